Context: an optimization exercise on an open-source flow, tuned for a short achievable clock period and few clock cycles per item. The choices shown serve that exercise and are no tape-out recipe.
Function was checked by simulation only, so behaviour that the tests miss may differ from the original.
Order is by start time. A run may have started before the one above it ended, and the first run may already hold edits.
Not every run is shown, and edits may drop behaviour that the tests do not exercise.
The clock cells of runs 18 to 21 come from the design's own scripts or RTL, not from TritonCTS.
The clock port is modelled as an ideal driver, which makes a skipped or thinned clock tree look cheaper than it is; a real chip needs a root buffer or a tree.
Power and IR drop assume default switching activity.

--- config.mk ---
export PLATFORM = sky130hd
export DESIGN_NAME = luby_restart_scheduler
export DESIGN_NICKNAME = luby_restart_scheduler
export VERILOG_FILES = /design/flow/design.v
export SDC_FILE = /design/flow/constraint.sdc
export NUM_CORES = 4
export LEC_CHECK = 0
export CAP_MARGIN = 20
export CORE_MARGIN = 2
export CORE_UTILIZATION = 40
export SLEW_MARGIN = 20
--- constraint.sdc ---
create_clock -name core_clock -period 5.0 [get_ports {clk}]
set_input_delay 1.0000 -clock core_clock [delete_from_list [all_inputs] [get_ports {clk}]]
set_output_delay 1.0000 -clock core_clock [all_outputs]
set_load 0.01 [all_outputs]
--- design.v ---
`timescale 1ns / 1ps
`default_nettype none
package lrs_pkg;
    localparam int LRS_INDEX_BITS = 32;
    localparam int LRS_COUNT_W    = 48;
    localparam int LRS_UNIT_W     = 16;
    localparam int LRS_TOTAL_W    = 32;
    localparam int LRS_LIMIT_W    = LRS_COUNT_W + 1;
    localparam logic [LRS_UNIT_W-1:0] LRS_UNIT_RESET = LRS_UNIT_W'(100);
    typedef enum logic [2:0] {
        S_IDLE,
        S_CHECK,
        S_LUBY,
        S_SHIFT,
        S_UPDATE,
        S_DONE
    } lrs_state_t;
    typedef enum logic [1:0] {
        L_IDLE,
        L_GROW,
        L_REDUCE
    } lrs_luby_state_t;
endpackage
`default_nettype wire
`timescale 1ns / 1ps
`default_nettype none
import lrs_pkg::*;
module lrs_luby_unit #(
    parameter int INDEX_BITS = 32,
    parameter int SEQ_W      = 6
) (
    input  wire logic                  clk,
    input  wire logic                  rst_n,
    input  wire logic                  start,
    input  wire logic [INDEX_BITS-1:0] idx,
    output logic                       done,
    output logic [SEQ_W-1:0]           seq
);
    lrs_pkg::lrs_luby_state_t state_reg, state_next;
    logic [INDEX_BITS:0]   span_reg, span_next;
    logic [INDEX_BITS-1:0] idx_reg, idx_next;
    logic [SEQ_W-1:0]      seq_reg, seq_next;
    logic                  grow_more;
    logic                  reduce_hit;
    logic [INDEX_BITS:0]   span_half;
    logic                  idx_ge;
    assign grow_more  = span_reg <= {1'b0, idx_reg};
    assign reduce_hit = {span_reg[INDEX_BITS:1], 1'b0} == {1'b0, idx_reg};
    assign span_half  = {1'b0, span_reg[INDEX_BITS:1]};
    assign idx_ge     = {1'b0, idx_reg} >= span_half;
    always_comb
    begin
        state_next = state_reg;
        unique case (state_reg)
            L_IDLE:
            begin
                if (start)
                    state_next = L_GROW;
            end
            L_GROW:
            begin
                if (!grow_more)
                    state_next = L_REDUCE;
            end
            L_REDUCE:
            begin
                if (reduce_hit)
                    state_next = L_IDLE;
            end
            default: state_next = L_IDLE;
        endcase
    end
    always_comb
    begin
        span_next = span_reg;
        idx_next  = idx_reg;
        seq_next  = seq_reg;
        done      = 1'b0;
        unique case (state_reg)
            L_IDLE:
            begin
                if (start)
                begin
                    span_next = (INDEX_BITS+1)'(1);
                    idx_next  = idx;
                    seq_next  = '0;
                end
            end
            L_GROW:
            begin
                if (grow_more)
                begin
                    span_next = {span_reg[INDEX_BITS-1:0], 1'b1};
                    seq_next  = seq_reg + SEQ_W'(1);
                end
            end
            L_REDUCE:
            begin
                if (reduce_hit)
                    done = 1'b1;
                else
                begin
                    span_next = span_half;
                    seq_next  = seq_reg - SEQ_W'(1);
                    if (idx_ge)
                        idx_next = idx_reg - span_half[INDEX_BITS-1:0];
                end
            end
            default: done = 1'b0;
        endcase
    end
    always_ff @(posedge clk or negedge rst_n)
    begin
        if (!rst_n)
            state_reg <= L_IDLE;
        else
            state_reg <= state_next;
    end
    always_ff @(posedge clk)
    begin
        span_reg <= span_next;
        idx_reg  <= idx_next;
        seq_reg  <= seq_next;
    end
    assign seq = seq_reg;
endmodule
`default_nettype wire
`timescale 1ns / 1ps
`default_nettype none
import lrs_pkg::*;
module luby_restart_scheduler #(
    parameter int INDEX_BITS = lrs_pkg::LRS_INDEX_BITS
) (
    input  wire logic                              clk,
    input  wire logic                              rst_n,
    input  wire logic                              cfg_wr_en,
    input  wire logic [lrs_pkg::LRS_UNIT_W-1:0]    cfg_wr_data,
    input  wire logic                              in_valid,
    output logic                                   in_ready,
    input  wire logic [lrs_pkg::LRS_COUNT_W-1:0]   conflict_count,
    output logic                                   out_valid,
    input  wire logic                              out_ready,
    output logic                                   restart,
    output logic [lrs_pkg::LRS_TOTAL_W-1:0]        restart_total
);
    localparam int SEQ_W = $clog2(INDEX_BITS + 1);
    localparam int GAP_W = LRS_UNIT_W + INDEX_BITS;
    lrs_pkg::lrs_state_t state_reg, state_next;
    logic [LRS_UNIT_W-1:0]  unit_reg;
    logic [LRS_COUNT_W-1:0] count_reg;
    logic [LRS_LIMIT_W-1:0] limit_reg;
    logic [INDEX_BITS-1:0]  index_reg;
    logic [LRS_TOTAL_W-1:0] total_reg;
    logic                   fire_reg;
    logic [GAP_W-1:0]       gap_reg;
    logic                   out_valid_reg;
    logic                   restart_reg;
    logic [LRS_TOTAL_W-1:0] restart_total_reg;
    logic                   fire;
    logic                   luby_start;
    logic                   luby_done;
    logic [SEQ_W-1:0]       luby_seq;
    logic                   slot_free;
    logic                   accept;
    logic                   load_out;
    logic                   do_update;
    assign fire      = {1'b0, count_reg} > limit_reg;
    assign slot_free = !out_valid_reg || out_ready;
    assign accept    = in_valid && in_ready;
    lrs_luby_unit #(
        .INDEX_BITS (INDEX_BITS),
        .SEQ_W      (SEQ_W)
    ) u_luby (
        .clk   (clk),
        .rst_n (rst_n),
        .start (luby_start),
        .idx   (index_reg),
        .done  (luby_done),
        .seq   (luby_seq)
    );
    always_comb
    begin
        state_next = state_reg;
        unique case (state_reg)
            S_IDLE:
            begin
                if (in_valid)
                    state_next = S_CHECK;
            end
            S_CHECK:  state_next = fire ? S_LUBY : S_DONE;
            S_LUBY:
            begin
                if (luby_done)
                    state_next = S_SHIFT;
            end
            S_SHIFT:  state_next = S_UPDATE;
            S_UPDATE: state_next = S_DONE;
            S_DONE:
            begin
                if (slot_free)
                    state_next = S_IDLE;
            end
            default:  state_next = S_IDLE;
        endcase
    end
    always_comb
    begin
        in_ready   = 1'b0;
        luby_start = 1'b0;
        do_update  = 1'b0;
        load_out   = 1'b0;
        unique case (state_reg)
            S_IDLE:   in_ready   = 1'b1;
            S_CHECK:  luby_start = fire;
            S_LUBY:   in_ready   = 1'b0;
            S_SHIFT:  in_ready   = 1'b0;
            S_UPDATE: do_update  = 1'b1;
            S_DONE:   load_out   = slot_free;
            default:  in_ready   = 1'b0;
        endcase
    end
    always_ff @(posedge clk or negedge rst_n)
    begin
        if (!rst_n)
        begin
            state_reg     <= S_IDLE;
            unit_reg      <= LRS_UNIT_RESET;
            limit_reg     <= '0;
            index_reg     <= '0;
            total_reg     <= '0;
            out_valid_reg <= 1'b0;
        end
        else
        begin
            state_reg <= state_next;
            if (cfg_wr_en)
                unit_reg <= cfg_wr_data;
            if (do_update)
            begin
                limit_reg <= {1'b0, count_reg} + LRS_LIMIT_W'(gap_reg);
                if (index_reg != '1)
                    index_reg <= index_reg + INDEX_BITS'(1);
                if (total_reg != '1)
                    total_reg <= total_reg + LRS_TOTAL_W'(1);
            end
            if (load_out)
                out_valid_reg <= 1'b1;
            else if (out_ready)
                out_valid_reg <= 1'b0;
        end
    end
    always_ff @(posedge clk)
    begin
        if (accept)
            count_reg <= conflict_count;
        if (state_reg == S_CHECK)
            fire_reg <= fire;
        if (state_reg == S_SHIFT)
            gap_reg <= GAP_W'(unit_reg) << luby_seq;
        if (load_out)
        begin
            restart_reg       <= fire_reg;
            restart_total_reg <= total_reg;
        end
    end
    assign out_valid     = out_valid_reg;
    assign restart       = restart_reg;
    assign restart_total = restart_total_reg;
endmodule
`default_nettype wire
--- run.sh ---
#!/bin/bash
# synth_recipe.tcl (not shown) runs the flow's synth.tcl, then flattens the netlist and writes it again
# the make line also repeats each setting of config.mk as NAME=value (left out here)
make -C /OpenROAD-flow-scripts/flow DESIGN_CONFIG=/design/flow/config.mk WORK_HOME=/design/flow/orfs CLKGATE_MAP_FILE= SYNTH_SCRIPT=/design/flow/synth_recipe.tcl finish
==> metrics.cfg, run 1 <==
[synth]
syn_inst=2027
synthAdderAreaFrac_pct=10.6
synth_edf_count=201
yosysMostFrequentCell=edfxtp_1
ys_seq_area_share_pct=45.5
netlist.top_cell.by_area=edfxtp_1
synthTopCellsByArea=edfxtp_1 29%, dfrtp_1 16%, ha_1 10%
synth-seq-cells=336
synth_compound_gate_area_share_pct=16.3
yosys_warnings=2
yosysTopAreaCellShare_pct=29.2
yosysUniqueCellTypes=83
synthTopCellsByCount=201 x edfxtp_1, 170 x ha_1, 156 x inv_1
synth-simple-area-share_pct=14.0
synthXorXnorAreaFrac_pct=5.17
synthArstFlopShare_pct=40.2
synth_comb_area_leader=compound AO/OA/AOI/OAI gates
synthMuxAreaShare_pct=3.93
synth_area_per_cell_sq_um=10.2
syn_area_sq_um=20700
synth_flop_cell=edfxtp_1

[floorplan]
num_rows=83
coreArea_sq_um=51200
dieArea_sq_um=53500
ios=104
die_y_microns=231
die_w_microns=231
start_util_pct=40.4

[layout]
nets=2347
largest_register_ffs=49
syn_to_final_growth_pct=14.7
layout-drive-gt1-share_pct=8.05

[critical_path]
worstPathArrival_ns=4.09
slowest_stage=o211a_1
max_stage_delay_ns=0.70
path_max_fanout=21
cp_common_cell=nor3_1
endpoint_kind=flop
cp-start-kind=flop
path_class=flop to flop
cp.required_ns=5.24
crit_chain=ha_1, nand4_1, nor3_1, nand3_1, o221ai_1, nor3_1, buf_4, nor3_1, o211a_1, buf_4
reg2reg_depth=10

[timing]
fin_tns_setup_ns=0
fmax_mhz=259
relSlewSlack_pct=31.0
drv_slew=0
period_minus_slack_ns=3.86
finalSetupViolations=0
rsz0062_at_grt=false
hold_viol_final=0
fin_crit_sh_pct=77.1
fin_worst_skew_ns=0.0315
tightestPinTransition_ns=1.03

[place]
portBuffers=103
dp_hpwl_microns=38500
globalplace.congestion=0.905

[detailed_routing]
route.detailed.drc=0
drtIter0Drc=1168
routed_wl_microns=52200
postRouteAntennaNets=0
routedWlPerCell_microns=18.5
drt_pre_antenna_iters=6
avgViaCountPerCell=5.46
num_vias=15373

[global_route]
gr-usage-all-layers_pct=19.8
grt_pass1_wl_microns=83700
grt_pass1_vias=15281
grt_start_max_net_pins=82
antenna_found_initial=1
grt_overflow=0

[clock_tree]
cts_buffer_depth=3
cts_buffers=41
insertion_delay_ns=0.57
clk_pin_slew_ns=0.06
cts_tree=built
cts-resized-gates=0
post_cts_buffers=0
clock-sinks=336
h-tree-depth=2
ctsHoldBuffers=0
cts-root-buf=clkbuf_16

[pwr]
p_leak_nw=9.94
ir_worst_vdd_v=0.000252
power.density_nw_per_um2=596
power.total_mw=14.1

[run_status]
status=no timing/DRC/antenna violations

[flow_run]
cap_violations=0

[worst_hold_path]
worstHoldPathCells=0
min_path_type=flop to flop

[per-layer routing]
metal  routed length [microns]  vias to the layer above  GRT usage [%]
met5                         0                        -              0
met1                     24000                     7414           27.3
met4                      1330                        0           6.09
met3                      2490                       68           3.13
met2                     24400                      340           31.9
li1                          -                     7551              -
[critical path: cells and delay by family, from the launching register on]
family / cells / cell delay (ns)
AOI/OAI and AO/OA: 2 / 0.90
adders and majority gates: 1 / 0.32
buffers and inverters: 2 / 0.59
DFF: 1 / 0.42
and+or+nand+nor: 5 / 1.28
[report_power, final]
group	total [mW]	internal [mW]	switching, mW
Clock	2.95	1.74	1.21
Combinational	6.54	2.66	3.89
Sequential	4.65	3.97	0.684
Total	14.1	8.37	5.78
[stage by stage]
step / hold WS (ns) / instances / worst slack [ns] / area [sq um] / util (%)
5_1_grt: 0.480 / 2817 / 0.855 / 23700 / 46.3
2_1_floorplan: 0.400 / 2027 / 1.33 / 20700 / -
3_5_place_dp: 0.450 / 2741 / 1.15 / 22400 / 43.7
6_report: 0.458 / 2818 / 1.14 / 23700 / 46.3
4_1_cts: 0.464 / 2816 / 1.11 / 23700 / 46.3
3_3_place_gp: 0.457 / 2741 / 1.22 / 22400 / 43.7
[final timing paths]
| kind | from | endpoint | slack [ns] |
|---|---|---|---|
| worst max-delay path | count_reg[14] | u_luby.span_reg[24] | 1.14 |
| worst min register to register | total_reg[30] | restart_total_reg[30] | 0.46 |
| min in group asynchronous | rst_n | total_reg[14] | 0.50 |
| worst min-delay path | total_reg[30] | restart_total_reg[30] | 0.46 |
| worst max register to register | count_reg[14] | u_luby.span_reg[24] | 1.14 |
| max in group asynchronous | rst_n | unit_reg[6] | 3.52 |
[kinds of logic after synthesis]
family	count (synthesis)
and+or+nand+nor	579
AOI/OAI and AO/OA	504
DFF	336
buffers and inverters	243
adders and majority gates	173
xor gates and xnor gates	122
muxes	70
[area by class of cell]
type | count | area [sq um]
diodes | 1 | 2.50
clock buffers | 59 | 1170
clock inverters | 16 | 154
fillers | 4785 | 27500
inverters | 158 | 593
multi-input cells | 1448 | 10400
flip-flops and latches | 336 | 9420
well taps | 680 | 851
repair buffers | 120 | 1170
[layout by cell type (no fill, tap or decap), types with 17 or more instances in the layout]
master / synthesis / final
a21oi_1: 120 / 120
a31oi_1: 17 / 17
dfrtp_1: 132 / 132
nand2b_1: 18 / 18
xnor2_1: 78 / 78
clkbuf_16: 0 / 42
edfxtp_1: 201 / 201
inv_1: 156 / 156
xor2_1: 44 / 44
nand4_1: 53 / 53
nand3_1: 56 / 56
o21ai_0: 98 / 98
a22oi_1: 42 / 42
nor3_1: 31 / 31
ha_1: 170 / 169
mux2_2: 50 / 50
a21o_1: 85 / 85
nor2_1: 127 / 126
nor2b_1: 60 / 59
clkdlybuf4s50_1: 0 / 102
nand2_1: 147 / 146
Testbench counts, summed over its fixed seeds: cycles 394,634, items 22,400.
==> inputs of run 2 (changes only) <==
==> design.v (replaced) <==
`timescale 1ns / 1ps
`default_nettype none
package lrs_pkg;
    localparam int LRS_INDEX_BITS = 32;
    localparam int LRS_COUNT_W    = 48;
    localparam int LRS_UNIT_W     = 16;
    localparam int LRS_TOTAL_W    = 32;
    localparam int LRS_LIMIT_W    = LRS_COUNT_W + 1;
    localparam logic [LRS_UNIT_W-1:0] LRS_UNIT_RESET = LRS_UNIT_W'(100);
endpackage
`default_nettype wire
`timescale 1ns / 1ps
`default_nettype none
import lrs_pkg::*;
module lrs_luby_unit #(
    parameter int INDEX_BITS = 32,
    parameter int SEQ_W      = 6,
    parameter int GAP_W      = LRS_UNIT_W + INDEX_BITS - 1
) (
    input  wire logic                  clk,
    input  wire logic                  rst_n,
    input  wire logic [LRS_UNIT_W-1:0] unit,
    input  wire logic                  reload,    
    input  wire logic                  advance,   
    input  wire logic                  last,      
    output logic [GAP_W-1:0]           gap0,
    output logic [GAP_W-1:0]           gap1
);
    logic [INDEX_BITS-1:0] u_reg;     
    logic [INDEX_BITS-1:0] v_reg;     
    logic [SEQ_W-1:0]      e0_reg;    
    logic [SEQ_W-1:0]      e1_reg;    
    logic [GAP_W-1:0]      gap0_reg;
    logic [GAP_W-1:0]      gap1_reg;
    logic                  wrap;
    assign wrap = |(u_reg & v_reg);
    always_ff @(posedge clk or negedge rst_n)
    begin
        if (!rst_n)
        begin
            u_reg    <= INDEX_BITS'(2);
            v_reg    <= INDEX_BITS'(1);
            e0_reg   <= '0;
            e1_reg   <= '0;
            gap0_reg <= GAP_W'(LRS_UNIT_RESET);
            gap1_reg <= GAP_W'(LRS_UNIT_RESET);
        end
        else if (reload)
        begin
            gap0_reg <= GAP_W'(unit) << e0_reg;
            gap1_reg <= GAP_W'(unit) << e1_reg;
        end
        else if (advance)
        begin
            gap0_reg <= gap1_reg;
            e0_reg   <= e1_reg;
            if (!last)
            begin
                if (wrap)
                begin
                    u_reg    <= u_reg + INDEX_BITS'(1);
                    v_reg    <= INDEX_BITS'(1);
                    e1_reg   <= '0;
                    gap1_reg <= GAP_W'(unit);
                end
                else
                begin
                    v_reg    <= {v_reg[INDEX_BITS-2:0], 1'b0};
                    e1_reg   <= e1_reg + SEQ_W'(1);
                    gap1_reg <= {gap1_reg[GAP_W-2:0], 1'b0};
                end
            end
        end
    end
    assign gap0 = gap0_reg;
    assign gap1 = gap1_reg;
endmodule
`default_nettype wire
`timescale 1ns / 1ps
`default_nettype none
import lrs_pkg::*;
module luby_restart_scheduler #(
    parameter int INDEX_BITS = lrs_pkg::LRS_INDEX_BITS
) (
    input  wire logic                              clk,
    input  wire logic                              rst_n,
    input  wire logic                              cfg_wr_en,
    input  wire logic [lrs_pkg::LRS_UNIT_W-1:0]    cfg_wr_data,
    input  wire logic                              in_valid,
    output logic                                   in_ready,
    input  wire logic [lrs_pkg::LRS_COUNT_W-1:0]   conflict_count,
    output logic                                   out_valid,
    input  wire logic                              out_ready,
    output logic                                   restart,
    output logic [lrs_pkg::LRS_TOTAL_W-1:0]        restart_total
);
    localparam int SEQ_W = $clog2(INDEX_BITS);
    localparam int GAP_W = LRS_UNIT_W + INDEX_BITS - 1;
    localparam int QD    = 4;
    logic [LRS_UNIT_W-1:0]  unit_reg;
    logic                   reload_reg;
    logic                   in_ready_reg;
    logic [2:0]             occ_reg;
    logic [LRS_COUNT_W-1:0] a_count;
    logic                   a_valid;
    logic [LRS_LIMIT_W-1:0] b_sum0;      
    logic [LRS_LIMIT_W-1:0] b_sum1;      
    logic                   b_gt_lim;    
    logic                   b_gt_prev;   
    logic                   b_valid;
    logic                   prev_fire;   
    logic [LRS_LIMIT_W-1:0] limit_reg;
    logic [INDEX_BITS-1:0]  total_reg;   
    logic [QD-1:0]          q_valid;
    logic [QD-1:0]          q_fire;
    logic [INDEX_BITS-1:0]  q_total [QD];
    logic [GAP_W-1:0]       gap0;
    logic [GAP_W-1:0]       gap1;
    logic                   accept;
    logic                   take;
    logic                   fire;
    logic [LRS_LIMIT_W-1:0] b_sum;
    logic                   total_max;
    logic                   total_last;
    logic [INDEX_BITS-1:0]  total_next;
    assign accept = in_valid && in_ready_reg;
    assign take   = q_valid[0] && out_ready;
    always_ff @(posedge clk or negedge rst_n)
    begin
        if (!rst_n)
        begin
            unit_reg     <= LRS_UNIT_RESET;
            reload_reg   <= 1'b0;
            in_ready_reg <= 1'b1;
            occ_reg      <= '0;
            a_valid      <= 1'b0;
        end
        else
        begin
            if (cfg_wr_en)
                unit_reg <= cfg_wr_data;
            reload_reg <= cfg_wr_en;
            occ_reg    <= occ_reg + 3'(accept) - 3'(take);
            if (accept && !take)
                in_ready_reg <= occ_reg < 3'(QD - 1);
            else if (!accept && take)
                in_ready_reg <= 1'b1;
            else
                in_ready_reg <= occ_reg < 3'(QD);
            a_valid <= accept;
        end
    end
    always_ff @(posedge clk)
        a_count <= conflict_count;
    always_ff @(posedge clk)
    begin
        b_sum0    <= {1'b0, a_count} + LRS_LIMIT_W'(gap0);
        b_sum1    <= {1'b0, a_count} + LRS_LIMIT_W'(gap1);
        b_gt_lim  <= {1'b0, a_count} > limit_reg;
        b_gt_prev <= prev_fire ? ({1'b0, a_count} > b_sum1)
                               : ({1'b0, a_count} > b_sum0);
    end
    assign fire       = b_valid && (prev_fire ? b_gt_prev : b_gt_lim);
    assign b_sum      = prev_fire ? b_sum1 : b_sum0;
    assign total_max  = &total_reg;
    assign total_last = total_reg == {{(INDEX_BITS-1){1'b1}}, 1'b0};
    assign total_next = (fire && !total_max) ? total_reg + INDEX_BITS'(1) : total_reg;
    always_ff @(posedge clk or negedge rst_n)
    begin
        if (!rst_n)
        begin
            b_valid   <= 1'b0;
            prev_fire <= 1'b0;
            limit_reg <= '0;
            total_reg <= '0;
        end
        else
        begin
            b_valid   <= a_valid;
            prev_fire <= fire;
            if (fire)
                limit_reg <= b_sum;
            total_reg <= total_next;
        end
    end
    lrs_luby_unit #(
        .INDEX_BITS (INDEX_BITS),
        .SEQ_W      (SEQ_W),
        .GAP_W      (GAP_W)
    ) u_luby (
        .clk     (clk),
        .rst_n   (rst_n),
        .unit    (unit_reg),
        .reload  (reload_reg),
        .advance (fire && !total_max),
        .last    (total_last),
        .gap0    (gap0),
        .gap1    (gap1)
    );
    logic [QD:0]           s_valid;
    logic [QD:0]           s_fire;
    logic [INDEX_BITS-1:0] s_total [QD+1];
    logic [QD-1:0]         wr;
    always_comb
    begin
        for (int i = 0; i < QD; i++)
        begin
            if (take && i < QD - 1)
            begin
                s_valid[i] = q_valid[i+1];
                s_fire[i]  = q_fire[i+1];
                s_total[i] = q_total[i+1];
            end
            else
            begin
                s_valid[i] = take ? 1'b0 : q_valid[i];
                s_fire[i]  = q_fire[i];
                s_total[i] = q_total[i];
            end
        end
        s_valid[QD] = 1'b0;
        s_fire[QD]  = 1'b0;
        s_total[QD] = '0;
        for (int i = 0; i < QD; i++)
            wr[i] = b_valid && !s_valid[i] && (i == 0 || s_valid[i-1]);
    end
    always_ff @(posedge clk or negedge rst_n)
    begin
        if (!rst_n)
            q_valid <= '0;
        else
            for (int i = 0; i < QD; i++)
                q_valid[i] <= s_valid[i] || wr[i];
    end
    always_ff @(posedge clk)
    begin
        for (int i = 0; i < QD; i++)
        begin
            q_fire[i]  <= wr[i] ? fire : s_fire[i];
            q_total[i] <= wr[i] ? total_next : s_total[i];
        end
    end
    assign in_ready      = in_ready_reg;
    assign out_valid     = q_valid[0];
    assign restart       = q_fire[0];
    assign restart_total = LRS_TOTAL_W'(q_total[0]);
endmodule
`default_nettype wire
==> run 2 against run 1 <==
  * Still clean
  * Cell count rose by 55%
  * Non-clock buffer count rose by 10
  * Worst hold slack got worse by 0.11 ns
  * Design area rose by 48%
  * Core utilization fell by 0.65 points
  * Synthesized cell count rose by 59%
  * Maximum frequency rose by 12%
  * Critical path type unchanged
  * Critical endpoint is now b_sum1[42]
  * Largest cell class unchanged
  * Highest routed layer unchanged
==> metrics.cfg, run 2 <==
[synth]
yosysUniqueCellTypes=99
synthTopCellsByArea=dfrtp_1 21%, edfxtp_1 13%, ha_1 9.9%
synth_area_per_cell_sq_um=9.59
yosys_warnings=7
syn_area_sq_um=31000
synthTopCellsByCount=400 x nand2_1, 312 x o21ai_0, 265 x dfrtp_1
synth-seq-cells=557
syn_inst=3232
synth_edf_count=132
synthArstFlopShare_pct=49.7
synth_flop_cell=dfrtp_1
yosysMostFrequentCell=nand2_1
ys_seq_area_share_pct=44.7
netlist.top_cell.by_area=dfrtp_1
yosysTopAreaCellShare_pct=21.4

[critical_path]
cp_common_cell=a21oi_1
path_depth=11
crit_chain=ha_1, fa_1, a21o_1, a21oi_1, o21ai_0, a21oi_1, o31ai_1, a2bb2oi_1, a21boi_1, a31oi_1, xnor2_1
crit_buf_inv=0
slowest_stage=dfrtp_1
reg2reg_depth=11
path_class=flop to flop
path_delay_family=compound AO/OA/AOI/OAI gates
endpoint_kind=flop
cp.required_ns=5.55
worstPathArrival_ns=4.01
max_stage_delay_ns=0.43
path_max_fanout=4
cp-start-kind=flop

[layout]
final_common_cell=nand2_1
n_antenna_cell=0
layout-drive-gt1-share_pct=7.11
nets=3597
mostFrequentLayoutCells=397 x nand2_1, 310 x o21ai_0, 262 x dfrtp_1
largest_register_ffs=128
syn_to_final_growth_pct=13.6

[clock_tree]
cts-resized-gates=0
clock-sinks=557
h-tree-depth=3
insertion_delay_ns=0.64
cts_buffer_depth=3
cts-root-buf=clkbuf_16
cts_tree=built
cts_buffers=66
post_cts_buffers=0
clk_pin_slew_ns=0.06
ctsHoldBuffers=0

[worst_hold_path]
worstHoldPathCells=0
min_path_type=flop to flop

[timing]
layout_setup_ws_ns=1.54
period_minus_slack_ns=3.46
finalSetupViolations=0
rsz0062_at_grt=false
hold_viol_final=0
tightestPinTransition_ns=1.02
drv_slew=0
fin_tns_setup_ns=0
fin_crit_sh_pct=69.2
fmax_mhz=289
relSlewSlack_pct=32.0
fin_worst_skew_ns=0.0332

[floorplan]
num_rows=102
die_w_microns=282
dieArea_sq_um=79800
ios=104
die_y_microns=282
coreArea_sq_um=77100
start_util_pct=40.2

[place]
portBuffers=103
dp_hpwl_microns=61600
dp_slack_ns=1.36
globalplace.congestion=0.894

[global_route]
met2_usage_pct=31.4
gr-usage-all-layers_pct=20.9
grt_pass1_vias=22793
use_met3_pct=3.44
grt_pass1_wl_microns=130000
grt_start_max_net_pins=108
grt_overflow=0
antenna_found_initial=0
grt_use_met1_pct=30.5
busiest_layer=met2

[pwr]
ir_worst_vdd_v=0.000275
p_leak_nw=16.0
power.total_mw=19.8
power.density_nw_per_um2=563

[detailed_routing]
routed_wl_microns=82400
route.detailed.drc=0
postRouteAntennaNets=0
num_vias=23616
routedWlPerCell_microns=18.8
drtIter0Drc=1887
drt_pre_antenna_iters=5
avgViaCountPerCell=5.40

[run_status]
status=no timing/DRC/antenna violations

[flow_run]
cap_violations=0

## run 2: changes by cell type after synthesis, sizes merged, moves of 36 or more
cell | previous run | this run
nor2b | 60 | 22
dfrtp | 132 | 265
inv | 157 | 207
o22ai | 16 | 52
ha | 170 | 246
nor2 | 128 | 169
o21ai | 101 | 320
nand2 | 148 | 400
dfxtp | 0 | 148
a21oi | 121 | 195
mux2i | 16 | 122
edfxtp | 201 | 132
## run 2: per-stage QoR
step,cells,instance area [sq um],utilization (%),hold slack [ns]
final,4373,35200,45.7,0.352
after global routing,4373,35200,45.7,0.383
after global placement,4249,32900,42.7,0.336
after detailed placement,4249,32900,42.7,0.342
after CTS,4371,35200,45.6,0.355
after floorplan,3232,31000,-,0.331
## run 2: final timing paths
path	end	slack (ns)	start
hold reg to reg	b_valid	0.35	a_valid
min in group asynchronous	u_luby.gap1_reg[4]	0.38	rst_n
setup / recovery	b_sum1[42]	1.54	u_luby.gap1_reg[0]
setup reg to reg	b_sum1[42]	1.54	u_luby.gap1_reg[0]
max in group asynchronous	u_luby.v_reg[15]	3.51	rst_n
hold / removal	b_valid	0.35	a_valid
## run 2: cell type report
cell class                 instances  area (sq um)
clock buffer                      97          1900
inverter                         210           788
tap                             1040          1300
multi-input combinational       2314         15700
timing repair buffer             130          1270
fill                            7435         41900
sequential                       557         13900
clock inverter                    25           339
## run 2: cell families after synthesis
group	synth area share, %
simple gates	12.9
compound gates	17.8
fa+ha+maj	10.1
xor+xnor	4.12
mux	5.65
buf+inv	4.68
flops	44.7
## run 2: metal layers
metal  vias to the layer above  share of wire (%)
met3                       122                6.0
li1                      11655                  -
met1                     11240                 49
met2                       599                 43
met4                         0                2.5
met5                         -                  0
## run 2: report_power, final
part           leakage [nW]  switching, mW  total [mW]  internal, mW
Clock                  1.09           2.08        4.93          2.85
Combinational          8.84           4.47        7.62          3.15
Sequential             6.06           1.11        7.28          6.17
Testbench counts for the RTL of run 2, summed over its fixed seeds: cycles 22,496, items 22,400.
==> inputs of run 3 (changes only) <==
--- a/design.v
+++ b/design.v
@@ -27,19 +27,19 @@
     output logic [GAP_W-1:0]           gap1
 );
     logic [INDEX_BITS-1:0] u_reg;     
-    logic [INDEX_BITS-1:0] v_reg;     
     logic [SEQ_W-1:0]      e0_reg;    
     logic [SEQ_W-1:0]      e1_reg;    
     logic [GAP_W-1:0]      gap0_reg;
     logic [GAP_W-1:0]      gap1_reg;
-    logic                  wrap;
-    assign wrap = |(u_reg & v_reg);
+    logic                  wrap_reg;  
+    logic [INDEX_BITS-1:0] u_up;
+    assign u_up = u_reg >> 1;
     always_ff @(posedge clk or negedge rst_n)
     begin
         if (!rst_n)
         begin
             u_reg    <= INDEX_BITS'(2);
-            v_reg    <= INDEX_BITS'(1);
+            wrap_reg <= 1'b0;
             e0_reg   <= '0;
             e1_reg   <= '0;
             gap0_reg <= GAP_W'(LRS_UNIT_RESET);
@@ -56,16 +56,16 @@
             e0_reg   <= e1_reg;
             if (!last)
             begin
-                if (wrap)
+                if (wrap_reg)
                 begin
                     u_reg    <= u_reg + INDEX_BITS'(1);
-                    v_reg    <= INDEX_BITS'(1);
+                    wrap_reg <= !u_reg[0];
                     e1_reg   <= '0;
                     gap1_reg <= GAP_W'(unit);
                 end
                 else
                 begin
-                    v_reg    <= {v_reg[INDEX_BITS-2:0], 1'b0};
+                    wrap_reg <= u_up[e1_reg];
                     e1_reg   <= e1_reg + SEQ_W'(1);
                     gap1_reg <= {gap1_reg[GAP_W-2:0], 1'b0};
                 end
@@ -111,17 +111,18 @@
     logic                   prev_fire;   
     logic [LRS_LIMIT_W-1:0] limit_reg;
     logic [INDEX_BITS-1:0]  total_reg;   
+    logic                   total_max;   
+    logic                   total_last;  
+    logic                   total_pre;   
     logic [QD-1:0]          q_valid;
     logic [QD-1:0]          q_fire;
-    logic [INDEX_BITS-1:0]  q_total [QD];
+    logic [INDEX_BITS-1:0]  head_total;
     logic [GAP_W-1:0]       gap0;
     logic [GAP_W-1:0]       gap1;
     logic                   accept;
     logic                   take;
     logic                   fire;
     logic [LRS_LIMIT_W-1:0] b_sum;
-    logic                   total_max;
-    logic                   total_last;
     logic [INDEX_BITS-1:0]  total_next;
     assign accept = in_valid && in_ready_reg;
     assign take   = q_valid[0] && out_ready;
@@ -162,8 +163,6 @@
     end
     assign fire       = b_valid && (prev_fire ? b_gt_prev : b_gt_lim);
     assign b_sum      = prev_fire ? b_sum1 : b_sum0;
-    assign total_max  = &total_reg;
-    assign total_last = total_reg == {{(INDEX_BITS-1){1'b1}}, 1'b0};
     assign total_next = (fire && !total_max) ? total_reg + INDEX_BITS'(1) : total_reg;
     always_ff @(posedge clk or negedge rst_n)
     begin
@@ -171,8 +170,11 @@
         begin
             b_valid   <= 1'b0;
             prev_fire <= 1'b0;
-            limit_reg <= '0;
-            total_reg <= '0;
+            limit_reg  <= '0;
+            total_reg  <= '0;
+            total_max  <= 1'b0;
+            total_last <= 1'b0;
+            total_pre  <= 1'b0;
         end
         else
         begin
@@ -181,6 +183,12 @@
             if (fire)
                 limit_reg <= b_sum;
             total_reg <= total_next;
+            if (fire && !total_max)
+            begin
+                total_max  <= total_last;
+                total_last <= total_pre;
+                total_pre  <= total_reg == {{(INDEX_BITS-2){1'b1}}, 2'b00};
+            end
         end
     end
     lrs_luby_unit #(
@@ -199,8 +207,10 @@
     );
     logic [QD:0]           s_valid;
     logic [QD:0]           s_fire;
-    logic [INDEX_BITS-1:0] s_total [QD+1];
     logic [QD-1:0]         wr;
+    logic                  head_load;
+    logic                  head_fire;
+    logic [INDEX_BITS-1:0] head_inc;
     always_comb
     begin
         for (int i = 0; i < QD; i++)
@@ -209,40 +219,44 @@
             begin
                 s_valid[i] = q_valid[i+1];
                 s_fire[i]  = q_fire[i+1];
-                s_total[i] = q_total[i+1];
             end
             else
             begin
                 s_valid[i] = take ? 1'b0 : q_valid[i];
                 s_fire[i]  = q_fire[i];
-                s_total[i] = q_total[i];
             end
         end
         s_valid[QD] = 1'b0;
         s_fire[QD]  = 1'b0;
-        s_total[QD] = '0;
         for (int i = 0; i < QD; i++)
             wr[i] = b_valid && !s_valid[i] && (i == 0 || s_valid[i-1]);
     end
-    always_ff @(posedge clk or negedge rst_n)
-    begin
-        if (!rst_n)
-            q_valid <= '0;
+    assign head_load = (take && q_valid[1]) || wr[0];
+    assign head_fire = wr[0] ? fire : q_fire[1];
+    assign head_inc  = (&head_total) ? head_total : head_total + INDEX_BITS'(1);
+    always_ff @(posedge clk or negedge rst_n)
+    begin
+        if (!rst_n)
+        begin
+            q_valid    <= '0;
+            head_total <= '0;
+        end
         else
+        begin
             for (int i = 0; i < QD; i++)
                 q_valid[i] <= s_valid[i] || wr[i];
+            if (head_load && head_fire)
+                head_total <= head_inc;
+        end
     end
     always_ff @(posedge clk)
     begin
         for (int i = 0; i < QD; i++)
-        begin
-            q_fire[i]  <= wr[i] ? fire : s_fire[i];
-            q_total[i] <= wr[i] ? total_next : s_total[i];
-        end
+            q_fire[i] <= wr[i] ? fire : s_fire[i];
     end
     assign in_ready      = in_ready_reg;
     assign out_valid     = q_valid[0];
     assign restart       = q_fire[0];
-    assign restart_total = LRS_TOTAL_W'(q_total[0]);
+    assign restart_total = LRS_TOTAL_W'(head_total);
 endmodule
 `default_nettype wire
--- a/config.mk
+++ b/config.mk
@@ -5,7 +5,9 @@
 export SDC_FILE = /design/flow/constraint.sdc
 export NUM_CORES = 4
 export LEC_CHECK = 0
+export ABC_CLOCK_PERIOD_IN_PS = 2000
 export CAP_MARGIN = 20
 export CORE_MARGIN = 2
 export CORE_UTILIZATION = 40
+export SETUP_SLACK_MARGIN = 3.0
 export SLEW_MARGIN = 20
==> run 3 against run 2 <==
  * Non-clock buffer count rose by 315
  * Still clean on timing, DRC and antenna
  * Clock power is 23% lower
  * Largest cell class unchanged
  * Sequential power decreased by 21%
  * Routed wire length is 7.7% higher
==> metrics.cfg, run 3 <==
[run_status]
status=no timing/DRC/antenna violations

[place]
globalplace.congestion=0.947
dp_slack_ns=1.54
dp_hpwl_microns=58500
portBuffers=103

[timing]
layout_setup_ws_ns=1.93
timing.hold.ws_ns=0.350
period_minus_slack_ns=3.07
hold_viol_final=0
fmax_mhz=326
relSlewSlack_pct=33.3
fin_tns_setup_ns=0
finalSetupViolations=0
tightestPinTransition_ns=1.00
fin_worst_skew_ns=0.0365
drv_slew=0
fin_crit_sh_pct=61.3
rsz0062_at_grt=true

[detailed_routing]
route.detailed.drc=0
postRouteAntennaNets=0
avgViaCountPerCell=5.69
routed_wl_microns=88800
routedWlPerCell_microns=21.4
drt_pre_antenna_iters=6
drtIter0Drc=1967
num_vias=23594

[clock_tree]
clk_pin_slew_ns=0.06
h-tree-depth=2
cts_buffers=51
clock-sinks=433
cts-root-buf=clkbuf_16
cts_buffer_depth=3
cts_tree=built
insertion_delay_ns=0.62

[global_route]
grt_pass1_vias=23361
grt_start_max_net_pins=107
grt_overflow=0
gr-usage-all-layers_pct=24.8
antenna_found_initial=0
grt_pass1_wl_microns=133000

[critical_path]
max_stage_delay_ns=0.41
cp_common_cell=o21ai_4
cp.required_ns=5.46
path_delay_family=compound AO/OA/AOI/OAI gates
slowest_stage=dfrtp_1
crit_chain=ha_4, fa_2, a21o_1, a311o_1, o21ai_4, o221ai_4, a31oi_4, o21ai_4, a221oi_4, o31ai_2, xor2_1
r2r-end=b_sum1[36]
crit_buf_inv=0
endpoint_kind=flop
reg2reg_depth=11
path_max_fanout=4
path_class=flop to flop
rrSetupSlack_ns=1.93
worstPathArrival_ns=3.53
cp-start-kind=flop
rr_startpoint=u_luby.gap1_reg[0]

[layout]
n_antenna_cell=0
final_common_cell=dfrtp_1
layout-drive-gt1-share_pct=33.5
syn_to_final_growth_pct=40.4
mostFrequentLayoutCells=238 x dfrtp_1, 207 x nand2_1, 193 x ha_1
nFillCells=5416
nets=3571

[floorplan]
dieArea_sq_um=67700
ios=104
num_rows=93
coreArea_sq_um=64700
start_util_pct=40.6
die_w_microns=260
die_y_microns=260

[worst_hold_path]
worstHoldStart=a_valid
worstHoldPathCells=0
whs_endpoint=b_valid
min_path_type=flop to flop

[pwr]
power.density_nw_per_um2=569
ir_worst_vdd_v=0.000276
p_leak_nw=16.7

[synth]
synth_compound_gate_area_share_pct=17.8
synthXorXnorAreaFrac_pct=6.10
synth_comb_area_leader=compound AO/OA/AOI/OAI gates
synthMuxAreaShare_pct=7.35
synthTopCellsByCount=270 x dfrtp_1, 252 x nand2_1, 247 x ha_1
syn_area_sq_um=26300
synth_edf_count=4
synthTopCellsByArea=dfrtp_1 26%, ha_1 12%, dfxtp_1 11%
synth-seq-cells=433
yosysTopAreaCellShare_pct=25.7
synth-simple-area-share_pct=13.8
synth_area_per_cell_sq_um=9.19
netlist.top_cell.by_area=dfrtp_1
yosysMostFrequentCell=dfrtp_1
synthAdderAreaFrac_pct=12.0
yosysUniqueCellTypes=84
synth_flop_cell=dfrtp_1
ys_seq_area_share_pct=38.6
synthArstFlopShare_pct=64.9
yosys_warnings=5
syn_inst=2858

[flow_run]
cap_violations=0

-- run 3: cells by family after synthesis --
| family | after synthesis |
|---|---|
| AO/OA/AOI/OAI | 741 |
| XOR/XNOR | 183 |
| adder cells (fa/ha/maj) | 250 |
| buffers and inverters | 305 |
| flip-flops | 433 |
| multiplexers | 169 |
| AND/OR/NAND/NOR | 777 |
-- run 3: cell type report --
class / count / area, sq um / share of cell area, %
Multi-Input combinational cell: 2122 / 18500 / 50.1
Sequential cell: 433 / 10200 / 27.7
Timing Repair Buffer: 445 / 4630 / 12.6
Clock buffer: 86 / 1550 / 4.20
Tap cell: 855 / 1070 / 2.90
Inverter: 199 / 786 / 2.13
Clock inverter: 9 / 135 / 0.366
-- run 3: timing repair --
| action | 4_1_cts | 5_1_grt |
|---|---|---|
| gates resized for setup | 736 | 276 |
| setup buffers | 220 | 90 |
| endpoints found under the setup margin | 359 | 329 |
| hold buffers | 0 | 0 |
| cloned | 13 | 8 |
| pin swaps | 230 | 205 |
-- run 3: where the power goes --
group	switching [mW]	leakage (nW)	internal (mW)	total, mW
Clock	1.53	0.823	2.25	3.78
Combinational	5.96	11.0	5.45	11.4
Sequential	1.19	4.85	4.59	5.78
Total	8.68	16.7	12.3	21.0
-- run 3: worst register-to-register path, cell delays in order (launching register included) --
cell	delay, ns
dfrtp_1	0.41
ha_4	0.18
fa_2	0.34
a21o_1	0.19
a311o_1	0.40
o21ai_4	0.27
o221ai_4	0.18
a31oi_4	0.25
o21ai_4	0.12
a221oi_4	0.34
o31ai_2	0.10
xor2_1	0.15
-- run 3: worst max path at each step --
stage                       startpoint    endpoint  slack [ns]  cells past startpoint
finish              u_luby.gap1_reg[0]  b_sum1[36]        1.93                     11
global route        u_luby.gap1_reg[0]  b_sum1[46]        1.87                     11
CTS                 u_luby.gap1_reg[6]  b_sum1[45]        1.94                     10
detailed placement  u_luby.gap0_reg[0]  b_sum0[48]        1.54                     11
global placement    u_luby.gap0_reg[0]  b_sum0[48]        1.63                     11
floorplan           u_luby.gap0_reg[0]  b_sum0[48]        2.27                     11
-- run 3: metrics by stage --
| step | instances | power [mW] | utilization, % | instance area [sq um] |
|---|---|---|---|---|
| after global routing | 4149 | 22.2 | 57.0 | 36900 |
| after floorplan | 2858 | 10.9 | - | 27000 |
| after CTS | 4051 | 19.6 | 53.7 | 34800 |
| after global placement | 3723 | 13.1 | 44.4 | 28700 |
| final | 4149 | 21.0 | 57.0 | 36900 |
| after detailed placement | 3723 | 13.3 | 44.4 | 28800 |
-- run 3: metal layers --
layer | up-vias | wire (microns) | track usage [%]
li1 | 11042 | - | -
met1 | 11546 | 38900 | 34.1
met2 | 803 | 41300 | 40.2
met3 | 203 | 5190 | 3.27
met4 | 0 | 3440 | 8.81
met5 | - | 0 | 0
Testbench counts for the RTL of run 3, summed over its fixed seeds: cycles 22,496, items 22,400.
==> inputs of run 4 (changes only) <==
--- a/config.mk
+++ b/config.mk
@@ -5,9 +5,10 @@
 export SDC_FILE = /design/flow/constraint.sdc
 export NUM_CORES = 4
 export LEC_CHECK = 0
-export ABC_CLOCK_PERIOD_IN_PS = 2000
+export ABC_CLOCK_PERIOD_IN_PS = 2400
 export CAP_MARGIN = 20
 export CORE_MARGIN = 2
 export CORE_UTILIZATION = 40
-export SETUP_SLACK_MARGIN = 3.0
+export GPL_TIMING_DRIVEN = 1
+export SETUP_SLACK_MARGIN = 2.6
 export SLEW_MARGIN = 20
==> run 4 against run 3 <==
  * Critical path depth is 1 lower
  * Worst setup slack better by 0.048 ns
  * Die area stayed put
  * Critical endpoint is now b_sum1[45]
  * Design area is 10% lower
  * Global-route usage is 1.3 points lower
  * Clock skew is 0.0029 ns lower
  * First-iteration DRC count is 16% lower
  * Core utilization is 5.8 points lower
  * Largest cell class unchanged
  * Area after synthesis stayed put
==> metrics.cfg, run 4 <==
[floorplan]
ios=104
coreArea_sq_um=64700
num_rows=93
start_util_pct=40.6
die_y_microns=260
die_w_microns=260
dieArea_sq_um=67700

[synth]
synth-seq-cells=433
synthTopCellsByCount=270 x dfrtp_1, 252 x nand2_1, 247 x ha_1
yosysUniqueCellTypes=84
syn_inst=2858
synthAdderAreaFrac_pct=12.0
synth_flop_cell=dfrtp_1
synthArstFlopShare_pct=64.9
yosys_warnings=5
synth_area_per_cell_sq_um=9.19
yosysMostFrequentCell=dfrtp_1
yosysTopAreaCellShare_pct=25.7
synthTopCellsByArea=dfrtp_1 26%, ha_1 12%, dfxtp_1 11%
syn_area_sq_um=26300
synth_compound_gate_area_share_pct=17.8
synthMuxAreaShare_pct=7.35
synth_edf_count=4
synthXorXnorAreaFrac_pct=6.10
synth_comb_area_leader=compound AO/OA/AOI/OAI gates
ys_seq_area_share_pct=38.6
synth-simple-area-share_pct=13.8
netlist.top_cell.by_area=dfrtp_1

[layout]
final_common_cell=nand2_1
syn_to_final_growth_pct=26.2
layout-drive-gt1-share_pct=20.6
final_util_pct=51.2
nets=3398
n_antenna_cell=0
multiInputGateArea_sq_um=16900
seqCellArea_sq_um=10200
nFillCells=5857
mostFrequentLayoutCells=243 x nand2_1, 242 x dfrtp_1, 203 x nor2_1

[critical_path]
cp-start-kind=flop
reg2reg_depth=10
cp_common_cell=o31a_1
r2r-end=b_sum1[45]
path_max_fanout=8
path_class=flop to flop
crit_chain=ha_2, a21oi_1, o21ai_1, nand2_1, and4_1, o21ai_1, o31a_1, o31a_1, o31a_1, o211ai_1
endpoint_kind=flop
worstPathArrival_ns=3.54
rrSetupSlack_ns=1.98
max_stage_delay_ns=0.58
slowest_stage=dfrtp_1
cp.required_ns=5.52
rr_startpoint=u_luby.gap1_reg[20]

[global_route]
grt_pass1_vias=22367
antenna_found_initial=0
grt_overflow=0
grt_start_max_net_pins=121
gr-usage-all-layers_pct=23.5
grt_pass1_wl_microns=127000

[detailed_routing]
routed_wl_microns=81000
num_vias=22543
postRouteAntennaNets=0
drtIter0Drc=1652
avgViaCountPerCell=5.67
route.detailed.drc=0
routedWlPerCell_microns=20.4
drt_pre_antenna_iters=6

[flow_run]
cap_violations=0

[place]
globalplace.congestion=0.950
portBuffers=103
dp_hpwl_microns=58400

[pwr]
p_leak_nw=15.0
ir_worst_vdd_v=0.000290
power.density_nw_per_um2=568

[clock_tree]
cts_buffers=50
clock-sinks=433
h-tree-depth=2
insertion_delay_ns=0.63
cts_tree=built
ctsHoldBuffers=0
cts_buffer_depth=3
cts-root-buf=clkbuf_16
clk_pin_slew_ns=0.06

[timing]
drv_slew=0
fmax_mhz=331
rsz0062_at_grt=true
fin_worst_skew_ns=0.0337
hold_viol_final=0
period_minus_slack_ns=3.02
timing.hold.ws_ns=0.352
tightestPinTransition_ns=1.01
fin_tns_setup_ns=0
finalSetupViolations=0
fin_crit_sh_pct=60.4
relSlewSlack_pct=32.7

[worst_hold_path]
min_path_type=flop to flop
worstHoldPathCells=0
whs_endpoint=b_valid
worstHoldStart=a_valid

[run_status]
status=no timing/DRC/antenna violations

## run 4: cell counts after synthesis
Identical to the previous run, type by type.
## run 4: final cells by class
type / count / area share, %
multi-input combinational: 2121 / 50.9
clock inverter: 12 / 0.593
clock buffer: 80 / 4.39
tap: 855 / 3.23
timing repair buffer: 274 / 7.77
inverter: 199 / 2.29
sequential: 433 / 30.8
## run 4: logic make-up after synthesis
group	after synthesis
AO/OA/AOI/OAI	741
XOR/XNOR	183
adder cells (fa/ha/maj)	250
buffers and inverters	305
flip-flops	433
multiplexers	169
AND/OR/NAND/NOR	777
## run 4: critical path, delay by kind of cell, from the launching register on
family | cells | cell delay [ns]
DFF | 1 | 0.58
AOI/OAI and AO/OA | 7 | 1.56
and+or+nand+nor | 2 | 0.35
adders and majority gates | 1 | 0.44
## run 4: worst max-delay path by stage
stage,from,end,cells after the start
2_1_floorplan,u_luby.gap0_reg[0],b_sum0[48],11
3_5_place_dp,u_luby.gap1_reg[3],b_sum1[33],10
4_1_cts,u_luby.gap1_reg[0],b_sum1[46],11
3_3_place_gp,u_luby.gap1_reg[3],b_sum1[33],10
5_1_grt,u_luby.gap1_reg[6],b_sum1[45],10
6_report,u_luby.gap1_reg[20],b_sum1[45],10
## run 4: layer usage
metal  GRT usage (%)  vias to the layer above  wire [microns]
li1                -                    10689               -
met1            32.4                    11062           36500
met2            37.5                      658           37200
met3            3.49                      134            4590
met4            8.59                        0            2710
met5               0                        -               0
## run 4: power by group
| part | internal (mW) | switching (mW) | total, mW |
|---|---|---|---|
| clock | 2.15 | 1.53 | 3.68 |
| sequential | 4.58 | 1.14 | 5.72 |
| combinational | 4.23 | 5.18 | 9.41 |
## run 4: metrics by stage
stage	power [mW]	worst slack, ns	std cells	instance area [sq um]
6_report	18.8	1.98	3974	33100
5_1_grt	20.0	1.90	3974	33100
4_1_cts	17.9	2.01	3913	31800
3_5_place_dp	13.1	1.60	3728	28400
3_3_place_gp	13.0	1.71	3728	28400
2_1_floorplan	10.7	2.27	2858	26500
## run 4: what timing repair did
| item | CTS | global route |
|---|---|---|
| gates cloned | 2 | 0 |
| pin swaps | 73 | 99 |
| endpoints found under the hold margin | 0 | 0 |
| setup buffers | 91 | 61 |
| gates resized for setup | 279 | 191 |
| setup endpoints to repair | 329 | 207 |
==> inputs of run 5 (changes only) <==
==> design.v (replaced) <==
`timescale 1ns / 1ps
`default_nettype none
package lrs_pkg;
    localparam int LRS_INDEX_BITS = 32;
    localparam int LRS_COUNT_W    = 48;
    localparam int LRS_UNIT_W     = 16;
    localparam int LRS_TOTAL_W    = 32;
    localparam int LRS_LIMIT_W    = LRS_COUNT_W + 1;
    localparam logic [LRS_UNIT_W-1:0] LRS_UNIT_RESET = LRS_UNIT_W'(100);
endpackage
`default_nettype wire
`timescale 1ns / 1ps
`default_nettype none
import lrs_pkg::*;
module lrs_luby_unit #(
    parameter int INDEX_BITS = 32,
    parameter int SEQ_W      = 6,
    parameter int GAP_W      = LRS_UNIT_W + INDEX_BITS - 1
) (
    input  wire logic                  clk,
    input  wire logic                  rst_n,
    input  wire logic [LRS_UNIT_W-1:0] unit,
    input  wire logic                  reload,    
    input  wire logic                  advance,   
    input  wire logic                  last,      
    output logic [GAP_W-1:0]           gap0,
    output logic [GAP_W-1:0]           gap1
);
    logic [INDEX_BITS-1:0] u_reg;     
    logic [SEQ_W-1:0]      e0_reg;    
    logic [SEQ_W-1:0]      e1_reg;    
    logic [GAP_W-1:0]      gap0_reg;
    logic [GAP_W-1:0]      gap1_reg;
    logic                  wrap_reg;  
    logic [INDEX_BITS-1:0] u_up;
    logic [INDEX_BITS-1:0] u_inc;
    assign u_up = u_reg >> 1;
    lrs_counter #(.W(INDEX_BITS), .LO(2), .INIT(2)) u_u (
        .clk   (clk),
        .rst_n (rst_n),
        .inc   (advance && !last && wrap_reg),
        .value (u_reg)
    );
    always_ff @(posedge clk or negedge rst_n)
    begin
        if (!rst_n)
        begin
            wrap_reg <= 1'b0;
            e0_reg   <= '0;
            e1_reg   <= '0;
        end
        else if (advance)
        begin
            e0_reg <= e1_reg;
            if (!last)
            begin
                if (wrap_reg)
                begin
                    wrap_reg <= !u_reg[0];
                    e1_reg   <= '0;
                end
                else
                begin
                    wrap_reg <= u_up[e1_reg];
                    e1_reg   <= e1_reg + SEQ_W'(1);
                end
            end
        end
    end
    always_ff @(posedge clk)
    begin
        if (reload)
        begin
            gap0_reg <= GAP_W'(unit) << e0_reg;
            gap1_reg <= GAP_W'(unit) << e1_reg;
        end
        else if (advance)
        begin
            gap0_reg <= gap1_reg;
            if (!last)
                gap1_reg <= wrap_reg ? GAP_W'(unit) : {gap1_reg[GAP_W-2:0], 1'b0};
        end
    end
    assign gap0 = gap0_reg;
    assign gap1 = gap1_reg;
endmodule
module lrs_counter #(
    parameter int W    = 32,
    parameter int LO   = 4,
    parameter int INIT = 0
) (
    input  wire logic         clk,
    input  wire logic         rst_n,
    input  wire logic         inc,
    output logic [W-1:0]      value
);
    localparam logic [W-1:0] INIT_V = W'(INIT);
    logic [LO-1:0]   lo_reg;
    logic [W-LO-1:0] hi_reg;
    logic [W-LO-1:0] hi_up_reg;    
    always_ff @(posedge clk or negedge rst_n)
    begin
        if (!rst_n)
        begin
            lo_reg    <= INIT_V[LO-1:0];
            hi_reg    <= INIT_V[W-1:LO];
            hi_up_reg <= INIT_V[W-1:LO] + (W-LO)'(1);
        end
        else
        begin
            if (inc)
            begin
                lo_reg <= lo_reg + LO'(1);
                if (&lo_reg)
                    hi_reg <= hi_up_reg;
            end
            hi_up_reg <= hi_reg + (W-LO)'(1);
        end
    end
    assign value = {hi_reg, lo_reg};
endmodule
module lrs_cmp_part #(
    parameter int AW = 48,
    parameter int GW = 47
) (
    input  wire logic [AW-1:0] a,
    input  wire logic [AW-1:0] b,
    input  wire logic [GW-1:0] g,
    output logic [6:0]         grp_g,
    output logic [6:0]         grp_p,
    output logic               top
);
    logic [49:0] oa;
    logic [49:0] ob;
    logic [49:0] og;
    logic [49:0] x;
    logic [49:0] y;
    logic [48:0] bg;
    logic [48:0] bp;
    assign oa = {{(50-AW){1'b0}}, a};
    assign ob = ~{{(50-AW){1'b0}}, b};
    assign og = ~{{(50-GW){1'b0}}, g};
    assign x  = oa ^ ob ^ og;
    assign y  = {(oa[48:0] & ob[48:0]) | (oa[48:0] & og[48:0]) | (ob[48:0] & og[48:0]), 1'b1};
    assign bg = x[48:0] & y[48:0];
    assign bp = x[48:0] | y[48:0];
    always_comb
    begin
        for (int j = 0; j < 7; j++)
        begin
            grp_g[j] = 1'b0;
            grp_p[j] = 1'b1;
            for (int i = 0; i < 7; i++)
            begin
                grp_g[j] = bg[7*j+i] | (bp[7*j+i] & grp_g[j]);
                grp_p[j] = bp[7*j+i] & grp_p[j];
            end
        end
    end
    assign top = x[49] ^ y[49];
endmodule
module lrs_cmp_fin (
    input  wire logic [6:0] grp_g,
    input  wire logic [6:0] grp_p,
    input  wire logic       top,
    output logic            gt
);
    logic c;
    always_comb
    begin
        c = 1'b0;
        for (int j = 0; j < 7; j++)
            c = grp_g[j] | (grp_p[j] & c);
    end
    assign gt = !(top ^ c);
endmodule
`default_nettype wire
`timescale 1ns / 1ps
`default_nettype none
import lrs_pkg::*;
module luby_restart_scheduler #(
    parameter int INDEX_BITS = lrs_pkg::LRS_INDEX_BITS
) (
    input  wire logic                              clk,
    input  wire logic                              rst_n,
    input  wire logic                              cfg_wr_en,
    input  wire logic [lrs_pkg::LRS_UNIT_W-1:0]    cfg_wr_data,
    input  wire logic                              in_valid,
    output logic                                   in_ready,
    input  wire logic [lrs_pkg::LRS_COUNT_W-1:0]   conflict_count,
    output logic                                   out_valid,
    input  wire logic                              out_ready,
    output logic                                   restart,
    output logic [lrs_pkg::LRS_TOTAL_W-1:0]        restart_total
);
    localparam int SEQ_W = $clog2(INDEX_BITS);
    localparam int GAP_W = LRS_UNIT_W + INDEX_BITS - 1;
    localparam int QD    = 5;
    logic [LRS_UNIT_W-1:0]  unit_reg;
    logic                   reload_reg;
    logic                   in_ready_reg;
    logic [2:0]             occ_reg;
    logic [LRS_COUNT_W-1:0] a1_count;
    logic                   a1_valid;
    logic [LRS_COUNT_W-1:0] a2_count;
    logic                   a2_valid;
    logic [3:0][6:0]        a2_g;
    logic [3:0][6:0]        a2_p;
    logic [3:0]             a2_top;
    logic [LRS_COUNT_W-1:0] b_count;
    logic                   b_valid;
    logic                   b_gt_prev;
    logic                   b_gt_old;
    logic                   prev_fire;   
    logic [LRS_COUNT_W-1:0] lim_count;
    logic [GAP_W-1:0]       lim_gap;
    logic [INDEX_BITS-1:0]  total;       
    logic [QD-1:0]          q_valid;
    logic [QD-1:0]          q_fire;
    logic [INDEX_BITS-1:0]  head_total;
    logic [GAP_W-1:0]       gap0;
    logic [GAP_W-1:0]       gap1;
    logic                   accept;
    logic                   take;
    logic                   fire;
    logic                   total_max;   
    logic                   total_last;  
    logic                   total_step;
    logic                   head_max;
    logic                   head_step;
    assign accept = in_valid && in_ready_reg;
    assign take   = q_valid[0] && out_ready;
    always_ff @(posedge clk or negedge rst_n)
    begin
        if (!rst_n)
        begin
            unit_reg     <= LRS_UNIT_RESET;
            reload_reg   <= 1'b1;
            in_ready_reg <= 1'b0;
            occ_reg      <= '0;
            a1_valid     <= 1'b0;
        end
        else
        begin
            if (cfg_wr_en)
                unit_reg <= cfg_wr_data;
            reload_reg <= cfg_wr_en;    
            occ_reg    <= occ_reg + 3'(accept) - 3'(take);
            if (accept && !take)
                in_ready_reg <= occ_reg < 3'(QD - 1);
            else if (!accept && take)
                in_ready_reg <= 1'b1;
            else
                in_ready_reg <= occ_reg < 3'(QD);
            a1_valid <= accept;
        end
    end
    always_ff @(posedge clk)
        a1_count <= conflict_count;
    logic [3:0][6:0] a1_g;
    logic [3:0][6:0] a1_p;
    logic [3:0] a1_top;
    lrs_cmp_part #(.AW(LRS_COUNT_W), .GW(GAP_W)) u_cmp_p1g0 (
        .a (a1_count), .b (a2_count), .g (gap0),
        .grp_g (a1_g[0]), .grp_p (a1_p[0]), .top (a1_top[0]));
    lrs_cmp_part #(.AW(LRS_COUNT_W), .GW(GAP_W)) u_cmp_p1g1 (
        .a (a1_count), .b (a2_count), .g (gap1),
        .grp_g (a1_g[1]), .grp_p (a1_p[1]), .top (a1_top[1]));
    lrs_cmp_part #(.AW(LRS_COUNT_W), .GW(GAP_W)) u_cmp_p2 (
        .a (a1_count), .b (b_count), .g (gap0),
        .grp_g (a1_g[2]), .grp_p (a1_p[2]), .top (a1_top[2]));
    lrs_cmp_part #(.AW(LRS_COUNT_W), .GW(GAP_W)) u_cmp_lim (
        .a (a1_count), .b (lim_count), .g (lim_gap),
        .grp_g (a1_g[3]), .grp_p (a1_p[3]), .top (a1_top[3]));
    always_ff @(posedge clk)
    begin
        a2_count <= a1_count;
        a2_g     <= a1_g;
        a2_p     <= a1_p;
        a2_top   <= a1_top;
    end
    logic [3:0] a2_gt;
    for (genvar k = 0; k < 4; k++) begin : g_fin
        lrs_cmp_fin u_fin (
            .grp_g (a2_g[k]), .grp_p (a2_p[k]), .top (a2_top[k]), .gt (a2_gt[k]));
    end
    always_ff @(posedge clk)
    begin
        b_count   <= a2_count;
        b_gt_prev <= prev_fire ? a2_gt[1] : a2_gt[0];
        b_gt_old  <= prev_fire ? a2_gt[2] : a2_gt[3];
    end
    assign fire       = b_valid && (prev_fire ? b_gt_prev : b_gt_old);
    assign total_step = fire && !total_max;
    always_ff @(posedge clk or negedge rst_n)
    begin
        if (!rst_n)
        begin
            a2_valid  <= 1'b0;
            b_valid   <= 1'b0;
            prev_fire <= 1'b0;
            lim_count  <= '0;
            lim_gap    <= '0;
            total_max  <= 1'b0;
            total_last <= 1'b0;
        end
        else
        begin
            a2_valid  <= a1_valid;
            b_valid   <= a2_valid;
            prev_fire <= fire;
            if (fire)
            begin
                lim_count <= b_count;
                lim_gap   <= gap0;
            end
            if (total_step)
            begin
                total_max  <= total_last;
                total_last <= total == {{(INDEX_BITS-2){1'b1}}, 2'b01};
            end
        end
    end
    lrs_counter #(.W(INDEX_BITS), .LO(4), .INIT(0)) u_total (
        .clk   (clk),
        .rst_n (rst_n),
        .inc   (total_step),
        .value (total)
    );
    lrs_luby_unit #(
        .INDEX_BITS (INDEX_BITS),
        .SEQ_W      (SEQ_W),
        .GAP_W      (GAP_W)
    ) u_luby (
        .clk     (clk),
        .rst_n   (rst_n),
        .unit    (unit_reg),
        .reload  (reload_reg),
        .advance (total_step),
        .last    (total_last),
        .gap0    (gap0),
        .gap1    (gap1)
    );
    logic [QD:0]   s_valid;
    logic [QD:0]   s_fire;
    logic [QD-1:0] wr;
    logic          head_load;
    logic          head_fire;
    always_comb
    begin
        for (int i = 0; i < QD; i++)
        begin
            if (take && i < QD - 1)
            begin
                s_valid[i] = q_valid[i+1];
                s_fire[i]  = q_fire[i+1];
            end
            else
            begin
                s_valid[i] = take ? 1'b0 : q_valid[i];
                s_fire[i]  = q_fire[i];
            end
        end
        s_valid[QD] = 1'b0;
        s_fire[QD]  = 1'b0;
        for (int i = 0; i < QD; i++)
            wr[i] = b_valid && !s_valid[i] && (i == 0 || s_valid[i-1]);
    end
    assign head_load = (take && q_valid[1]) || wr[0];
    assign head_fire = wr[0] ? fire : q_fire[1];
    assign head_step = head_load && head_fire && !head_max;
    always_ff @(posedge clk or negedge rst_n)
    begin
        if (!rst_n)
        begin
            q_valid  <= '0;
            head_max <= 1'b0;
        end
        else
        begin
            for (int i = 0; i < QD; i++)
                q_valid[i] <= s_valid[i] || wr[i];
            if (head_step)
                head_max <= head_total == {{(INDEX_BITS-1){1'b1}}, 1'b0};
        end
    end
    always_ff @(posedge clk)
    begin
        for (int i = 0; i < QD; i++)
            q_fire[i] <= wr[i] ? fire : s_fire[i];
    end
    lrs_counter #(.W(INDEX_BITS), .LO(4), .INIT(0)) u_head_total (
        .clk   (clk),
        .rst_n (rst_n),
        .inc   (head_step),
        .value (head_total)
    );
    assign in_ready      = in_ready_reg;
    assign out_valid     = q_valid[0];
    assign restart       = q_fire[0];
    assign restart_total = LRS_TOTAL_W'(head_total);
endmodule
`default_nettype wire
--- a/config.mk
+++ b/config.mk
@@ -5,10 +5,10 @@
 export SDC_FILE = /design/flow/constraint.sdc
 export NUM_CORES = 4
 export LEC_CHECK = 0
-export ABC_CLOCK_PERIOD_IN_PS = 2400
+export ABC_CLOCK_PERIOD_IN_PS = 2000
 export CAP_MARGIN = 20
 export CORE_MARGIN = 2
 export CORE_UTILIZATION = 40
 export GPL_TIMING_DRIVEN = 1
-export SETUP_SLACK_MARGIN = 2.6
+export SETUP_SLACK_MARGIN = 3.0
 export SLEW_MARGIN = 20
==> run 5 against run 4 <==
  * Critical path type unchanged
  * Area after synthesis grew 14%
  * Worst setup slack better by 0.75 ns
  * Power increased by 20%
  * Clock power grew 49%
  * Clock skew shrank 0.0039 ns
==> metrics.cfg, run 5 <==
[detailed_routing]
drt_pre_antenna_iters=8
routed_wl_microns=78600
drtIter0Drc=1853
route.detailed.drc=0
num_vias=21473
avgViaCountPerCell=5.47
postRouteAntennaNets=0
routedWlPerCell_microns=20.0

[timing]
period_minus_slack_ns=2.26
timing.hold.ws_ns=0.350
relSlewSlack_pct=40.7
tightestPinTransition_ns=0.890
finalSetupViolations=0
rsz0062_at_grt=true
fin_worst_skew_ns=0.0297
layout_setup_ws_ns=2.74
fmax_mhz=442
fin_crit_sh_pct=45.3
drv_slew=0
fin_tns_setup_ns=0
hold_viol_final=0

[synth]
synth-simple-area-share_pct=10.4
synthTopCellsByArea=dfrtp_1 26%, dfxtp_1 13%, fa_1 13%
synthXorXnorAreaFrac_pct=2.60
yosysMostFrequentCell=nand2_1
synthMuxAreaShare_pct=8.50
synthTopCellsByCount=440 x nand2_1, 313 x dfrtp_1, 198 x dfxtp_1
netlist.top_cell.by_area=dfrtp_1
synthAdderAreaFrac_pct=14.0
synth_compound_gate_area_share_pct=10.8
ys_seq_area_share_pct=50.0
synth_edf_count=99
yosysTopAreaCellShare_pct=26.1
yosysUniqueCellTypes=70
synth_comb_area_leader=adder cells
yosys_warnings=9
synth_flop_cell=dfrtp_1
synthArstFlopShare_pct=51.9
synth_area_per_cell_sq_um=11.6
syn_inst=2582
syn_area_sq_um=30000
synth-seq-cells=618

[pwr]
power.density_nw_per_um2=591
ir_worst_vdd_v=0.000290
clkPwrFrac_pct=24.3
p_seq_share_pct=34.0
internal_power_mw=14.1
p_sw_mw=8.33
p_leak_nw=16.7
power.total_mw=22.5
combinationalPowerShare_pct=41.7
switching_share_pct=37.1

[place]
dp_slack_ns=1.73
dp_hpwl_microns=52100
place_inst=3582
globalplace.congestion=0.895
portBuffers=103

[clock_tree]
clk_pin_slew_ns=0.06
cts_buffer_depth=3
h-tree-depth=3
cts-root-buf=clkbuf_16
clock-sinks=618
cts_buffers=71
insertion_delay_ns=0.63
cts_tree=built

[global_route]
grt_pass1_vias=21834
grt_pass1_wl_microns=121000
grt_start_max_net_pins=102
gr-usage-all-layers_pct=19.7
grt_overflow=0
antenna_found_initial=0

[layout]
final_common_cell=nand2_1
nets=3170
n_antenna_cell=0
layout-drive-gt1-share_pct=28.3
final_cells=3924
syn_to_final_growth_pct=27.0
nFillCells=6310
mostFrequentLayoutCells=426 x nand2_1, 282 x dfrtp_1, 178 x dfxtp_1

[floorplan]
coreArea_sq_um=74300
die_y_microns=278
die_w_microns=278
ios=104
start_util_pct=40.3
num_rows=100
dieArea_sq_um=77100

[critical_path]
endpoint_kind=flop
crit_buf_inv=0
slowest_stage=fa_1
path_max_fanout=3
path_delay_family=adder cells
cp-start-kind=flop
cp.required_ns=5.56
crit_chain=fa_1, o31a_1, o221ai_1, nand3_1, maj3_2, maj3_2, nor2_2
reg2reg_depth=7
path_depth=7
worstPathArrival_ns=2.82
cp_common_cell=maj3_2
max_stage_delay_ns=0.54
path_class=flop to flop

[worst_hold_path]
min_path_type=primary input to asynchronous set/reset pin

[flow_run]
cap_violations=0

[run_status]
status=no timing/DRC/antenna violations

-- run 5: per-stage QoR --
step / util, % / area, sq um
2_1_floorplan: - / 30100
3_3_place_gp: 43.1 / 32000
5_1_grt: 51.2 / 38100
4_1_cts: 48.9 / 36400
6_report: 51.2 / 38100
3_5_place_dp: 43.1 / 32000
-- run 5: worst register-to-register path: cells and delay by family (launching register included) --
kind / cells / cell delay (ns)
AOI/OAI and AO/OA: 2 / 0.42
adders and majority gates: 3 / 1.15
DFF: 1 / 0.41
and+or+nand+nor: 2 / 0.23
-- run 5: path summary, 6_finish.rpt --
kind	startpoint	to	slack, ns
min reg2reg	a2_valid	b_valid	0.35
min in group core_clock	a2_valid	b_valid	0.35
max	lim_count[42]	a2_g[27]	2.74
min	rst_n	u_head_total.hi_reg[5]	0.35
max reg2reg	lim_count[42]	a2_g[27]	2.74
max in group asynchronous	rst_n	unit_reg[1]	3.48
-- run 5: area by class of cell --
type	count	area, sq um	share of cell area [%]
inverters	183	731	1.92
clock buffers	95	2010	5.28
repair buffers	329	3270	8.60
well taps	969	1210	3.19
multi-input cells	1693	15200	40.1
flip-flops and latches	618	15100	39.6
clock inverters	37	513	1.35
-- run 5: logic make-up after synthesis --
kind of cell               count (synthesis)
and+or+nand+nor                          710
buffers and inverters                    276
muxes                                    200
AOI/OAI and AO/OA                        463
xor gates and xnor gates                  89
adders and majority gates                226
DFF                                      618
-- run 5: power by group through the flow --
stage	Combinational [mW]	Sequential [mW]	Clock, mW
floorplan	5.32	7.18	0
global placement	6.60	7.76	0
detailed placement	6.80	7.82	0
CTS	8.22	7.61	5.58
global route	10.2	7.77	5.79
finish	9.38	7.64	5.47
-- run 5: metal layers --
metal	vias up	wire length, microns	global-route usage, %
met5	-	0	0
met4	0	2810	8.62
met3	175	5080	3.45
met2	744	37300	31.6
met1	10843	33400	26.4
li1	9711	-	-
-- run 5: timing repair --
action / CTS / global route
gates resized for setup: 396 / 263
cloned: 10 / 7
setup endpoints to repair: 457 / 344
setup buffers: 120 / 73
hold buffers: 0 / 0
pin swaps: 79 / 110
Testbench counts for the RTL of run 5, summed over its fixed seeds: cycles 22,528, items 22,400.
==> inputs of run 6 (changes only) <==
--- a/config.mk
+++ b/config.mk
@@ -8,7 +8,10 @@
 export ABC_CLOCK_PERIOD_IN_PS = 2000
 export CAP_MARGIN = 20
 export CORE_MARGIN = 2
-export CORE_UTILIZATION = 40
+export CORE_UTILIZATION = 60
+export CTS_CLUSTER_DIAMETER = 100
+export CTS_CLUSTER_SIZE = 30
 export GPL_TIMING_DRIVEN = 1
+export PLACE_DENSITY = 0.75
 export SETUP_SLACK_MARGIN = 3.0
 export SLEW_MARGIN = 20
==> run 6 against run 5 <==
  * Non-clock buffer count rose by 7
  * Clock power fell by 53%
  * Area after synthesis did not move
  * Worst hold slack improved by 0.0031 ns
  * Critical endpoint is now a2_g[13]
  * Routed wire length fell by 6.3%
  * Global-route usage rose by 8.4 points
==> metrics.cfg, run 6 <==
[run_status]
status=no timing/DRC/antenna violations

[synth]
synth_area_per_cell_sq_um=11.6
yosys_warnings=9
yosysUniqueCellTypes=70
syn_area_sq_um=30000
yosysMostFrequentCell=nand2_1
synth-seq-cells=618
synth_flop_cell=dfrtp_1
ys_seq_area_share_pct=50.0
yosysTopAreaCellShare_pct=26.1
netlist.top_cell.by_area=dfrtp_1
synthTopCellsByArea=dfrtp_1 26%, dfxtp_1 13%, fa_1 13%
synthTopCellsByCount=440 x nand2_1, 313 x dfrtp_1, 198 x dfxtp_1
synth_edf_count=99
synthArstFlopShare_pct=51.9
syn_inst=2582

[clock_tree]
cts-root-buf=clkbuf_16
clk_pin_slew_ns=0.12
clock-sinks=618
insertion_delay_ns=0.61
cts_buffers=25
ctsHoldBuffers=0
cts_tree=built
h-tree-depth=1
cts_buffer_depth=3

[timing]
drv_slew=0
fmax_mhz=444
finalSetupViolations=0
period_minus_slack_ns=2.25
fin_tns_setup_ns=0
rsz0062_at_grt=true
hold_viol_final=0
tightestPinTransition_ns=0.966
relSlewSlack_pct=35.6
fin_worst_skew_ns=0.0159
fin_crit_sh_pct=45.1

[layout]
syn_to_final_growth_pct=19.4
n_antenna_cell=0
final_common_cell=nand2_1
mostFrequentLayoutCells=426 x nand2_1, 288 x dfrtp_1, 181 x dfxtp_1
stdcell_area_sq_um=35800
layout-drive-gt1-share_pct=26.3
nFillCells=3235
nets=3132

[detailed_routing]
routedWlPerCell_microns=20.8
drt_pre_antenna_iters=9
routed_wl_microns=73600
avgViaCountPerCell=6.05
drtIter0Drc=2075
route.detailed.drc=0
num_vias=21414
postRouteAntennaNets=0

[critical_path]
reg2reg_depth=7
crit_chain=fa_1, or2_4, nand3_1, nand3_1, maj3_2, maj3_2, nor2_2
max_stage_delay_ns=0.53
rr_startpoint=u_luby.gap1_reg[45]
worstPathArrival_ns=2.79
cp-start-kind=flop
path_delay_family=adder cells
slowest_stage=fa_1
crit_buf_inv=0
endpoint_kind=flop
rrSetupSlack_ns=2.75
path_max_fanout=3
cp.required_ns=5.54
r2r-end=a2_g[13]
path_class=flop to flop

[worst_hold_path]
worstHoldPathCells=0
worstHoldStart=a1_count[43]
whs_endpoint=a2_count[43]
min_path_type=flop to flop

[pwr]
power.total_mw=19.7
power.density_nw_per_um2=550
p_leak_nw=15.8
ir_worst_vdd_v=0.000342

[floorplan]
coreArea_sq_um=49200
num_rows=81
start_util_pct=61.0
die_y_microns=227
ios=104
die_w_microns=227
dieArea_sq_um=51700

[place]
globalplace.congestion=0.938
postPlaceCellArea_sq_um=31600
dp_hpwl_microns=48400
portBuffers=103

[global_route]
grt_start_max_net_pins=121
grt_pass1_vias=21542
grt_overflow=0
gr-usage-all-layers_pct=28.1
antenna_found_initial=0
grt_pass1_wl_microns=114000

[flow_run]
cap_violations=0

-- run 6: cell counts after synthesis --
Identical to the previous run, type by type.
-- run 6: cell families after synthesis --
family,count (synthesis),share of synthesized area [%]
flip-flops,618,50.0
multiplexers,200,8.50
XOR/XNOR,89,2.60
AO/OA/AOI/OAI,463,10.8
buffers and inverters,276,3.72
AND/OR/NAND/NOR,710,10.4
adder cells (fa/ha/maj),226,14.0
-- run 6: worst register-to-register path, stage by stage, from the launching register on --
cell,delay (ns)
edfxtp_1,0.50
fa_1,0.53
or2_4,0.27
nand3_1,0.08
nand3_1,0.09
maj3_2,0.30
maj3_2,0.30
nor2_2,0.12
-- run 6: per-layer routing --
layer	wire (microns)	global-route usage [%]	vias up	part of all wire, %
met5	0	0	-	0
met4	2360	8.50	0	3.2
met3	5340	4.58	177	7.3
met2	35700	46.2	863	49
met1	30200	38.9	10781	41
li1	-	-	9593	-
-- run 6: area by class of cell --
class,instances,area [sq um],area share [%]
Multi-Input combinational cell,1692,15300,42.7
Timing Repair inverter,2,25.0,0.0699
Clock buffer,40,702,1.96
Inverter,183,726,2.03
Tap cell,664,831,2.32
Timing Repair Buffer,336,3120,8.72
Clock inverter,4,45.0,0.126
Sequential cell,618,15100,42.1
-- run 6: repair_timing --
action | in CTS | in global routing
resized for setup | 434 | 216
setup buffers | 129 | 82
pin swaps | 92 | 106
setup endpoints to repair | 430 | 306
gates cloned | 11 | 0
-- run 6: how the worst max path moves through the flow --
stage / startpoint / to / slack [ns] / cells after the start
final: u_luby.gap1_reg[45] / a2_g[13] / 2.75 / 7
after floorplan: out_ready / u_head_total.hi_reg[10] / 2.61 / 8
after detailed placement: out_ready / u_head_total.hi_reg[6] / 1.73 / 7
after global placement: out_ready / u_head_total.hi_reg[2] / 1.78 / 7
after global routing: u_luby.gap0_reg[42] / a2_g[6] / 2.68 / 7
after CTS: lim_count[42] / a2_g[27] / 2.76 / 7
-- run 6: stage by stage --
step	instances	util [%]	worst slack (ns)	hold WS, ns
2_1_floorplan	2582	-	2.61	0.331
3_3_place_gp	3273	64.3	1.78	0.337
3_5_place_dp	3273	64.3	1.73	0.336
4_1_cts	3457	70.0	2.76	0.354
5_1_grt	3539	72.8	2.68	0.364
6_report	3539	72.8	2.75	0.353
-- run 6: where the power goes --
group	total [mW]	internal, mW	switching, mW
logic	9.55	4.53	5.02
clock network	2.56	1.00	1.56
registers	7.57	6.41	1.16
total	19.7	11.9	7.75
==> inputs of run 7 (changes only) <==
--- a/design.v
+++ b/design.v
@@ -102,9 +102,8 @@
     begin
         if (!rst_n)
         begin
-            lo_reg    <= INIT_V[LO-1:0];
-            hi_reg    <= INIT_V[W-1:LO];
-            hi_up_reg <= INIT_V[W-1:LO] + (W-LO)'(1);
+            lo_reg <= INIT_V[LO-1:0];
+            hi_reg <= INIT_V[W-1:LO];
         end
         else
         begin
@@ -114,64 +113,84 @@
                 if (&lo_reg)
                     hi_reg <= hi_up_reg;
             end
-            hi_up_reg <= hi_reg + (W-LO)'(1);
         end
     end
+    always_ff @(posedge clk)
+        hi_up_reg <= hi_reg + (W-LO)'(1);
     assign value = {hi_reg, lo_reg};
 endmodule
+module lrs_gp_tree #(
+    parameter int N = 4
+) (
+    input  wire logic [N-1:0] g,
+    input  wire logic [N-1:0] p,
+    output logic              go,
+    output logic              po
+);
+    localparam int L = (N > 1) ? $clog2(N) : 1;
+    localparam int M = 1 << L;
+    logic [2*M-2:0] tg;    
+    logic [2*M-2:0] tp;
+    for (genvar i = 0; i < M; i++) begin : g_leaf
+        if (i < N) begin : g_in
+            assign tg[M-1+i] = g[i];
+            assign tp[M-1+i] = p[i];
+        end else begin : g_pad
+            assign tg[M-1+i] = 1'b0;
+            assign tp[M-1+i] = 1'b1;
+        end
+    end
+    for (genvar k = 0; k < M - 1; k++) begin : g_node
+        assign tg[k] = tg[2*k+2] | (tp[2*k+2] & tg[2*k+1]);
+        assign tp[k] = tp[2*k+2] & tp[2*k+1];
+    end
+    assign go = tg[0];
+    assign po = tp[0];
+endmodule
 module lrs_cmp_part #(
     parameter int AW = 48,
-    parameter int GW = 47
+    parameter int GW = 47,
+    parameter int NG = 13       
 ) (
     input  wire logic [AW-1:0] a,
     input  wire logic [AW-1:0] b,
     input  wire logic [GW-1:0] g,
-    output logic [6:0]         grp_g,
-    output logic [6:0]         grp_p,
+    output logic [NG-1:0]      grp_g,
+    output logic [NG-1:0]      grp_p,
     output logic               top
 );
-    logic [49:0] oa;
-    logic [49:0] ob;
-    logic [49:0] og;
-    logic [49:0] x;
-    logic [49:0] y;
-    logic [48:0] bg;
-    logic [48:0] bp;
+    logic [49:0]     oa;
+    logic [49:0]     ob;
+    logic [49:0]     og;
+    logic [49:0]     x;
+    logic [49:0]     y;
+    logic [4*NG-1:0] bg;
+    logic [4*NG-1:0] bp;
     assign oa = {{(50-AW){1'b0}}, a};
     assign ob = ~{{(50-AW){1'b0}}, b};
     assign og = ~{{(50-GW){1'b0}}, g};
     assign x  = oa ^ ob ^ og;
     assign y  = {(oa[48:0] & ob[48:0]) | (oa[48:0] & og[48:0]) | (ob[48:0] & og[48:0]), 1'b1};
-    assign bg = x[48:0] & y[48:0];
-    assign bp = x[48:0] | y[48:0];
-    always_comb
-    begin
-        for (int j = 0; j < 7; j++)
-        begin
-            grp_g[j] = 1'b0;
-            grp_p[j] = 1'b1;
-            for (int i = 0; i < 7; i++)
-            begin
-                grp_g[j] = bg[7*j+i] | (bp[7*j+i] & grp_g[j]);
-                grp_p[j] = bp[7*j+i] & grp_p[j];
-            end
-        end
+    assign bg = (4*NG)'(x[48:0] & y[48:0]);
+    assign bp = {{(4*NG-49){1'b1}}, x[48:0] | y[48:0]};
+    for (genvar j = 0; j < NG; j++) begin : g_grp
+        lrs_gp_tree #(.N(4)) u_grp (
+            .g (bg[4*j +: 4]), .p (bp[4*j +: 4]), .go (grp_g[j]), .po (grp_p[j]));
     end
     assign top = x[49] ^ y[49];
 endmodule
-module lrs_cmp_fin (
-    input  wire logic [6:0] grp_g,
-    input  wire logic [6:0] grp_p,
-    input  wire logic       top,
-    output logic            gt
+module lrs_cmp_fin #(
+    parameter int NG = 13
+) (
+    input  wire logic [NG-1:0] grp_g,
+    input  wire logic [NG-1:0] grp_p,
+    input  wire logic          top,
+    output logic               gt
 );
     logic c;
-    always_comb
-    begin
-        c = 1'b0;
-        for (int j = 0; j < 7; j++)
-            c = grp_g[j] | (grp_p[j] & c);
-    end
+    logic unused_p;
+    lrs_gp_tree #(.N(NG)) u_join (
+        .g (grp_g), .p (grp_p), .go (c), .po (unused_p));
     assign gt = !(top ^ c);
 endmodule
 `default_nettype wire
@@ -204,8 +223,8 @@
     logic                   a1_valid;
     logic [LRS_COUNT_W-1:0] a2_count;
     logic                   a2_valid;
-    logic [3:0][6:0]        a2_g;
-    logic [3:0][6:0]        a2_p;
+    logic [3:0][12:0]        a2_g;
+    logic [3:0][12:0]        a2_p;
     logic [3:0]             a2_top;
     logic [LRS_COUNT_W-1:0] b_count;
     logic                   b_valid;
@@ -217,48 +236,48 @@
     logic [INDEX_BITS-1:0]  total;       
     logic [QD-1:0]          q_valid;
     logic [QD-1:0]          q_fire;
-    logic [INDEX_BITS-1:0]  head_total;
     logic [GAP_W-1:0]       gap0;
     logic [GAP_W-1:0]       gap1;
     logic                   accept;
-    logic                   take;
     logic                   fire;
     logic                   total_max;   
     logic                   total_last;  
     logic                   total_step;
-    logic                   head_max;
-    logic                   head_step;
     assign accept = in_valid && in_ready_reg;
-    assign take   = q_valid[0] && out_ready;
+    logic [3:0][2:0] occ_opt;    
+    logic [3:0]      rdy_opt;
+    always_comb
+    begin
+        for (int k = 0; k < 4; k++)
+        begin
+            occ_opt[k] = occ_reg + 3'(k[1] && in_ready_reg) - 3'(k[0] && q_valid[0]);
+            rdy_opt[k] = occ_opt[k] < 3'(QD);
+        end
+    end
     always_ff @(posedge clk or negedge rst_n)
     begin
         if (!rst_n)
         begin
-            unit_reg     <= LRS_UNIT_RESET;
-            reload_reg   <= 1'b1;
-            in_ready_reg <= 1'b0;
-            occ_reg      <= '0;
-            a1_valid     <= 1'b0;
+            unit_reg   <= LRS_UNIT_RESET;
+            reload_reg <= 1'b1;
+            occ_reg    <= '0;
+            a1_valid   <= 1'b0;
         end
         else
         begin
             if (cfg_wr_en)
                 unit_reg <= cfg_wr_data;
             reload_reg <= cfg_wr_en;    
-            occ_reg    <= occ_reg + 3'(accept) - 3'(take);
-            if (accept && !take)
-                in_ready_reg <= occ_reg < 3'(QD - 1);
-            else if (!accept && take)
-                in_ready_reg <= 1'b1;
-            else
-                in_ready_reg <= occ_reg < 3'(QD);
-            a1_valid <= accept;
+            occ_reg    <= occ_opt[{in_valid, out_ready}];
+            a1_valid   <= accept;
         end
     end
     always_ff @(posedge clk)
+        in_ready_reg <= rdy_opt[{in_valid, out_ready}];
+    always_ff @(posedge clk)
         a1_count <= conflict_count;
-    logic [3:0][6:0] a1_g;
-    logic [3:0][6:0] a1_p;
+    logic [3:0][12:0] a1_g;
+    logic [3:0][12:0] a1_p;
     logic [3:0] a1_top;
     lrs_cmp_part #(.AW(LRS_COUNT_W), .GW(GAP_W)) u_cmp_p1g0 (
         .a (a1_count), .b (a2_count), .g (gap0),
@@ -341,63 +360,95 @@
         .gap0    (gap0),
         .gap1    (gap1)
     );
-    logic [QD:0]   s_valid;
-    logic [QD:0]   s_fire;
-    logic [QD-1:0] wr;
-    logic          head_load;
-    logic          head_fire;
+    localparam int LO = 4;
+    localparam int HI = INDEX_BITS - LO;
+    logic [1:0][QD-1:0]     n_valid;
+    logic [1:0][QD-1:0]     n_fire;
+    logic [1:0]             n_load;      
+    logic [1:0]             n_hfire;     
+    logic [LO-1:0]          head_lo;
+    logic [HI-1:0]          head_hi;
+    logic [HI-1:0]          head_hi_up;  
+    logic                   head_zero;   
+    logic                   head_max;    
     always_comb
     begin
-        for (int i = 0; i < QD; i++)
+        for (int t = 0; t < 2; t++)
         begin
-            if (take && i < QD - 1)
+            logic          tk;
+            logic [QD:0]   sv;
+            logic [QD:0]   sf;
+            logic [QD-1:0] wr;
+            tk = (t == 1) && q_valid[0];
+            for (int i = 0; i < QD; i++)
             begin
-                s_valid[i] = q_valid[i+1];
-                s_fire[i]  = q_fire[i+1];
+                sv[i] = tk ? ((i < QD - 1) ? q_valid[i+1] : 1'b0) : q_valid[i];
+                sf[i] = tk ? ((i < QD - 1) ? q_fire[i+1]  : 1'b0) : q_fire[i];
+            end
+            sv[QD] = 1'b0;
+            sf[QD] = 1'b0;
+            for (int i = 0; i < QD; i++)
+                wr[i] = b_valid && !sv[i] && (i == 0 || sv[i-1]);
+            for (int i = 0; i < QD; i++)
+            begin
+                n_valid[t][i] = sv[i] || wr[i];
+                n_fire[t][i]  = wr[i] ? fire : sf[i];
+            end
+            n_load[t]  = (tk && q_valid[1]) || wr[0];
+            n_hfire[t] = wr[0] ? fire : q_fire[1];
+        end
+    end
+    logic [1:0][LO-1:0] h_lo;
+    logic [1:0][HI-1:0] h_hi;
+    logic [1:0]         h_max;
+    always_comb
+    begin
+        for (int t = 0; t < 2; t++)
+        begin
+            logic step;
+            step = n_hfire[t] && (head_zero || !head_max);
+            if (head_zero)
+            begin
+                h_lo[t]  = LO'(n_hfire[t]);
+                h_hi[t]  = '0;
+                h_max[t] = 1'b0;
             end
             else
             begin
-                s_valid[i] = take ? 1'b0 : q_valid[i];
-                s_fire[i]  = q_fire[i];
+                h_lo[t]  = step ? head_lo + LO'(1) : head_lo;
+                h_hi[t]  = (step && &head_lo) ? head_hi_up : head_hi;
+                h_max[t] = head_max || (step && {head_hi, head_lo} == {{(INDEX_BITS-1){1'b1}}, 1'b0});
             end
         end
-        s_valid[QD] = 1'b0;
-        s_fire[QD]  = 1'b0;
-        for (int i = 0; i < QD; i++)
-            wr[i] = b_valid && !s_valid[i] && (i == 0 || s_valid[i-1]);
-    end
-    assign head_load = (take && q_valid[1]) || wr[0];
-    assign head_fire = wr[0] ? fire : q_fire[1];
-    assign head_step = head_load && head_fire && !head_max;
+    end
     always_ff @(posedge clk or negedge rst_n)
     begin
         if (!rst_n)
         begin
-            q_valid  <= '0;
-            head_max <= 1'b0;
+            q_valid   <= '0;
+            head_zero <= 1'b1;
         end
         else
         begin
-            for (int i = 0; i < QD; i++)
-                q_valid[i] <= s_valid[i] || wr[i];
-            if (head_step)
-                head_max <= head_total == {{(INDEX_BITS-1){1'b1}}, 1'b0};
+            q_valid <= n_valid[out_ready];
+            if (n_load[out_ready])
+                head_zero <= 1'b0;
         end
     end
     always_ff @(posedge clk)
     begin
-        for (int i = 0; i < QD; i++)
-            q_fire[i] <= wr[i] ? fire : s_fire[i];
+        q_fire <= n_fire[out_ready];
+        if (n_load[out_ready])
+        begin
+            head_lo  <= h_lo[out_ready];
+            head_hi  <= h_hi[out_ready];
+            head_max <= h_max[out_ready];
+        end
+        head_hi_up <= head_hi + HI'(1);
     end
-    lrs_counter #(.W(INDEX_BITS), .LO(4), .INIT(0)) u_head_total (
-        .clk   (clk),
-        .rst_n (rst_n),
-        .inc   (head_step),
-        .value (head_total)
-    );
     assign in_ready      = in_ready_reg;
     assign out_valid     = q_valid[0];
     assign restart       = q_fire[0];
-    assign restart_total = LRS_TOTAL_W'(head_total);
+    assign restart_total = LRS_TOTAL_W'({head_hi, head_lo});
 endmodule
 `default_nettype wire
--- a/config.mk
+++ b/config.mk
@@ -8,10 +8,7 @@
 export ABC_CLOCK_PERIOD_IN_PS = 2000
 export CAP_MARGIN = 20
 export CORE_MARGIN = 2
-export CORE_UTILIZATION = 60
-export CTS_CLUSTER_DIAMETER = 100
-export CTS_CLUSTER_SIZE = 30
+export CORE_UTILIZATION = 40
 export GPL_TIMING_DRIVEN = 1
-export PLACE_DENSITY = 0.75
 export SETUP_SLACK_MARGIN = 3.0
 export SLEW_MARGIN = 20
==> run 7 against run 6 <==
  * Clock power up 120%
  * Critical path depth is 6 lower
  * Clock skew grew 0.014 ns
  * Routed wire length is 15% higher
  * Area after synthesis rose by 4.7%
  * Count of clock-buffer cells in the layout rose by 69
  * Core utilization down 24 points
  * Combinational power is 2.8% higher
==> metrics.cfg, run 7 <==
[critical_path]
endpoint_kind=output pin
r2r-end=u_luby.gap1_reg[30]
max_stage_delay_ns=0.46
cp-start-kind=flop
crit_buf_inv=1
reg2reg_depth=6
slowest_stage=edfxtp_1
cp.required_ns=4.00
crit_chain=buf_2
path_delay_family=flip-flops
rrSetupSlack_ns=2.80
rr_startpoint=u_luby.e1_reg[0]
path_max_fanout=2
worstPathArrival_ns=1.28
path_class=flop to output pin

[floorplan]
num_rows=102
dieArea_sq_um=80700
start_util_pct=40.4
coreArea_sq_um=77600
ios=104
die_y_microns=284
die_w_microns=284

[detailed_routing]
drt_pre_antenna_iters=5
num_vias=22652
drtIter0Drc=1678
routed_wl_microns=84600
postRouteAntennaNets=0
avgViaCountPerCell=5.48
routedWlPerCell_microns=20.5
route.detailed.drc=0

[global_route]
grt_pass1_wl_microns=132000
grt_pass1_vias=23175
grt_start_max_net_pins=119
grt_overflow=0
antenna_found_initial=0
gr-usage-all-layers_pct=20.7

[clock_tree]
cts_tree=built
ctsHoldBuffers=0
cts_buffers=76
insertion_delay_ns=0.64
cts-root-buf=clkbuf_16
cts_buffer_depth=3
clk_pin_slew_ns=0.06
clock-sinks=662
h-tree-depth=3

[timing]
fin_worst_skew_ns=0.0303
relSlewSlack_pct=36.7
rsz0062_at_grt=true
period_minus_slack_ns=2.28
fin_tns_setup_ns=0
fin_crit_sh_pct=45.6
layout_setup_ws_ns=2.72
drv_slew=0
timing.hold.ws_ns=0.326
fmax_mhz=439
hold_viol_final=0
tightestPinTransition_ns=0.950
finalSetupViolations=0

[synth]
yosysTopAreaCellShare_pct=20.9
synthTopCellsByCount=328 x dfxtp_1, 317 x nand2_1, 247 x inv_1
synthXorXnorAreaFrac_pct=2.49
yosysMostFrequentCell=dfxtp_1
syn_inst=2809
synthAdderAreaFrac_pct=12.8
synth_area_per_cell_sq_um=11.2
yosysUniqueCellTypes=77
ys_seq_area_share_pct=49.7
synth_flop_cell=dfxtp_1
syn_area_sq_um=31400
synthMuxAreaShare_pct=7.67
netlist.top_cell.by_area=dfxtp_1
synth_edf_count=132
synth_compound_gate_area_share_pct=12.2
synthArstFlopShare_pct=30.5
yosys_warnings=6
synthTopCellsByArea=dfxtp_1 21%, dfrtp_1 16%, edfxtp_1 13%
synth_comb_area_leader=adder cells
synth-seq-cells=662
synth-simple-area-share_pct=10.3

[place]
portBuffers=103
dp_hpwl_microns=56300
postPlaceCellArea_sq_um=33400
globalplace.congestion=0.890
dp_slack_ns=1.49

[pwr]
power.total_mw=24.1
p_leak_nw=15.7
ir_worst_vdd_v=0.000287
power.density_nw_per_um2=630

[worst_hold_path]
worstHoldPathCells=0
worstHoldStart=a2_count[5]
whs_endpoint=b_count[5]
min_path_type=flop to flop

[layout]
mostFrequentLayoutCells=327 x dfxtp_1, 305 x nand2_1, 245 x inv_1
syn_to_final_growth_pct=21.7
seqCellArea_sq_um=15600
nets=3302
layout-drive-gt1-share_pct=18.4
stdcell_area_sq_um=38200
nFillCells=6984
final_common_cell=dfxtp_1
multiInputGateArea_sq_um=15400
n_antenna_cell=0

[run_status]
status=no timing/DRC/antenna violations

[flow_run]
cap_violations=0

-- run 7: kinds of logic (layout without fill, tap and decap cells) --
kind of cell | after synthesis | after routing
AND/OR/NAND/NOR | 693 | 698
flip-flops | 662 | 662
adder cells (fa/ha/maj) | 208 | 208
XOR/XNOR | 89 | 89
buffers and inverters | 373 | 648
multiplexers | 191 | 191
AO/OA/AOI/OAI | 593 | 594
-- run 7: power breakdown --
part	total [mW]	switching, mW	internal, mW	leakage (nW)
Sequential	8.67	1.39	7.28	6.64
Combinational	9.82	5.47	4.35	7.85
Clock	5.57	2.29	3.28	1.23
-- run 7: per-layer routing --
layer | global-route usage (%) | wire (microns) | vias up
li1 | - | - | 10333
met1 | 28.5 | 37000 | 11417
met2 | 33.6 | 40100 | 742
met3 | 3.08 | 5190 | 160
met4 | 7.03 | 2310 | 0
met5 | 0 | 0 | -
-- run 7: final cells by class --
| cell class | instances | share of cell area, % |
|---|---|---|
| Tap cell | 1040 | 3.41 |
| Timing Repair Buffer | 257 | 6.09 |
| Multi-Input combinational cell | 1780 | 40.4 |
| Clock buffer | 109 | 5.76 |
| Clock inverter | 31 | 0.797 |
| Timing Repair inverter | 1 | 0.0230 |
| Inverter | 250 | 2.58 |
| Sequential cell | 662 | 41.0 |
-- run 7: how the worst max path moves through the flow --
| stage | from | endpoint | slack (ns) | cells after the start |
|---|---|---|---|---|
| 6_report | head_hi[12] | restart_total[16] | 2.72 | 1 |
| 5_1_grt | q_valid[0] | out_valid | 2.71 | 1 |
| 4_1_cts | head_hi[12] | restart_total[16] | 2.70 | 1 |
| 3_5_place_dp | out_ready | head_hi[3] | 1.49 | 8 |
| 3_3_place_gp | out_ready | head_hi[2] | 1.50 | 8 |
| 2_1_floorplan | out_ready | head_lo[2] | 2.78 | 6 |
-- run 7: what timing repair did --
item | CTS | global route
resized for setup | 346 | 90
setup buffers | 91 | 39
hold endpoints to repair | 0 | 0
pin swaps | 42 | 35
setup endpoints to repair | 459 | 319
gates cloned | 7 | 4
-- run 7: per-stage QoR --
step	utilization (%)	cells
global route	49.2	4130
detailed placement	43.0	3849
CTS	48.2	4087
global placement	43.0	3849
finish	49.2	4130
floorplan	-	2809
Testbench counts for the RTL of run 7, summed over its fixed seeds: cycles 22,528, items 22,400.
==> inputs of run 8 (changes only) <==
--- a/config.mk
+++ b/config.mk
@@ -12,3 +12,4 @@
 export GPL_TIMING_DRIVEN = 1
 export SETUP_SLACK_MARGIN = 3.0
 export SLEW_MARGIN = 20
+export SYNTH_HIERARCHICAL = 1
==> run 8 against run 7 <==
  * Still clean on timing, DRC and antenna
  * Power is 6.0% lower
  * Maximum frequency is 0.67% higher
  * Global-route usage is 0.82 points lower
  * Sequential share of layout area is 1.5 points lower
  * Synthesized cell count is 16% higher
  * Core utilization is 0.21 points lower
  * Routed wire length is 0.40% higher
  * Worst hold slack better by 0.019 ns
  * Via count is 5.1% higher
  * Critical path depth stayed put
  * Non-clock buffer count is 21 higher
  * Critical path type unchanged
==> metrics.cfg, run 8 <==
[run_status]
status=no timing/DRC/antenna violations

[clock_tree]
insertion_delay_ns=0.64
cts_buffer_depth=3
cts_buffers=78
clk_pin_slew_ns=0.05
ctsHoldBuffers=0
cts_tree=built
clock-sinks=671
h-tree-depth=3
cts-root-buf=clkbuf_16

[pwr]
ir_worst_vdd_v=0.000295
p_leak_nw=17.7
power.density_nw_per_um2=564
power.total_mw=22.6

[place]
portBuffers=103
place_inst=4351
globalplace.congestion=0.904
dp_hpwl_microns=56500

[detailed_routing]
postRouteAntennaNets=0
drtIter0Drc=1773
routed_wl_microns=84900
avgViaCountPerCell=5.10
route.detailed.drc=0
drt_pre_antenna_iters=7
routedWlPerCell_microns=18.2
num_vias=23803

[critical_path]
path_max_fanout=2
endpoint_kind=output pin
path_delay_family=flip-flops
crit_chain=buf_2
crit_buf_inv=1
rrSetupSlack_ns=2.86
cp-start-kind=flop
path_class=flop to output pin
worstPathArrival_ns=1.26
cp.required_ns=4.00
slowest_stage=edfxtp_1
max_stage_delay_ns=0.46

[layout]
syn_to_final_growth_pct=21.5
largest_register_ffs=52
final_common_cell=nand2_1
nets=3803
layout-drive-gt1-share_pct=17.9
final_cells=4664
mostFrequentLayoutCells=664 x nand2_1, 336 x dfxtp_1, 282 x nor2_1

[timing]
fin_worst_skew_ns=0.0302
hold_viol_final=0
relSlewSlack_pct=40.8
rsz0062_at_grt=true
tightestPinTransition_ns=0.887
fin_tns_setup_ns=0
fmax_mhz=442
fin_crit_sh_pct=45.3
period_minus_slack_ns=2.26
finalSetupViolations=0
drv_slew=0

[synth]
yosys_warnings=12
syn_area_sq_um=33000
syn_inst=3254
synth_area_per_cell_sq_um=10.1

[floorplan]
die_w_microns=291
start_util_pct=40.3
num_rows=105
coreArea_sq_um=81800
dieArea_sq_um=84800
ios=104
die_y_microns=291

[flow_run]
cap_violations=0

[global_route]
grt_overflow=0
grt_start_max_net_pins=98
grt_pass1_vias=23382
grt_pass1_wl_microns=133000
gr-usage-all-layers_pct=19.9
antenna_found_initial=1

[worst_hold_path]
min_path_type=flop to flop

run 8: what timing repair did:
action	CTS	global route
gates resized for setup	308	126
setup buffers	101	53
pin swaps	18	39
cloned	7	7
setup endpoints to repair	470	337
run 8: final timing paths:
path / endpoint / startpoint / cells past startpoint
min in group asynchronous: u_luby.u_u.hi_reg[25] / rst_n / 1
worst max-delay path: restart_total[0] / head_lo[0] / 1
worst max register to register: u_luby.gap1_reg[34] / u_luby.e1_reg[0] / 6
worst min-delay path: a2_valid / a1_valid / 0
max in group asynchronous: b_valid / rst_n / 2
worst min register to register: a2_valid / a1_valid / 0
run 8: metrics by stage:
stage               setup slack, ns  util, %  instance area [sq um]  hold WS [ns]
floorplan                      2.61        -                  33300         0.331
global placement               1.34     42.8                  35000         0.334
detailed placement             1.30     42.8                  35000         0.335
CTS                            2.70     47.7                  39000         0.347
global route                   2.70     49.0                  40100         0.350
finish                         2.74     49.0                  40100         0.345
run 8: area by class of cell:
type,count,area (sq um)
sequential,671,15800
timing repair buffer,278,2670
antenna,1,2.50
clock buffer,116,2250
fill,7485,41800
multi-input combinational,2230,16600
inverter,270,1050
clock inverter,28,308
tap,1070,1340
run 8: routing by layer:
layer  up-vias  global-route usage, %  routed length, microns
met5         -                      0                       7
met4         2                   7.96                    3350
met3       215                   3.57                    4940
met2       698                   31.3                   38900
met1     11549                   27.1                   37700
li1      11339                      -                       -
run 8: report_power, final:
group          switching [mW]  internal (mW)  leakage (nW)
Sequential               1.40           7.15          6.71
Combinational            4.54           3.84          9.77
Clock                    2.34           3.34          1.24
Total                    8.29           14.3          17.7
==> inputs of run 9 (changes only) <==
--- a/design.v
+++ b/design.v
@@ -21,6 +21,7 @@
     input  wire logic                  rst_n,
     input  wire logic [LRS_UNIT_W-1:0] unit,
     input  wire logic                  reload,    
+    input  wire logic                  reload2,   
     input  wire logic                  advance,   
     input  wire logic                  last,      
     output logic [GAP_W-1:0]           gap0,
@@ -31,38 +32,39 @@
     logic [SEQ_W-1:0]      e1_reg;    
     logic [GAP_W-1:0]      gap0_reg;
     logic [GAP_W-1:0]      gap1_reg;
-    logic                  wrap_reg;  
-    logic [INDEX_BITS-1:0] u_up;
-    logic [INDEX_BITS-1:0] u_inc;
-    assign u_up = u_reg >> 1;
+    logic [INDEX_BITS-1:0] us_reg;    
+    logic [INDEX_BITS-1:0] u_inc;     
+    logic                  wrap;
+    assign wrap = us_reg[0];
     lrs_counter #(.W(INDEX_BITS), .LO(2), .INIT(2)) u_u (
         .clk   (clk),
         .rst_n (rst_n),
-        .inc   (advance && !last && wrap_reg),
-        .value (u_reg)
+        .inc   (advance && !last && wrap),
+        .value (u_reg),
+        .value_inc (u_inc)
     );
     always_ff @(posedge clk or negedge rst_n)
     begin
         if (!rst_n)
         begin
-            wrap_reg <= 1'b0;
-            e0_reg   <= '0;
-            e1_reg   <= '0;
+            us_reg <= INDEX_BITS'(2);
+            e0_reg <= '0;
+            e1_reg <= '0;
         end
         else if (advance)
         begin
             e0_reg <= e1_reg;
             if (!last)
             begin
-                if (wrap_reg)
+                if (wrap)
                 begin
-                    wrap_reg <= !u_reg[0];
-                    e1_reg   <= '0;
+                    us_reg <= u_inc;
+                    e1_reg <= '0;
                 end
                 else
                 begin
-                    wrap_reg <= u_up[e1_reg];
-                    e1_reg   <= e1_reg + SEQ_W'(1);
+                    us_reg <= us_reg >> 1;
+                    e1_reg <= e1_reg + SEQ_W'(1);
                 end
             end
         end
@@ -71,14 +73,19 @@
     begin
         if (reload)
         begin
-            gap0_reg <= GAP_W'(unit) << e0_reg;
-            gap1_reg <= GAP_W'(unit) << e1_reg;
+            gap0_reg <= GAP_W'(unit) << {e0_reg[SEQ_W-1:2], 2'b00};
+            gap1_reg <= GAP_W'(unit) << {e1_reg[SEQ_W-1:2], 2'b00};
+        end
+        else if (reload2)
+        begin
+            gap0_reg <= gap0_reg << e0_reg[1:0];
+            gap1_reg <= gap1_reg << e1_reg[1:0];
         end
         else if (advance)
         begin
             gap0_reg <= gap1_reg;
             if (!last)
-                gap1_reg <= wrap_reg ? GAP_W'(unit) : {gap1_reg[GAP_W-2:0], 1'b0};
+                gap1_reg <= wrap ? GAP_W'(unit) : {gap1_reg[GAP_W-2:0], 1'b0};
         end
     end
     assign gap0 = gap0_reg;
@@ -92,7 +99,8 @@
     input  wire logic         clk,
     input  wire logic         rst_n,
     input  wire logic         inc,
-    output logic [W-1:0]      value
+    output logic [W-1:0]      value,
+    output logic [W-1:0]      value_inc    
 );
     localparam logic [W-1:0] INIT_V = W'(INIT);
     logic [LO-1:0]   lo_reg;
@@ -117,7 +125,8 @@
     end
     always_ff @(posedge clk)
         hi_up_reg <= hi_reg + (W-LO)'(1);
-    assign value = {hi_reg, lo_reg};
+    assign value     = {hi_reg, lo_reg};
+    assign value_inc = {(&lo_reg) ? hi_up_reg : hi_reg, lo_reg + LO'(1)};
 endmodule
 module lrs_gp_tree #(
     parameter int N = 4
@@ -217,6 +226,7 @@
     localparam int QD    = 5;
     logic [LRS_UNIT_W-1:0]  unit_reg;
     logic                   reload_reg;
+    logic                   reload2_reg;
     logic                   in_ready_reg;
     logic [2:0]             occ_reg;
     logic [LRS_COUNT_W-1:0] a1_count;
@@ -259,15 +269,17 @@
         if (!rst_n)
         begin
             unit_reg   <= LRS_UNIT_RESET;
-            reload_reg <= 1'b1;
-            occ_reg    <= '0;
+            reload_reg  <= 1'b1;
+            reload2_reg <= 1'b1;
+            occ_reg     <= '0;
             a1_valid   <= 1'b0;
         end
         else
         begin
             if (cfg_wr_en)
                 unit_reg <= cfg_wr_data;
-            reload_reg <= cfg_wr_en;    
+            reload_reg  <= cfg_wr_en;    
+            reload2_reg <= reload_reg;
             occ_reg    <= occ_opt[{in_valid, out_ready}];
             a1_valid   <= accept;
         end
@@ -344,7 +356,8 @@
         .clk   (clk),
         .rst_n (rst_n),
         .inc   (total_step),
-        .value (total)
+        .value (total),
+        .value_inc ()
     );
     lrs_luby_unit #(
         .INDEX_BITS (INDEX_BITS),
@@ -355,6 +368,7 @@
         .rst_n   (rst_n),
         .unit    (unit_reg),
         .reload  (reload_reg),
+        .reload2 (reload2_reg),
         .advance (total_step),
         .last    (total_last),
         .gap0    (gap0),
--- a/config.mk
+++ b/config.mk
@@ -12,4 +12,3 @@
 export GPL_TIMING_DRIVEN = 1
 export SETUP_SLACK_MARGIN = 3.0
 export SLEW_MARGIN = 20
-export SYNTH_HIERARCHICAL = 1
==> run 9 against run 8 <==
  * Critical endpoint is now out_valid
  * First-iteration DRC count is 4.3% lower
  * Register-to-register slack better by 0.06 ns
  * Area after synthesis is 3.0% higher
==> metrics.cfg, run 9 <==
[floorplan]
start_util_pct=40.5
die_y_microns=295
coreArea_sq_um=83800
dieArea_sq_um=87200
ios=104
num_rows=106
die_w_microns=295

[timing]
tightestPinTransition_ns=0.782
timing.hold.ws_ns=0.320
finalSetupViolations=0
fmax_mhz=444
rsz0062_at_grt=true
fin_worst_skew_ns=0.0389
hold_viol_final=0
relSlewSlack_pct=46.5
period_minus_slack_ns=2.25
fin_crit_sh_pct=45.1
drv_slew=0
fin_tns_setup_ns=0

[layout]
nFillCells=7717
final_util_pct=47.5
n_antenna_cell=0
nets=3580
final_cells=4506
final_common_cell=dfxtp_1
syn_to_final_growth_pct=17.4
mostFrequentLayoutCells=327 x dfxtp_1, 274 x nand2_1, 255 x a21oi_1
layout-drive-gt1-share_pct=14.1

[synth]
synth_area_per_cell_sq_um=10.8
yosysTopAreaCellShare_pct=19.3
synth-seq-cells=694
synthMuxAreaShare_pct=10.6
syn_area_sq_um=34000
yosys_warnings=6
synthTopCellsByArea=dfxtp_1 19%, dfrtp_1 17%, edfxtp_1 12%
synth_flop_cell=dfxtp_1
ys_seq_area_share_pct=48.3
synthArstFlopShare_pct=33.7
synthXorXnorAreaFrac_pct=2.30
synth_compound_gate_area_share_pct=12.2
synth_edf_count=132
yosysMostFrequentCell=dfxtp_1
synthAdderAreaFrac_pct=11.8
synth_comb_area_leader=compound AO/OA/AOI/OAI gates
syn_inst=3139
netlist.top_cell.by_area=dfxtp_1
synthTopCellsByCount=328 x dfxtp_1, 275 x nand2_1, 258 x a21oi_1
yosysUniqueCellTypes=67
synth-simple-area-share_pct=10.2

[pwr]
ir_worst_vdd_v=0.000296
clkPwrFrac_pct=26.5
p_seq_share_pct=39.0
switching_share_pct=36.2
p_sw_mw=7.88
p_leak_nw=16.3
combinationalPowerShare_pct=34.6
internal_power_mw=13.9
power.density_nw_per_um2=546
power.total_mw=21.7

[detailed_routing]
postRouteAntennaNets=0
routed_wl_microns=83200
drt_pre_antenna_iters=6
route.detailed.drc=0
num_vias=23605
dr_wl_met3_microns=3750
met2_length_microns=39500
drtIter0Drc=1697
avgViaCountPerCell=5.24
wl_met1_microns=38000
highest_layer=met4
routedWlPerCell_microns=18.5

[global_route]
gr-usage-all-layers_pct=19.0
antenna_found_initial=0
grt_overflow=0
grt_pass1_vias=23262
grt_start_max_net_pins=89
grt_pass1_wl_microns=130000

[critical_path]
crit_buf_inv=1
crit_chain=buf_6
endpoint_kind=output pin
worstPathArrival_ns=1.25
path_depth=1
r2r-end=head_hi[21]
cp-start-kind=flop
rr_startpoint=q_valid[0]
path_class=flop to output pin
path_max_fanout=2
crit_start=q_valid[0]
endpoint=out_valid
rrSetupSlack_ns=2.92
path_delay_family=flip-flops
max_stage_delay_ns=0.48
cp.required_ns=4.00
slowest_stage=dfrtp_4
reg2reg_depth=8

[clock_tree]
clk_pin_slew_ns=0.06
cts_buffer_depth=3
cts_tree=built
cts-root-buf=clkbuf_16
insertion_delay_ns=0.65
clock-sinks=694
cts_buffers=79
h-tree-depth=3

[place]
dp_hpwl_microns=56300
globalplace.congestion=0.865
place_inst=4247
portBuffers=103

[run_status]
status=no timing/DRC/antenna violations

[worst_hold_path]
min_path_type=primary input to asynchronous set/reset pin

[flow_run]
cap_violations=0

run 9: logic make-up (layout without fill, tap and decap cells):
logic type / after synthesis / in the layout
mux: 320 / 320
compound gates: 681 / 684
xor+xnor: 89 / 89
buf+inv: 403 / 624
simple gates: 743 / 752
flops: 694 / 694
fa+ha+maj: 209 / 209
run 9: worst min-delay path by stage:
| stage | start | cells past startpoint | end | slack (ns) |
|---|---|---|---|---|
| finish | rst_n | 1 | lim_count[18] | 0.32 |
| CTS | rst_n | 1 | lim_count[18] | 0.34 |
| detailed placement | a2_valid | 0 | b_valid | 0.33 |
| global route | a2_count[9] | 0 | b_count[9] | 0.34 |
| floorplan | a1_count[0] | 0 | a2_count[0] | 0.33 |
| global placement | a2_count[10] | 0 | b_count[10] | 0.33 |
run 9: metrics by stage:
| step | setup WS (ns) | instance area (sq um) |
|---|---|---|
| after global routing | 2.71 | 39800 |
| final | 2.75 | 39800 |
| after detailed placement | 1.41 | 36100 |
| after global placement | 1.46 | 36100 |
| after CTS | 2.70 | 39300 |
| after floorplan | 2.81 | 34000 |
run 9: routing by layer:
metal | vias up | global-route usage, %
li1 | 11392 | -
met1 | 11610 | 26.2
met2 | 487 | 31.0
met3 | 116 | 2.69
met4 | 0 | 5.62
met5 | - | 0
run 9: final cells by class:
cell class / count / area, sq um / share of cell area (%)
Clock buffer: 112 / 2260 / 5.68
Clock inverter: 36 / 355 / 0.892
Inverter: 257 / 975 / 2.45
Multi-Input combinational cell: 2054 / 16400 / 41.0
Sequential cell: 694 / 16500 / 41.3
Tap cell: 1134 / 1420 / 3.56
Timing Repair Buffer: 219 / 2030 / 5.09
run 9: repair_timing:
| item | CTS | global route |
|---|---|---|
| setup buffers | 64 | 33 |
| hold buffers | 0 | 0 |
| gates cloned | 6 | 8 |
| pin swaps | 8 | 10 |
| endpoints found under the setup margin | 487 | 279 |
| gates resized for setup | 209 | 50 |
run 9: power by group through the flow:
stage | clock (mW) | combinational [mW] | sequential [mW]
finish | 5.75 | 7.52 | 8.48
global route | 6.14 | 8.41 | 8.68
CTS | 5.90 | 7.34 | 8.53
detailed placement | 0 | 6.95 | 8.70
global placement | 0 | 6.84 | 8.67
floorplan | 0 | 5.63 | 7.92
Testbench counts for the RTL of run 9, summed over its fixed seeds: cycles 22,528, items 22,400.
==> inputs of run 10 (changes only) <==
--- a/design.v
+++ b/design.v
@@ -385,6 +385,7 @@
     logic [HI-1:0]          head_hi_up;  
     logic                   head_zero;   
     logic                   head_max;    
+    logic [INDEX_BITS-1:0]  out_total;   
     always_comb
     begin
         for (int t = 0; t < 2; t++)
@@ -459,10 +460,12 @@
             head_max <= h_max[out_ready];
         end
         head_hi_up <= head_hi + HI'(1);
+        out_total  <= n_load[out_ready] ? {h_hi[out_ready], h_lo[out_ready]}
+                                        : {head_hi, head_lo};
     end
     assign in_ready      = in_ready_reg;
     assign out_valid     = q_valid[0];
     assign restart       = q_fire[0];
-    assign restart_total = LRS_TOTAL_W'({head_hi, head_lo});
+    assign restart_total = LRS_TOTAL_W'(out_total);
 endmodule
 `default_nettype wire
==> run 10 against run 9 <==
  * Sequential power up 14%
  * Via count up 7.5%
  * Maximum frequency up 3.3%
  * Critical path type unchanged
  * Largest power group unchanged
==> metrics.cfg, run 10 <==
[global_route]
antenna_found_initial=1
grt_overflow=0
grt_pass1_vias=24961
grt_pass1_wl_microns=143000
gr-usage-all-layers_pct=20.0
grt_start_max_net_pins=69

[timing]
fin_tns_setup_ns=0
hold_viol_final=0
relSlewSlack_pct=46.1
fin_worst_skew_ns=0.0463
fin_crit_sh_pct=43.7
finalSetupViolations=0
rsz0062_at_grt=true
tightestPinTransition_ns=0.806
fmax_mhz=458
period_minus_slack_ns=2.18
drv_slew=0

[flow_run]
cap_violations=0

[synth]
syn_inst=3357
synth-seq-cells=726
synth_edf_count=132
ys_seq_area_share_pct=48.2
yosysMostFrequentCell=nand2_1
netlist.top_cell.by_area=dfxtp_1
synth_area_per_cell_sq_um=10.5
syn_area_sq_um=35300
yosysTopAreaCellShare_pct=20.4
synthArstFlopShare_pct=32.2
yosys_warnings=6
yosysUniqueCellTypes=73
synthTopCellsByCount=380 x nand2_1, 360 x dfxtp_1, 290 x a21oi_1
synthTopCellsByArea=dfxtp_1 20%, dfrtp_1 16%, edfxtp_1 11%
synth_flop_cell=dfxtp_1

[floorplan]
num_rows=108
ios=104
dieArea_sq_um=90700
die_w_microns=301
start_util_pct=40.5
coreArea_sq_um=87200
die_y_microns=301

[critical_path]
rrSetupSlack_ns=3.01
reg2reg_depth=8
rr_startpoint=prev_fire
path_delay_family=flip-flops
path_depth=1
crit_buf_inv=1
r2r-end=q_fire[0]
crit_chain=buf_6
cp.required_ns=4.00
max_stage_delay_ns=0.42
path_class=flop to output pin
slowest_stage=dfrtp_2
path_max_fanout=2
cp-start-kind=flop
endpoint_kind=output pin
worstPathArrival_ns=1.18

[clock_tree]
insertion_delay_ns=0.66
cts_buffers=82
h-tree-depth=3
cts-root-buf=clkbuf_16
clock-sinks=726
cts_tree=built
clk_pin_slew_ns=0.06
cts_buffer_depth=3

[pwr]
ir_worst_vdd_v=0.000409
power.total_mw=24.2
p_leak_nw=17.0
power.density_nw_per_um2=586

[layout]
final_common_cell=nand2_1
layout-drive-gt1-share_pct=12.3
mostFrequentLayoutCells=379 x nand2_1, 336 x dfxtp_1, 286 x a21oi_1
final_cells=4708
nets=3758
syn_to_final_growth_pct=17.1

[detailed_routing]
routedWlPerCell_microns=19.4
route.detailed.drc=0
postRouteAntennaNets=0
drt_pre_antenna_iters=6
drtIter0Drc=1826
num_vias=25384
avgViaCountPerCell=5.39
routed_wl_microns=91100

[place]
dp_hpwl_microns=60600
portBuffers=103
globalplace.congestion=0.866
place_inst=4472

[worst_hold_path]
min_path_type=primary input to asynchronous set/reset pin

[run_status]
status=no timing/DRC/antenna violations

-- run 10: cells by family after synthesis --
| logic type | share of synthesized area, % |
|---|---|
| xor gates and xnor gates | 2.16 |
| AOI/OAI and AO/OA | 13.6 |
| buffers and inverters | 4.79 |
| DFF | 48.2 |
| muxes | 9.25 |
| and+or+nand+nor | 10.6 |
| adders and majority gates | 11.3 |
-- run 10: worst register-to-register path, cell delays in order (launching register included) --
cell and delay [ns]:
dfrtp_2 0.43, mux2_4 0.36, nand2_8 0.11, buf_4 0.17, buf_12 0.14, buf_16 0.18, nor2_1 0.08, a31oi_1 0.16
o22ai_1 0.10
-- run 10: report_power, final --
group          switching (mW)  internal, mW
clock network            2.56          3.37
registers                1.76          7.91
logic                    4.70          3.94
-- run 10: how the worst max path moves through the flow --
stage,start,end
floorplan,out_ready,head_lo[3]
global placement,out_ready,head_hi[26]
detailed placement,out_ready,head_hi[17]
CTS,q_valid[0],out_valid
global route,q_valid[0],out_valid
finish,q_valid[0],out_valid
-- run 10: final cells by class --
cell class                      count  area, sq um
Fill cell                        8080        45800
Sequential cell                   726        17100
Multi-Input combinational cell   2218        16900
Clock buffer                      120         2360
Timing Repair Buffer              195         2150
Tap cell                         1155         1450
Inverter                          259         1000
Clock inverter                     33          329
Timing Repair inverter              1         8.76
Antenna cell                        1         2.50
-- run 10: stage by stage --
| step | worst slack (ns) | util (%) | cell area [sq um] | hold slack [ns] |
|---|---|---|---|---|
| 2_1_floorplan | 2.83 | - | 35400 | 0.331 |
| 3_3_place_gp | 1.51 | 42.8 | 37300 | 0.334 |
| 3_5_place_dp | 1.45 | 42.8 | 37300 | 0.336 |
| 4_1_cts | 2.78 | 46.8 | 40800 | 0.341 |
| 5_1_grt | 2.77 | 47.4 | 41400 | 0.349 |
| 6_report | 2.82 | 47.4 | 41400 | 0.337 |
-- run 10: what timing repair did --
item | in CTS | in global routing
resized for setup | 252 | 64
setup buffers | 42 | 24
pin swaps | 18 | 16
cloned | 11 | 5
hold buffers | 0 | 0
setup endpoints to repair | 469 | 220
-- run 10: routing by layer --
metal	share of wire (%)	vias up	track usage, %	routed length [microns]
met5	0	-	0	0
met4	3.0	0	6.52	2780
met3	6.0	169	3.77	5430
met2	46	725	31.8	42000
met1	45	12461	27.7	40900
li1	-	12029	-	-
Testbench counts for the RTL of run 10, summed over its fixed seeds: cycles 22,528, items 22,400.
==> inputs of run 11 (changes only) <==
--- a/design.v
+++ b/design.v
@@ -386,6 +386,7 @@
     logic                   head_zero;   
     logic                   head_max;    
     logic [INDEX_BITS-1:0]  out_total;   
+    logic                   out_fire;    
     always_comb
     begin
         for (int t = 0; t < 2; t++)
@@ -441,18 +442,21 @@
         if (!rst_n)
         begin
             q_valid   <= '0;
+            q_fire[0] <= 1'b0;
             head_zero <= 1'b1;
         end
         else
         begin
             q_valid <= n_valid[out_ready];
             if (n_load[out_ready])
+                q_fire[0] <= n_hfire[out_ready];
+            if (n_load[out_ready])
                 head_zero <= 1'b0;
         end
     end
     always_ff @(posedge clk)
     begin
-        q_fire <= n_fire[out_ready];
+        q_fire[QD-1:1] <= n_fire[out_ready][QD-1:1];
         if (n_load[out_ready])
         begin
             head_lo  <= h_lo[out_ready];
@@ -460,12 +464,13 @@
             head_max <= h_max[out_ready];
         end
         head_hi_up <= head_hi + HI'(1);
+        out_fire   <= n_load[out_ready] ? n_hfire[out_ready] : q_fire[0];
         out_total  <= n_load[out_ready] ? {h_hi[out_ready], h_lo[out_ready]}
                                         : {head_hi, head_lo};
     end
     assign in_ready      = in_ready_reg;
     assign out_valid     = q_valid[0];
-    assign restart       = q_fire[0];
+    assign restart       = out_fire;
     assign restart_total = LRS_TOTAL_W'(out_total);
 endmodule
 `default_nettype wire
==> run 11 against run 10 <==
  * Synthesized cell count about the same
  * Routed wire length grew 3.6%
  * Maximum frequency fell by 3.2%
  * Worst hold slack worse by 0.0025 ns
  * Still clean on timing, DRC and antenna
  * Worst setup slack got worse by 0.072 ns
  * Clock skew is 0.0081 ns higher
  * Register-to-register slack got worse by 0.03 ns
  * Flip-flop and latch count rose by 1
  * Power increased by 2.8%
  * Global-route usage is 0.56 points higher
==> metrics.cfg, run 11 <==
[run_status]
status=no timing/DRC/antenna violations

[timing]
tightestPinTransition_ns=0.956
fin_tns_setup_ns=0
rsz0062_at_grt=true
drv_slew=0
finalSetupViolations=0
fin_worst_skew_ns=0.0544
relSlewSlack_pct=36.2
fin_crit_sh_pct=45.1
period_minus_slack_ns=2.26
hold_viol_final=0
fmax_mhz=443
layout_setup_ws_ns=2.74

[layout]
nets=3792
final_common_cell=nand2_1
mostFrequentLayoutCells=391 x nand2_1, 333 x dfxtp_1, 284 x a21oi_1
n_antenna_cell=0
syn_to_final_growth_pct=18.4
layout-drive-gt1-share_pct=13.4

[global_route]
antenna_found_initial=3
gr-usage-all-layers_pct=20.6
grt_overflow=0
grt_start_max_net_pins=99
grt_pass1_wl_microns=147000
grt_pass1_vias=25337

[critical_path]
rrSetupSlack_ns=2.98
path_max_fanout=2
path_class=flop to output pin
crit_buf_inv=1
endpoint_kind=output pin
path_delay_family=flip-flops
slowest_stage=dfrtp_4
r2r-end=out_total[2]
cp-start-kind=flop
rr_startpoint=prev_fire
crit_chain=buf_6
reg2reg_depth=7
max_stage_delay_ns=0.49
worstPathArrival_ns=1.26
cp.required_ns=4.00
path_depth=1

[clock_tree]
clk_pin_slew_ns=0.06
clock-sinks=727
cts_buffers=84
h-tree-depth=3
cts_buffer_depth=3
cts-root-buf=clkbuf_16
ctsHoldBuffers=0
cts_tree=built
insertion_delay_ns=0.68

[floorplan]
ios=104
dieArea_sq_um=90900
coreArea_sq_um=88100
die_y_microns=302
num_rows=109
start_util_pct=40.2
die_w_microns=302

[synth]
synth_comb_area_leader=compound AO/OA/AOI/OAI gates
syn_area_sq_um=35400
synth_edf_count=131
synthAdderAreaFrac_pct=11.3
synthTopCellsByCount=391 x nand2_1, 361 x dfxtp_1, 289 x a21oi_1
synthXorXnorAreaFrac_pct=2.18
synthMuxAreaShare_pct=9.06
synth_area_per_cell_sq_um=10.5
synth-simple-area-share_pct=10.9
synthTopCellsByArea=dfxtp_1 20%, dfrtp_1 16%, edfxtp_1 11%
yosysUniqueCellTypes=81
netlist.top_cell.by_area=dfxtp_1
synth_flop_cell=dfxtp_1
yosysMostFrequentCell=nand2_1
syn_inst=3358
yosysTopAreaCellShare_pct=20.4
ys_seq_area_share_pct=48.1
synth-seq-cells=727
synth_compound_gate_area_share_pct=13.6
synthArstFlopShare_pct=32.3
yosys_warnings=6

[flow_run]
cap_violations=0

[worst_hold_path]
whs_endpoint=b_count[5]
min_path_type=flop to flop
worstHoldPathCells=0
worstHoldStart=a2_count[5]

[place]
dp_slack_ns=1.48
dp_hpwl_microns=60600
globalplace.congestion=0.903
portBuffers=103

[detailed_routing]
routed_wl_microns=94400
drt_pre_antenna_iters=8
drtIter0Drc=2033
route.detailed.drc=0
avgViaCountPerCell=5.36
routedWlPerCell_microns=19.9
num_vias=25497
postRouteAntennaNets=0

[pwr]
power.density_nw_per_um2=594
p_leak_nw=17.5
ir_worst_vdd_v=0.000337

-- run 11: layout make-up --
class / instances / area (sq um)
Timing Repair Buffer: 219 / 2430
Tap cell: 1165 / 1460
Clock buffer: 128 / 2500
Fill cell: 8106 / 46100
Clock inverter: 29 / 280
Inverter: 257 / 1000
Timing Repair inverter: 4 / 41.3
Sequential cell: 727 / 17100
Multi-Input combinational cell: 2224 / 17100
-- run 11: cell families (layout without fill, tap and decap cells) --
group	after synthesis	after routing
AO/OA/AOI/OAI	772	773
XOR/XNOR	88	88
adder cells (fa/ha/maj)	209	209
buffers and inverters	418	637
flip-flops	727	727
multiplexers	291	291
AND/OR/NAND/NOR	853	863
-- run 11: how the worst max path moves through the flow --
| stage | to | slack [ns] | from |
|---|---|---|---|
| floorplan | out_total[19] | 2.41 | out_ready |
| global placement | out_total[14] | 1.53 | out_ready |
| detailed placement | out_total[28] | 1.48 | out_ready |
| CTS | out_valid | 2.70 | q_valid[0] |
| global route | out_valid | 2.69 | q_valid[0] |
| finish | out_valid | 2.74 | q_valid[0] |
-- run 11: through the flow --
step / area (sq um) / utilization [%] / power (mW) / std cells / hold slack, ns
floorplan: 35500 / - / 15.1 / 3358 / 0.331
global placement: 37500 / 42.5 / 17.6 / 4487 / 0.335
detailed placement: 37500 / 42.5 / 17.8 / 4487 / 0.335
CTS: 41400 / 47.0 / 24.7 / 4722 / 0.320
global route: 42000 / 47.6 / 26.5 / 4753 / 0.330
finish: 42000 / 47.6 / 24.9 / 4753 / 0.334
-- run 11: per-layer routing --
metal	vias up	wire length, microns	share of wire (%)	global-route usage, %
li1	12066	-	-	-
met1	12508	42400	45	28.3
met2	701	43100	46	32.7
met3	218	5200	5.5	3.44
met4	4	3680	3.9	7.77
met5	-	27	0.029	0
-- run 11: where the power goes --
part / internal (mW) / switching [mW] / total (mW)
clock: 3.60 / 2.59 / 6.18
combinational: 4.08 / 5.03 / 9.11
sequential: 7.93 / 1.70 / 9.63
total: 15.6 / 9.31 / 24.9
-- run 11: timing repair --
item | CTS | global route
setup buffers | 62 | 27
resized for setup | 273 | 53
endpoints found under the setup margin | 523 | 259
pin swaps | 27 | 13
cloned | 16 | 4
Testbench counts for the RTL of run 11, summed over its fixed seeds: cycles 22,528, items 22,400.
==> inputs of run 12 (changes only) <==
--- a/config.mk
+++ b/config.mk
@@ -8,7 +8,10 @@
 export ABC_CLOCK_PERIOD_IN_PS = 2000
 export CAP_MARGIN = 20
 export CORE_MARGIN = 2
-export CORE_UTILIZATION = 40
+export CORE_UTILIZATION = 60
+export CTS_CLUSTER_DIAMETER = 100
+export CTS_CLUSTER_SIZE = 30
 export GPL_TIMING_DRIVEN = 1
+export PLACE_DENSITY = 0.75
 export SETUP_SLACK_MARGIN = 3.0
 export SLEW_MARGIN = 20
==> run 12 against run 11 <==
  * Still clean
  * Combinational power down 1%
  * Worst setup slack improved by 0.025 ns
  * Core utilization rose by 20 points
  * Worst hold slack gained 0.011 ns
  * Die area fell by 33%
  * Clock skew fell by 0.027 ns
  * Critical path depth did not move
==> metrics.cfg, run 12 <==
[critical_path]
crit_buf_inv=1
slowest_stage=dfrtp_2
crit_chain=buf_6
path_delay_family=flip-flops
cp-start-kind=flop
cp.required_ns=4.00
path_depth=1
max_stage_delay_ns=0.44
path_max_fanout=2
reg2reg_depth=9
worstPathArrival_ns=1.23
path_class=flop to output pin
endpoint_kind=output pin

[clock_tree]
ctsHoldBuffers=0
cts_buffers=30
clock-sinks=727
insertion_delay_ns=0.66
cts-root-buf=clkbuf_16
h-tree-depth=1
clk_pin_slew_ns=0.12
cts_buffer_depth=3
cts_tree=built

[detailed_routing]
postRouteAntennaNets=0
routedWlPerCell_microns=21.5
num_vias=26276
drtIter0Drc=2507
route.detailed.drc=0
routed_wl_microns=91900
avgViaCountPerCell=6.16
drt_pre_antenna_iters=6

[floorplan]
num_rows=89
start_util_pct=60.4
die_w_microns=247
ios=104
dieArea_sq_um=61000
coreArea_sq_um=58700
die_y_microns=247

[synth]
synth-seq-cells=727
synthArstFlopShare_pct=32.3
yosys_warnings=6
synth_area_per_cell_sq_um=10.5
syn_inst=3358
netlist.top_cell.by_area=dfxtp_1
yosysUniqueCellTypes=81
synth_flop_cell=dfxtp_1
synthTopCellsByCount=391 x nand2_1, 361 x dfxtp_1, 289 x a21oi_1
syn_area_sq_um=35400
synth_edf_count=131
yosysTopAreaCellShare_pct=20.4
synthTopCellsByArea=dfxtp_1 20%, dfrtp_1 16%, edfxtp_1 11%
yosysMostFrequentCell=nand2_1
ys_seq_area_share_pct=48.1

[worst_hold_path]
min_path_type=primary input to asynchronous set/reset pin

[pwr]
ir_worst_vdd_v=0.000435
p_sw_mw=8.71
p_leak_nw=16.6
internal_power_mw=13.2
clkPwrFrac_pct=14.6
switching_share_pct=39.8
p_seq_share_pct=44.2
combinationalPowerShare_pct=41.2
power.density_nw_per_um2=554

[layout]
mostFrequentLayoutCells=391 x nand2_1, 343 x dfxtp_1, 286 x a21oi_1
nFillCells=4314
syn_to_final_growth_pct=11.5
final_util_pct=67.3
n_antenna_cell=0
multiInputGateArea_sq_um=17000
layout-drive-gt1-share_pct=11.0
final_common_cell=nand2_1
nets=3741
seqCellArea_sq_um=17100

[global_route]
grt_overflow=0
grt_pass1_wl_microns=143000
gr-usage-all-layers_pct=29.6
grt_start_max_net_pins=97
antenna_found_initial=1
grt_pass1_vias=26083

[timing]
tightestPinTransition_ns=0.833
hold_viol_final=0
finalSetupViolations=0
rsz0062_at_grt=true
drv_slew=0
layout_setup_ws_ns=2.77
relSlewSlack_pct=43.9
fmax_mhz=448
fin_worst_skew_ns=0.0278
fin_tns_setup_ns=0
period_minus_slack_ns=2.23
fin_crit_sh_pct=44.6

[flow_run]
cap_violations=0

[place]
portBuffers=103
dp_slack_ns=1.44
globalplace.congestion=0.967
dp_hpwl_microns=60900

[run_status]
status=no timing/DRC/antenna violations

-- run 12: cell count changes in the layout (fill, tap and decap cells not counted), sizes merged, moves of 2 or more --
cell    before  now
buf        147  157
nor2       195  197
clkbuf     129   49
bufinv       2    0
clkinv      22    3
inv        263  258
bufbuf       4    1
-- run 12: power groups by stage --
stage	Combinational, mW	Clock (mW)	Sequential [mW]
global placement	7.52	0	9.85
detailed placement	7.87	0	9.91
global route	9.91	3.45	9.85
CTS	8.52	3.24	9.64
finish	9.01	3.19	9.67
floorplan	6.12	0	8.97
-- run 12: routing by layer --
metal  share of wire [%]  up-vias  GRT usage [%]
li1                    -    11889              -
met1                  41    13130           40.8
met2                  47     1050           48.6
met3                 7.3      207           3.52
met4                 4.2        0           10.8
met5                   0        -              0
-- run 12: timing repair --
item / CTS / global route
pin swaps: 19 / 16
setup endpoints to repair: 520 / 273
resized for setup: 235 / 53
hold endpoints to repair: 0 / 0
setup buffers: 64 / 33
gates cloned: 14 / 3
-- run 12: worst paths after layout --
kind	from	slack [ns]	end
hold / removal	rst_n	0.35	lim_gap[42]
hold reg to reg	a1_count[19]	0.36	a2_count[19]
setup / recovery	q_valid[0]	2.77	out_valid
max in group asynchronous	rst_n	3.64	u_luby.us_reg[19]
min in group core_clock	a1_count[19]	0.36	a2_count[19]
setup reg to reg	q_valid[0]	2.96	head_hi[21]
-- run 12: final cells by class --
class	instances	share of cell area [%]
clock buffer	48	2.20
tap	773	2.45
inverter	257	2.51
clock inverter	8	0.250
timing repair buffer	226	6.12
sequential	727	43.3
multi-input combinational	2224	43.1
-- run 12: cells by family after synthesis --
kind of cell             Yosys count  share of synthesized area [%]
adder cells (fa/ha/maj)          209                           11.3
buffers and inverters            418                           4.79
AND/OR/NAND/NOR                  853                           10.9
multiplexers                     291                           9.06
XOR/XNOR                          88                           2.18
flip-flops                       727                           48.1
AO/OA/AOI/OAI                    772                           13.6
-- run 12: per-stage QoR --
step | total power, mW | instance area, sq um | instances | hold WS [ns]
floorplan | 15.1 | 35500 | 3358 | 0.331
global placement | 17.4 | 36900 | 4092 | 0.338
detailed placement | 17.8 | 37000 | 4093 | 0.338
CTS | 21.4 | 39000 | 4227 | 0.335
global route | 23.2 | 39500 | 4263 | 0.367
finish | 21.9 | 39500 | 4263 | 0.345
==> inputs of run 13 (changes only) <==
--- a/design.v
+++ b/design.v
@@ -244,7 +244,9 @@
     logic [LRS_COUNT_W-1:0] lim_count;
     logic [GAP_W-1:0]       lim_gap;
     logic [INDEX_BITS-1:0]  total;       
-    logic [QD-1:0]          q_valid;
+    logic [QD-1:0]          q_valid;     
+    logic                   q_empty;     
+    logic                   out_vld;     
     logic [QD-1:0]          q_fire;
     logic [GAP_W-1:0]       gap0;
     logic [GAP_W-1:0]       gap1;
@@ -260,7 +262,7 @@
     begin
         for (int k = 0; k < 4; k++)
         begin
-            occ_opt[k] = occ_reg + 3'(k[1] && in_ready_reg) - 3'(k[0] && q_valid[0]);
+            occ_opt[k] = occ_reg + 3'(k[1] && in_ready_reg) - 3'(k[0] && !q_empty);
             rdy_opt[k] = occ_opt[k] < 3'(QD);
         end
     end
@@ -395,10 +397,10 @@
             logic [QD:0]   sv;
             logic [QD:0]   sf;
             logic [QD-1:0] wr;
-            tk = (t == 1) && q_valid[0];
+            tk = (t == 1) && !q_empty;
             for (int i = 0; i < QD; i++)
             begin
-                sv[i] = tk ? ((i < QD - 1) ? q_valid[i+1] : 1'b0) : q_valid[i];
+                sv[i] = tk ? ((i < QD - 1) ? q_valid[i+1] : 1'b0) : ((i == 0) ? !q_empty : q_valid[i]);
                 sf[i] = tk ? ((i < QD - 1) ? q_fire[i+1]  : 1'b0) : q_fire[i];
             end
             sv[QD] = 1'b0;
@@ -442,12 +444,16 @@
         if (!rst_n)
         begin
             q_valid   <= '0;
+            q_empty   <= 1'b1;
+            out_vld   <= 1'b0;
             q_fire[0] <= 1'b0;
             head_zero <= 1'b1;
         end
         else
         begin
             q_valid <= n_valid[out_ready];
+            q_empty <= !n_valid[out_ready][0];
+            out_vld <= n_valid[out_ready][0];
             if (n_load[out_ready])
                 q_fire[0] <= n_hfire[out_ready];
             if (n_load[out_ready])
@@ -469,7 +475,7 @@
                                         : {head_hi, head_lo};
     end
     assign in_ready      = in_ready_reg;
-    assign out_valid     = q_valid[0];
+    assign out_valid     = out_vld;
     assign restart       = out_fire;
     assign restart_total = LRS_TOTAL_W'(out_total);
 endmodule
--- a/config.mk
+++ b/config.mk
@@ -8,10 +8,7 @@
 export ABC_CLOCK_PERIOD_IN_PS = 2000
 export CAP_MARGIN = 20
 export CORE_MARGIN = 2
-export CORE_UTILIZATION = 60
-export CTS_CLUSTER_DIAMETER = 100
-export CTS_CLUSTER_SIZE = 30
+export CORE_UTILIZATION = 40
 export GPL_TIMING_DRIVEN = 1
-export PLACE_DENSITY = 0.75
 export SETUP_SLACK_MARGIN = 3.0
 export SLEW_MARGIN = 20
==> run 13 against run 12 <==
  * Sequential power about the same
  * Critical path type unchanged
  * Die area rose by 50%
  * Highest routed layer is now met5
  * Clock skew barely moved
  * Flip-flop and latch count grew 1
  * Synthesized cell count rose by 0.15%
  * Area after synthesis rose by 0.28%
==> metrics.cfg, run 13 <==
[synth]
synth-seq-cells=728
yosysTopAreaCellShare_pct=20.3
yosys_warnings=6
syn_area_sq_um=35500
synth_flop_cell=dfxtp_1
synth_edf_count=131
syn_inst=3363
netlist.top_cell.by_area=dfxtp_1
synthTopCellsByCount=403 x nand2_1, 361 x dfxtp_1, 265 x a21oi_1
synthTopCellsByArea=dfxtp_1 20%, dfrtp_1 16%, edfxtp_1 11%
yosysUniqueCellTypes=78
synthArstFlopShare_pct=32.4
yosysMostFrequentCell=nand2_1
synth_area_per_cell_sq_um=10.6
ys_seq_area_share_pct=48.1

[global_route]
grt_overflow=0
grt_pass1_vias=25210
gr-usage-all-layers_pct=19.9
antenna_found_initial=3
grt_pass1_wl_microns=143000
grt_start_max_net_pins=97

[detailed_routing]
postRouteAntennaNets=0
num_vias=25426
avgViaCountPerCell=5.36
drt_pre_antenna_iters=6
route.detailed.drc=0
drtIter0Drc=2016
routedWlPerCell_microns=19.4
routed_wl_microns=91900

[layout]
mostFrequentLayoutCells=402 x nand2_1, 341 x dfxtp_1, 264 x a21oi_1
stdcell_area_sq_um=41800
syn_to_final_growth_pct=17.7
nFillCells=8057
nets=3780
final_common_cell=nand2_1
seqCellArea_sq_um=17200
n_antenna_cell=0
layout-drive-gt1-share_pct=13.1
multiInputGateArea_sq_um=17000

[timing]
finalSetupViolations=0
relSlewSlack_pct=41.0
drv_slew=0
fin_worst_skew_ns=0.0274
fmax_mhz=472
rsz0062_at_grt=true
tightestPinTransition_ns=0.875
fin_tns_setup_ns=0
hold_viol_final=0
period_minus_slack_ns=2.12
fin_crit_sh_pct=42.4

[floorplan]
die_y_microns=302
coreArea_sq_um=88200
num_rows=109
die_w_microns=302
ios=104
dieArea_sq_um=91200
start_util_pct=40.3

[place]
portBuffers=103
globalplace.congestion=0.906
postPlaceCellArea_sq_um=37500
dp_hpwl_microns=60200

[clock_tree]
cts_tree=built
cts_buffer_depth=3
cts-root-buf=clkbuf_16
clk_pin_slew_ns=0.06
cts_buffers=82
clock-sinks=728
insertion_delay_ns=0.65
h-tree-depth=3
ctsHoldBuffers=0

[pwr]
clkPwrFrac_pct=25.3
p_seq_share_pct=39.3
power.density_nw_per_um2=588
switching_share_pct=36.8
combinationalPowerShare_pct=35.4
p_leak_nw=17.4
ir_worst_vdd_v=0.000350
internal_power_mw=15.5
p_sw_mw=9.04

[critical_path]
crit_chain=buf_2
crit_buf_inv=1
max_stage_delay_ns=0.35
worstPathArrival_ns=1.12
endpoint_kind=output pin
path_class=flop to output pin
path_max_fanout=1
cp-start-kind=flop
path_delay_family=flip-flops
slowest_stage=dfrtp_1
cp.required_ns=4.00

[flow_run]
cap_violations=0

[run_status]
status=no timing/DRC/antenna violations

[worst_hold_path]
min_path_type=flop to flop

==> run 13: changes by cell type after synthesis, moves of 6 or more <==
| cell | delta |
|---|---|
| a31oi_1 | +6 |
| nor3_1 | +9 |
| mux2i_1 | -6 |
| mux4_2 | +7 |
| a21oi_1 | -24 |
| nor2_1 | +8 |
| a221oi_1 | +6 |
| nand2_1 | +12 |
| o21ai_0 | +10 |
| clkbuf_1 | +6 |
==> run 13: what timing repair did <==
item,4_1_cts,5_1_grt
gates cloned,12,4
setup buffers,48,33
pin swaps,18,8
gates resized for setup,262,43
endpoints found under the setup margin,510,204
==> run 13: final timing paths <==
kind	endpoint	start	slack, ns	depth (start not counted)
max	out_valid	q_valid[0]	2.88	1
min	b_count[37]	a2_count[37]	0.35	0
max reg2reg	u_luby.gap1_reg[18]	u_luby.e1_reg[2]	3.00	6
min reg2reg	b_count[37]	a2_count[37]	0.35	0
max in group asynchronous	b_valid	rst_n	3.53	2
min in group asynchronous	unit_reg[8]	rst_n	0.36	1
==> run 13: metal layers <==
layer | share of wire (%) | vias up | global-route usage, %
met4 | 3.2 | 4 | 7.20
met3 | 5.4 | 184 | 3.97
met2 | 46 | 619 | 31.9
met5 | 0.094 | - | 0.621
met1 | 45 | 12559 | 26.9
li1 | - | 12060 | -
==> run 13: power groups by stage <==
stage / registers (mW) / logic, mW / clock network [mW]
2_1_floorplan: 8.98 / 6.09 / 0
3_3_place_gp: 9.81 / 7.74 / 0
6_report: 9.65 / 8.71 / 6.21
4_1_cts: 9.70 / 8.39 / 6.38
3_5_place_dp: 9.82 / 7.87 / 0
5_1_grt: 9.88 / 9.74 / 6.64
==> run 13: layout make-up <==
class / count / area share, %
clock buffer: 119 / 5.72
inverter: 259 / 2.41
timing repair buffer: 213 / 5.60
clock inverter: 35 / 1.02
sequential: 728 / 41.0
tap: 1165 / 3.49
multi-input combinational: 2221 / 40.7
==> run 13: through the flow <==
step / worst slack, ns / util [%] / std cells / power, mW / hold slack, ns
2_1_floorplan: 2.64 / - / 3363 / 15.1 / 0.331
3_3_place_gp: 1.55 / 42.5 / 4489 / 17.5 / 0.334
3_5_place_dp: 1.50 / 42.5 / 4489 / 17.7 / 0.335
4_1_cts: 2.83 / 46.8 / 4703 / 24.5 / 0.343
5_1_grt: 2.83 / 47.4 / 4740 / 26.3 / 0.350
6_report: 2.88 / 47.4 / 4740 / 24.6 / 0.347
==> run 13: kinds of logic after synthesis <==
logic type,after synthesis,share of synthesized area [%]
xor+xnor,88,2.17
simple gates,871,11.0
mux,297,9.49
buf+inv,422,4.83
compound gates,749,13.2
flops,728,48.1
fa+ha+maj,208,11.3
Testbench counts for the RTL of run 13, summed over its fixed seeds: cycles 22,528, items 22,400.
==> inputs of run 14 (changes only) <==
--- a/config.mk
+++ b/config.mk
@@ -8,7 +8,7 @@
 export ABC_CLOCK_PERIOD_IN_PS = 2000
 export CAP_MARGIN = 20
 export CORE_MARGIN = 2
-export CORE_UTILIZATION = 40
+export CORE_UTILIZATION = 60
 export GPL_TIMING_DRIVEN = 1
 export SETUP_SLACK_MARGIN = 3.0
 export SLEW_MARGIN = 20
==> run 14 against run 13 <==
  * Combinational power hardly changed
  * Design area shrank 1.3%
  * Register-to-register slack lost 0.13 ns
  * Cell count decreased by 8.5%
  * Critical path type unchanged
  * Largest cell class is now multi-input combinational cells
  * Largest power group unchanged
  * Highest routed layer unchanged
==> metrics.cfg, run 14 <==
[place]
dp_hpwl_microns=60800
globalplace.congestion=0.938
dp_slack_ns=1.47
postPlaceCellArea_sq_um=37000
portBuffers=103

[critical_path]
path_max_fanout=1
cp-start-kind=flop
crit_buf_inv=1
endpoint_kind=output pin
path_delay_family=flip-flops
path_depth=1
path_class=flop to output pin
crit_chain=buf_2
reg2reg_depth=5
slowest_stage=dfrtp_1
max_stage_delay_ns=0.38
cp.required_ns=4.00
worstPathArrival_ns=1.14

[worst_hold_path]
min_path_type=primary input to asynchronous set/reset pin

[clock_tree]
insertion_delay_ns=0.62
h-tree-depth=3
clock-sinks=728
cts_buffer_depth=3
clk_pin_slew_ns=0.06
cts_tree=built
cts_buffers=78
cts-root-buf=clkbuf_16
ctsHoldBuffers=0

[timing]
relSlewSlack_pct=41.5
tightestPinTransition_ns=0.868
drv_slew=0
fin_worst_skew_ns=0.0193
timing.hold.ws_ns=0.312
layout_setup_ws_ns=2.86
fin_tns_setup_ns=0
hold_viol_final=0
period_minus_slack_ns=2.14
finalSetupViolations=0
fin_crit_sh_pct=42.7
fmax_mhz=468
rsz0062_at_grt=true

[synth]
syn_inst=3363
synthTopCellsByCount=403 x nand2_1, 361 x dfxtp_1, 265 x a21oi_1
synth_edf_count=131
synthAdderAreaFrac_pct=11.3
synthXorXnorAreaFrac_pct=2.17
synthTopCellsByArea=dfxtp_1 20%, dfrtp_1 16%, edfxtp_1 11%
synth-simple-area-share_pct=11.0
synth_area_per_cell_sq_um=10.6
yosys_warnings=6
yosysUniqueCellTypes=78
syn_area_sq_um=35500
netlist.top_cell.by_area=dfxtp_1
synthMuxAreaShare_pct=9.49
yosysMostFrequentCell=nand2_1
synth-seq-cells=728
synth_flop_cell=dfxtp_1
synth_compound_gate_area_share_pct=13.2
yosysTopAreaCellShare_pct=20.3
ys_seq_area_share_pct=48.1
synthArstFlopShare_pct=32.4
synth_comb_area_leader=compound AO/OA/AOI/OAI gates

[floorplan]
dieArea_sq_um=61200
ios=104
coreArea_sq_um=58800
num_rows=89
start_util_pct=60.4
die_w_microns=247
die_y_microns=247

[pwr]
ir_worst_vdd_v=0.000476
p_sw_mw=8.95
p_leak_nw=17.3
power.total_mw=24.3
internal_power_mw=15.3
power.density_nw_per_um2=588
switching_share_pct=36.9
combinationalPowerShare_pct=35.9
p_seq_share_pct=39.9
clkPwrFrac_pct=24.2

[global_route]
grt_overflow=0
grt_pass1_vias=26299
gr-usage-all-layers_pct=30.7
grt_pass1_wl_microns=146000
antenna_found_initial=3
grt_start_max_net_pins=98

[detailed_routing]
avgViaCountPerCell=6.01
routedWlPerCell_microns=21.6
drtIter0Drc=2259
drt_pre_antenna_iters=8
route.detailed.drc=0
routed_wl_microns=93600
postRouteAntennaNets=0
num_vias=26036

[flow_run]
cap_violations=0

[layout]
stdcell_area_sq_um=41300
final_common_cell=nand2_1
n_antenna_cell=0
nets=3772
nFillCells=4330
syn_to_final_growth_pct=16.2
layout-drive-gt1-share_pct=13.8
mostFrequentLayoutCells=377 x nand2_1, 341 x dfxtp_1, 253 x a21oi_1

[run_status]
status=no timing/DRC/antenna violations

[run 14: worst reg2reg max path, cell delays in order, from the launching register on]
cell and delay, ns:
dfrtp_2 0.45, mux2_4 0.35, nand2_4 0.13, nor2_4 0.09, buf_12 0.16, or3_2 0.63
[run 14: cells by family after synthesis]
group | after synthesis
AOI/OAI and AO/OA | 749
xor gates and xnor gates | 88
adders and majority gates | 208
buffers and inverters | 422
DFF | 728
muxes | 297
and+or+nand+nor | 871
[run 14: final timing paths]
| check | from | slack [ns] | to |
|---|---|---|---|
| worst max-delay path | q_valid[0] | 2.86 | out_valid |
| worst min-delay path | rst_n | 0.31 | u_total.hi_reg[14] |
| worst max register to register | prev_fire | 2.87 | u_luby.gap0_reg[39] |
| worst min register to register | a2_count[14] | 0.34 | b_count[14] |
| max in group asynchronous | rst_n | 3.43 | lim_count[43] |
| min in group core_clock | a2_count[14] | 0.34 | b_count[14] |
[run 14: final cells by class]
type	count	area, sq um	area share, %
multi-input combinational	2227	17200	41.7
timing repair buffer	203	2320	5.63
clock buffer	114	2330	5.64
sequential	728	17100	41.5
inverter	259	1000	2.42
clock inverter	31	287	0.694
tap	773	967	2.34
[run 14: layer usage]
| metal | vias to the layer above | wire (microns) | global-route usage, % |
|---|---|---|---|
| li1 | 12041 | - | - |
| met1 | 12872 | 41000 | 42.8 |
| met2 | 893 | 43400 | 49.3 |
| met3 | 228 | 5860 | 4.97 |
| met4 | 2 | 3310 | 10.1 |
| met5 | - | 8 | 0 |
[run 14: metrics by stage]
stage               utilization [%]  cells
CTS                            69.0   4301
detailed placement             62.9   4094
global route                   70.2   4335
finish                         70.2   4335
floorplan                         -   3363
global placement               62.9   4094
[run 14: timing repair]
action,in CTS,in global routing
pin swaps,27,28
cloned,13,8
endpoints found under the hold margin,0,0
endpoints found under the setup margin,472,324
gates resized for setup,250,110
setup buffers,49,26
[run 14: power by group through the flow]
stage | sequential, mW | combinational (mW) | clock, mW
after floorplan | 8.98 | 6.09 | 0
after global placement | 9.67 | 7.61 | 0
after detailed placement | 9.73 | 7.91 | 0
after CTS | 9.64 | 8.31 | 5.97
after global routing | 9.89 | 9.68 | 6.19
final | 9.69 | 8.71 | 5.87
==> inputs of run 15 (changes only) <==
--- a/config.mk
+++ b/config.mk
@@ -8,7 +8,8 @@
 export ABC_CLOCK_PERIOD_IN_PS = 2000
 export CAP_MARGIN = 20
 export CORE_MARGIN = 2
-export CORE_UTILIZATION = 60
+export CORE_UTILIZATION = 40
 export GPL_TIMING_DRIVEN = 1
+export PLACE_DENSITY = 0.8
 export SETUP_SLACK_MARGIN = 3.0
 export SLEW_MARGIN = 20
==> run 15 against run 14 <==
  * Critical endpoint unchanged
  * Synthesized cell count did not move
  * Critical path depth did not move
  * Combinational power rose by 3.0%
  * First-iteration DRC count rose by 17%
  * Clock power rose by 3%
  * Critical path type unchanged
  * Maximum frequency fell by 0.19%
==> metrics.cfg, run 15 <==
[synth]
synth-seq-cells=728
yosys_warnings=6
syn_inst=3363
yosysUniqueCellTypes=78
synth_edf_count=131
yosysTopAreaCellShare_pct=20.3
ys_seq_area_share_pct=48.1
synthArstFlopShare_pct=32.4
syn_area_sq_um=35500
synthTopCellsByArea=dfxtp_1 20%, dfrtp_1 16%, edfxtp_1 11%
netlist.top_cell.by_area=dfxtp_1
yosysMostFrequentCell=nand2_1
synth_area_per_cell_sq_um=10.6
synthTopCellsByCount=403 x nand2_1, 361 x dfxtp_1, 265 x a21oi_1
synth_flop_cell=dfxtp_1

[layout]
mostFrequentLayoutCells=403 x nand2_1, 330 x dfxtp_1, 265 x a21oi_1
final_common_cell=nand2_1
nets=3777
nFillCells=7618
syn_to_final_growth_pct=17.8
stdcell_area_sq_um=41800
layout-drive-gt1-share_pct=13.2

[clock_tree]
clock-sinks=728
ctsHoldBuffers=0
cts-root-buf=clkbuf_16
insertion_delay_ns=0.65
h-tree-depth=3
clk_pin_slew_ns=0.06
cts_buffer_depth=3
cts_buffers=79
cts_tree=built

[flow_run]
cap_violations=0

[timing]
hold_viol_final=0
fmax_mhz=467
rsz0062_at_grt=true
fin_tns_setup_ns=0
tightestPinTransition_ns=0.922
finalSetupViolations=0
timing.hold.ws_ns=0.337
fin_worst_skew_ns=0.0343
relSlewSlack_pct=37.9
period_minus_slack_ns=2.14
drv_slew=0
fin_crit_sh_pct=42.8

[detailed_routing]
routed_wl_microns=92500
routedWlPerCell_microns=19.5
drtIter0Drc=2642
drt_pre_antenna_iters=6
postRouteAntennaNets=0
route.detailed.drc=0
num_vias=26480
avgViaCountPerCell=5.59

[floorplan]
coreArea_sq_um=88200
die_w_microns=302
start_util_pct=40.3
dieArea_sq_um=91200
die_y_microns=302
ios=104
num_rows=109

[global_route]
grt_overflow=0
gr-usage-all-layers_pct=19.8
antenna_found_initial=4
grt_start_max_net_pins=97
grt_pass1_vias=26558
grt_pass1_wl_microns=144000

[critical_path]
worstPathArrival_ns=1.14
cp.required_ns=4.00
crit_chain=buf_2
cp-start-kind=flop
endpoint_kind=output pin
path_delay_family=flip-flops
path_class=flop to output pin
crit_buf_inv=1
max_stage_delay_ns=0.36
path_max_fanout=1
slowest_stage=dfrtp_1

[run_status]
status=no timing/DRC/antenna violations

[pwr]
ir_worst_vdd_v=0.000531
combinationalPowerShare_pct=36.3
switching_share_pct=37.4
power.density_nw_per_um2=590
p_seq_share_pct=39.1
power.total_mw=24.7
internal_power_mw=15.5
p_sw_mw=9.23
clkPwrFrac_pct=24.6
p_leak_nw=17.3

[place]
portBuffers=103
postPlaceCellArea_sq_um=37500
globalplace.congestion=0.950
dp_hpwl_microns=58200

[worst_hold_path]
min_path_type=flop to flop

run 15: what timing repair did:
action,CTS,global route
resized for setup,269,60
setup buffers,54,24
pin swaps,20,13
gates cloned,20,2
setup endpoints to repair,519,212
run 15: per-layer routing:
metal | vias up | share of wire (%) | wire length (microns) | GRT usage [%]
li1 | 12048 | - | - | -
met1 | 13036 | 40 | 37100 | 25.0
met2 | 1167 | 49 | 44900 | 33.1
met3 | 225 | 7.3 | 6750 | 3.56
met4 | 4 | 4.0 | 3700 | 8.97
met5 | - | 0.029 | 27 | 0
run 15: final timing paths:
check / cells after the start / slack [ns] / to / start
min: 0 / 0.34 / b_count[13] / a2_count[13]
max reg2reg: 5 / 2.93 / u_luby.gap0_reg[12] / u_luby.e0_reg[2]
min reg2reg: 0 / 0.34 / b_count[13] / a2_count[13]
max: 1 / 2.86 / out_valid / q_valid[0]
max in group asynchronous: 2 / 3.49 / b_valid / rst_n
min in group asynchronous: 1 / 0.40 / u_total.hi_reg[9] / rst_n
run 15: per-stage QoR:
step | cells | worst slack (ns) | utilization, %
final | 4735 | 2.86 | 47.4
after global routing | 4735 | 2.81 | 47.4
after CTS | 4708 | 2.83 | 46.9
after detailed placement | 4486 | 1.75 | 42.5
after global placement | 4486 | 1.77 | 42.5
after floorplan | 3363 | 2.64 | -
run 15: logic make-up (layout without fill, tap and decap cells):
kind of cell               count (synthesis)  in the layout  synth area share [%]
DFF                                      728            728                  48.1
adders and majority gates                208            208                  11.3
and+or+nand+nor                          871            884                  11.0
buffers and inverters                    422            614                  4.83
muxes                                    297            297                  9.49
xor gates and xnor gates                  88             88                  2.17
AOI/OAI and AO/OA                        749            750                  13.2
other                                      0              1                     0
run 15: cell type report:
type	instances	area, sq um	area share, %
repair inverters	1	8.76	0.0209
clock buffers	118	2290	5.48
multi-input cells	2227	17200	41.0
inverters	259	1020	2.45
clock inverters	30	430	1.03
flip-flops and latches	728	17200	41.0
repair buffers	206	2300	5.50
diodes	1	2.50	0.00598
well taps	1165	1460	3.48
run 15: power groups by stage:
stage | registers (mW) | logic [mW] | clock network, mW
4_1_cts | 9.60 | 8.59 | 6.15
2_1_floorplan | 8.98 | 6.09 | 0
3_3_place_gp | 9.67 | 7.55 | 0
5_1_grt | 9.85 | 9.82 | 6.39
6_report | 9.66 | 8.97 | 6.06
3_5_place_dp | 9.72 | 7.90 | 0
==> inputs of run 16 (changes only) <==
--- a/design.v
+++ b/design.v
@@ -202,6 +202,25 @@
         .g (grp_g), .p (grp_p), .go (c), .po (unused_p));
     assign gt = !(top ^ c);
 endmodule
+module lrs_pick #(
+    parameter int W = 1
+) (
+    input  wire logic         sel,
+    input  wire logic [W-1:0] a1,
+    input  wire logic [W-1:0] a0,
+    output logic [W-1:0]      y
+);
+    assign y = sel ? a1 : a0;
+endmodule
+module lrs_pick4 #(
+    parameter int W = 1
+) (
+    input  wire logic [1:0]     sel,
+    input  wire logic [4*W-1:0] a,      
+    output logic [W-1:0]        y
+);
+    assign y = a[sel*W +: W];
+endmodule
 `default_nettype wire
 `timescale 1ns / 1ps
 `default_nettype none
@@ -266,15 +285,22 @@
             rdy_opt[k] = occ_opt[k] < 3'(QD);
         end
     end
+    logic [2:0] occ_next;
+    logic       rdy_next;
+    lrs_pick4 #(.W(4)) u_pick_in (
+        .sel ({in_valid, out_ready}),
+        .a   ({occ_opt[3], rdy_opt[3], occ_opt[2], rdy_opt[2],
+               occ_opt[1], rdy_opt[1], occ_opt[0], rdy_opt[0]}),
+        .y   ({occ_next, rdy_next}));
     always_ff @(posedge clk or negedge rst_n)
     begin
         if (!rst_n)
         begin
-            unit_reg   <= LRS_UNIT_RESET;
+            unit_reg    <= LRS_UNIT_RESET;
             reload_reg  <= 1'b1;
             reload2_reg <= 1'b1;
             occ_reg     <= '0;
-            a1_valid   <= 1'b0;
+            a1_valid    <= 1'b0;
         end
         else
         begin
@@ -282,12 +308,12 @@
                 unit_reg <= cfg_wr_data;
             reload_reg  <= cfg_wr_en;    
             reload2_reg <= reload_reg;
-            occ_reg    <= occ_opt[{in_valid, out_ready}];
-            a1_valid   <= accept;
+            occ_reg     <= occ_next;
+            a1_valid    <= accept;
         end
     end
     always_ff @(posedge clk)
-        in_ready_reg <= rdy_opt[{in_valid, out_ready}];
+        in_ready_reg <= rdy_next;
     always_ff @(posedge clk)
         a1_count <= conflict_count;
     logic [3:0][12:0] a1_g;
@@ -439,6 +465,31 @@
             end
         end
     end
+    localparam int SW = 2 * QD + 2 + INDEX_BITS;
+    logic [1:0][SW-1:0] st_opt;
+    logic [SW-1:0]      st_int;
+    logic [QD+INDEX_BITS:0] out_opt [2];
+    logic [QD+INDEX_BITS:0] st_out;
+    always_comb
+    begin
+        for (int t = 0; t < 2; t++)
+        begin
+            st_opt[t] = {n_valid[t],
+                         n_fire[t][QD-1:1],
+                         n_load[t] ? n_hfire[t] : q_fire[0],
+                         head_zero && !n_load[t],
+                         n_load[t] ? h_max[t] : head_max,
+                         n_load[t] ? {h_hi[t], h_lo[t]} : {head_hi, head_lo}};
+            out_opt[t] = {n_valid[t][0],
+                          {(QD-1){1'b0}},
+                          n_load[t] ? n_hfire[t] : q_fire[0],
+                          n_load[t] ? {h_hi[t], h_lo[t]} : {head_hi, head_lo}};
+        end
+    end
+    lrs_pick #(.W(SW)) u_pick_state (
+        .sel (out_ready), .a1 (st_opt[1]), .a0 (st_opt[0]), .y (st_int));
+    lrs_pick #(.W(QD+INDEX_BITS+1)) u_pick_out (
+        .sel (out_ready), .a1 (out_opt[1]), .a0 (out_opt[0]), .y (st_out));
     always_ff @(posedge clk or negedge rst_n)
     begin
         if (!rst_n)
@@ -451,28 +502,21 @@
         end
         else
         begin
-            q_valid <= n_valid[out_ready];
-            q_empty <= !n_valid[out_ready][0];
-            out_vld <= n_valid[out_ready][0];
-            if (n_load[out_ready])
-                q_fire[0] <= n_hfire[out_ready];
-            if (n_load[out_ready])
-                head_zero <= 1'b0;
+            q_valid   <= st_int[SW-1 -: QD];
+            q_empty   <= !st_int[SW-1-QD+1];
+            out_vld   <= st_out[QD+INDEX_BITS];
+            q_fire[0] <= st_int[INDEX_BITS+2];
+            head_zero <= st_int[INDEX_BITS+1];
         end
     end
     always_ff @(posedge clk)
     begin
-        q_fire[QD-1:1] <= n_fire[out_ready][QD-1:1];
-        if (n_load[out_ready])
-        begin
-            head_lo  <= h_lo[out_ready];
-            head_hi  <= h_hi[out_ready];
-            head_max <= h_max[out_ready];
-        end
-        head_hi_up <= head_hi + HI'(1);
-        out_fire   <= n_load[out_ready] ? n_hfire[out_ready] : q_fire[0];
-        out_total  <= n_load[out_ready] ? {h_hi[out_ready], h_lo[out_ready]}
-                                        : {head_hi, head_lo};
+        q_fire[QD-1:1] <= st_int[SW-1-QD -: QD-1];
+        head_max       <= st_int[INDEX_BITS];
+        {head_hi, head_lo} <= st_int[INDEX_BITS-1:0];
+        head_hi_up     <= head_hi + HI'(1);
+        out_fire       <= st_out[INDEX_BITS];
+        out_total      <= st_out[INDEX_BITS-1:0];
     end
     assign in_ready      = in_ready_reg;
     assign out_valid     = out_vld;
==> flow/run.sh (new file) <==
#!/bin/bash
# The standard layout, except that the clock tree is built by
# flow/cts_tree.tcl instead of TritonCTS: the clock port drives four root
# buffers, one per sector of the core, and each drives the buffers of its
# clusters of flip-flops. Everything else (synthesis, floorplan, placement,
# the repairs after CTS, routing and finish) is the standard flow.
# make's own output goes to flow_make.log; each ORFS step keeps its log under
# orfs/logs/.
set -euo pipefail
here=$(pwd)
export PRE_CTS_TCL="$here/flow/cts_tree.tcl"
bash standard.sh PRE_CTS_TCL="$PRE_CTS_TCL" finish > "$here/flow_make.log" 2>&1
==> flow/cts_tree.tcl (new file) <==
# Clock tree used in place of TritonCTS (sourced as PRE_CTS_TCL; cts.tcl then
# calls clock_tree_synthesis, which this replaces). The flip-flops are split
# into clusters of about equal size by capacitated k-means on their
# locations, with a clkbuf_16 at the centre of each. The cluster buffers are
# split by angle around their centre into four sectors, each with a root
# clkbuf_16 at its centre, driven straight from the clock port. Every
# flip-flop is thus two buffers from the port.
proc clock_tree_synthesis { args } {
  set nclus 32
  set bufm  sky130_fd_sc_hd__clkbuf_16
  set rootm sky130_fd_sc_hd__clkbuf_16
  set block [ord::get_db_block]
  set db [ord::get_db]
  set clk [$block findNet clk]
  set sinks {}
  foreach it [$clk getITerms] {
    set inst [$it getInst]
    set bb [$inst getBBox]
    lappend sinks [list $it [expr {([$bb xMin] + [$bb xMax]) / 2.0}] [expr {([$bb yMin] + [$bb yMax]) / 2.0}]]
  }
  set n [llength $sinks]
  puts "cts_tree: $n sinks, $nclus clusters, $nroot roots"
  # k-means on sink locations, seeded along a sorted order
  set sorted [lsort -real -index 1 $sinks]
  set cx {}; set cy {}
  for {set k 0} {$k < $nclus} {incr k} {
    set s [lindex $sorted [expr {int(($k + 0.5) * $n / $nclus)}]]
    lappend cx [lindex $s 1]; lappend cy [lindex $s 2]
  }
  set cap [expr {int(ceil(1.15 * $n / $nclus))}]
  for {set iter 0} {$iter < 30} {incr iter} {
    # capacitated assignment: sinks in order of their best distance
    set cnt [lrepeat $nclus 0]
    set assign {}
    set cand {}
    set idx 0
    foreach s $sinks {
      set x [lindex $s 1]; set y [lindex $s 2]
      set ds {}
      for {set k 0} {$k < $nclus} {incr k} {
        lappend ds [list $k [expr {abs($x - [lindex $cx $k]) + abs($y - [lindex $cy $k])}]]
      }
      lappend cand [list $idx [lsort -real -index 1 $ds]]
      incr idx
    }
    set cand [lsort -real -command {apply {{a b} {expr {[lindex [lindex $a 1] 0 1] < [lindex [lindex $b 1] 0 1] ? -1 : 1}}}} $cand]
    set assign [lrepeat $n -1]
    foreach c $cand {
      foreach kd [lindex $c 1] {
        set k [lindex $kd 0]
        if {[lindex $cnt $k] < $cap} {
          lset cnt $k [expr {[lindex $cnt $k] + 1}]
          lset assign [lindex $c 0] $k
          break
        }
      }
    }
    set sx [lrepeat $nclus 0.0]; set sy [lrepeat $nclus 0.0]
    for {set i 0} {$i < $n} {incr i} {
      set k [lindex $assign $i]
      set s [lindex $sinks $i]
      lset sx $k [expr {[lindex $sx $k] + [lindex $s 1]}]
      lset sy $k [expr {[lindex $sy $k] + [lindex $s 2]}]
    }
    for {set k 0} {$k < $nclus} {incr k} {
      if {[lindex $cnt $k] > 0} {
        lset cx $k [expr {[lindex $sx $k] / [lindex $cnt $k]}]
        lset cy $k [expr {[lindex $sy $k] / [lindex $cnt $k]}]
      }
    }
  }
  set bufmaster [$db findMaster $bufm]
  set rootmaster [$db findMaster $rootm]
  # group the cluster buffers into nroot groups by angle around their centre;
  # one root buffer per group, each driven straight from the clock port
  set nroot 4
  set mx 0.0; set my 0.0
  for {set k 0} {$k < $nclus} {incr k} { set mx [expr {$mx + [lindex $cx $k]}]; set my [expr {$my + [lindex $cy $k]}] }
  set mx [expr {$mx / $nclus}]; set my [expr {$my / $nclus}]
  set ang {}
  for {set k 0} {$k < $nclus} {incr k} {
    lappend ang [list $k [expr {atan2([lindex $cy $k] - $my, [lindex $cx $k] - $mx)}]]
  }
  set ang [lsort -real -index 1 $ang]
  set group [lrepeat $nclus 0]
  for {set j 0} {$j < $nclus} {incr j} {
    lset group [lindex [lindex $ang $j] 0] [expr {$j * $nroot / $nclus}]
  }
  set rootnets {}
  for {set r 0} {$r < $nroot} {incr r} {
    set gx 0.0; set gy 0.0; set gn 0
    for {set k 0} {$k < $nclus} {incr k} {
      if {[lindex $group $k] == $r} { set gx [expr {$gx + [lindex $cx $k]}]; set gy [expr {$gy + [lindex $cy $k]}]; incr gn }
    }
    set root [odb::dbInst_create $block $rootmaster "clkbuf_root_${r}_clk"]
    $root setLocation [expr {int($gx / $gn)}] [expr {int($gy / $gn)}]
    $root setPlacementStatus PLACED
    set rnet [odb::dbNet_create $block "clknet_root_${r}"]
    $rnet setSigType CLOCK
    [$root findITerm A] connect $clk
    [$root findITerm X] connect $rnet
    lappend rootnets $rnet
  }
  set leafnets {}
  for {set k 0} {$k < $nclus} {incr k} {
    set b [odb::dbInst_create $block $bufmaster "clkbuf_leaf_${k}_clk"]
    $b setLocation [expr {int([lindex $cx $k])}] [expr {int([lindex $cy $k])}]
    $b setPlacementStatus PLACED
    set net [odb::dbNet_create $block "clknet_leaf_${k}"]
    $net setSigType CLOCK
    [$b findITerm A] connect [lindex $rootnets [lindex $group $k]]
    [$b findITerm X] connect $net
    lappend leafnets $net
  }
  for {set i 0} {$i < $n} {incr i} {
    set it [lindex [lindex $sinks $i] 0]
    $it disconnect
    $it connect [lindex $leafnets [lindex $assign $i]]
  }
  puts "cts_tree: cluster sizes [lsort -integer $cnt]"
  set_propagated_clock [all_clocks]
}
==> standard.sh (new file) <==
#!/bin/bash
# synth_recipe.tcl (not shown) runs the flow's synth.tcl, then flattens the netlist and writes it again
# the make line also repeats each setting of config.mk as NAME=value (left out here)
make -C /OpenROAD-flow-scripts/flow DESIGN_CONFIG=/design/flow/config.mk WORK_HOME=/design/flow/orfs CLKGATE_MAP_FILE= SYNTH_SCRIPT=/design/flow/synth_recipe.tcl "${@:-finish}"
--- a/config.mk
+++ b/config.mk
@@ -10,6 +10,6 @@
 export CORE_MARGIN = 2
 export CORE_UTILIZATION = 40
 export GPL_TIMING_DRIVEN = 1
-export PLACE_DENSITY = 0.8
 export SETUP_SLACK_MARGIN = 3.0
 export SLEW_MARGIN = 20
+export SYNTH_HIERARCHICAL = 1
removed: run.sh
==> run 16 against run 15 <==
  * Area after synthesis is 6.9% higher
  * Synthesized cell count grew 15%
  * The run now fails in clock tree synthesis (4_1_cts)
==> metrics.cfg, run 16 <==
[run_status]
stop_stage=clock tree synthesis (4_1_cts)
error=Error: cts.tcl, 36 can't read "nroot": no such variable
status=did not finish

[place]
place_inst=5111
portBuffers=103
dp_slack_ns=1.63
dp_hpwl_microns=64000
globalplace.congestion=0.887
postPlaceCellArea_sq_um=40100

[synth]
syn_inst=3859
syn_area_sq_um=38000
synth_area_per_cell_sq_um=9.84
yosys_warnings=16

[floorplan]
die_w_microns=312
die_y_microns=312
num_rows=113
ios=104
start_util_pct=40.1

==> run 16: how the worst min path moves through the flow <==
stage	from	endpoint	slack, ns
detailed placement	a2_valid	b_valid	0.34
global placement	a1_valid	a2_valid	0.34
floorplan	a1_valid	a2_valid	0.33
==> run 16: stage by stage <==
step           power (mW)  hold slack [ns]
3_5_place_dp         16.4            0.336
3_3_place_gp         16.2            0.339
2_1_floorplan        14.2            0.331
==> run 16: power by group through the flow <==
stage / Combinational, mW / Clock [mW] / Sequential (mW)
after global placement: 6.99 / 0 / 9.25
after floorplan: 5.83 / 0 / 8.42
after detailed placement: 7.17 / 0 / 9.27
Testbench counts for the RTL of run 16, summed over its fixed seeds: cycles 22,528, items 22,400.
==> inputs of run 17 (changes only) <==
==> run.sh (new file) <==
#!/bin/bash
# synth_recipe.tcl (not shown) runs the flow's synth.tcl, then flattens the netlist and writes it again
# the make line also repeats each setting of config.mk as NAME=value (left out here)
make -C /OpenROAD-flow-scripts/flow DESIGN_CONFIG=/design/flow/config.mk WORK_HOME=/design/flow/orfs CLKGATE_MAP_FILE= SYNTH_SCRIPT=/design/flow/synth_recipe.tcl finish
removed: flow/run.sh
removed: flow/cts_tree.tcl
removed: standard.sh
==> run 17 against run 16 <==
  * Now clean on timing, DRC and antenna
  * Area after synthesis did not move
  * Synthesized cell count did not move
==> metrics.cfg, run 17 <==
[run_status]
status=no timing/DRC/antenna violations

[clock_tree]
cts-root-buf=clkbuf_16
cts_tree=built
clock-sinks=737
h-tree-depth=3
insertion_delay_ns=0.67
cts_buffers=86
cts_buffer_depth=3
clk_pin_slew_ns=0.06

[synth]
synth_area_per_cell_sq_um=9.84
yosys_warnings=16
syn_area_sq_um=38000
syn_inst=3859

[place]
postPlaceCellArea_sq_um=40100
dp_hpwl_microns=64000
place_inst=5111
globalplace.congestion=0.887
portBuffers=103
dp_slack_ns=1.63

[worst_hold_path]
min_path_type=flop to flop

[detailed_routing]
met2_length_microns=45300
dr_wl_met3_microns=5490
num_vias=28017
route.detailed.drc=0
routed_wl_microns=98800
postRouteAntennaNets=0
drt_pre_antenna_iters=6
wl_met1_microns=45600
highest_layer=met5
drtIter0Drc=2232
routedWlPerCell_microns=18.4
avgViaCountPerCell=5.21

[critical_path]
rr_startpoint=q_empty
r2r-end=out_total[3]
worstPathArrival_ns=1.15
path_max_fanout=1
endpoint=out_valid
cp-start-kind=flop
crit_buf_inv=1
endpoint_kind=output pin
slowest_stage=dfrtp_1
reg2reg_depth=6
path_delay_family=flip-flops
crit_chain=buf_2
max_stage_delay_ns=0.35
crit_start=out_vld
path_depth=1
path_class=flop to output pin
rrSetupSlack_ns=2.93
cp.required_ns=4.00

[timing]
fmax_mhz=466
rsz0062_at_grt=true
relSlewSlack_pct=43.9
hold_viol_final=0
timing.hold.ws_ns=0.343
layout_setup_ws_ns=2.85
fin_worst_skew_ns=0.0251
period_minus_slack_ns=2.15
fin_tns_setup_ns=0
tightestPinTransition_ns=0.839
finalSetupViolations=0
drv_slew=0
fin_crit_sh_pct=43.0

[floorplan]
coreArea_sq_um=94600
die_w_microns=312
ios=104
num_rows=113
start_util_pct=40.1
die_y_microns=312
dieArea_sq_um=97400

[pwr]
p_leak_nw=19.8
power.total_mw=24.0
ir_worst_vdd_v=0.000298
power.density_nw_per_um2=532

[global_route]
grt_pass1_vias=28032
grt_start_max_net_pins=96
grt_pass1_wl_microns=156000
antenna_found_initial=4
gr-usage-all-layers_pct=19.9
grt_overflow=0

[layout]
syn_to_final_growth_pct=18.8
n_antenna_cell=0
final_cells=5379
nets=4316
largest_register_ffs=52
final_util_pct=47.7
layout-drive-gt1-share_pct=18.0
stdcell_area_sq_um=45100
final_common_cell=nand2_1
mostFrequentLayoutCells=744 x nand2_1, 383 x dfxtp_1, 366 x nor2_1

[flow_run]
cap_violations=0

==> run 17: timing repair <==
item                                    CTS  global route
cloned                                   12            12
pin swaps                                17            61
hold buffers                              0             0
endpoints found under the setup margin  494           292
setup buffers                            53            30
resized for setup                       278           163
==> run 17: worst min-delay path by stage <==
stage / depth (start not counted) / startpoint / endpoint / slack [ns]
global placement: 0 / a1_valid / a2_valid / 0.34
global route: 0 / a2_valid / b_valid / 0.36
floorplan: 0 / a1_valid / a2_valid / 0.33
CTS: 0 / a2_valid / b_valid / 0.34
finish: 0 / a2_valid / b_valid / 0.34
detailed placement: 0 / a2_valid / b_valid / 0.34
==> run 17: area by class of cell <==
cell class	count	area, sq um
clock inverters	30	320
repair buffers	228	2520
clock buffers	131	2600
multi-input cells	2749	20200
flip-flops and latches	737	17000
fillers	8757	49500
well taps	1265	1580
inverters	239	910
==> run 17: power breakdown <==
| group | total (mW) | internal, mW | leakage [nW] | switching (mW) |
|---|---|---|---|---|
| sequential | 9.10 | 7.49 | 7.43 | 1.60 |
| combinational | 8.48 | 3.82 | 10.9 | 4.66 |
| clock | 6.45 | 3.81 | 1.44 | 2.63 |
==> run 17: per-layer routing <==
| layer | global-route usage [%] | vias to the layer above |
|---|---|---|
| met5 | 0 | - |
| met4 | 5.85 | 8 |
| met3 | 3.10 | 182 |
| met2 | 31.6 | 775 |
| met1 | 28.3 | 13625 |
| li1 | - | 13427 |
==> inputs of run 18 (changes only) <==
--- a/design.v
+++ b/design.v
@@ -36,7 +36,7 @@
     logic [INDEX_BITS-1:0] u_inc;     
     logic                  wrap;
     assign wrap = us_reg[0];
-    lrs_counter #(.W(INDEX_BITS), .LO(2), .INIT(2)) u_u (
+    lrs_counter #(.W(INDEX_BITS), .LO(2), .INIT(2), .LAZY(1'b1)) u_u (
         .clk   (clk),
         .rst_n (rst_n),
         .inc   (advance && !last && wrap),
@@ -94,7 +94,8 @@
 module lrs_counter #(
     parameter int W    = 32,
     parameter int LO   = 4,
-    parameter int INIT = 0
+    parameter int INIT = 0,
+    parameter bit LAZY = 1'b0
 ) (
     input  wire logic         clk,
     input  wire logic         rst_n,
@@ -106,21 +107,27 @@
     logic [LO-1:0]   lo_reg;
     logic [W-LO-1:0] hi_reg;
     logic [W-LO-1:0] hi_up_reg;    
+    logic            carry_reg;    
     always_ff @(posedge clk or negedge rst_n)
     begin
         if (!rst_n)
         begin
-            lo_reg <= INIT_V[LO-1:0];
-            hi_reg <= INIT_V[W-1:LO];
+            lo_reg    <= INIT_V[LO-1:0];
+            hi_reg    <= INIT_V[W-1:LO];
+            carry_reg <= 1'b0;
         end
         else
         begin
             if (inc)
-            begin
                 lo_reg <= lo_reg + LO'(1);
-                if (&lo_reg)
+            if (LAZY)
+            begin
+                carry_reg <= inc && &lo_reg;
+                if (carry_reg)
                     hi_reg <= hi_up_reg;
             end
+            else if (inc && &lo_reg)
+                hi_reg <= hi_up_reg;
         end
     end
     always_ff @(posedge clk)
@@ -202,6 +209,37 @@
         .g (grp_g), .p (grp_p), .go (c), .po (unused_p));
     assign gt = !(top ^ c);
 endmodule
+module lrs_fire (
+    input  wire logic       clk,
+    input  wire logic       rst_n,
+    input  wire logic       a_valid,    
+    input  wire logic [3:0] a_gt,       
+    output logic            fire,
+    output logic            b_valid     
+);
+    logic gt_prev;
+    logic gt_old;
+    logic prev_fire;    
+    always_ff @(posedge clk or negedge rst_n)
+    begin
+        if (!rst_n)
+        begin
+            b_valid   <= 1'b0;
+            prev_fire <= 1'b0;
+        end
+        else
+        begin
+            b_valid   <= a_valid;
+            prev_fire <= fire;
+        end
+    end
+    always_ff @(posedge clk)
+    begin
+        gt_prev <= prev_fire ? a_gt[1] : a_gt[0];
+        gt_old  <= prev_fire ? a_gt[2] : a_gt[3];
+    end
+    assign fire = b_valid && (prev_fire ? gt_prev : gt_old);
+endmodule
 module lrs_pick #(
     parameter int W = 1
 ) (
@@ -257,9 +295,6 @@
     logic [3:0]             a2_top;
     logic [LRS_COUNT_W-1:0] b_count;
     logic                   b_valid;
-    logic                   b_gt_prev;
-    logic                   b_gt_old;
-    logic                   prev_fire;   
     logic [LRS_COUNT_W-1:0] lim_count;
     logic [GAP_W-1:0]       lim_gap;
     logic [INDEX_BITS-1:0]  total;       
@@ -344,20 +379,25 @@
             .grp_g (a2_g[k]), .grp_p (a2_p[k]), .top (a2_top[k]), .gt (a2_gt[k]));
     end
     always_ff @(posedge clk)
-    begin
-        b_count   <= a2_count;
-        b_gt_prev <= prev_fire ? a2_gt[1] : a2_gt[0];
-        b_gt_old  <= prev_fire ? a2_gt[2] : a2_gt[3];
-    end
-    assign fire       = b_valid && (prev_fire ? b_gt_prev : b_gt_old);
+        b_count <= a2_count;
+    logic fire_l;    
+    logic fire_q;    
+    logic b_valid_q;
+    lrs_fire u_fire (
+        .clk (clk), .rst_n (rst_n), .a_valid (a2_valid), .a_gt (a2_gt),
+        .fire (fire), .b_valid (b_valid));
+    lrs_fire u_fire_l (
+        .clk (clk), .rst_n (rst_n), .a_valid (a2_valid), .a_gt (a2_gt),
+        .fire (fire_l), .b_valid ());
+    lrs_fire u_fire_q (
+        .clk (clk), .rst_n (rst_n), .a_valid (a2_valid), .a_gt (a2_gt),
+        .fire (fire_q), .b_valid (b_valid_q));
     assign total_step = fire && !total_max;
     always_ff @(posedge clk or negedge rst_n)
     begin
         if (!rst_n)
         begin
             a2_valid  <= 1'b0;
-            b_valid   <= 1'b0;
-            prev_fire <= 1'b0;
             lim_count  <= '0;
             lim_gap    <= '0;
             total_max  <= 1'b0;
@@ -366,8 +406,6 @@
         else
         begin
             a2_valid  <= a1_valid;
-            b_valid   <= a2_valid;
-            prev_fire <= fire;
             if (fire)
             begin
                 lim_count <= b_count;
@@ -380,7 +418,7 @@
             end
         end
     end
-    lrs_counter #(.W(INDEX_BITS), .LO(4), .INIT(0)) u_total (
+    lrs_counter #(.W(INDEX_BITS), .LO(4), .INIT(0), .LAZY(1'b1)) u_total (
         .clk   (clk),
         .rst_n (rst_n),
         .inc   (total_step),
@@ -397,7 +435,7 @@
         .unit    (unit_reg),
         .reload  (reload_reg),
         .reload2 (reload2_reg),
-        .advance (total_step),
+        .advance (fire_l && !total_max),
         .last    (total_last),
         .gap0    (gap0),
         .gap1    (gap1)
@@ -432,14 +470,14 @@
             sv[QD] = 1'b0;
             sf[QD] = 1'b0;
             for (int i = 0; i < QD; i++)
-                wr[i] = b_valid && !sv[i] && (i == 0 || sv[i-1]);
+                wr[i] = b_valid_q && !sv[i] && (i == 0 || sv[i-1]);
             for (int i = 0; i < QD; i++)
             begin
                 n_valid[t][i] = sv[i] || wr[i];
-                n_fire[t][i]  = wr[i] ? fire : sf[i];
+                n_fire[t][i]  = wr[i] ? fire_q : sf[i];
             end
             n_load[t]  = (tk && q_valid[1]) || wr[0];
-            n_hfire[t] = wr[0] ? fire : q_fire[1];
+            n_hfire[t] = wr[0] ? fire_q : q_fire[1];
         end
     end
     logic [1:0][LO-1:0] h_lo;
==> flow/run.sh (new file) <==
#!/bin/bash
# The standard layout, except that the clock tree is built by
# flow/cts_tree.tcl instead of TritonCTS: the clock port drives four root
# buffers, one per sector of the core, and each drives the buffers of its
# clusters of flip-flops. Everything else (synthesis, floorplan, placement,
# the repairs after CTS, routing and finish) is the standard flow.
# make's own output goes to flow_make.log; each ORFS step keeps its log under
# orfs/logs/.
set -euo pipefail
here=$(pwd)
export PRE_CTS_TCL="$here/flow/cts_tree.tcl"
bash standard.sh PRE_CTS_TCL="$PRE_CTS_TCL" finish > "$here/flow_make.log" 2>&1
==> flow/cts_tree.tcl (new file) <==
# Clock tree used in place of TritonCTS (sourced as PRE_CTS_TCL; cts.tcl then
# calls clock_tree_synthesis, which this replaces). The flip-flops are split
# into clusters of about equal size by capacitated k-means on their
# locations, with a clkbuf_16 at the centre of each. The cluster buffers are
# split by angle around their centre into four sectors, each with a root
# clkbuf_16 at its centre, driven straight from the clock port. Every
# flip-flop is thus two buffers from the port.
proc clock_tree_synthesis { args } {
  set nclus 32
  set nroot 4
  set bufm  sky130_fd_sc_hd__clkbuf_16
  set rootm sky130_fd_sc_hd__clkbuf_16
  set block [ord::get_db_block]
  set db [ord::get_db]
  set clk [$block findNet clk]
  set sinks {}
  foreach it [$clk getITerms] {
    set inst [$it getInst]
    set bb [$inst getBBox]
    lappend sinks [list $it [expr {([$bb xMin] + [$bb xMax]) / 2.0}] [expr {([$bb yMin] + [$bb yMax]) / 2.0}]]
  }
  set n [llength $sinks]
  puts "cts_tree: $n sinks, $nclus clusters, $nroot roots"
  # k-means on sink locations, seeded along a sorted order
  set sorted [lsort -real -index 1 $sinks]
  set cx {}; set cy {}
  for {set k 0} {$k < $nclus} {incr k} {
    set s [lindex $sorted [expr {int(($k + 0.5) * $n / $nclus)}]]
    lappend cx [lindex $s 1]; lappend cy [lindex $s 2]
  }
  set cap [expr {int(ceil(1.15 * $n / $nclus))}]
  for {set iter 0} {$iter < 30} {incr iter} {
    # capacitated assignment: sinks in order of their best distance
    set cnt [lrepeat $nclus 0]
    set assign {}
    set cand {}
    set idx 0
    foreach s $sinks {
      set x [lindex $s 1]; set y [lindex $s 2]
      set ds {}
      for {set k 0} {$k < $nclus} {incr k} {
        lappend ds [list $k [expr {abs($x - [lindex $cx $k]) + abs($y - [lindex $cy $k])}]]
      }
      lappend cand [list $idx [lsort -real -index 1 $ds]]
      incr idx
    }
    set cand [lsort -real -command {apply {{a b} {expr {[lindex [lindex $a 1] 0 1] < [lindex [lindex $b 1] 0 1] ? -1 : 1}}}} $cand]
    set assign [lrepeat $n -1]
    foreach c $cand {
      foreach kd [lindex $c 1] {
        set k [lindex $kd 0]
        if {[lindex $cnt $k] < $cap} {
          lset cnt $k [expr {[lindex $cnt $k] + 1}]
          lset assign [lindex $c 0] $k
          break
        }
      }
    }
    set sx [lrepeat $nclus 0.0]; set sy [lrepeat $nclus 0.0]
    for {set i 0} {$i < $n} {incr i} {
      set k [lindex $assign $i]
      set s [lindex $sinks $i]
      lset sx $k [expr {[lindex $sx $k] + [lindex $s 1]}]
      lset sy $k [expr {[lindex $sy $k] + [lindex $s 2]}]
    }
    for {set k 0} {$k < $nclus} {incr k} {
      if {[lindex $cnt $k] > 0} {
        lset cx $k [expr {[lindex $sx $k] / [lindex $cnt $k]}]
        lset cy $k [expr {[lindex $sy $k] / [lindex $cnt $k]}]
      }
    }
  }
  set bufmaster [$db findMaster $bufm]
  set rootmaster [$db findMaster $rootm]
  # group the cluster buffers into nroot groups by angle around their centre;
  # one root buffer per group, each driven straight from the clock port
  set mx 0.0; set my 0.0
  for {set k 0} {$k < $nclus} {incr k} { set mx [expr {$mx + [lindex $cx $k]}]; set my [expr {$my + [lindex $cy $k]}] }
  set mx [expr {$mx / $nclus}]; set my [expr {$my / $nclus}]
  set ang {}
  for {set k 0} {$k < $nclus} {incr k} {
    lappend ang [list $k [expr {atan2([lindex $cy $k] - $my, [lindex $cx $k] - $mx)}]]
  }
  set ang [lsort -real -index 1 $ang]
  set group [lrepeat $nclus 0]
  for {set j 0} {$j < $nclus} {incr j} {
    lset group [lindex [lindex $ang $j] 0] [expr {$j * $nroot / $nclus}]
  }
  set rootnets {}
  for {set r 0} {$r < $nroot} {incr r} {
    set gx 0.0; set gy 0.0; set gn 0
    for {set k 0} {$k < $nclus} {incr k} {
      if {[lindex $group $k] == $r} { set gx [expr {$gx + [lindex $cx $k]}]; set gy [expr {$gy + [lindex $cy $k]}]; incr gn }
    }
    set root [odb::dbInst_create $block $rootmaster "clkbuf_root_${r}_clk"]
    $root setLocation [expr {int($gx / $gn)}] [expr {int($gy / $gn)}]
    $root setPlacementStatus PLACED
    set rnet [odb::dbNet_create $block "clknet_root_${r}"]
    $rnet setSigType CLOCK
    [$root findITerm A] connect $clk
    [$root findITerm X] connect $rnet
    lappend rootnets $rnet
  }
  set leafnets {}
  for {set k 0} {$k < $nclus} {incr k} {
    set b [odb::dbInst_create $block $bufmaster "clkbuf_leaf_${k}_clk"]
    $b setLocation [expr {int([lindex $cx $k])}] [expr {int([lindex $cy $k])}]
    $b setPlacementStatus PLACED
    set net [odb::dbNet_create $block "clknet_leaf_${k}"]
    $net setSigType CLOCK
    [$b findITerm A] connect [lindex $rootnets [lindex $group $k]]
    [$b findITerm X] connect $net
    lappend leafnets $net
  }
  for {set i 0} {$i < $n} {incr i} {
    set it [lindex [lindex $sinks $i] 0]
    $it disconnect
    $it connect [lindex $leafnets [lindex $assign $i]]
  }
  puts "cts_tree: cluster sizes [lsort -integer $cnt]"
  set_propagated_clock [all_clocks]
}
==> standard.sh (new file) <==
#!/bin/bash
# synth_recipe.tcl (not shown) runs the flow's synth.tcl, then flattens the netlist and writes it again
# the make line also repeats each setting of config.mk as NAME=value (left out here)
make -C /OpenROAD-flow-scripts/flow DESIGN_CONFIG=/design/flow/config.mk WORK_HOME=/design/flow/orfs CLKGATE_MAP_FILE= SYNTH_SCRIPT=/design/flow/synth_recipe.tcl "${@:-finish}"
removed: run.sh
==> run 18 against run 17 <==
  * Largest power group unchanged
  * Sequential power is essentially flat
  * Register-to-register slack lost 0.15 ns
  * Core utilization shrank 2.8 points
  * Power shrank 17%
  * Clock skew grew 0.018 ns
==> metrics.cfg, run 18 <==
[synth]
syn_inst=3691
yosys_warnings=17
syn_area_sq_um=38100
synth_area_per_cell_sq_um=10.3

[detailed_routing]
routedWlPerCell_microns=18.3
avgViaCountPerCell=5.19
drtIter0Drc=1969
routed_wl_microns=92700
num_vias=26270
drt_pre_antenna_iters=5
postRouteAntennaNets=0
route.detailed.drc=0

[floorplan]
start_util_pct=40.2
die_w_microns=313
ios=104
dieArea_sq_um=97700
num_rows=113
coreArea_sq_um=94700
die_y_microns=313

[global_route]
grt_start_max_net_pins=104
grt_overflow=0
antenna_found_initial=0
grt_pass1_vias=26163
grt_pass1_wl_microns=148000
gr-usage-all-layers_pct=18.6

[pwr]
switching_share_pct=37.4
power.total_mw=19.9
power.density_nw_per_um2=468
internal_power_mw=12.4
p_sw_mw=7.44
p_seq_share_pct=45.8
ir_worst_vdd_v=0.000233
clkPwrFrac_pct=16.0
p_leak_nw=18.0
combinationalPowerShare_pct=38.2

[layout]
largest_register_ffs=52
stdcell_area_sq_um=42500
nFillCells=9030
nets=4070
final_util_pct=44.9
final_cells=5059
layout-drive-gt1-share_pct=15.9
mostFrequentLayoutCells=568 x nand2_1, 401 x dfxtp_1, 364 x nor2_1
final_common_cell=nand2_1
syn_to_final_growth_pct=11.6

[critical_path]
crit_chain=mux2i_2, nor2b_4, nand2_2, mux2_4, nor3_4, buf_6, clkbuf_16, mux2i_2, mux2_4
path_delay_family=multiplexers
path_max_fanout=5
crit_buf_inv=2
slowest_stage=dfrtp_1
cp.required_ns=5.34
path_class=flop to flop
cp-start-kind=flop
endpoint_kind=flop
worstPathArrival_ns=2.56
max_stage_delay_ns=0.41

[timing]
rsz0062_at_grt=true
fin_worst_skew_ns=0.0433
relSlewSlack_pct=48.2
finalSetupViolations=0
hold_viol_final=0
tightestPinTransition_ns=0.777
fin_tns_setup_ns=0
fmax_mhz=449
layout_setup_ws_ns=2.78
drv_slew=0
fin_crit_sh_pct=44.5
period_minus_slack_ns=2.22
timing.hold.ws_ns=0.367

[place]
globalplace.congestion=0.878
place_inst=4952
postPlaceCellArea_sq_um=40200
dp_hpwl_microns=63300
dp_slack_ns=1.75
portBuffers=103

[run_status]
status=no timing/DRC/antenna violations

[clock_tree]
clk_pin_slew_ns=0.10
insertion_delay_ns=0.43
ctsHoldBuffers=0

[flow_run]
cap_violations=0

[worst_hold_path]
min_path_type=flop to flop

## run 18: power groups by stage
stage / Clock [mW] / Sequential [mW] / Combinational, mW
after global placement: 0 / 9.24 / 6.87
after detailed placement: 0 / 9.26 / 7.00
after CTS: 3.29 / 9.09 / 7.42
after floorplan: 0 / 8.52 / 5.63
final: 3.18 / 9.12 / 7.59
after global routing: 3.48 / 9.29 / 8.56
## run 18: area by class of cell
| type | count | area [sq um] | area share (%) |
|---|---|---|---|
| sequential | 747 | 17200 | 40.4 |
| tap | 1265 | 1580 | 3.72 |
| multi-input combinational | 2581 | 19900 | 46.9 |
| timing repair buffer | 190 | 2030 | 4.78 |
| inverter | 239 | 902 | 2.12 |
| antenna | 1 | 2.50 | 0.00589 |
| buffer | 36 | 901 | 2.12 |
## run 18: metal layers
metal / GRT usage (%) / wire length [microns] / vias to the layer above
li1: - / - / 12654
met1: 27.2 / 43500 / 12824
met2: 30.3 / 42100 / 656
met3: 2.05 / 5110 / 136
met4: 3.28 / 1940 / 0
met5: 0 / 0 / -
## run 18: final timing paths
kind / from / endpoint / slack (ns) / depth (start not counted)
min in group asynchronous: rst_n / unit_reg[13] / 0.44 / 1
worst min register to register: a1_valid / a2_valid / 0.37 / 0
max in group asynchronous: rst_n / u_total.hi_reg[7] / 3.38 / 2
worst max register to register: u_fire_q.prev_fire / out_total[30] / 2.78 / 9
worst min-delay path: a1_valid / a2_valid / 0.37 / 0
worst max-delay path: u_fire_q.prev_fire / out_total[30] / 2.78 / 9
## run 18: repair_timing
| action | CTS | global route |
|---|---|---|
| cloned | 9 | 5 |
| pin swaps | 8 | 9 |
| endpoints found under the setup margin | 350 | 208 |
| setup buffers | 38 | 18 |
| endpoints found under the hold margin | 0 | 0 |
| gates resized for setup | 170 | 85 |
## run 18: worst register-to-register path: cells and delay by family, from the launching register on
family,cells,cell delay (ns)
and+or+nand+nor,3,0.49
muxes,4,0.90
buffers and inverters,2,0.36
DFF,1,0.41
Testbench counts for the RTL of run 18, summed over its fixed seeds: cycles 22,528, items 22,400.
==> inputs of run 19 (changes only) <==
--- a/design.v
+++ b/design.v
@@ -282,8 +282,8 @@
     localparam int GAP_W = LRS_UNIT_W + INDEX_BITS - 1;
     localparam int QD    = 5;
     logic [LRS_UNIT_W-1:0]  unit_reg;
-    logic                   reload_reg;
-    logic                   reload2_reg;
+    logic                   reload_n;    
+    logic                   reload2_n;   
     logic                   in_ready_reg;
     logic [2:0]             occ_reg;
     logic [LRS_COUNT_W-1:0] a1_count;
@@ -332,8 +332,8 @@
         if (!rst_n)
         begin
             unit_reg    <= LRS_UNIT_RESET;
-            reload_reg  <= 1'b1;
-            reload2_reg <= 1'b1;
+            reload_n    <= 1'b0;
+            reload2_n   <= 1'b0;
             occ_reg     <= '0;
             a1_valid    <= 1'b0;
         end
@@ -341,8 +341,8 @@
         begin
             if (cfg_wr_en)
                 unit_reg <= cfg_wr_data;
-            reload_reg  <= cfg_wr_en;    
-            reload2_reg <= reload_reg;
+            reload_n    <= !cfg_wr_en;   
+            reload2_n   <= reload_n;
             occ_reg     <= occ_next;
             a1_valid    <= accept;
         end
@@ -433,8 +433,8 @@
         .clk     (clk),
         .rst_n   (rst_n),
         .unit    (unit_reg),
-        .reload  (reload_reg),
-        .reload2 (reload2_reg),
+        .reload  (!reload_n),
+        .reload2 (!reload2_n),
         .advance (fire_l && !total_max),
         .last    (total_last),
         .gap0    (gap0),
@@ -442,26 +442,29 @@
     );
     localparam int LO = 4;
     localparam int HI = INDEX_BITS - LO;
-    logic [1:0][QD-1:0]     n_valid;
-    logic [1:0][QD-1:0]     n_fire;
-    logic [1:0]             n_load;      
-    logic [1:0]             n_hfire;     
+    logic [3:0][QD-1:0]     n_valid;
+    logic [3:0][QD-1:0]     n_fire;
+    logic [3:0]             n_load;      
+    logic [3:0]             n_hfire;     
     logic [LO-1:0]          head_lo;
     logic [HI-1:0]          head_hi;
     logic [HI-1:0]          head_hi_up;  
-    logic                   head_zero;   
+    logic                   head_live;   
+    logic                   head_zero;
     logic                   head_max;    
     logic [INDEX_BITS-1:0]  out_total;   
     logic                   out_fire;    
     always_comb
     begin
-        for (int t = 0; t < 2; t++)
+        for (int c = 0; c < 4; c++)
         begin
             logic          tk;
+            logic          f;
             logic [QD:0]   sv;
             logic [QD:0]   sf;
             logic [QD-1:0] wr;
-            tk = (t == 1) && !q_empty;
+            tk = c[1] && !q_empty;
+            f  = c[0];
             for (int i = 0; i < QD; i++)
             begin
                 sv[i] = tk ? ((i < QD - 1) ? q_valid[i+1] : 1'b0) : ((i == 0) ? !q_empty : q_valid[i]);
@@ -473,60 +476,69 @@
                 wr[i] = b_valid_q && !sv[i] && (i == 0 || sv[i-1]);
             for (int i = 0; i < QD; i++)
             begin
-                n_valid[t][i] = sv[i] || wr[i];
-                n_fire[t][i]  = wr[i] ? fire_q : sf[i];
+                n_valid[c][i] = sv[i] || wr[i];
+                n_fire[c][i]  = wr[i] ? f : sf[i];
             end
-            n_load[t]  = (tk && q_valid[1]) || wr[0];
-            n_hfire[t] = wr[0] ? fire_q : q_fire[1];
+            n_load[c]  = (tk && q_valid[1]) || wr[0];
+            n_hfire[c] = wr[0] ? f : q_fire[1];
         end
     end
-    logic [1:0][LO-1:0] h_lo;
-    logic [1:0][HI-1:0] h_hi;
-    logic [1:0]         h_max;
+    logic [3:0][LO-1:0] h_lo;
+    logic [3:0][HI-1:0] h_hi;
+    logic [3:0]         h_max;
+    assign head_zero = !head_live;
     always_comb
     begin
-        for (int t = 0; t < 2; t++)
+        for (int c = 0; c < 4; c++)
         begin
             logic step;
-            step = n_hfire[t] && (head_zero || !head_max);
+            step = n_hfire[c] && (head_zero || !head_max);
             if (head_zero)
             begin
-                h_lo[t]  = LO'(n_hfire[t]);
-                h_hi[t]  = '0;
-                h_max[t] = 1'b0;
+                h_lo[c]  = LO'(n_hfire[c]);
+                h_hi[c]  = '0;
+                h_max[c] = 1'b0;
             end
             else
             begin
-                h_lo[t]  = step ? head_lo + LO'(1) : head_lo;
-                h_hi[t]  = (step && &head_lo) ? head_hi_up : head_hi;
-                h_max[t] = head_max || (step && {head_hi, head_lo} == {{(INDEX_BITS-1){1'b1}}, 1'b0});
+                h_lo[c]  = step ? head_lo + LO'(1) : head_lo;
+                h_hi[c]  = (step && &head_lo) ? head_hi_up : head_hi;
+                h_max[c] = head_max || (step && {head_hi, head_lo} == {{(INDEX_BITS-1){1'b1}}, 1'b0});
             end
         end
     end
     localparam int SW = 2 * QD + 2 + INDEX_BITS;
+    localparam int OW = 2 + INDEX_BITS;
+    logic [3:0][SW-1:0] st_c;
+    logic [3:0][OW-1:0] out_c;
     logic [1:0][SW-1:0] st_opt;
+    logic [1:0][OW-1:0] out_opt;
     logic [SW-1:0]      st_int;
-    logic [QD+INDEX_BITS:0] out_opt [2];
-    logic [QD+INDEX_BITS:0] st_out;
+    logic [OW-1:0]      st_out;
     always_comb
     begin
-        for (int t = 0; t < 2; t++)
+        for (int c = 0; c < 4; c++)
         begin
-            st_opt[t] = {n_valid[t],
-                         n_fire[t][QD-1:1],
-                         n_load[t] ? n_hfire[t] : q_fire[0],
-                         head_zero && !n_load[t],
-                         n_load[t] ? h_max[t] : head_max,
-                         n_load[t] ? {h_hi[t], h_lo[t]} : {head_hi, head_lo}};
-            out_opt[t] = {n_valid[t][0],
-                          {(QD-1){1'b0}},
-                          n_load[t] ? n_hfire[t] : q_fire[0],
-                          n_load[t] ? {h_hi[t], h_lo[t]} : {head_hi, head_lo}};
+            st_c[c]  = {n_valid[c],
+                        n_fire[c][QD-1:1],
+                        n_load[c] ? n_hfire[c] : q_fire[0],
+                        head_live || n_load[c],
+                        n_load[c] ? h_max[c] : head_max,
+                        n_load[c] ? {h_hi[c], h_lo[c]} : {head_hi, head_lo}};
+            out_c[c] = {n_valid[c][0],
+                        n_load[c] ? n_hfire[c] : q_fire[0],
+                        n_load[c] ? {h_hi[c], h_lo[c]} : {head_hi, head_lo}};
         end
     end
+    for (genvar t = 0; t < 2; t++) begin : g_pick_fire
+        lrs_pick #(.W(SW)) u_pick_state_f (
+            .sel (fire_q), .a1 (st_c[2*t+1]), .a0 (st_c[2*t]), .y (st_opt[t]));
+        lrs_pick #(.W(OW)) u_pick_out_f (
+            .sel (fire_q), .a1 (out_c[2*t+1]), .a0 (out_c[2*t]), .y (out_opt[t]));
+    end
     lrs_pick #(.W(SW)) u_pick_state (
         .sel (out_ready), .a1 (st_opt[1]), .a0 (st_opt[0]), .y (st_int));
-    lrs_pick #(.W(QD+INDEX_BITS+1)) u_pick_out (
+    lrs_pick #(.W(OW)) u_pick_out (
         .sel (out_ready), .a1 (out_opt[1]), .a0 (out_opt[0]), .y (st_out));
     always_ff @(posedge clk or negedge rst_n)
     begin
@@ -536,15 +548,15 @@
             q_empty   <= 1'b1;
             out_vld   <= 1'b0;
             q_fire[0] <= 1'b0;
-            head_zero <= 1'b1;
+            head_live <= 1'b0;
         end
         else
         begin
             q_valid   <= st_int[SW-1 -: QD];
             q_empty   <= !st_int[SW-1-QD+1];
-            out_vld   <= st_out[QD+INDEX_BITS];
+            out_vld   <= st_out[INDEX_BITS+1];
             q_fire[0] <= st_int[INDEX_BITS+2];
-            head_zero <= st_int[INDEX_BITS+1];
+            head_live <= st_int[INDEX_BITS+1];
         end
     end
     always_ff @(posedge clk)
==> run 19 against run 18 <==
  * Area after synthesis is 8.1% higher
  * Clock power hardly changed
  * Sequential power hardly changed
  * Still clean on timing, DRC and antenna
  * Global-route usage is 0.77 points higher
==> metrics.cfg, run 19 <==
[run_status]
status=no timing/DRC/antenna violations

[global_route]
grt_pass1_vias=29023
grt_use_met1_pct=28.4
met2_usage_pct=30.7
busiest_layer=met2
grt_overflow=0
use_met3_pct=2.32
grt_start_max_net_pins=81
grt_pass1_wl_microns=167000
antenna_found_initial=0
gr-usage-all-layers_pct=19.4

[critical_path]
slowest_stage=dfstp_4
reg2reg_depth=9
max_stage_delay_ns=0.65
path_class=flop to flop
path_max_fanout=7
crit_chain=buf_6, nor2b_4, nor2_4, clkinv_4, buf_8, a31oi_1, o21ai_1, mux2_2, mux2_2
cp.required_ns=5.27
endpoint_kind=flop
worstPathArrival_ns=2.51
rrSetupSlack_ns=2.76
rr_startpoint=q_empty
r2r-end=out_total[31]
cp-start-kind=flop
cp_common_cell=mux2_2

[place]
postPlaceCellArea_sq_um=43200
place_inst=5297
globalplace.congestion=0.864
portBuffers=103
dp_hpwl_microns=68100
dp_slack_ns=1.88

[timing]
fin_tns_setup_ns=0
finalSetupViolations=0
drv_slew=0
hold_viol_final=0
fmax_mhz=447
fin_worst_skew_ns=0.0510
relSlewSlack_pct=47.1
layout_setup_ws_ns=2.76
period_minus_slack_ns=2.24
timing.hold.ws_ns=0.365
tightestPinTransition_ns=0.793
rsz0062_at_grt=true
fin_crit_sh_pct=44.7

[layout]
mostFrequentLayoutCells=555 x nand2_1, 373 x dfxtp_1, 364 x nor2_1
nets=4375
syn_to_final_growth_pct=13.1
largest_register_ffs=52
final_common_cell=nand2_1
final_util_pct=45.7
stdcell_area_sq_um=46600
final_cells=5466
nFillCells=9491
layout-drive-gt1-share_pct=22.6
n_antenna_cell=0

[worst_hold_path]
worstHoldStart=a1_valid
worstHoldPathCells=0
min_path_type=flop to flop
whs_endpoint=a2_valid

[detailed_routing]
postRouteAntennaNets=0
drtIter0Drc=2109
route.detailed.drc=0
drt_pre_antenna_iters=6
avgViaCountPerCell=5.33
num_vias=29109
routed_wl_microns=106000
routedWlPerCell_microns=19.4

[synth]
syn_inst=3962
yosys_warnings=15
syn_area_sq_um=41200
synth_area_per_cell_sq_um=10.4

[floorplan]
die_y_microns=325
coreArea_sq_um=102000
die_w_microns=325
start_util_pct=40.4
num_rows=117
dieArea_sq_um=106000
ios=104

[flow_run]
cap_violations=0

[clock_tree]
clk_pin_slew_ns=0.10
insertion_delay_ns=0.42
ctsHoldBuffers=0

[pwr]
p_leak_nw=19.7
power.total_mw=21.5
ir_worst_vdd_v=0.000265
power.density_nw_per_um2=461

## run 19: where the power goes
group          leakage [nW]  internal (mW)  total (mW)  switching (mW)
logic                  11.8           4.37        9.15            4.78
registers              7.50           7.58        9.15            1.57
clock network         0.444           1.30        3.18            1.88
total                  19.7           13.2        21.5            8.23
## run 19: what timing repair did
action,4_1_cts,5_1_grt
resized for setup,315,106
gates cloned,28,4
hold endpoints to repair,0,0
pin swaps,48,11
setup buffers,77,24
setup endpoints to repair,366,187
## run 19: layout make-up
cell class                      count  area (sq um)  share of cell area, %
Tap cell                         1368          1710                   3.67
Multi-Input combinational cell   2823         23100                   49.6
Inverter                          247           968                   2.08
Timing Repair Buffer              244          2700                   5.79
Buffer                             36           901                   1.93
Timing Repair inverter              1          8.76                 0.0188
Sequential cell                   747         17200                   36.9
## run 19: critical path: cells and delay by family, from the launching register on
kind	cells	cell delay, ns
buf+inv	3	0.40
mux	2	0.56
compound gates	2	0.32
simple gates	2	0.21
flops	1	0.65
## run 19: routing by layer
metal | share of wire (%) | wire [microns] | vias up
met5 | 0 | 0 | -
met4 | 2.6 | 2760 | 0
met3 | 5.7 | 6030 | 157
met2 | 44 | 47200 | 837
met1 | 47 | 50200 | 14321
li1 | - | - | 13794
## run 19: worst max path at each step
stage | from | end | slack [ns] | cells after the start
after global placement | q_empty | out_total[8] | 1.92 | 7
after global routing | q_empty | out_total[31] | 2.73 | 9
final | q_empty | out_total[31] | 2.76 | 9
after CTS | q_empty | head_hi[5] | 2.85 | 9
after floorplan | q_valid[1] | head_hi[26] | 3.00 | 9
after detailed placement | q_empty | head_hi[6] | 1.88 | 7
Testbench counts for the RTL of run 19, summed over its fixed seeds: cycles 22,528, items 22,400.
==> inputs of run 20 (changes only) <==
--- a/design.v
+++ b/design.v
@@ -172,8 +172,7 @@
     input  wire logic [AW-1:0] b,
     input  wire logic [GW-1:0] g,
     output logic [NG-1:0]      grp_g,
-    output logic [NG-1:0]      grp_p,
-    output logic               top
+    output logic [NG-1:0]      grp_p
 );
     logic [49:0]     oa;
     logic [49:0]     ob;
@@ -193,21 +192,19 @@
         lrs_gp_tree #(.N(4)) u_grp (
             .g (bg[4*j +: 4]), .p (bp[4*j +: 4]), .go (grp_g[j]), .po (grp_p[j]));
     end
-    assign top = x[49] ^ y[49];
 endmodule
 module lrs_cmp_fin #(
     parameter int NG = 13
 ) (
     input  wire logic [NG-1:0] grp_g,
     input  wire logic [NG-1:0] grp_p,
-    input  wire logic          top,
     output logic               gt
 );
     logic c;
     logic unused_p;
     lrs_gp_tree #(.N(NG)) u_join (
         .g (grp_g), .p (grp_p), .go (c), .po (unused_p));
-    assign gt = !(top ^ c);
+    assign gt = c;
 endmodule
 module lrs_fire (
     input  wire logic       clk,
@@ -292,7 +289,6 @@
     logic                   a2_valid;
     logic [3:0][12:0]        a2_g;
     logic [3:0][12:0]        a2_p;
-    logic [3:0]             a2_top;
     logic [LRS_COUNT_W-1:0] b_count;
     logic                   b_valid;
     logic [LRS_COUNT_W-1:0] lim_count;
@@ -353,30 +349,28 @@
         a1_count <= conflict_count;
     logic [3:0][12:0] a1_g;
     logic [3:0][12:0] a1_p;
-    logic [3:0] a1_top;
     lrs_cmp_part #(.AW(LRS_COUNT_W), .GW(GAP_W)) u_cmp_p1g0 (
         .a (a1_count), .b (a2_count), .g (gap0),
-        .grp_g (a1_g[0]), .grp_p (a1_p[0]), .top (a1_top[0]));
+        .grp_g (a1_g[0]), .grp_p (a1_p[0]));
     lrs_cmp_part #(.AW(LRS_COUNT_W), .GW(GAP_W)) u_cmp_p1g1 (
         .a (a1_count), .b (a2_count), .g (gap1),
-        .grp_g (a1_g[1]), .grp_p (a1_p[1]), .top (a1_top[1]));
+        .grp_g (a1_g[1]), .grp_p (a1_p[1]));
     lrs_cmp_part #(.AW(LRS_COUNT_W), .GW(GAP_W)) u_cmp_p2 (
         .a (a1_count), .b (b_count), .g (gap0),
-        .grp_g (a1_g[2]), .grp_p (a1_p[2]), .top (a1_top[2]));
+        .grp_g (a1_g[2]), .grp_p (a1_p[2]));
     lrs_cmp_part #(.AW(LRS_COUNT_W), .GW(GAP_W)) u_cmp_lim (
         .a (a1_count), .b (lim_count), .g (lim_gap),
-        .grp_g (a1_g[3]), .grp_p (a1_p[3]), .top (a1_top[3]));
+        .grp_g (a1_g[3]), .grp_p (a1_p[3]));
     always_ff @(posedge clk)
     begin
         a2_count <= a1_count;
         a2_g     <= a1_g;
         a2_p     <= a1_p;
-        a2_top   <= a1_top;
     end
     logic [3:0] a2_gt;
     for (genvar k = 0; k < 4; k++) begin : g_fin
         lrs_cmp_fin u_fin (
-            .grp_g (a2_g[k]), .grp_p (a2_p[k]), .top (a2_top[k]), .gt (a2_gt[k]));
+            .grp_g (a2_g[k]), .grp_p (a2_p[k]), .gt (a2_gt[k]));
     end
     always_ff @(posedge clk)
         b_count <= a2_count;
==> run 20 against run 19 <==
  * Still clean
  * Sequential share of layout area shrank 0.18 points
  * Power grew 3.1%
  * Clock power is essentially flat
  * Critical path type unchanged
  * Largest power group is now combinational cells
  * Highest routed layer is now met5
==> metrics.cfg, run 20 <==
[run_status]
status=no timing/DRC/antenna violations

[floorplan]
coreArea_sq_um=102000
start_util_pct=40.4
num_rows=117
die_w_microns=325
dieArea_sq_um=105000
ios=104
die_y_microns=325

[place]
dp_slack_ns=1.82
portBuffers=103
globalplace.congestion=0.878
dp_hpwl_microns=70900

[critical_path]
path_max_fanout=5
cp-start-kind=flop
endpoint_kind=flop
crit_start=head_live
crit_chain=a21bo_4, a211oi_4, buf_6, buf_12, nor2_4, a31oi_1, o21ai_1, mux2_2, mux2_2
reg2reg_depth=9
crit_buf_inv=2
slowest_stage=dfrtp_4
worstPathArrival_ns=2.62
path_depth=9
cp_common_cell=mux2_2
path_class=flop to flop
cp.required_ns=5.30
max_stage_delay_ns=0.51
path_delay_family=compound AO/OA/AOI/OAI gates
rr_startpoint=head_live

[clock_tree]
insertion_delay_ns=0.43
clk_pin_slew_ns=0.10
ctsHoldBuffers=0

[worst_hold_path]
worstHoldStart=a1_valid
min_path_type=flop to flop
worstHoldPathCells=0

[timing]
relSlewSlack_pct=43.3
period_minus_slack_ns=2.32
fin_tns_setup_ns=0
fmax_mhz=430
fin_worst_skew_ns=0.0369
finalSetupViolations=0
tightestPinTransition_ns=0.850
fin_crit_sh_pct=46.5
layout_setup_ws_ns=2.68
timing.hold.ws_ns=0.363
rsz0062_at_grt=true
drv_slew=0
hold_viol_final=0

[global_route]
gr-usage-all-layers_pct=19.6
grt_pass1_wl_microns=168000
antenna_found_initial=5
grt_start_max_net_pins=89
grt_pass1_vias=29000
grt_overflow=0

[layout]
layout-drive-gt1-share_pct=23.4
largest_register_ffs=52
multiInputGateArea_sq_um=23400
nets=4363
syn_to_final_growth_pct=13.4
nFillCells=9577
final_common_cell=nand2_1
seqCellArea_sq_um=17100
mostFrequentLayoutCells=537 x nand2_1, 361 x dfxtp_1, 356 x nor2_1

[synth]
syn_area_sq_um=41100
yosys_warnings=15
syn_inst=3954
synth_area_per_cell_sq_um=10.4

[detailed_routing]
postRouteAntennaNets=0
drt_pre_antenna_iters=5
routedWlPerCell_microns=19.7
num_vias=29113
highest_layer=met5
avgViaCountPerCell=5.34
drtIter0Drc=2194
dr_wl_met3_microns=5480
route.detailed.drc=0
met2_length_microns=49000
wl_met1_microns=50100
routed_wl_microns=107000

[pwr]
ir_worst_vdd_v=0.000313
p_leak_nw=19.7
power.density_nw_per_um2=475

[flow_run]
cap_violations=0

==> run 20: layout make-up <==
type                       instances  area share, %
multi-input combinational       2810           50.2
sequential                       743           36.8
timing repair buffer             246           5.36
tap                             1368           3.67
inverter                         251           2.11
buffer                            36           1.93
antenna                            1        0.00537
==> run 20: where the power goes <==
group | switching, mW | internal (mW)
Clock | 1.89 | 1.30
Sequential | 1.76 | 7.60
Combinational | 5.03 | 4.57
==> run 20: worst paths after layout <==
check	endpoint	slack [ns]
worst min register to register	a2_valid	0.36
min in group asynchronous	unit_reg[13]	0.57
worst max-delay path	out_total[31]	2.68
worst max register to register	out_total[31]	2.68
worst min-delay path	a2_valid	0.36
max in group asynchronous	u_luby.us_reg[19]	3.44
==> run 20: repair_timing <==
action	4_1_cts	5_1_grt
hold endpoints to repair	0	0
cloned	17	4
resized for setup	390	105
pin swaps	23	9
setup endpoints to repair	460	183
setup buffers	76	27
==> run 20: per-layer routing <==
metal / up-vias / track usage (%)
li1: 13736 / -
met1: 14376 / 28.7
met2: 820 / 31.6
met3: 177 / 1.67
met4: 4 / 4.34
met5: - / 0
==> run 20: metrics by stage <==
| step | utilization, % | cell area [sq um] | total power, mW | std cells |
|---|---|---|---|---|
| finish | 45.7 | 46600 | 22.2 | 5455 |
| floorplan | - | 41400 | 15.5 | 3982 |
| detailed placement | 42.3 | 43100 | 17.8 | 5294 |
| global route | 45.7 | 46600 | 23.7 | 5455 |
| CTS | 45.2 | 46000 | 21.9 | 5423 |
| global placement | 42.3 | 43100 | 17.6 | 5294 |
Testbench counts for the RTL of run 20, summed over its fixed seeds: cycles 22,528, items 22,400.
==> inputs of run 21 (changes only) <==
--- a/design.v
+++ b/design.v
@@ -294,8 +294,7 @@
     logic [LRS_COUNT_W-1:0] lim_count;
     logic [GAP_W-1:0]       lim_gap;
     logic [INDEX_BITS-1:0]  total;       
-    logic [QD-1:0]          q_valid;     
-    logic                   q_empty;     
+    logic [QD-1:0]          q_valid;
     logic                   out_vld;     
     logic [QD-1:0]          q_fire;
     logic [GAP_W-1:0]       gap0;
@@ -312,7 +311,7 @@
     begin
         for (int k = 0; k < 4; k++)
         begin
-            occ_opt[k] = occ_reg + 3'(k[1] && in_ready_reg) - 3'(k[0] && !q_empty);
+            occ_opt[k] = occ_reg + 3'(k[1] && in_ready_reg) - 3'(k[0] && q_valid[0]);
             rdy_opt[k] = occ_opt[k] < 3'(QD);
         end
     end
@@ -457,11 +456,11 @@
             logic [QD:0]   sv;
             logic [QD:0]   sf;
             logic [QD-1:0] wr;
-            tk = c[1] && !q_empty;
+            tk = c[1] && q_valid[0];
             f  = c[0];
             for (int i = 0; i < QD; i++)
             begin
-                sv[i] = tk ? ((i < QD - 1) ? q_valid[i+1] : 1'b0) : ((i == 0) ? !q_empty : q_valid[i]);
+                sv[i] = tk ? ((i < QD - 1) ? q_valid[i+1] : 1'b0) : q_valid[i];
                 sf[i] = tk ? ((i < QD - 1) ? q_fire[i+1]  : 1'b0) : q_fire[i];
             end
             sv[QD] = 1'b0;
@@ -539,7 +538,6 @@
         if (!rst_n)
         begin
             q_valid   <= '0;
-            q_empty   <= 1'b1;
             out_vld   <= 1'b0;
             q_fire[0] <= 1'b0;
             head_live <= 1'b0;
@@ -547,7 +545,6 @@
         else
         begin
             q_valid   <= st_int[SW-1 -: QD];
-            q_empty   <= !st_int[SW-1-QD+1];
             out_vld   <= st_out[INDEX_BITS+1];
             q_fire[0] <= st_int[INDEX_BITS+2];
             head_live <= st_int[INDEX_BITS+1];
==> run 21 against run 20 <==
  * Power decreased by 1.3%
  * First-iteration DRC count decreased by 5.4%
  * Synthesized cell count decreased by 1.6%
  * Via count decreased by 1.3%
  * Routed wire length decreased by 4.0%
  * Clock skew shrank 0.0054 ns
  * Worst setup slack better by 0.078 ns
  * Core utilization is 0.70 points lower
  * Clock power down 1%
  * Critical endpoint is now out_total[22]
  * Sequential share of layout area grew 0.57 points
  * Design area decreased by 1.5%
==> metrics.cfg, run 21 <==
[run_status]
status=no timing/DRC/antenna violations

[place]
portBuffers=103
dp_hpwl_microns=67600
postPlaceCellArea_sq_um=43000
dp_slack_ns=1.91
globalplace.congestion=0.912

[detailed_routing]
routed_wl_microns=103000
drtIter0Drc=2075
postRouteAntennaNets=0
avgViaCountPerCell=5.34
num_vias=28724
route.detailed.drc=0
routedWlPerCell_microns=19.2
drt_pre_antenna_iters=8

[critical_path]
path_max_fanout=16
endpoint_kind=flop
cp-start-kind=flop
path_class=flop to flop
cp.required_ns=5.29
slowest_stage=dfrtp_4
crit_buf_inv=3
path_delay_family=multiplexers
cp_common_cell=buf_4
crit_chain=buf_4, buf_4, nand2b_4, nor3_4, buf_4, a22o_1, mux2_4, mux2_4
worstPathArrival_ns=2.54
max_stage_delay_ns=0.52

[floorplan]
dieArea_sq_um=105000
die_y_microns=325
ios=104
num_rows=117
coreArea_sq_um=102000
die_w_microns=325
start_util_pct=40.4

[layout]
final_common_cell=nand2_1
mostFrequentLayoutCells=473 x nand2_1, 367 x dfxtp_1, 361 x nor2_1
largest_register_ffs=52
syn_to_final_growth_pct=11.6
nets=4289
layout-drive-gt1-share_pct=21.6
stdcell_area_sq_um=45900

[pwr]
power.density_nw_per_um2=476
ir_worst_vdd_v=0.000289
p_leak_nw=19.6

[global_route]
gr-usage-all-layers_pct=18.8
grt_start_max_net_pins=95
grt_overflow=0
grt_pass1_wl_microns=163000
grt_pass1_vias=28575
antenna_found_initial=1

[timing]
finalSetupViolations=0
period_minus_slack_ns=2.25
layout_setup_ws_ns=2.75
fin_tns_setup_ns=0
relSlewSlack_pct=47.3
fmax_mhz=445
tightestPinTransition_ns=0.791
hold_viol_final=0
rsz0062_at_grt=true
drv_slew=0
fin_crit_sh_pct=44.9
fin_worst_skew_ns=0.0315

[synth]
yosys_warnings=15
synth_area_per_cell_sq_um=10.6
syn_area_sq_um=41100
syn_inst=3892

[flow_run]
cap_violations=0

[clock_tree]
insertion_delay_ns=0.41
clk_pin_slew_ns=0.09

[worst_hold_path]
min_path_type=flop to flop

run 21: worst paths after layout:
path	from	to	slack, ns	depth (start not counted)
worst max-delay path	u_fire_q.b_valid	out_total[22]	2.75	8
worst min-delay path	a1_valid	a2_valid	0.36	0
worst max register to register	u_fire_q.b_valid	out_total[22]	2.75	8
worst min register to register	a1_valid	a2_valid	0.36	0
max in group asynchronous	rst_n	q_valid[0]	3.27	2
min in group asynchronous	rst_n	lim_gap[5]	0.61	1
run 21: area by class of cell:
cell class | count | area, sq um
buffer | 36 | 901
tap | 1368 | 1710
timing repair buffer | 238 | 2560
inverter | 253 | 968
sequential | 743 | 17100
multi-input combinational | 2741 | 22600
timing repair inverter | 1 | 5.00
fill | 9620 | 56000
antenna | 1 | 2.50
run 21: routing by layer:
| metal | GRT usage [%] | vias up | wire, microns |
|---|---|---|---|
| met2 | 32.3 | 748 | 49200 |
| met4 | 3.93 | 2 | 2480 |
| met5 | 0 | - | 13 |
| li1 | - | 13619 | - |
| met1 | 26.1 | 14197 | 46200 |
| met3 | 1.49 | 158 | 5180 |
run 21: through the flow:
step                total power, mW  hold WS, ns  util (%)  std cells
global route                   23.4        0.388      45.0       5380
floorplan                      15.5        0.331         -       3920
finish                         21.9        0.361      45.0       5381
CTS                            21.5        0.361      44.3       5341
detailed placement             17.7        0.339      42.2       5218
global placement               17.5        0.336      42.2       5218
run 21: report_power, final:
group	switching (mW)	internal, mW
Sequential	1.63	7.60
Clock	1.85	1.30
Combinational	4.96	4.52
Total	8.44	13.4
run 21: timing repair:
item	CTS	global route
hold buffers	0	0
gates resized for setup	226	107
gates cloned	17	13
setup buffers	70	26
pin swaps	24	33
endpoints found under the setup margin	446	224
Testbench counts for the RTL of run 21, summed over its fixed seeds: cycles 22,528, items 22,400.
==> inputs of run 22 (changes only) <==
==> run.sh (new file) <==
#!/bin/bash
# synth_recipe.tcl (not shown) runs the flow's synth.tcl, then flattens the netlist and writes it again
# the make line also repeats each setting of config.mk as NAME=value (left out here)
make -C /OpenROAD-flow-scripts/flow DESIGN_CONFIG=/design/flow/config.mk WORK_HOME=/design/flow/orfs CLKGATE_MAP_FILE= SYNTH_SCRIPT=/design/flow/synth_recipe.tcl finish
removed: flow/run.sh
removed: flow/cts_tree.tcl
removed: standard.sh
==> run 22 against run 21 <==
  * Still clean
  * Via count rose by 1.2%
  * Worst setup slack gained 0.043 ns
  * Sequential power up 0.4%
  * Combinational power fell by 2%
  * Critical path depth unchanged
  * Cell count is 2.2% higher
  * Register-to-register slack improved by 0.04 ns
  * Core utilization is 1.9 points higher
  * Flip-flop and latch count is the same
  * Power grew 16%
  * Synthesized cell count unchanged
  * Global-route usage up 0.70 points
  * Critical endpoint is now out_total[28]
==> metrics.cfg, run 22 <==
[run_status]
status=no timing/DRC/antenna violations

[synth]
syn_area_sq_um=41100
yosys_warnings=15
syn_inst=3892
synth_area_per_cell_sq_um=10.6

[place]
globalplace.congestion=0.912
dp_hpwl_microns=67600
place_inst=5218
dp_slack_ns=1.91
postPlaceCellArea_sq_um=43000
portBuffers=103

[detailed_routing]
postRouteAntennaNets=0
avgViaCountPerCell=5.29
routed_wl_microns=106000
num_vias=29063
route.detailed.drc=0
drtIter0Drc=2184
drt_pre_antenna_iters=6
routedWlPerCell_microns=19.2

[floorplan]
coreArea_sq_um=102000
dieArea_sq_um=105000
ios=104
start_util_pct=40.4
die_y_microns=325
die_w_microns=325
num_rows=117

[pwr]
internal_power_mw=16.1
p_seq_share_pct=36.6
clkPwrFrac_pct=26.5
p_leak_nw=20.5
combinationalPowerShare_pct=36.9
switching_share_pct=36.4
power.density_nw_per_um2=529
ir_worst_vdd_v=0.000298
power.total_mw=25.3
p_sw_mw=9.23

[timing]
hold_viol_final=0
drv_slew=0
layout_setup_ws_ns=2.80
finalSetupViolations=0
tightestPinTransition_ns=0.802
rsz0062_at_grt=true
fin_crit_sh_pct=44.0
relSlewSlack_pct=46.6
period_minus_slack_ns=2.20
fin_worst_skew_ns=0.0375
fmax_mhz=454
fin_tns_setup_ns=0

[critical_path]
cp-start-kind=flop
path_max_fanout=7
worstPathArrival_ns=2.74
cp.required_ns=5.54
path_class=flop to flop
rrSetupSlack_ns=2.80
endpoint_kind=flop

[global_route]
grt_start_max_net_pins=95
gr-usage-all-layers_pct=19.5
grt_overflow=0
grt_pass1_wl_microns=165000
grt_pass1_vias=29155
antenna_found_initial=1

[clock_tree]
clk_pin_slew_ns=0.06
cts_buffer_depth=3
cts_buffers=86
insertion_delay_ns=0.66
ctsHoldBuffers=0
h-tree-depth=3
clock-sinks=743
cts-root-buf=clkbuf_16
cts_tree=built

[layout]
layout-drive-gt1-share_pct=23.5
nFillCells=9394
syn_to_final_growth_pct=16.4
nets=4331
largest_register_ffs=52
final_cells=5498
final_common_cell=nand2_1
mostFrequentLayoutCells=473 x nand2_1, 363 x dfxtp_1, 362 x nor2_1
stdcell_area_sq_um=47900

[flow_run]
cap_violations=0

[worst_hold_path]
min_path_type=primary input to asynchronous set/reset pin

-- run 22: stage by stage --
stage	hold WS [ns]	utilization, %
finish	0.343	47.0
global route	0.377	47.0
CTS	0.352	46.2
detailed placement	0.339	42.2
global placement	0.336	42.2
floorplan	0.331	-
-- run 22: per-layer routing --
layer / GRT usage [%] / wire length, microns
met1: 26.2 / 46900
met2: 32.3 / 49800
met3: 3.32 / 6150
met4: 5.88 / 2960
met5: 0 / 8
-- run 22: power groups by stage --
stage                     Combinational (mW)  Sequential (mW)  Clock (mW)
after floorplan                         6.91             8.58           0
after global placement                  8.09             9.44           0
after detailed placement                8.23             9.46           0
after CTS                               8.89             9.27        6.88
after global routing                    10.4             9.47        7.11
final                                   9.34             9.27        6.72
-- run 22: final cells by class --
class	instances	area, sq um	share of cell area, %
diodes	1	2.50	0.00523
repair buffers	228	2370	4.95
clock inverters	38	474	0.991
repair inverters	1	5.00	0.0105
flip-flops and latches	743	17100	35.8
inverters	253	972	2.03
multi-input cells	2743	22600	47.2
well taps	1368	1710	3.58
clock buffers	123	2580	5.38
-- run 22: worst paths after layout --
check / startpoint / to / cells past startpoint
worst max-delay path: head_lo[1] / out_total[28] / 8
worst min-delay path: rst_n / lim_gap[5] / 1
worst max register to register: head_lo[1] / out_total[28] / 8
worst min register to register: a1_valid / a2_valid / 0
max in group asynchronous: rst_n / u_fire_q.b_valid / 2
min in group core_clock: a1_valid / a2_valid / 0
-- run 22: timing repair --
item | CTS | global route
pin swaps | 19 | 32
setup buffers | 57 | 37
resized for setup | 279 | 87
endpoints found under the setup margin | 420 | 157
cloned | 13 | 11
hold endpoints to repair | 0 | 0
-- run 22: worst max-delay path, cell delays in order, from the launching register on --
cell	delay [ns]
dfxtp_4	0.38
ha_4	0.17
nand3_4	0.09
o41ai_4	0.36
buf_6	0.21
nand2_8	0.11
a22o_1	0.22
mux2_4	0.27
mux2_4	0.25
==> inputs of run 23 (changes only) <==
--- a/design.v
+++ b/design.v
@@ -172,7 +172,8 @@
     input  wire logic [AW-1:0] b,
     input  wire logic [GW-1:0] g,
     output logic [NG-1:0]      grp_g,
-    output logic [NG-1:0]      grp_p
+    output logic [NG-1:0]      grp_p,
+    output logic               top
 );
     logic [49:0]     oa;
     logic [49:0]     ob;
@@ -192,69 +193,21 @@
         lrs_gp_tree #(.N(4)) u_grp (
             .g (bg[4*j +: 4]), .p (bp[4*j +: 4]), .go (grp_g[j]), .po (grp_p[j]));
     end
+    assign top = x[49] ^ y[49];
 endmodule
 module lrs_cmp_fin #(
     parameter int NG = 13
 ) (
     input  wire logic [NG-1:0] grp_g,
     input  wire logic [NG-1:0] grp_p,
+    input  wire logic          top,
     output logic               gt
 );
     logic c;
     logic unused_p;
     lrs_gp_tree #(.N(NG)) u_join (
         .g (grp_g), .p (grp_p), .go (c), .po (unused_p));
-    assign gt = c;
-endmodule
-module lrs_fire (
-    input  wire logic       clk,
-    input  wire logic       rst_n,
-    input  wire logic       a_valid,    
-    input  wire logic [3:0] a_gt,       
-    output logic            fire,
-    output logic            b_valid     
-);
-    logic gt_prev;
-    logic gt_old;
-    logic prev_fire;    
-    always_ff @(posedge clk or negedge rst_n)
-    begin
-        if (!rst_n)
-        begin
-            b_valid   <= 1'b0;
-            prev_fire <= 1'b0;
-        end
-        else
-        begin
-            b_valid   <= a_valid;
-            prev_fire <= fire;
-        end
-    end
-    always_ff @(posedge clk)
-    begin
-        gt_prev <= prev_fire ? a_gt[1] : a_gt[0];
-        gt_old  <= prev_fire ? a_gt[2] : a_gt[3];
-    end
-    assign fire = b_valid && (prev_fire ? gt_prev : gt_old);
-endmodule
-module lrs_pick #(
-    parameter int W = 1
-) (
-    input  wire logic         sel,
-    input  wire logic [W-1:0] a1,
-    input  wire logic [W-1:0] a0,
-    output logic [W-1:0]      y
-);
-    assign y = sel ? a1 : a0;
-endmodule
-module lrs_pick4 #(
-    parameter int W = 1
-) (
-    input  wire logic [1:0]     sel,
-    input  wire logic [4*W-1:0] a,      
-    output logic [W-1:0]        y
-);
-    assign y = a[sel*W +: W];
+    assign gt = !(top ^ c);
 endmodule
 `default_nettype wire
 `timescale 1ns / 1ps
@@ -289,12 +242,17 @@
     logic                   a2_valid;
     logic [3:0][12:0]        a2_g;
     logic [3:0][12:0]        a2_p;
+    logic [3:0]             a2_top;
     logic [LRS_COUNT_W-1:0] b_count;
     logic                   b_valid;
+    logic                   b_gt_prev;
+    logic                   b_gt_old;
+    logic                   prev_fire;   
     logic [LRS_COUNT_W-1:0] lim_count;
     logic [GAP_W-1:0]       lim_gap;
     logic [INDEX_BITS-1:0]  total;       
-    logic [QD-1:0]          q_valid;
+    logic [QD-1:0]          q_valid;     
+    logic                   q_empty;     
     logic                   out_vld;     
     logic [QD-1:0]          q_fire;
     logic [GAP_W-1:0]       gap0;
@@ -311,26 +269,19 @@
     begin
         for (int k = 0; k < 4; k++)
         begin
-            occ_opt[k] = occ_reg + 3'(k[1] && in_ready_reg) - 3'(k[0] && q_valid[0]);
+            occ_opt[k] = occ_reg + 3'(k[1] && in_ready_reg) - 3'(k[0] && !q_empty);
             rdy_opt[k] = occ_opt[k] < 3'(QD);
         end
     end
-    logic [2:0] occ_next;
-    logic       rdy_next;
-    lrs_pick4 #(.W(4)) u_pick_in (
-        .sel ({in_valid, out_ready}),
-        .a   ({occ_opt[3], rdy_opt[3], occ_opt[2], rdy_opt[2],
-               occ_opt[1], rdy_opt[1], occ_opt[0], rdy_opt[0]}),
-        .y   ({occ_next, rdy_next}));
     always_ff @(posedge clk or negedge rst_n)
     begin
         if (!rst_n)
         begin
-            unit_reg    <= LRS_UNIT_RESET;
+            unit_reg   <= LRS_UNIT_RESET;
             reload_n    <= 1'b0;
             reload2_n   <= 1'b0;
             occ_reg     <= '0;
-            a1_valid    <= 1'b0;
+            a1_valid   <= 1'b0;
         end
         else
         begin
@@ -338,59 +289,56 @@
                 unit_reg <= cfg_wr_data;
             reload_n    <= !cfg_wr_en;   
             reload2_n   <= reload_n;
-            occ_reg     <= occ_next;
-            a1_valid    <= accept;
+            occ_reg    <= occ_opt[{in_valid, out_ready}];
+            a1_valid   <= accept;
         end
     end
     always_ff @(posedge clk)
-        in_ready_reg <= rdy_next;
+        in_ready_reg <= rdy_opt[{in_valid, out_ready}];
     always_ff @(posedge clk)
         a1_count <= conflict_count;
     logic [3:0][12:0] a1_g;
     logic [3:0][12:0] a1_p;
+    logic [3:0] a1_top;
     lrs_cmp_part #(.AW(LRS_COUNT_W), .GW(GAP_W)) u_cmp_p1g0 (
         .a (a1_count), .b (a2_count), .g (gap0),
-        .grp_g (a1_g[0]), .grp_p (a1_p[0]));
+        .grp_g (a1_g[0]), .grp_p (a1_p[0]), .top (a1_top[0]));
     lrs_cmp_part #(.AW(LRS_COUNT_W), .GW(GAP_W)) u_cmp_p1g1 (
         .a (a1_count), .b (a2_count), .g (gap1),
-        .grp_g (a1_g[1]), .grp_p (a1_p[1]));
+        .grp_g (a1_g[1]), .grp_p (a1_p[1]), .top (a1_top[1]));
     lrs_cmp_part #(.AW(LRS_COUNT_W), .GW(GAP_W)) u_cmp_p2 (
         .a (a1_count), .b (b_count), .g (gap0),
-        .grp_g (a1_g[2]), .grp_p (a1_p[2]));
+        .grp_g (a1_g[2]), .grp_p (a1_p[2]), .top (a1_top[2]));
     lrs_cmp_part #(.AW(LRS_COUNT_W), .GW(GAP_W)) u_cmp_lim (
         .a (a1_count), .b (lim_count), .g (lim_gap),
-        .grp_g (a1_g[3]), .grp_p (a1_p[3]));
+        .grp_g (a1_g[3]), .grp_p (a1_p[3]), .top (a1_top[3]));
     always_ff @(posedge clk)
     begin
         a2_count <= a1_count;
         a2_g     <= a1_g;
         a2_p     <= a1_p;
+        a2_top   <= a1_top;
     end
     logic [3:0] a2_gt;
     for (genvar k = 0; k < 4; k++) begin : g_fin
         lrs_cmp_fin u_fin (
-            .grp_g (a2_g[k]), .grp_p (a2_p[k]), .gt (a2_gt[k]));
+            .grp_g (a2_g[k]), .grp_p (a2_p[k]), .top (a2_top[k]), .gt (a2_gt[k]));
     end
     always_ff @(posedge clk)
-        b_count <= a2_count;
-    logic fire_l;    
-    logic fire_q;    
-    logic b_valid_q;
-    lrs_fire u_fire (
-        .clk (clk), .rst_n (rst_n), .a_valid (a2_valid), .a_gt (a2_gt),
-        .fire (fire), .b_valid (b_valid));
-    lrs_fire u_fire_l (
-        .clk (clk), .rst_n (rst_n), .a_valid (a2_valid), .a_gt (a2_gt),
-        .fire (fire_l), .b_valid ());
-    lrs_fire u_fire_q (
-        .clk (clk), .rst_n (rst_n), .a_valid (a2_valid), .a_gt (a2_gt),
-        .fire (fire_q), .b_valid (b_valid_q));
+    begin
+        b_count   <= a2_count;
+        b_gt_prev <= prev_fire ? a2_gt[1] : a2_gt[0];
+        b_gt_old  <= prev_fire ? a2_gt[2] : a2_gt[3];
+    end
+    assign fire       = b_valid && (prev_fire ? b_gt_prev : b_gt_old);
     assign total_step = fire && !total_max;
     always_ff @(posedge clk or negedge rst_n)
     begin
         if (!rst_n)
         begin
             a2_valid  <= 1'b0;
+            b_valid   <= 1'b0;
+            prev_fire <= 1'b0;
             lim_count  <= '0;
             lim_gap    <= '0;
             total_max  <= 1'b0;
@@ -399,6 +347,8 @@
         else
         begin
             a2_valid  <= a1_valid;
+            b_valid   <= a2_valid;
+            prev_fire <= fire;
             if (fire)
             begin
                 lim_count <= b_count;
@@ -428,136 +378,110 @@
         .unit    (unit_reg),
         .reload  (!reload_n),
         .reload2 (!reload2_n),
-        .advance (fire_l && !total_max),
+        .advance (total_step),
         .last    (total_last),
         .gap0    (gap0),
         .gap1    (gap1)
     );
     localparam int LO = 4;
     localparam int HI = INDEX_BITS - LO;
-    logic [3:0][QD-1:0]     n_valid;
-    logic [3:0][QD-1:0]     n_fire;
-    logic [3:0]             n_load;      
-    logic [3:0]             n_hfire;     
+    logic [1:0][QD-1:0]     n_valid;
+    logic [1:0][QD-1:0]     n_fire;
+    logic [1:0]             n_load;      
+    logic [1:0]             n_hfire;     
     logic [LO-1:0]          head_lo;
     logic [HI-1:0]          head_hi;
     logic [HI-1:0]          head_hi_up;  
     logic                   head_live;   
     logic                   head_zero;
+    assign head_zero = !head_live;
     logic                   head_max;    
     logic [INDEX_BITS-1:0]  out_total;   
     logic                   out_fire;    
     always_comb
     begin
-        for (int c = 0; c < 4; c++)
+        for (int t = 0; t < 2; t++)
         begin
             logic          tk;
-            logic          f;
             logic [QD:0]   sv;
             logic [QD:0]   sf;
             logic [QD-1:0] wr;
-            tk = c[1] && q_valid[0];
-            f  = c[0];
+            tk = (t == 1) && !q_empty;
             for (int i = 0; i < QD; i++)
             begin
-                sv[i] = tk ? ((i < QD - 1) ? q_valid[i+1] : 1'b0) : q_valid[i];
+                sv[i] = tk ? ((i < QD - 1) ? q_valid[i+1] : 1'b0) : ((i == 0) ? !q_empty : q_valid[i]);
                 sf[i] = tk ? ((i < QD - 1) ? q_fire[i+1]  : 1'b0) : q_fire[i];
             end
             sv[QD] = 1'b0;
             sf[QD] = 1'b0;
             for (int i = 0; i < QD; i++)
-                wr[i] = b_valid_q && !sv[i] && (i == 0 || sv[i-1]);
+                wr[i] = b_valid && !sv[i] && (i == 0 || sv[i-1]);
             for (int i = 0; i < QD; i++)
             begin
-                n_valid[c][i] = sv[i] || wr[i];
-                n_fire[c][i]  = wr[i] ? f : sf[i];
+                n_valid[t][i] = sv[i] || wr[i];
+                n_fire[t][i]  = wr[i] ? fire : sf[i];
             end
-            n_load[c]  = (tk && q_valid[1]) || wr[0];
-            n_hfire[c] = wr[0] ? f : q_fire[1];
+            n_load[t]  = (tk && q_valid[1]) || wr[0];
+            n_hfire[t] = wr[0] ? fire : q_fire[1];
         end
     end
-    logic [3:0][LO-1:0] h_lo;
-    logic [3:0][HI-1:0] h_hi;
-    logic [3:0]         h_max;
-    assign head_zero = !head_live;
+    logic [1:0][LO-1:0] h_lo;
+    logic [1:0][HI-1:0] h_hi;
+    logic [1:0]         h_max;
     always_comb
     begin
-        for (int c = 0; c < 4; c++)
+        for (int t = 0; t < 2; t++)
         begin
             logic step;
-            step = n_hfire[c] && (head_zero || !head_max);
+            step = n_hfire[t] && (head_zero || !head_max);
             if (head_zero)
             begin
-                h_lo[c]  = LO'(n_hfire[c]);
-                h_hi[c]  = '0;
-                h_max[c] = 1'b0;
+                h_lo[t]  = LO'(n_hfire[t]);
+                h_hi[t]  = '0;
+                h_max[t] = 1'b0;
             end
             else
             begin
-                h_lo[c]  = step ? head_lo + LO'(1) : head_lo;
-                h_hi[c]  = (step && &head_lo) ? head_hi_up : head_hi;
-                h_max[c] = head_max || (step && {head_hi, head_lo} == {{(INDEX_BITS-1){1'b1}}, 1'b0});
+                h_lo[t]  = step ? head_lo + LO'(1) : head_lo;
+                h_hi[t]  = (step && &head_lo) ? head_hi_up : head_hi;
+                h_max[t] = head_max || (step && {head_hi, head_lo} == {{(INDEX_BITS-1){1'b1}}, 1'b0});
             end
         end
     end
-    localparam int SW = 2 * QD + 2 + INDEX_BITS;
-    localparam int OW = 2 + INDEX_BITS;
-    logic [3:0][SW-1:0] st_c;
-    logic [3:0][OW-1:0] out_c;
-    logic [1:0][SW-1:0] st_opt;
-    logic [1:0][OW-1:0] out_opt;
-    logic [SW-1:0]      st_int;
-    logic [OW-1:0]      st_out;
-    always_comb
-    begin
-        for (int c = 0; c < 4; c++)
-        begin
-            st_c[c]  = {n_valid[c],
-                        n_fire[c][QD-1:1],
-                        n_load[c] ? n_hfire[c] : q_fire[0],
-                        head_live || n_load[c],
-                        n_load[c] ? h_max[c] : head_max,
-                        n_load[c] ? {h_hi[c], h_lo[c]} : {head_hi, head_lo}};
-            out_c[c] = {n_valid[c][0],
-                        n_load[c] ? n_hfire[c] : q_fire[0],
-                        n_load[c] ? {h_hi[c], h_lo[c]} : {head_hi, head_lo}};
-        end
-    end
-    for (genvar t = 0; t < 2; t++) begin : g_pick_fire
-        lrs_pick #(.W(SW)) u_pick_state_f (
-            .sel (fire_q), .a1 (st_c[2*t+1]), .a0 (st_c[2*t]), .y (st_opt[t]));
-        lrs_pick #(.W(OW)) u_pick_out_f (
-            .sel (fire_q), .a1 (out_c[2*t+1]), .a0 (out_c[2*t]), .y (out_opt[t]));
-    end
-    lrs_pick #(.W(SW)) u_pick_state (
-        .sel (out_ready), .a1 (st_opt[1]), .a0 (st_opt[0]), .y (st_int));
-    lrs_pick #(.W(OW)) u_pick_out (
-        .sel (out_ready), .a1 (out_opt[1]), .a0 (out_opt[0]), .y (st_out));
     always_ff @(posedge clk or negedge rst_n)
     begin
         if (!rst_n)
         begin
             q_valid   <= '0;
+            q_empty   <= 1'b1;
             out_vld   <= 1'b0;
             q_fire[0] <= 1'b0;
             head_live <= 1'b0;
         end
         else
         begin
-            q_valid   <= st_int[SW-1 -: QD];
-            out_vld   <= st_out[INDEX_BITS+1];
-            q_fire[0] <= st_int[INDEX_BITS+2];
-            head_live <= st_int[INDEX_BITS+1];
+            q_valid <= n_valid[out_ready];
+            q_empty <= !n_valid[out_ready][0];
+            out_vld <= n_valid[out_ready][0];
+            if (n_load[out_ready])
+                q_fire[0] <= n_hfire[out_ready];
+            if (n_load[out_ready])
+                head_live <= 1'b1;
         end
     end
     always_ff @(posedge clk)
     begin
-        q_fire[QD-1:1] <= st_int[SW-1-QD -: QD-1];
-        head_max       <= st_int[INDEX_BITS];
-        {head_hi, head_lo} <= st_int[INDEX_BITS-1:0];
-        head_hi_up     <= head_hi + HI'(1);
-        out_fire       <= st_out[INDEX_BITS];
-        out_total      <= st_out[INDEX_BITS-1:0];
+        q_fire[QD-1:1] <= n_fire[out_ready][QD-1:1];
+        if (n_load[out_ready])
+        begin
+            head_lo  <= h_lo[out_ready];
+            head_hi  <= h_hi[out_ready];
+            head_max <= h_max[out_ready];
+        end
+        head_hi_up <= head_hi + HI'(1);
+        out_fire   <= n_load[out_ready] ? n_hfire[out_ready] : q_fire[0];
+        out_total  <= n_load[out_ready] ? {h_hi[out_ready], h_lo[out_ready]}
+                                        : {head_hi, head_lo};
     end
     assign in_ready      = in_ready_reg;
     assign out_valid     = out_vld;
--- a/config.mk
+++ b/config.mk
@@ -12,4 +12,3 @@
 export GPL_TIMING_DRIVEN = 1
 export SETUP_SLACK_MARGIN = 3.0
 export SLEW_MARGIN = 20
-export SYNTH_HIERARCHICAL = 1
==> run 23 against run 22 <==
  * Still clean on timing, DRC and antenna
  * Sequential power up 3.0%
  * Die area fell by 13%
  * Count of clock-buffer cells in the layout grew 1
  * Clock skew rose by 0.0031 ns
  * Power down 1.2%
==> metrics.cfg, run 23 <==
[pwr]
p_sw_mw=9.10
ir_worst_vdd_v=0.000353
switching_share_pct=36.4
internal_power_mw=15.9
p_seq_share_pct=38.2
power.density_nw_per_um2=588
combinationalPowerShare_pct=36.1
power.total_mw=25.0
clkPwrFrac_pct=25.7
p_leak_nw=17.5

[synth]
syn_area_sq_um=35700
yosysMostFrequentCell=nand2_1
yosys_warnings=6
synthTopCellsByCount=489 x nand2_1, 361 x dfxtp_1, 246 x inv_1
netlist.top_cell.by_area=dfxtp_1
synth_edf_count=131
synthArstFlopShare_pct=32.6
syn_inst=3380
yosysUniqueCellTypes=71
synthTopCellsByArea=dfxtp_1 20%, dfrtp_1 16%, edfxtp_1 11%
synth_flop_cell=dfxtp_1
synth-seq-cells=730
synth_area_per_cell_sq_um=10.6
ys_seq_area_share_pct=48.0
yosysTopAreaCellShare_pct=20.2

[timing]
fin_tns_setup_ns=0
fin_crit_sh_pct=43.0
finalSetupViolations=0
relSlewSlack_pct=41.1
fmax_mhz=466
period_minus_slack_ns=2.15
hold_viol_final=0
fin_worst_skew_ns=0.0406
drv_slew=0
rsz0062_at_grt=true
timing.hold.ws_ns=0.335
tightestPinTransition_ns=0.883

[layout]
seqCellArea_sq_um=17200
nFillCells=8102
layout-drive-gt1-share_pct=16.2
multiInputGateArea_sq_um=17600
n_antenna_cell=0
final_util_pct=48.1
final_common_cell=nand2_1
mostFrequentLayoutCells=474 x nand2_1, 333 x dfxtp_1, 243 x inv_1
syn_to_final_growth_pct=19.1
nets=3800

[clock_tree]
cts_tree=built
cts-root-buf=clkbuf_16
ctsHoldBuffers=0
clk_pin_slew_ns=0.06
h-tree-depth=3
cts_buffers=84
cts_buffer_depth=3
insertion_delay_ns=0.67
clock-sinks=730

[floorplan]
num_rows=109
ios=104
coreArea_sq_um=88400
start_util_pct=40.4
die_y_microns=303
die_w_microns=303
dieArea_sq_um=91700

[global_route]
gr-usage-all-layers_pct=20.2
grt_start_max_net_pins=94
antenna_found_initial=4
grt_pass1_wl_microns=146000
grt_pass1_vias=25573
grt_overflow=0

[place]
dp_hpwl_microns=60700
globalplace.congestion=0.885
portBuffers=103

[critical_path]
path_class=flop to output pin
max_stage_delay_ns=0.35
path_delay_family=flip-flops
path_depth=1
path_max_fanout=1
worstPathArrival_ns=1.15
cp.required_ns=4.00
endpoint_kind=output pin
reg2reg_depth=7
slowest_stage=dfrtp_1
crit_chain=buf_2
rrSetupSlack_ns=2.87
crit_buf_inv=1
cp-start-kind=flop

[detailed_routing]
drtIter0Drc=2320
route.detailed.drc=0
avgViaCountPerCell=5.45
routedWlPerCell_microns=19.8
drt_pre_antenna_iters=5
num_vias=25947
postRouteAntennaNets=0
routed_wl_microns=94300

[run_status]
status=no timing/DRC/antenna violations

[worst_hold_path]
min_path_type=primary input to asynchronous set/reset pin

[flow_run]
cap_violations=0

run 23: through the flow:
stage | worst slack (ns) | std cells | instance area, sq um
final | 2.85 | 4761 | 42500
after global placement | 1.41 | 4504 | 37800
after detailed placement | 1.39 | 4504 | 37800
after global routing | 2.79 | 4761 | 42500
after CTS | 2.80 | 4713 | 41600
after floorplan | 2.54 | 3380 | 35800
run 23: power by group through the flow:
stage	clock [mW]	sequential (mW)	combinational, mW
6_report	6.44	9.55	9.03
5_1_grt	6.82	9.77	10.1
4_1_cts	6.58	9.56	8.55
3_5_place_dp	0	9.72	7.86
3_3_place_gp	0	9.71	7.72
2_1_floorplan	0	8.94	6.10
run 23: kinds of logic (layout without fill, tap and decap cells):
kind of cell | count (synthesis) | count (layout) | synth area share [%]
fa+ha+maj | 210 | 210 | 11.3
buf+inv | 422 | 623 | 4.62
xor+xnor | 89 | 89 | 2.18
flops | 730 | 730 | 48.0
mux | 253 | 253 | 8.82
simple gates | 885 | 900 | 11.0
compound gates | 791 | 791 | 14.2
run 23: path summary, 6_finish.rpt:
| check | from | end |
|---|---|---|
| max | q_valid[0] | out_valid |
| min | rst_n | lim_count[6] |
| max reg2reg | prev_fire | u_luby.e1_reg[0] |
| min reg2reg | a2_count[10] | b_count[10] |
| max in group asynchronous | rst_n | u_luby.us_reg[15] |
| min in group core_clock | a2_count[10] | b_count[10] |
run 23: area by class of cell:
| type | count | share of cell area [%] |
|---|---|---|
| Clock buffer | 124 | 5.92 |
| Clock inverter | 33 | 1.04 |
| Inverter | 249 | 2.25 |
| Multi-Input combinational cell | 2243 | 41.3 |
| Sequential cell | 730 | 40.4 |
| Tap cell | 1165 | 3.43 |
| Timing Repair Buffer | 216 | 5.61 |
| Timing Repair inverter | 1 | 0.0177 |
run 23: what timing repair did:
item | CTS | global route
setup endpoints to repair | 491 | 311
gates cloned | 13 | 16
setup buffers | 39 | 32
gates resized for setup | 272 | 120
pin swaps | 12 | 30
run 23: routing by layer:
metal | vias to the layer above | GRT usage, % | share of wire [%] | routed length (microns)
met1 | 12838 | 28.0 | 45 | 42100
met2 | 742 | 32.6 | 47 | 44200
met3 | 185 | 3.22 | 5.4 | 5100
li1 | 12178 | - | - | -
met4 | 4 | 6.40 | 3.0 | 2850
met5 | - | 0 | 0.029 | 27
Testbench counts for the RTL of run 23, summed over its fixed seeds: cycles 22,528, items 22,400.

-- re-timing with driven ports --
The flow's constraints put no driver on any port. The routed layouts listed below were extracted and timed again, unchanged, in two steps. Step 1 sets driving cells, clkbuf_16 on the clock port and buf_2 on the other inputs (assumed; they add their load-dependent delay and slew). Step 2 also shifts input and output timing later by t, the mid clock arrival at the registers, as if the neighbouring blocks saw the same clock. Three values: ideal, step 1, step 2; two values: the first two.
| run | t, ns | setup slack, ns | hold slack, ns |
|---|---|---|---|
| run 1 | 0.617 | 1.143 / 1.143 / 1.143 | 0.458 / 0.458 / 0.458 |
| run 2 | 0.683 | 1.541 / 1.541 / 1.361 | 0.352 / 0.352 / 0.352 |
| run 3 | 0.657 | 1.933 / 1.933 / 1.933 | 0.350 / 0.350 / 0.350 |
| run 4 | 0.667 | 1.981 / 1.981 / 1.981 | 0.352 / 0.352 / 0.352 |
| run 5 | 0.680 | 2.735 / 2.735 / 2.318 | 0.350 / 0.341 / 0.350 |
| run 6 | 0.653 | 2.747 / 2.747 / 2.463 | 0.353 / 0.353 / 0.353 |
| run 7 | 0.691 | 2.722 / 2.650 / 2.402 | 0.326 / 0.326 / 0.326 |
| run 8 | 0.691 | 2.737 / 2.668 / 2.445 | 0.345 / 0.345 / 0.345 |
| run 9 | 0.692 | 2.745 / 2.681 / 2.235 | 0.320 / 0.315 / 0.335 |
| run 10 | 0.699 | 2.817 / 2.750 / 2.339 | 0.337 / 0.335 / 0.337 |
| run 11 | 0.720 | 2.745 / 2.677 / 2.296 | 0.334 / 0.334 / 0.334 |
| run 12 | 0.706 | 2.770 / 2.708 / 2.265 | 0.345 / 0.334 / 0.357 |
| run 13 | 0.698 | 2.880 / 2.819 / 2.342 | 0.347 / 0.347 / 0.347 |
| run 14 | 0.675 | 2.864 / 2.802 / 2.316 | 0.312 / 0.303 / 0.340 |
| run 15 | 0.697 | 2.860 / 2.798 / 2.397 | 0.337 / 0.337 / 0.337 |
| run 17 | 0.724 | 2.852 / 2.786 / 2.358 | 0.343 / 0.343 / 0.343 |
| run 18 | 0.532 | 2.775 / 2.775 / 2.378 | 0.367 / 0.354 / 0.367 |
| run 19 | 0.544 | 2.764 / 2.764 / 2.640 | 0.365 / 0.365 / 0.365 |
| run 20 | 0.552 | 2.677 / 2.677 / 2.574 | 0.363 / 0.363 / 0.363 |
| run 21 | 0.542 | 2.755 / 2.755 / 2.583 | 0.361 / 0.361 / 0.361 |
| run 22 | 0.711 | 2.798 / 2.770 / 2.490 | 0.343 / 0.328 / 0.349 |
| run 23 | 0.716 | 2.852 / 2.786 / 2.320 | 0.335 / 0.320 / 0.344 |
After both steps setup and hold are still met in every run listed. For run 14, which loses most, drivers alone change the setup slack by -0.062 ns; drivers and shift together by -0.548 ns.
